From an optimization exercise on the open Yosys and OpenROAD flow, aimed at small area, a short achievable clock period and few clock cycles per item; shortcuts taken in it are not production practice. At most, simulation tests tie the RTL to the original design; equivalence was not proved. The runs stand in the order in which they began. Some may have run side by side, so a run need not build on the results above it, and the first need not be the original design. The series may have gaps, and a smaller design here may also do less where the tests do not look. No functional check of the RTL was part of runs 2, 6 to 9, 17 and 18.

[flow/config.mk]
export PLATFORM = sky130hd
export DESIGN_NAME = pwd_processor
export DESIGN_NICKNAME = pwd_processor
export VERILOG_FILES = /design/flow/design.v
export SDC_FILE = /design/flow/constraint.sdc
export NUM_CORES = 4
export LEC_CHECK = 0
export CAP_MARGIN = 20
export CORE_MARGIN = 2
export CORE_UTILIZATION = 40
export SLEW_MARGIN = 20
[flow/run.sh]
#!/bin/bash
# synth_recipe.tcl (not shown) runs the flow's synth.tcl, then flattens the netlist and writes it again
# the make line also repeats each setting of config.mk as NAME=value (left out here)
make -C /OpenROAD-flow-scripts/flow DESIGN_CONFIG=/design/flow/config.mk WORK_HOME=/design/flow/orfs CLKGATE_MAP_FILE= SYNTH_SCRIPT=/design/flow/synth_recipe.tcl finish
[flow/design.v]
`default_nettype none
module pwd_collector (
    input  logic        clk,
    input  logic        rst_n,
    input  logic        in_valid,
    input  logic [8:0]  in_data,
    input  logic        done,
    output logic        busy,
    output logic        set_valid,
    output logic [35:0] set_words,
    output logic [2:0]  set_cnt
);
    localparam int MAX_WORDS = 4;    
    logic accept;
    assign accept = in_valid && !busy;
    always_ff @(posedge clk or negedge rst_n) begin
        if (!rst_n) begin
            busy      <= 1'b0;
            set_valid <= 1'b0;
            set_words <= '0;
            set_cnt   <= '0;
        end else begin
            set_valid <= 1'b0;
            if (set_valid) begin
                set_words <= '0;
                set_cnt   <= '0;
            end else if (accept) begin
                for (int k = 0; k < MAX_WORDS; k++) begin
                    if (3'(k) == set_cnt)
                        set_words[9*k +: 9] <= in_data;
                end
                if (set_cnt < 3'(MAX_WORDS))
                    set_cnt <= set_cnt + 3'd1;
            end else if (!busy && set_cnt != '0) begin
                set_valid <= 1'b1;    
                busy      <= 1'b1;
            end
            if (done)
                busy <= 1'b0;         
        end
    end
endmodule
`default_nettype wire
`default_nettype none
module pwd_sorter (
    input  logic        clk,
    input  logic        rst_n,
    input  logic        set_valid,
    input  logic [35:0] set_words,
    input  logic [2:0]  set_cnt,
    output logic        sort_valid,
    output logic [35:0] sort_words,
    output logic [2:0]  sort_cnt
);
    localparam int MAX_WORDS = 4;
    logic signed [8:0] w0, w1, w2, w3;
    logic signed [8:0] tmp;
    logic [35:0]       sorted;
    always_comb begin
        tmp = '0;
        w0 = set_words[8:0];
        w1 = set_words[17:9];
        w2 = set_words[26:18];
        w3 = set_words[35:27];
        if (3'd1 < set_cnt) begin
            if (w0 < w1) begin tmp = w0; w0 = w1; w1 = tmp; end
        end
        if (3'd2 < set_cnt) begin
            if (w1 < w2) begin tmp = w1; w1 = w2; w2 = tmp; end
            if (w0 < w1) begin tmp = w0; w0 = w1; w1 = tmp; end
        end
        if (3'd3 < set_cnt) begin
            if (w2 < w3) begin tmp = w2; w2 = w3; w3 = tmp; end
            if (w1 < w2) begin tmp = w1; w1 = w2; w2 = tmp; end
            if (w0 < w1) begin tmp = w0; w0 = w1; w1 = tmp; end
        end
        sorted = {w3, w2, w1, w0};
    end
    always_ff @(posedge clk or negedge rst_n) begin
        if (!rst_n)
            sort_valid <= 1'b0;
        else
            sort_valid <= set_valid;
    end
    always_ff @(posedge clk) begin
        if (set_valid) begin
            sort_words <= sorted;
            sort_cnt   <= set_cnt;
        end
    end
endmodule
`default_nettype wire
`default_nettype none
module pwd_decoder (
    input  logic        clk,
    input  logic        rst_n,
    input  logic        sort_valid,
    input  logic [35:0] sort_words,
    input  logic [2:0]  sort_cnt,
    output logic        dec_valid,
    output logic [35:0] dec_words,
    output logic [2:0]  dec_cnt
);
    localparam int         MAX_WORDS   = 4;
    localparam logic [3:0] EXCESS_BIAS = 4'd3;
    logic [8:0]  word;
    logic [8:0]  mag;
    logic [35:0] decoded;
    always_comb begin
        decoded = '0;
        word    = '0;
        mag     = '0;
        for (int k = 0; k < MAX_WORDS; k++) begin
            word = sort_words[9*k +: 9];
            mag  = ({5'b0, word[7:4]} - {5'b0, EXCESS_BIAS}) * 9'd10
                 + ({5'b0, word[3:0]} - {5'b0, EXCESS_BIAS});
            if (!sort_cnt[0] && 3'(k) < sort_cnt)
                decoded[9*k +: 9] = word[8] ? -mag : mag;
            else
                decoded[9*k +: 9] = word;    
        end
    end
    always_ff @(posedge clk or negedge rst_n) begin
        if (!rst_n)
            dec_valid <= 1'b0;
        else
            dec_valid <= sort_valid;
    end
    always_ff @(posedge clk) begin
        if (sort_valid) begin
            dec_words <= decoded;
            dec_cnt   <= sort_cnt;
        end
    end
endmodule
`default_nettype wire
`default_nettype none
module pwd_centering (
    input  logic        clk,
    input  logic        rst_n,
    input  logic        dec_valid,
    input  logic [35:0] dec_words,
    input  logic [2:0]  dec_cnt,
    output logic        ctr_valid,
    output logic [35:0] ctr_words,
    output logic [2:0]  ctr_cnt
);
    localparam int MAX_WORDS = 4;
    logic signed [8:0] w;
    logic signed [8:0] w_min;
    logic signed [8:0] w_max;
    logic signed [9:0] sum;    
    logic signed [9:0] mid;
    logic [35:0]       centered;
    always_comb begin
        w        = '0;
        centered = '0;
        w_min    = dec_words[8:0];
        w_max    = dec_words[8:0];
        for (int k = 1; k < MAX_WORDS; k++) begin
            w = dec_words[9*k +: 9];
            if (3'(k) < dec_cnt) begin
                if (w < w_min)
                    w_min = w;
                if (w > w_max)
                    w_max = w;
            end
        end
        sum = w_min + w_max;
        mid = sum / 10'sd2;              
        for (int k = 0; k < MAX_WORDS; k++)
            centered[9*k +: 9] = dec_words[9*k +: 9] - mid[8:0];
    end
    always_ff @(posedge clk or negedge rst_n) begin
        if (!rst_n)
            ctr_valid <= 1'b0;
        else
            ctr_valid <= dec_valid;
    end
    always_ff @(posedge clk) begin
        if (dec_valid) begin
            ctr_words <= centered;
            ctr_cnt   <= dec_cnt;
        end
    end
endmodule
`default_nettype wire
`default_nettype none
module pwd_smoother (
    input  logic        clk,
    input  logic        rst_n,
    input  logic        ctr_valid,
    input  logic [35:0] ctr_words,
    input  logic [2:0]  ctr_cnt,
    output logic        smo_valid,
    output logic [35:0] smo_words,
    output logic [2:0]  smo_cnt
);
    localparam int MAX_WORDS = 4;
    logic signed [8:0]  prev;
    logic signed [8:0]  cur;
    logic signed [10:0] acc;     
    logic signed [10:0] quot;
    logic [35:0]        smoothed;
    always_comb begin
        acc      = '0;
        quot     = '0;
        cur      = '0;
        smoothed = '0;
        prev     = ctr_words[8:0];
        smoothed[8:0] = prev;
        for (int k = 1; k < MAX_WORDS; k++) begin
            cur  = ctr_words[9*k +: 9];
            acc  = 11'sd2 * prev + cur;
            quot = acc / 11'sd3;      
            prev = quot[8:0];
            smoothed[9*k +: 9] = prev;
        end
    end
    always_ff @(posedge clk or negedge rst_n) begin
        if (!rst_n)
            smo_valid <= 1'b0;
        else
            smo_valid <= ctr_valid;
    end
    always_ff @(posedge clk) begin
        if (ctr_valid) begin
            smo_words <= smoothed;
            smo_cnt   <= ctr_cnt;
        end
    end
endmodule
`default_nettype wire
`default_nettype none
module pwd_serializer (
    input  logic        clk,
    input  logic        rst_n,
    input  logic        smo_valid,
    input  logic [35:0] smo_words,
    input  logic [2:0]  smo_cnt,
    output logic        out_valid,
    output logic [8:0]  out_data,
    output logic        done
);
    localparam int MAX_WORDS = 4;
    logic [35:0] lat_words;
    logic [2:0]  lat_cnt;
    logic [2:0]  idx;         
    logic [8:0]  next_word;
    always_comb begin
        next_word = '0;
        for (int k = 0; k < MAX_WORDS; k++) begin
            if (3'(k) == idx)
                next_word = lat_words[9*k +: 9];
        end
    end
    always_ff @(posedge clk) begin
        if (smo_valid)
            lat_words <= smo_words;
    end
    always_ff @(posedge clk or negedge rst_n) begin
        if (!rst_n) begin
            out_valid <= 1'b0;
            out_data  <= '0;
            done      <= 1'b0;
            idx       <= '0;
            lat_cnt   <= '0;
        end else if (smo_valid) begin
            out_valid <= 1'b1;
            out_data  <= smo_words[8:0];
            done      <= (smo_cnt == 3'd1);
            idx       <= 3'd1;
            lat_cnt   <= smo_cnt;
        end else if (out_valid && idx != lat_cnt) begin
            out_data  <= next_word;
            done      <= (idx + 3'd1 == lat_cnt);
            idx       <= idx + 3'd1;
        end else begin
            out_valid <= 1'b0;
            out_data  <= '0;    
            done      <= 1'b0;
            idx       <= '0;
        end
    end
endmodule
`default_nettype wire
`default_nettype none
module pwd_processor (
    input  logic       clk,
    input  logic       rst_n,
    input  logic       in_valid,
    input  logic [8:0] in_data,
    output logic       busy,
    output logic       out_valid,
    output logic [8:0] out_data
);
    logic        set_valid, sort_valid, dec_valid, ctr_valid, smo_valid;
    logic [35:0] set_words, sort_words, dec_words, ctr_words, smo_words;
    logic [2:0]  set_cnt, sort_cnt, dec_cnt, ctr_cnt, smo_cnt;
    logic        done;
    pwd_collector u_collector (
        .clk       (clk),       .rst_n     (rst_n),
        .in_valid  (in_valid),  .in_data   (in_data),
        .done      (done),      .busy      (busy),
        .set_valid (set_valid), .set_words (set_words), .set_cnt (set_cnt)
    );
    pwd_sorter u_sorter (
        .clk        (clk),        .rst_n      (rst_n),
        .set_valid  (set_valid),  .set_words  (set_words),  .set_cnt  (set_cnt),
        .sort_valid (sort_valid), .sort_words (sort_words), .sort_cnt (sort_cnt)
    );
    pwd_decoder u_decoder (
        .clk        (clk),        .rst_n      (rst_n),
        .sort_valid (sort_valid), .sort_words (sort_words), .sort_cnt (sort_cnt),
        .dec_valid  (dec_valid),  .dec_words  (dec_words),  .dec_cnt  (dec_cnt)
    );
    pwd_centering u_centering (
        .clk       (clk),       .rst_n     (rst_n),
        .dec_valid (dec_valid), .dec_words (dec_words), .dec_cnt (dec_cnt),
        .ctr_valid (ctr_valid), .ctr_words (ctr_words), .ctr_cnt (ctr_cnt)
    );
    pwd_smoother u_smoother (
        .clk       (clk),       .rst_n     (rst_n),
        .ctr_valid (ctr_valid), .ctr_words (ctr_words), .ctr_cnt (ctr_cnt),
        .smo_valid (smo_valid), .smo_words (smo_words), .smo_cnt (smo_cnt)
    );
    pwd_serializer u_serializer (
        .clk       (clk),       .rst_n     (rst_n),
        .smo_valid (smo_valid), .smo_words (smo_words), .smo_cnt (smo_cnt),
        .out_valid (out_valid), .out_data  (out_data),  .done    (done)
    );
endmodule
`default_nettype wire
[flow/constraint.sdc]
create_clock -name core_clock -period 18.0 [get_ports {clk}]
set_input_delay 3.6000 -clock core_clock [delete_from_list [all_inputs] [get_ports {clk}]]
set_output_delay 3.6000 -clock core_clock [all_outputs]
set_load 0.01 [all_outputs]
==> results of run 1 <==
[layout by cell type, fill, tap and decap left out, types with 21 or more instances in the layout]
cell,instances
a21o_1,64
a21oi_1,166
a31oi_1,25
buf_4,41
clkbuf_16,31
clkdlybuf4s50_1,21
dfrtp_1,60
edfxtp_1,192
ha_1,245
inv_1,160
mux2_2,34
mux2i_1,74
nand2_1,234
nand2b_1,38
nand3_1,41
nand4_1,24
nor2_1,163
nor2b_1,35
nor3_1,64
o21ai_0,213
o21bai_1,39
or3_1,22
xnor2_1,125
xor2_1,69
[kinds of logic (layout without fill, tap and decap cells)]
| logic type | count (synthesis) | in the layout | share of synthesized area (%) |
|---|---|---|---|
| adders and majority gates | 262 | 262 | 14.7 |
| and+or+nand+nor | 729 | 729 | 15.5 |
| buffers and inverters | 234 | 273 | 3.96 |
| AOI/OAI and AO/OA | 747 | 747 | 21.2 |
| muxes | 108 | 108 | 4.87 |
| xor gates and xnor gates | 206 | 206 | 8.06 |
| DFF | 254 | 254 | 31.7 |
| other | 0 | 1 | 0 |
[worst paths after layout]
kind / start / end / slack, ps / cells after the start
worst max-delay path: u_centering.ctr_words[0] / u_smoother.smo_words[35] / 1030 / 74
worst min-delay path: u_smoother.smo_words[28] / u_serializer.lat_words[28] / 420 / 0
worst max register to register: u_centering.ctr_words[0] / u_smoother.smo_words[35] / 1030 / 74
max in group asynchronous: rst_n / u_collector.set_valid / 14070 / 2
min in group asynchronous: rst_n / u_collector.set_words[17] / 3250 / 2
worst min register to register: u_smoother.smo_words[28] / u_serializer.lat_words[28] / 420 / 0
[per-stage QoR]
stage                     setup slack, ps  util, %
after floorplan                      2320        -
after global placement                974     42.1
after detailed placement              456     42.1
after CTS                             426     43.8
after global routing                 15.3     44.3
final                                1030     44.3
[worst max-delay path: cells and delay by family (launching register included)]
kind | cells | cell delay [ps]
fa+ha+maj | 10 | 2940
simple gates | 23 | 4760
flops | 1 | 400
compound gates | 34 | 7480
buf+inv | 3 | 480
xor+xnor | 4 | 650
[layout make-up]
| class | instances | area [um^2] |
|---|---|---|
| clock buffers | 40 | 840 |
| multi-input cells | 2052 | 15100 |
| diodes | 1 | 2.50 |
| clock inverters | 10 | 108 |
| repair buffers | 63 | 523 |
| inverters | 160 | 601 |
| fillers | 5542 | 31900 |
| flip-flops and latches | 254 | 7320 |
| well taps | 765 | 957 |
[what timing repair did]
item | CTS | global route
hold endpoints to repair | 0 | 0
setup buffers | 0 | 11
endpoints found under the setup margin | 0 | 6
resized for setup | 0 | 37
[layer usage]
| layer | share of wire (%) | up-vias | GRT usage (%) |
|---|---|---|---|
| li1 | - | 9413 | - |
| met1 | 43 | 9088 | 24.7 |
| met2 | 49 | 450 | 36.4 |
| met3 | 3.7 | 140 | 2.28 |
| met4 | 4.1 | 0 | 7.66 |
| met5 | 0 | - | 0 |
==> run notes, run 1 <==
status complete, no violations; Slew @ Worst Pin 1030 ps; Seq cells post-synth 254; DR vias 19,091; cts hold-fix bufs 0; Die Area 59,600 um^2; setup violators final 0; most common cell in the synthesized netlist ha_1; Worst Path Arrival 17,280 ps; worst-path fanout max 14; first-pass GRT wire length 98,300 um; Root Buffer clkbuf_16; core outline area 57,400 um^2; clk latency of the worst-skew pair 560 ps; Die Height 244 um; clock sink count 254; Synth top cells by count ha_1 (245), nand2_1 (236), o21ai_0 (213), edfxtp_1 (192), a21oi_1 (167); EDFF count, synth 192; RSZ-0062 raised after global routing false; fin crit share 94.3%; Hold Fails Final Rpt 0; max cap viols 0; dpl cells 3,283; DRC Markers 0; Synth top area share 25.0%; vias in the first global route 18,760; crit path kind register to register; grt total ovfl 0; Vias per Instance 5.71; cell repeated most along the worst path ha_1; design area 25,400 um^2; initial core utilization 40.2%; CP required 18,310 ps; max-slew violations 0; Slew headroom 31.4%; chip width 244 um; slowest cell delay on critical path 610 ps; crit path max-delay cell type fa_2; Hold/Removal Path Class register to register; syn_area_per_cell 9.09 um^2; Num CTS Buffers 28; setup tns final 0 ps; wire length per cell 18.2 um; GRT Total Usage 20.2%; Mapped Cells 2,540; Reg clk slew, reported paths 60 ps; Finished Layout Cells 3,345; skew final 15.6 ps; Final Critical Period 16,970 ps; First DRT Iteration DRCs 1,278; Worst setup EP type register; Yosys warning count 6; area delta synth->final 10.2%; CTS tree done; hold_ws 417 ps; Cell Area, Synth 23,100 um^2; Async SR Flop Fraction 24.4%; Max clock buf depth 3; Routed Antenna Nets 0; IO buf count 22; post-synthesis cell type count 108; row cnt 88; synth top area cells edfxtp_1 (25%), ha_1 (13%), dfrtp_1 (6.7%); largest net degree at the start of global routing 63; Post-Route WL 60,900 um; DP Wirelength 48,000 um; Fmax achieved 0.0589 GHz; Post-synth top flop edfxtp_1; Synth area leader edfxtp_1; proportion of layout cells with a drive suffix above 1 8.22%; sequential area share after synthesis 31.7%; Initial DRT Pass Iterations 6; gpl congestion 0.938; I/O pin cnt 23; Nets 2,832; initial antenna violation count 1; Post-DP Area 24,200 um^2; Max H-tree Level 1; Critical Path Start Type register; Post-Synthesis Net Count 2,813
Testbench counts, summed over its fixed seeds: cycles 26,296, bursts 2,400.
Power of run 1 is not shown: default switching activity piles up to over one toggle a cycle in this logic, so the estimate is an artifact.
==> run 2: changes to the inputs <==
==> flow/design.v (replaced) <==
`default_nettype none
module pwd_processor (
    input  logic       clk,
    input  logic       rst_n,
    input  logic       in_valid,
    input  logic [8:0] in_data,
    output logic       busy,
    output logic       out_valid,
    output logic [8:0] out_data
);
    logic       vreg;
    logic [8:0] x;
    always_ff @(posedge clk or negedge rst_n) begin
        if (!rst_n) vreg <= 1'b0;
        else        vreg <= in_valid & ~busy;
    end
    always_ff @(posedge clk) x <= in_data;
    logic [8:0] d [4];       
    logic [2:0] m;           
    logic [2:0] r;           
    logic       done_col;    
    logic signed [8:0] dmin, dmax;    
    logic [8:0] h;           
    logic       cin;         
    logic       even;        
    logic       fresh;       
    logic [2:0] cnt;
    logic       pend, load, pop, ins;
    logic [2:0] rs;
    assign cnt  = m - r;
    assign pend = done_col | (~vreg & (cnt != 3'd0));
    assign pop  = (r != 3'd0);
    assign load = pend & (r[2:1] == 2'b00);
    assign ins  = vreg;
    assign rs   = load ? m : r;
    function automatic [8:0] decode(input [8:0] w);
        reg [8:0] t;
        begin
            t = {1'b0, w[7:4], 3'b000} + {3'b000, w[7:4], 1'b0} + {5'b0, w[3:0]};
            decode = w[8] ? (9'd33 - t) : (t - 9'd33);
        end
    endfunction
    logic signed [8:0] dx;
    assign dx = decode(x);
    logic [4:0] g, hpos;
    always_comb begin
        for (int i = 0; i < 4; i++)
            g[i] = (3'(i) >= rs) && (3'(i) < m) && ($signed(x) > $signed(d[i]));
        g[4] = 1'b0;
        for (int i = 0; i < 5; i++)
            hpos[i] = g[i] | (3'(i) == m);
    end
    logic [8:0] pre [5];
    always_comb begin
        for (int i = 0; i < 5; i++) begin
            if (ins && i > 0 && g[i-1])
                pre[i] = d[i-1];
            else if (ins && hpos[i])
                pre[i] = x;
            else
                pre[i] = (i < 4) ? d[i] : x;
        end
    end
    always_ff @(posedge clk) begin
        for (int i = 0; i < 4; i++)
            d[i] <= pop ? pre[i+1] : pre[i];
    end
    logic first_word;
    assign first_word = (rs == m);
    logic [8:0] lo_raw, hi_raw;
    logic signed [9:0] sum;
    always_comb begin
        lo_raw = d[m[1:0] - 2'd1];
        hi_raw = r[0] ? d[1] : d[0];
        if (!cnt[0])
            sum = {dmin[8], dmin} + {dmax[8], dmax};
        else
            sum = {hi_raw[8], hi_raw} + {lo_raw[8], lo_raw};
    end
    always_ff @(posedge clk or negedge rst_n) begin
        if (!rst_n) begin
            m        <= '0;
            r        <= '0;
            done_col <= 1'b0;
        end else begin
            m        <= m + 3'(ins) - 3'(pop);
            r        <= load ? cnt : r - 3'(pop);
            done_col <= pend & ~load;
        end
    end
    always_ff @(posedge clk) begin
        if (ins) begin
            if (first_word || dx < dmin) dmin <= dx;
            if (first_word || dx > dmax) dmax <= dx;
        end
        if (load) begin
            h    <= sum[9:1];
            cin  <= ~(sum[9] & sum[0]);
            even <= ~cnt[0];
        end
        fresh <= load | (fresh & ~pop);
    end
    logic [2:0] r_next;
    assign r_next = load ? cnt : r - 3'(pop);
    always_ff @(posedge clk or negedge rst_n) begin
        if (!rst_n) busy <= 1'b0;
        else        busy <= ((vreg & ~in_valid) | busy) & (r_next >= 3'd3);
    end
    logic       c_valid, c_first;
    logic [8:0] c_reg;
    logic [8:0] v;
    assign v = even ? decode(d[0]) : d[0];
    always_ff @(posedge clk or negedge rst_n) begin
        if (!rst_n) c_valid <= 1'b0;
        else        c_valid <= pop;
    end
    always_ff @(posedge clk) begin
        c_reg   <= v + ~h + 9'(cin);
        c_first <= fresh;
    end
    function automatic [8:0] div3(input signed [10:0] a);
        reg signed [10:0] q;
        begin
            q = a / 11'sd3;
            div3 = q[8:0];
        end
    endfunction
    logic signed [10:0] acc;
    assign acc = {out_data[8], out_data[8], out_data, 1'b0} + {c_reg[8], c_reg[8], c_reg};
    always_ff @(posedge clk or negedge rst_n) begin
        if (!rst_n) out_valid <= 1'b0;
        else        out_valid <= c_valid;
    end
    always_ff @(posedge clk) begin
        out_data <= c_first ? c_reg : div3(acc);
    end
endmodule
`default_nettype wire
==> run 2 against run 1 <==
Count of clock-buffer cells in the layout decreased by 30. Cell area is 57% lower. First-iteration DRC count down 64%. Sequential share of layout area shrank 4.7 points. Global-route usage decreased by 0.64 points. Sequential cell count fell by 149. Clock skew increased by 4.8 ps. Critical path type unchanged.
==> run notes, run 2 <==
Biggest register d; Routed Antenna Nets 0; Synth top area share 14.4%; post-synthesis cell type count 84; syn_area_per_cell 8.82 um^2; max reg flops 36; Slew @ Worst Pin 972 ps; most common cell in the synthesized netlist ha_1; Initial DRT Pass Iterations 5; Hold Fails Final Rpt 0; GR Util met2 33.3%; Yosys warning count 4; worst-path fanout max 11; grt total ovfl 0; proportion of layout cells with a drive suffix above 1 8.55%; Max clock buf depth 2; crit path kind register to register; IO buf count 22; Post-synth top flop edfxtp_1; status complete, no violations; Async SR Flop Fraction 10.5%; Nets 1,280; Vias per Instance 5.67; Reg clk slew, reported paths 70 ps; cell repeated most along the worst path ha_1; Worst Path Buf+Inv 1; DP Wirelength 19,900 um; postcts setup bufs 0; met3 Usage GRT 2.11%; Die Area 26,500 um^2; core outline area 25,000 um^2; slowest cell delay on critical path 600 ps; Cell Area, Synth 10,100 um^2; clk latency of the worst-skew pair 360 ps; Synth top cells by count ha_1 (116), inv_1 (113), a21oi_1 (99), nor2_1 (92), nand2_1 (58); Root Buffer clkbuf_16; commonest cells after routing, fill and taps aside ha_1 (116), inv_1 (113), a21oi_1 (99); max cap viols 0; CP top delay family compound AO/OA/AOI/OAI gates; Fmax achieved 0.156 GHz; Seq cells post-synth 105; vias in the first global route 7,915; initial core utilization 40.4%; antenna cell count 0; Die Height 163 um; EDFF count, synth 47; Post-Synthesis Net Count 1,284; wire length per cell 17.3 um; clock sink count 105; crit path max-delay cell type nor2_1; Num CTS Buffers 9; first-pass GRT wire length 41,600 um; skew final 20.3 ps; synth top area cells ha_1 (14%), edfxtp_1 (14%), dfxtp_1 (9.3%); max-slew violations 0; met1 Track Usage GR 26.9%; Critical Path Start Type register; post-cts resize count 0; Mapped Cells 1,145; Final Critical Period 6410 ps; fin crit share 35.6%; row cnt 58; most common cell after layout, fill and taps aside ha_1; chip width 163 um; setup tns final 0 ps; initial antenna violation count 0; setup violators final 0; First DRT Iteration DRCs 456; Worst setup EP type register; cts hold-fix bufs 0; gpl congestion 0.895; fillcell total 2,457; CP Cell Sequence ha_1 -> fa_1 -> xor2_1 -> nor3b_2 -> o221ai_1 -> nor2_1 -> nand4_1 -> a2111oi_0 -> a311o_1 -> a21oi_1 -> nor2_1 -> o22ai_2 -> a21boi_4 -> xnor2_1 -> ha_1 -> a21oi_1 -> nand2_1 -> o21ai_0 -> ha_1 -> inv_1 -> o41ai_1 -> xor2_1 -> o21ai_1; DR vias 8,368; Max H-tree Level 3; sequential area share after synthesis 26.0%; Most Crowded Layer GR met2; RSZ-0062 raised after global routing false; largest net degree at the start of global routing 29; area delta synth->final 7.83%; Hold/Removal Path Class register to register; DRC Markers 0; CP required 18,220 ps; Synth area leader ha_1; I/O pin cnt 23; Slew headroom 35.0%; GRT Total Usage 19.6%; CTS tree done; Post-Route WL 25,600 um; Worst Path Arrival 6630 ps
==> run 2: cell count changes after synthesis, sizes merged, moves of 49 or more <==
cell / before / now
nand2: 236 / 59
o21ai: 226 / 58
edfxtp: 192 / 47
ha: 245 / 116
xnor2: 134 / 49
nor2: 165 / 94
a21oi: 169 / 99
dfrtp: 62 / 11
xor2: 72 / 23
==> run 2: path summary, 6_finish.rpt <==
| kind | startpoint | slack, ps | end | cells past startpoint |
|---|---|---|---|---|
| setup / recovery | out_data[0] | 11590 | out_data[6] | 23 |
| hold / removal | fresh | 350 | c_first | 0 |
| setup reg to reg | out_data[0] | 11590 | out_data[6] | 23 |
| hold reg to reg | fresh | 350 | c_first | 0 |
| max in group asynchronous | rst_n | 14120 | m[2] | 1 |
| min in group asynchronous | rst_n | 3560 | done_col | 1 |
==> run 2: cell families after synthesis <==
family,Yosys count,synth area share (%)
AOI/OAI and AO/OA,313,20.6
xor gates and xnor gates,72,6.47
adders and majority gates,127,16.6
buffers and inverters,159,6.20
DFF,105,26.0
muxes,94,10.9
and+or+nand+nor,275,13.3
==> run 2: metrics by stage <==
step	util (%)	setup WS (ps)	cells	hold WS (ps)	instance area, um^2
floorplan	-	12680	1145	331	10100
CTS	43.6	11600	1476	358	10900
detailed placement	42.5	11680	1460	337	10600
finish	43.6	11590	1476	355	10900
global placement	42.5	11740	1460	338	10600
global route	43.6	11050	1476	371	10900
==> run 2: layout make-up <==
type,count,area [um^2],area share (%)
Inverter,113,424,3.90
Timing Repair Buffer,31,288,2.64
Clock buffer,10,229,2.10
Sequential cell,105,2630,24.1
Clock inverter,6,57.6,0.529
Multi-Input combinational cell,881,6850,62.9
Tap cell,330,413,3.79
==> run 2: routing by layer <==
| layer | up-vias | wire, um | share of wire, % |
|---|---|---|---|
| met5 | - | 0 | 0 |
| met4 | 0 | 275 | 1.1 |
| met3 | 20 | 911 | 3.6 |
| met2 | 193 | 12200 | 48 |
| met1 | 3987 | 12200 | 48 |
| li1 | 4168 | - | - |
Power of run 2 is left out for the same reason.
==> run 3: changes to the inputs <==
--- a/flow/design.v
+++ b/flow/design.v
@@ -45,7 +45,7 @@
     logic [4:0] g, hpos;
     always_comb begin
         for (int i = 0; i < 4; i++)
-            g[i] = (3'(i) >= rs) && (3'(i) < m) && ($signed(x) > $signed(d[i]));
+            g[i] = (3'(i) >= rs) && (3'(i) < m) && ({~x[8], x[7:0]} > {~d[i][8], d[i][7:0]});
         g[4] = 1'b0;
         for (int i = 0; i < 5; i++)
             hpos[i] = g[i] | (3'(i) == m);
==> run 3 against run 2 <==
Register-to-register slack better by 370 ps. Synthesized cell count fell by 4.4%. Via count down 3.9%. Global-route usage shrank 0.45 points. Setup slack better by 370 ps. Utilization rose by 0.46 points. Routed wire length down 3.5%.
==> run notes, run 3 <==
status complete, no violations; Yosys warning count 4; Storage cell area 2630 um^2; row cnt 57; proportion of layout cells with a drive suffix above 1 9.70%; fin crit share 33.5%; worst min-delay path startpoint c_valid; Vias per Instance 5.64; Multi-input gate area 6690 um^2; Hold Fails Final Rpt 0; wire length per cell 17.3 um; Post-Route WL 24,700 um; CP Cell Sequence ha_1 -> fa_1 -> a211o_1 -> a21oi_1 -> o22ai_1 -> o31ai_4 -> xor2_2 -> nand3_1 -> or3_1 -> o311ai_1 -> o21ai_1 -> a221o_1 -> a32o_1 -> inv_1 -> ha_1 -> or3_1 -> nand4_1 -> a221oi_2 -> a2bb2oi_2 -> ha_1 -> and2_1 -> a311oi_1 -> a21oi_1; most common cell after layout, fill and taps aside ha_1; slowest cell delay on critical path 640 ps; setup violators final 0; Worst Path Arrival 6250 ps; grt total ovfl 0; syn_area_per_cell 9.06 um^2; CP top delay family compound AO/OA/AOI/OAI gates; First DRT Iteration DRCs 680; Synth top cells by count ha_1 (116), inv_1 (114), a21oi_1 (78), nand2_1 (71), o21ai_0 (65); Crit. Startpoint out_data[0]; Seq cells post-synth 105; CTS tree done; EDFF count, synth 47; cell repeated most along the worst path ha_1; gpl congestion 0.843; max reg flops 36; Async SR Flop Fraction 10.5%; sequential area share after synthesis 26.5%; RSZ-0062 raised after global routing false; Initial DRT Pass Iterations 6; Biggest register d; Critical Path Start Type register; initial antenna violation count 0; Slew headroom 29.6%; Die Height 162 um; commonest cells after routing, fill and taps aside ha_1 (116), inv_1 (114), a21oi_1 (78); initial core utilization 40.8%; Final Critical Period 6040 ps; crit path kind register to register; Fmax achieved 0.166 GHz; crit path max-delay cell type xor2_2; area delta synth->final 7.98%; cts hold-fix bufs 0; fillcell total 2,394; Max clock buf depth 2; post-cts resize count 0; Nets 1,237; CP required 18,210 ps; Post-Synthesis Net Count 1,234; max-slew violations 0; Die Area 26,100 um^2; Synth area leader ha_1; chip width 162 um; Synth top area share 14.6%; reg2reg start out_data[0]; core outline area 24,300 um^2; Hold/Removal Path Class register to register; Root Buffer clkbuf_16; Post-synth top flop edfxtp_1; setup tns final 0 ps; Mapped Cells 1,095; Routed Antenna Nets 0; worst-path fanout max 18; max cap viols 0; first-pass GRT wire length 40,200 um; Worst Path Buf+Inv 1; Num CTS Buffers 9; synth top area cells ha_1 (15%), edfxtp_1 (14%), dfxtp_1 (9.5%); antenna cell count 0; DP Wirelength 19,100 um; Max H-tree Level 3; DR vias 8,042; Worst setup EP type register; largest net degree at the start of global routing 29; clk latency of the worst-skew pair 360 ps; I/O pin cnt 23; vias in the first global route 7,627; Slew @ Worst Pin 1060 ps; skew final 7.95 ps; post-synthesis cell type count 88; most common cell in the synthesized netlist ha_1; postcts setup bufs 0; Cell Area, Synth 9920 um^2; IO buf count 22; DRC Markers 0; Reg clk slew, reported paths 70 ps; GRT Total Usage 19.1%; clock sink count 105
[run 3: cell count changes in the layout (fill, tap and decap cells not counted), sizes merged, moves of 6 or more]
cell | previous run | this run
nor3 | 23 | 16
a21oi | 99 | 78
o21ai | 58 | 74
xnor2 | 49 | 38
or3 | 5 | 11
nor2 | 94 | 56
nand2 | 59 | 72
[run 3: layer usage]
metal | GRT usage (%) | wire length [um] | share of wire, %
met5 | 0 | 0 | 0
met4 | 4.95 | 447 | 1.8
met3 | 2.47 | 797 | 3.2
met2 | 32.2 | 11500 | 47
met1 | 25.9 | 11900 | 48
[run 3: through the flow]
stage	hold WS, ps	area (um^2)	setup WS [ps]	util, %	instances
2_1_floorplan	331	9920	12710	-	1095
3_3_place_gp	336	10400	12110	43.0	1411
3_5_place_dp	339	10400	12020	43.0	1411
4_1_cts	357	10700	12010	44.1	1427
5_1_grt	362	10700	11500	44.1	1427
6_report	353	10700	11960	44.1	1427
[run 3: worst paths after layout]
check	slack (ps)	to	depth (start not counted)
worst max-delay path	11960	out_data[1]	23
worst min-delay path	350	out_valid	0
worst max register to register	11960	out_data[1]	23
worst min register to register	350	out_valid	0
max in group asynchronous	14130	r[0]	1
min in group asynchronous	3560	busy	1
[run 3: cell type report]
type	count	area share [%]
Inverter	115	4.03
Sequential cell	105	24.5
Tap cell	324	3.78
Clock buffer	10	2.14
Clock inverter	6	0.374
Multi-Input combinational cell	836	62.5
Timing Repair Buffer	31	2.69
[run 3: kinds of logic (layout without fill, tap and decap cells)]
| logic type | after synthesis | in the layout | synth area share [%] |
|---|---|---|---|
| buf+inv | 154 | 162 | 6.17 |
| flops | 105 | 105 | 26.5 |
| xor+xnor | 62 | 62 | 5.55 |
| compound gates | 299 | 299 | 21.2 |
| simple gates | 253 | 253 | 12.5 |
| fa+ha+maj | 127 | 127 | 16.8 |
| mux | 95 | 95 | 11.3 |
Testbench counts for the RTL of run 3, summed over its fixed seeds: cycles 8,547, bursts 2,400.
Power of run 3 is left out for the same reason.
==> run 4: changes to the inputs <==
--- a/flow/config.mk
+++ b/flow/config.mk
@@ -5,6 +5,7 @@
 export SDC_FILE = /design/flow/constraint.sdc
 export NUM_CORES = 4
 export LEC_CHECK = 0
+export ABC_AREA = 1
 export CAP_MARGIN = 20
 export CORE_MARGIN = 2
 export CORE_UTILIZATION = 40
==> run 4 against run 3 <==
Still clean. First-iteration DRC count shrank 32%. Cell area decreased by 5.7%. Register-to-register slack improved by 360 ps. Synthesized cell count up 14%. Sequential share of layout area is 1.5 points higher. Count of clock-buffer cells in the layout is 1 lower.
==> run notes, run 4 <==
CP required 18,220 ps; Hold/Removal Path Class register to register; chip width 156 um; Yosys warning count 4; clock sink count 105; gpl congestion 0.862; Critical Path Start Type register; Async SR Flop Fraction 10.5%; commonest cells after routing, fill and taps aside nand2_1 (261), inv_1 (193), o21ai_0 (123); clk latency of the worst-skew pair 370 ps; Max clock buf depth 2; Crit. Startpoint out_data[0]; cell repeated most along the worst path nand2_1; Synth area leader ha_1; I/O pin cnt 23; Synth top area share 15.7%; sequential area share after synthesis 28.4%; wire length per cell 15.0 um; Routed Antenna Nets 0; EDFF count, synth 47; DRC Markers 0; area delta synth->final 9.09%; Post-Route WL 23,300 um; grt total ovfl 0; Slew headroom 29.1%; Final Critical Period 5680 ps; Root Buffer clkbuf_16; DR vias 8,118; Seq cells post-synth 105; worst-case reg-to-reg path depth 42; syn_area_per_cell 7.43 um^2; Cell Area, Synth 9270 um^2; Worst Path Arrival 5900 ps; max cap viols 0; max reg flops 36; Post-synth top flop edfxtp_1; reg2reg start out_data[0]; crit path max-delay cell type fa_1; Post-Synthesis Net Count 1,386; slowest cell delay on critical path 480 ps; hold_ws 371 ps; max-slew violations 0; status complete, no violations; Fmax achieved 0.176 GHz; setup violators final 0; Die Height 156 um; worst min-delay path startpoint c_valid; setup tns final 0 ps; IO buf count 22; post-cts resize count 0; fillcell total 2,303; Die Area 24,400 um^2; Hold Fails Final Rpt 0; Vias per Instance 5.22; Worst setup EP type register; Nets 1,403; Slew @ Worst Pin 1060 ps; worst-path fanout max 6; crit path kind register to register; Synth top cells by count nand2_1 (261), inv_1 (193), o21ai_0 (123), ha_1 (116), nor2_1 (70); Biggest register d; design area 10,100 um^2; initial antenna violation count 0; Reg clk slew, reported paths 80 ps; synth top area cells ha_1 (16%), edfxtp_1 (15%), nand2_1 (11%); most common cell in the synthesized netlist nand2_1; row cnt 55; flop-to-flop setup slack 12,320 ps; DP Wirelength 18,500 um; largest net degree at the start of global routing 41; reg-to-reg endpoint out_data[6]; most common cell after layout, fill and taps aside nand2_1; Num CTS Buffers 9; Initial DRT Pass Iterations 7; Max H-tree Level 3; post-synthesis cell type count 53; vias in the first global route 7,637; GRT Total Usage 19.8%; postcts setup bufs 0; core outline area 22,700 um^2; Mapped Cells 1,247; skew final 13.5 ps; fin util 44.5%; CTS tree done; Post-DP Area 9800 um^2; fin crit share 31.6%; antenna cell count 0; CP Capture Point out_data[6]; cts hold-fix bufs 0; proportion of layout cells with a drive suffix above 1 6.70%; RSZ-0062 raised after global routing false; First DRT Iteration DRCs 463; initial core utilization 40.8%; first-pass GRT wire length 38,300 um
==> run 4: how the worst min path moves through the flow <==
stage | endpoint | slack [ps] | cells past startpoint
after floorplan | c_first | 330 | 0
after global placement | out_valid | 340 | 0
after detailed placement | out_valid | 340 | 0
after CTS | out_valid | 370 | 0
after global routing | c_first | 390 | 0
final | out_valid | 370 | 0
==> run 4: area by class of cell <==
cell class	count	area (um^2)	area share [%]
clock inverters	7	71.3	0.705
repair buffers	30	280	2.77
flip-flops and latches	105	2630	26.0
well taps	285	357	3.53
inverters	201	754	7.46
clock buffers	9	225	2.23
multi-input cells	917	5790	57.3
==> run 4: critical path: cells and delay by family, from the launching register on <==
family                   cells  cell delay, ps
AO/OA/AOI/OAI                2             230
AND/OR/NAND/NOR             32            3370
XOR/XNOR                     1             230
adder cells (fa/ha/maj)      4            1190
flip-flops                   1             320
buffers and inverters        3             160
==> run 4: per-layer routing <==
metal  part of all wire, %  GRT usage, %
met2                    47          33.9
met4                   1.8          5.33
met3                   3.1          2.77
met5                     0             0
met1                    48          26.3
==> run 4: stage by stage <==
step / setup WS, ps / cells
2_1_floorplan: 13100 / 1247
3_3_place_gp: 12520 / 1536
3_5_place_dp: 12400 / 1537
4_1_cts: 12370 / 1553
5_1_grt: 11620 / 1554
6_report: 12320 / 1554
==> run 4: logic make-up after synthesis <==
kind of cell | after synthesis | synth area share, %
buf+inv | 225 | 9.19
fa+ha+maj | 127 | 18.0
xor+xnor | 40 | 3.86
mux | 11 | 1.19
compound gates | 281 | 17.7
flops | 105 | 28.4
simple gates | 458 | 21.6
Power of run 4 is left out for the same reason.
==> run 5: changes to the inputs <==
--- a/flow/design.v
+++ b/flow/design.v
@@ -118,21 +118,52 @@
         c_reg   <= v + ~h + 9'(cin);
         c_first <= fresh;
     end
-    function automatic [8:0] div3(input signed [10:0] a);
-        reg signed [10:0] q;
-        begin
-            q = a / 11'sd3;
-            div3 = q[8:0];
+    logic [10:0] b;
+    assign b = {1'b0, ~out_data[8], out_data[7:0], 1'b0} + {2'b0, ~c_reg[8], c_reg[7:0]};
+    function automatic [1:0] madd(input [1:0] p, input [1:0] q);
+        madd = (p == 2'd0) ? q :
+               (q == 2'd0) ? p :
+               (p == q) ? ((p == 2'd1) ? 2'd2 : 2'd1) : 2'd0;
+    endfunction
+    logic [1:0] e [6];
+    logic [1:0] rr [7];
+    logic [1:0] e54, e32, e10;
+    logic [11:0] qd;
+    always_comb begin
+        for (int k = 0; k < 6; k++) begin
+            logic [1:0] dg;
+            dg = (k == 5) ? {1'b0, b[10]} : b[2*k +: 2];
+            e[k] = (dg == 2'd3) ? 2'd0 : dg;
         end
-    endfunction
-    logic signed [10:0] acc;
-    assign acc = {out_data[8], out_data[8], out_data, 1'b0} + {c_reg[8], c_reg[8], c_reg};
+        e54   = madd(e[5], e[4]);
+        e32   = madd(e[3], e[2]);
+        e10   = madd(e[1], e[0]);
+        rr[6] = 2'd0;
+        rr[5] = e[5];
+        rr[4] = e54;
+        rr[3] = madd(e54, e[3]);
+        rr[2] = madd(e54, e32);
+        rr[1] = madd(rr[2], e[1]);
+        rr[0] = madd(rr[2], e10);
+        for (int k = 0; k < 6; k++) begin
+            logic [3:0] t;
+            t = {rr[k+1], 2'b00} + ((k == 5) ? {3'b0, b[10]} : {2'b0, b[2*k +: 2]});
+            qd[2*k +: 2] = (t >= 4'd9) ? 2'd3 : (t >= 4'd6) ? 2'd2 : (t >= 4'd3) ? 2'd1 : 2'd0;
+        end
+    end
+    logic       corr;
+    logic [8:0] qt;
+    always_comb begin
+        corr = ~(b[10] | (b[9] & b[8])) & (rr[0] != 2'd0);
+        for (int j = 0; j < 9; j++)
+            qt[j] = qd[j] ^ (corr & ((qd[8:0] & ((9'd1 << j) - 9'd1)) == ((9'd1 << j) - 9'd1)));
+    end
     always_ff @(posedge clk or negedge rst_n) begin
         if (!rst_n) out_valid <= 1'b0;
         else        out_valid <= c_valid;
     end
     always_ff @(posedge clk) begin
-        out_data <= c_first ? c_reg : div3(acc);
+        out_data <= c_first ? c_reg : {~qt[8], qt[7:0]};
     end
 endmodule
 `default_nettype wire
==> run 5 against run 4 <==
Hold slack lost 9.8 ps. Synthesized area grew 2.6%. Via count grew 1.8%. Clock skew grew 2.8 ps. Sequential share of layout area shrank 0.62 points. Cell area grew 2.5%. First-iteration DRC count grew 4.3%. Critical path type is now register to output port. Critical endpoint is now out_data[8].
==> run notes, run 5 <==
status complete, no violations; gpl congestion 0.846; largest net degree at the start of global routing 42; Hold Fails Final Rpt 0; max-slew violations 0; clk latency of the worst-skew pair 370 ps; core outline area 23,400 um^2; post-synthesis cell type count 60; Seq cells post-synth 105; Fmax achieved 0.202 GHz; most common cell after layout, fill and taps aside nand2_1; fillcell total 2,411; antenna cell count 0; Initial DRT Pass Iterations 5; commonest cells after routing, fill and taps aside nand2_1 (322), inv_1 (197), ha_1 (137); syn_area_per_cell 7.43 um^2; Synth area leader ha_1; wire length per cell 14.8 um; Nets 1,452; DP Wirelength 18,900 um; Slew @ Worst Pin 1040 ps; Worst Path Buf+Inv 1; CP required 14,400 ps; GRT Total Usage 20.2%; clock sink count 105; proportion of layout cells with a drive suffix above 1 5.09%; Post-Route WL 23,900 um; initial antenna violation count 0; Worst setup EP type output port; postcts setup bufs 0; area delta synth->final 8.95%; Die Area 25,000 um^2; sequential area share after synthesis 27.6%; Die Height 158 um; design area 10,400 um^2; crit path kind register to output port; Biggest register d; max reg flops 36; Max H-tree Level 3; Worst Path Arrival 1350 ps; CP top delay family buffers and inverters; Async SR Flop Fraction 10.5%; Max clock buf depth 2; setup tns final 0 ps; Mapped Cells 1,280; skew final 16.3 ps; CTS tree done; Critical Path Start Type register; cts hold-fix bufs 0; row cnt 56; Synth top area share 18.0%; post-cts resize count 0; Yosys warning count 6; I/O pin cnt 23; Routed Antenna Nets 0; DR vias 8,262; first-pass GRT wire length 39,900 um; Num CTS Buffers 9; worst-path fanout max 5; vias in the first global route 7,920; Synth top cells by count nand2_1 (322), inv_1 (197), ha_1 (137), o21ai_0 (98), nor2_1 (76); Reg clk slew, reported paths 70 ps; most common cell in the synthesized netlist nand2_1; CP Cell Sequence clkdlybuf4s50_1; crit path max-delay cell type clkdlybuf4s50_1; max cap viols 0; grt total ovfl 0; Post-synth top flop edfxtp_1; Slew headroom 30.7%; fin crit share 27.5%; slowest cell delay on critical path 570 ps; setup violators final 0; synth top area cells ha_1 (18%), edfxtp_1 (15%), nand2_1 (13%); EDFF count, synth 47; Post-Synthesis Net Count 1,440; initial core utilization 40.6%; Root Buffer clkbuf_16; DRC Markers 0; IO buf count 22; Final Critical Period 4950 ps; Hold/Removal Path Class register to register; First DRT Iteration DRCs 483; RSZ-0062 raised after global routing false; Cell Area, Synth 9510 um^2; Vias per Instance 5.11; Post-DP Area 10,100 um^2; chip width 158 um
==> run 5: worst register-to-register path: cells and delay by family (launching register included) <==
| kind | cells | cell delay, ps |
|---|---|---|
| AO/OA/AOI/OAI | 4 | 1430 |
| adder cells (fa/ha/maj) | 3 | 1180 |
| XOR/XNOR | 2 | 740 |
| flip-flops | 1 | 610 |
| AND/OR/NAND/NOR | 3 | 190 |
| multiplexers | 1 | 160 |
==> run 5: layout make-up <==
| cell class | count | area, um^2 | area share (%) |
|---|---|---|---|
| Clock inverter | 5 | 42.5 | 0.411 |
| Timing Repair Buffer | 27 | 258 | 2.49 |
| Clock buffer | 11 | 255 | 2.46 |
| Inverter | 203 | 762 | 7.36 |
| Multi-Input combinational cell | 946 | 6010 | 58.1 |
| Tap cell | 319 | 399 | 3.85 |
| Sequential cell | 105 | 2630 | 25.4 |
==> run 5: worst paths after layout <==
path | startpoint | cells after the start | end | slack, ps
setup / recovery | out_data[8] | 1 | out_data[8] | 13050
hold reg to reg | fresh | 0 | c_first | 360
min in group asynchronous | rst_n | 1 | vreg | 3560
max in group asynchronous | rst_n | 1 | done_col | 14110
hold / removal | fresh | 0 | c_first | 360
setup reg to reg | x[6] | 13 | dmax[3] | 13310
==> run 5: stage by stage <==
stage / util [%] / worst slack (ps) / hold slack (ps) / cells
floorplan: - / 13960 / 331 / 1280
global placement: 43.0 / 13400 / 347 / 1600
detailed placement: 43.0 / 13310 / 339 / 1600
CTS: 44.2 / 13060 / 365 / 1616
global route: 44.3 / 12900 / 380 / 1616
finish: 44.3 / 13050 / 361 / 1616
==> run 5: kinds of logic (layout without fill, tap and decap cells) <==
logic type               count (synthesis)  after routing  synth area share (%)
adder cells (fa/ha/maj)                148            148                  20.3
multiplexers                             2              2                 0.211
XOR/XNOR                                37             37                  3.41
flip-flops                             105            105                  27.6
buffers and inverters                  229            246                  9.17
AND/OR/NAND/NOR                        499            499                  21.9
AO/OA/AOI/OAI                          260            260                  17.3
==> run 5: routing by layer <==
layer	vias to the layer above	track usage (%)	part of all wire [%]
met5	-	0	0
met4	0	5.92	2.4
met3	37	2.66	3.6
met2	141	35.1	48
met1	3803	26.1	46
li1	4281	-	-
Testbench counts for the RTL of run 5, summed over its fixed seeds: cycles 8,547, bursts 2,400.
Power of run 5 is left out for the same reason.
==> run 6: changes to the inputs <==
--- a/flow/design.v
+++ b/flow/design.v
@@ -19,7 +19,7 @@
     logic [2:0] m;           
     logic [2:0] r;           
     logic       done_col;    
-    logic signed [8:0] dmin, dmax;    
+    logic [8:0] dmin, dmax;    
     logic [8:0] h;           
     logic       cin;         
     logic       even;        
@@ -33,19 +33,44 @@
     assign load = pend & (r[2:1] == 2'b00);
     assign ins  = vreg;
     assign rs   = load ? m : r;
-    function automatic [8:0] decode(input [8:0] w);
-        reg [8:0] t;
+    function automatic [11:0] radd(input [10:0] a, input [10:0] b, input ci);
+        reg cc;
+        integer k;
         begin
-            t = {1'b0, w[7:4], 3'b000} + {3'b000, w[7:4], 1'b0} + {5'b0, w[3:0]};
-            decode = w[8] ? (9'd33 - t) : (t - 9'd33);
+            cc = ci;
+            for (k = 0; k < 11; k = k + 1) begin
+                radd[k] = a[k] ^ b[k] ^ cc;
+                cc = (a[k] & b[k]) | (cc & (a[k] | b[k]));
+            end
+            radd[11] = cc;
         end
     endfunction
-    logic signed [8:0] dx;
+    function automatic sgt(input [8:0] a, input [8:0] b);
+        reg r;
+        integer k;
+        begin
+            r = 1'b0;
+            for (k = 0; k < 8; k = k + 1)
+                r = (a[k] & ~b[k]) | ((a[k] | ~b[k]) & r);
+            sgt = (b[8] & ~a[8]) | ((b[8] | ~a[8]) & r);
+        end
+    endfunction
+    function automatic [8:0] decode(input [8:0] w);
+        reg [3:0] hh, ll;
+        reg [11:0] t;
+        begin
+            hh = w[7:4] ^ {4{w[8]}};
+            ll = w[3:0] ^ {4{w[8]}};
+            t  = {1'b0, hh, 3'b000} + {3'b0, hh, 1'b0} + {5'b0, ll} + (w[8] ? 9'd380 : 9'd479);
+            decode = t[8:0];
+        end
+    endfunction
+    logic [8:0] dx;
     assign dx = decode(x);
     logic [4:0] g, hpos;
     always_comb begin
         for (int i = 0; i < 4; i++)
-            g[i] = (3'(i) >= rs) && (3'(i) < m) && ({~x[8], x[7:0]} > {~d[i][8], d[i][7:0]});
+            g[i] = (3'(i) >= rs) && (3'(i) < m) && sgt(x, d[i]);
         g[4] = 1'b0;
         for (int i = 0; i < 5; i++)
             hpos[i] = g[i] | (3'(i) == m);
@@ -68,14 +93,16 @@
     logic first_word;
     assign first_word = (rs == m);
     logic [8:0] lo_raw, hi_raw;
-    logic signed [9:0] sum;
+    logic [8:0] sa, sb;
+    logic [11:0] sr;
+    logic [9:0] sum;
     always_comb begin
         lo_raw = d[m[1:0] - 2'd1];
         hi_raw = r[0] ? d[1] : d[0];
-        if (!cnt[0])
-            sum = {dmin[8], dmin} + {dmax[8], dmax};
-        else
-            sum = {hi_raw[8], hi_raw} + {lo_raw[8], lo_raw};
+        sa  = cnt[0] ? hi_raw : dmax;
+        sb  = cnt[0] ? lo_raw : dmin;
+        sr  = {2'b0, {sa[8], sa} + {sb[8], sb}};
+        sum = sr[9:0];
     end
     always_ff @(posedge clk or negedge rst_n) begin
         if (!rst_n) begin
@@ -90,8 +117,8 @@
     end
     always_ff @(posedge clk) begin
         if (ins) begin
-            if (first_word || dx < dmin) dmin <= dx;
-            if (first_word || dx > dmax) dmax <= dx;
+            if (first_word || sgt(dmin, dx)) dmin <= dx;
+            if (first_word || sgt(dx, dmax)) dmax <= dx;
         end
         if (load) begin
             h    <= sum[9:1];
@@ -110,12 +137,14 @@
     logic [8:0] c_reg;
     logic [8:0] v;
     assign v = even ? decode(d[0]) : d[0];
+    logic [11:0] cres;
+    assign cres = {3'b0, v + ~h + 9'(cin)};
     always_ff @(posedge clk or negedge rst_n) begin
         if (!rst_n) c_valid <= 1'b0;
         else        c_valid <= pop;
     end
     always_ff @(posedge clk) begin
-        c_reg   <= v + ~h + 9'(cin);
+        c_reg   <= cres[8:0];
         c_first <= fresh;
     end
     logic [10:0] b;
==> run 6 against run 5 <==
Highest routed layer unchanged. Maximum frequency up 0.24%. Non-clock buffer count down 2. First-iteration DRC count increased by 14%. Synthesized cell count is 5.3% lower. Via count is 3.9% lower. Register-to-register slack worse by 210 ps. Sequential share of layout area up 1.8 points.
==> run notes, run 6 <==
clock sink count 105; flop-to-flop setup slack 13,100 ps; EDFF count, synth 47; crit path kind register to output port; Die Height 153 um; first-pass GRT wire length 38,700 um; I/O pin cnt 23; commonest cells after routing, fill and taps aside nand2_1 (287), inv_1 (157), nand3_1 (141); design area 9660 um^2; area delta synth->final 8.60%; IO buf count 22; Hold Fails Final Rpt 0; Yosys warning count 6; post-synthesis cell type count 51; Worst Path Buf+Inv 1; worst-path fanout max 5; CP required 14,400 ps; wire length per cell 15.7 um; skew final 14.1 ps; Die Area 23,400 um^2; Post-synth top flop edfxtp_1; Cell Area, Synth 8890 um^2; antenna cell count 0; setup tns final 0 ps; fin crit share 27.4%; clk latency of the worst-skew pair 360 ps; CP Cell Sequence clkdlybuf4s50_1; Worst Path Arrival 1340 ps; RSZ-0062 raised after global routing false; setup violators final 0; grt total ovfl 0; reg2reg start x[8]; DP Wirelength 18,500 um; Initial DRT Pass Iterations 5; postcts setup bufs 0; synth top area cells edfxtp_1 (16%), nand2_1 (12%), ha_1 (12%); sequential area share after synthesis 29.5%; Hold Path End c_first; row cnt 54; CP top delay family buffers and inverters; Seq cells post-synth 105; initial core utilization 40.8%; Final Critical Period 4940 ps; Async SR Flop Fraction 10.5%; Synth top cells by count nand2_1 (287), inv_1 (157), nand3_1 (141), ha_1 (86), nor2_1 (74); post-cts resize count 0; Slew @ Worst Pin 945 ps; cts hold-fix bufs 0; worst-case reg-to-reg path depth 16; crit path max-delay cell type clkdlybuf4s50_1; Critical Path Start Type register; Synth top area share 15.9%; Num CTS Buffers 9; Max H-tree Level 3; most common cell in the synthesized netlist nand2_1; CTS tree done; Mapped Cells 1,212; max-slew violations 0; core outline area 21,800 um^2; Root Buffer clkbuf_16; largest net degree at the start of global routing 43; slowest cell delay on critical path 570 ps; Synth area leader edfxtp_1; Worst setup EP type output port; status complete, no violations; vias in the first global route 7,585; Fmax achieved 0.203 GHz; fillcell total 2,240; Hold/Removal Path Class register to register; chip width 153 um; Max clock buf depth 2; Slew headroom 36.8%; most common cell after layout, fill and taps aside nand2_1; First DRT Iteration DRCs 550; GRT Total Usage 20.3%; max cap viols 0; DR vias 7,937; Biggest register d; syn_area_per_cell 7.34 um^2; Nets 1,325; reg-to-reg endpoint dmax[4]; initial antenna violation count 0; Post-DP Area 9360 um^2; worst min-delay path startpoint fresh; Routed Antenna Nets 0; Post-Synthesis Net Count 1,320; gpl congestion 0.935; proportion of layout cells with a drive suffix above 1 7.69%; DRC Markers 0; Vias per Instance 5.28; Worst Hold Path Cells 0; Post-Route WL 23,600 um; max reg flops 36; Reg clk slew, reported paths 70 ps
==> run 6: cell types whose count changed after synthesis, moves of 12 or more <==
cell      before  now
ha_1         137   86
inv_1        197  157
nand2_1      322  287
nand3_1       54  141
nand3_2        2   14
o211ai_1      37    3
o21ai_0       98   57
o22ai_1        2   25
==> run 6: logic make-up (layout without fill, tap and decap cells) <==
family,count (synthesis),after routing,synth area share [%]
AND/OR/NAND/NOR,573,573,30.2
buffers and inverters,201,211,8.62
AO/OA/AOI/OAI,190,190,12.7
flip-flops,105,105,29.5
adder cells (fa/ha/maj),96,96,14.3
XOR/XNOR,47,47,4.63
==> run 6: layer usage <==
layer | part of all wire (%) | up-vias | track usage [%]
met1 | 45 | 3649 | 26.6
met2 | 48 | 203 | 34.6
li1 | - | 4047 | -
met5 | 0 | - | 0
met3 | 4.4 | 38 | 2.92
met4 | 2.4 | 0 | 6.39
==> run 6: worst max-delay path by stage <==
stage                            from          end  slack [ps]  cells past startpoint
after floorplan                  x[6]      dmax[0]       13750                     17
after global placement           x[8]      dmin[1]       13360                     16
after detailed placement         x[8]      dmax[0]       13150                     16
after CTS                 out_data[8]  out_data[8]       13060                      1
after global routing             x[8]      dmin[5]       12690                     16
final                     out_data[8]  out_data[8]       13060                      1
==> run 6: area by class of cell <==
cell class,instances,area (um^2),area share [%]
Clock buffer,10,239,2.47
Multi-Input combinational cell,906,5500,56.9
Clock inverter,6,61.3,0.635
Sequential cell,105,2630,27.2
Tap cell,280,350,3.63
Inverter,170,638,6.61
Timing Repair Buffer,25,243,2.51
==> run 6: through the flow <==
step / std cells / hold slack [ps] / worst slack (ps) / utilization, %
after floorplan: 1212 / 331 / 13750 / -
after global placement: 1486 / 349 / 13360 / 42.9
after detailed placement: 1486 / 337 / 13150 / 42.9
after CTS: 1502 / 362 / 13060 / 44.3
after global routing: 1502 / 371 / 12690 / 44.3
final: 1502 / 362 / 13060 / 44.3
Power of run 6 is left out for the same reason.
==> run 7: changes to the inputs <==
==> flow/flow/run.sh (new file) <==
#!/bin/bash
# The standard layout, with the port buffers inserted at placement made
# buf_2 cells instead of the default pick. Every tool's output goes to a log
# file in this folder.
set -euo pipefail
bash standard.sh "BUFFER_PORTS_ARGS=-buffer_cell sky130_fd_sc_hd__buf_2" finish > standard_run.log 2>&1
==> flow/standard.sh (new file) <==
#!/bin/bash
# synth_recipe.tcl (not shown) runs the flow's synth.tcl, then flattens the netlist and writes it again
# the make line also repeats each setting of config.mk as NAME=value (left out here)
make -C /OpenROAD-flow-scripts/flow DESIGN_CONFIG=/design/flow/config.mk WORK_HOME=/design/flow/orfs CLKGATE_MAP_FILE= SYNTH_SCRIPT=/design/flow/synth_recipe.tcl "${@:-finish}"
removed: flow/run.sh
==> run 7 against run 6 <==
Still clean. Register-to-register slack worse by 20 ps. Non-clock buffer count unchanged. Critical path depth up 15. Sequential cell count unchanged. Cell area down 0.91%.
==> run notes, run 7 <==
Mapped Cells 1,212; Worst Path Arrival 4900 ps; RSZ-0062 raised after global routing false; Synth top cells by count nand2_1 (287), inv_1 (157), nand3_1 (141), ha_1 (86), nor2_1 (74); slowest cell delay on critical path 780 ps; design area 9570 um^2; Final Critical Period 4920 ps; hold_ws 356 ps; post-synthesis cell type count 51; syn_area_per_cell 7.34 um^2; max cap viols 0; max reg flops 36; initial antenna violation count 0; Post-DP Area 9250 um^2; skew final 17.0 ps; Slew @ Worst Pin 929 ps; largest net degree at the start of global routing 43; Seq cells post-synth 105; Num CTS Buffers 9; CP required 17,980 ps; xor/xnor share of the synthesized area 4.63%; most common cell after layout, fill and taps aside nand2_1; CP Cell Sequence clkinv_1 -> ha_1 -> ha_1 -> inv_1 -> ha_1 -> ha_1 -> inv_1 -> nor2_1 -> o21ai_0 -> nand2_1 -> a21oi_1 -> o21ai_0 -> xor2_1 -> o21ai_0 -> o21bai_1 -> a21oi_1; Post-synth top flop edfxtp_1; row cnt 54; Die Height 153 um; Cell Area, Synth 8890 um^2; clock sink count 105; max-slew violations 0; synth top area cells edfxtp_1 (16%), nand2_1 (12%), ha_1 (12%); post-synthesis compound-gate area fraction 12.7%; grt total ovfl 0; CP top delay family adder cells; Slew headroom 37.9%; Die Area 23,400 um^2; fin util 43.9%; commonest cells after routing, fill and taps aside nand2_1 (287), inv_1 (157), nand3_1 (141); Biggest register d; antenna cell count 0; status complete, no violations; gpl congestion 0.899; Reg clk slew, reported paths 80 ps; postcts setup bufs 0; Max H-tree Level 3; cts hold-fix bufs 0; Synth area leader edfxtp_1; Post-Route WL 23,200 um; Hold/Removal Path Class register to register; sequential area share after synthesis 29.5%; area delta synth->final 7.61%; proportion of layout cells with a drive suffix above 1 9.49%; chip width 153 um; simple-gate area share of the yosys netlist 30.2%; Async SR Flop Fraction 10.5%; EDFF count, synth 47; largest family of logic cells by synthesized area simple AND/OR/NAND/NOR gates; crit path kind register to register; Adder-Cell Fraction of Synth Area 14.4%; DR vias 7,922; Fmax achieved 0.203 GHz; post-cts resize count 0; Post-Synthesis Net Count 1,320; wire length per cell 15.5 um; fin crit share 27.3%; crit path max-delay cell type dfxtp_1; Initial DRT Pass Iterations 8; initial core utilization 40.8%; core outline area 21,800 um^2; vias in the first global route 7,625; DP Wirelength 18,000 um; worst-path fanout max 17; I/O pin cnt 23; Critical Path Start Type register; cell repeated most along the worst path ha_1; Routed Antenna Nets 0; Synth top area share 15.9%; Vias per Instance 5.27; setup tns final 0 ps; most common cell in the synthesized netlist nand2_1; Worst setup EP type register; clk latency of the worst-skew pair 370 ps; DRC Markers 0; Root Buffer clkbuf_16; mux share of post-synthesis cell area 0%; GRT Total Usage 20.1%; Yosys warning count 6; Nets 1,325; First DRT Iteration DRCs 580; first-pass GRT wire length 38,400 um; setup violators final 0; IO buf count 22; Max clock buf depth 2; Worst Path Buf+Inv 3; CTS tree done; Hold Fails Final Rpt 0
[run 7: cell count changes in the layout (fill, tap and decap cells not counted), sizes merged]
cell           before  now
clkdlybuf4s50      22    0
buf                 3   25
clkinv              6    7
clkbuf             10    9
bufinv              0    1
clkinvlp            1    0
[run 7: per-layer routing]
metal  track usage [%]  wire, um  up-vias
li1                  -         -     4042
met2              34.8     11000      217
met1              25.6     10300     3611
met5                 0         0        -
met4              7.85       748        0
met3              2.69      1160       52
[run 7: path summary, 6_finish.rpt]
path | startpoint | to | slack [ps] | cells past startpoint
worst max-delay path | x[8] | dmax[4] | 13080 | 16
worst min-delay path | c_valid | out_valid | 360 | 0
worst max register to register | x[8] | dmax[4] | 13080 | 16
worst min register to register | c_valid | out_valid | 360 | 0
max in group asynchronous | rst_n | busy | 14720 | 1
min in group asynchronous | rst_n | m[2] | 3080 | 1
[run 7: cells by family (layout without fill, tap and decap cells)]
group,after synthesis,in the layout
flip-flops,105,105
XOR/XNOR,47,47
AO/OA/AOI/OAI,190,190
adder cells (fa/ha/maj),96,96
AND/OR/NAND/NOR,573,573
buffers and inverters,201,211
[run 7: cell type report]
type	instances	area, um^2
clock buffers	9	225
clock inverters	7	97.6
fillers	2218	12300
inverters	170	638
multi-input cells	906	5500
flip-flops and latches	105	2630
well taps	280	350
repair buffers	25	133
[run 7: per-stage QoR]
step                worst slack (ps)  cells
global placement               13300   1486
finish                         13080   1502
detailed placement             13180   1486
global route                   12690   1502
CTS                            13120   1502
floorplan                      13750   1212
Power of run 7 is left out for the same reason.
==> run 8: changes to the inputs <==
--- a/flow/design.v
+++ b/flow/design.v
@@ -55,6 +55,18 @@
             sgt = (b[8] & ~a[8]) | ((b[8] | ~a[8]) & r);
         end
     endfunction
+    function automatic [8:0] decode_r(input [8:0] w);
+        reg [3:0] hh, ll;
+        reg [11:0] t;
+        begin
+            hh = w[7:4] ^ {4{w[8]}};
+            ll = w[3:0] ^ {4{w[8]}};
+            t  = radd({4'b0, hh, 3'b000}, {6'b0, hh, 1'b0}, 1'b0);
+            t  = radd(t[10:0], {7'b0, ll}, 1'b0);
+            t  = radd(t[10:0], w[8] ? 11'd380 : 11'd479, 1'b0);
+            decode_r = t[8:0];
+        end
+    endfunction
     function automatic [8:0] decode(input [8:0] w);
         reg [3:0] hh, ll;
         reg [11:0] t;
@@ -125,7 +137,7 @@
             cin  <= ~(sum[9] & sum[0]);
             even <= ~cnt[0];
         end
-        fresh <= load | (fresh & ~pop);
+        fresh <= load;    
     end
     logic [2:0] r_next;
     assign r_next = load ? cnt : r - 3'(pop);
@@ -136,7 +148,7 @@
     logic       c_valid, c_first;
     logic [8:0] c_reg;
     logic [8:0] v;
-    assign v = even ? decode(d[0]) : d[0];
+    assign v = even ? decode_r(d[0]) : d[0];
     logic [11:0] cres;
     assign cres = {3'b0, v + ~h + 9'(cin)};
     always_ff @(posedge clk or negedge rst_n) begin
==> run 8 against run 7 <==
Count of clock-buffer cells in the layout is the same. Synthesized area down 2.3%. Cell area down 2.9%. Synthesized cell count down 0.99%. Critical endpoint is now dmin[4]. Final cell count shrank 1.5%. Utilization is 0.063 points higher. Largest cell class unchanged.
==> run notes, run 8 <==
status complete, no violations; DRC Markers 0; Max H-tree Level 3; setup violators final 0; Worst setup EP type register; fillcell total 2,169; reg2reg start x[8]; First DRT Iteration DRCs 596; proportion of layout cells with a drive suffix above 1 7.30%; Seq cells post-synth 105; row cnt 53; Fmax achieved 0.203 GHz; Synth top cells by count nand2_1 (305), inv_1 (152), nand3_1 (112), ha_1 (82), nor2_1 (74); Most Crowded Layer GR met2; syn_area_per_cell 7.24 um^2; initial antenna violation count 0; Reg clk slew, reported paths 70 ps; area delta synth->final 6.90%; fin crit share 27.4%; wire length per cell 15.0 um; grt total ovfl 0; Routed Antenna Nets 0; skew final 14.6 ps; synth top area cells edfxtp_1 (16%), nand2_1 (13%), ha_1 (12%); Post-Synthesis Net Count 1,306; met3 Usage GRT 3.34%; RSZ-0062 raised after global routing false; gpl congestion 0.932; max cap viols 0; Die Height 151 um; core outline area 21,200 um^2; commonest cells after routing, fill and taps aside nand2_1 (305), inv_1 (152), nand3_1 (112); largest net degree at the start of global routing 43; IO buf count 22; GRT Total Usage 20.1%; Initial DRT Pass Iterations 8; Nets 1,306; Slew headroom 30.4%; DP Wirelength 17,000 um; most common cell after layout, fill and taps aside nand2_1; Root Buffer clkbuf_16; postcts setup bufs 0; clk latency of the worst-skew pair 360 ps; GR Util met2 33.7%; Max clock buf depth 2; reg-to-reg endpoint dmin[4]; max reg flops 36; Biggest register d; Die Area 22,900 um^2; Storage cell area 2630 um^2; Final Critical Period 4930 ps; Hold Fails Final Rpt 0; CP required 17,980 ps; I/O pin cnt 23; Vias per Instance 5.24; Hold/Removal Path Class register to register; worst-case reg-to-reg path depth 16; flop-to-flop setup slack 13,070 ps; chip width 151 um; max-slew violations 0; clock sink count 105; worst min-delay path startpoint fresh; Synth area leader edfxtp_1; Yosys warning count 6; worst-path fanout max 18; Cell Area, Synth 8690 um^2; Num CTS Buffers 9; Worst Hold Path Cells 0; EDFF count, synth 47; Synth top area share 16.2%; Critical Path Start Type register; vias in the first global route 7,258; most common cell in the synthesized netlist nand2_1; Post-synth top flop edfxtp_1; setup tns final 0 ps; Worst Path Arrival 4910 ps; post-synthesis cell type count 50; first-pass GRT wire length 36,400 um; Post-Route WL 22,100 um; crit path kind register to register; CTS tree done; Mapped Cells 1,200; cts hold-fix bufs 0; DR vias 7,755; met1 Track Usage GR 25.9%; Multi-input gate area 5300 um^2; Slew @ Worst Pin 1040 ps; Hold Path End c_first; sequential area share after synthesis 30.2%; initial core utilization 41.1%; antenna cell count 0; Async SR Flop Fraction 10.5%; post-cts resize count 0
[run 8: logic make-up (layout without fill, tap and decap cells)]
logic type / count (synthesis) / after routing / synth area share, %
and+or+nand+nor: 546 / 546 / 27.8
AOI/OAI and AO/OA: 214 / 214 / 14.3
buffers and inverters: 197 / 202 / 8.74
DFF: 105 / 105 / 30.2
adders and majority gates: 94 / 94 / 14.6
xor gates and xnor gates: 44 / 44 / 4.43
[run 8: metal layers]
layer / vias to the layer above / wire, um
met5: - / 0
met4: 0 / 681
met3: 39 / 1210
met2: 239 / 10200
met1: 3491 / 9990
li1: 3986 / -
[run 8: cell type report]
type | count | area share, %
clock inverter | 7 | 0.566
clock buffer | 9 | 2.42
inverter | 161 | 6.51
multi-input combinational | 898 | 57.1
sequential | 105 | 28.3
tap | 275 | 3.70
timing repair buffer | 25 | 1.43
[run 8: how the worst max path moves through the flow]
stage / slack (ps) / cells after the start / endpoint / from
finish: 13070 / 16 / dmin[4] / x[8]
global route: 12550 / 17 / dmin[4] / x[8]
CTS: 13010 / 16 / dmin[4] / x[8]
detailed placement: 13080 / 16 / dmin[0] / x[8]
global placement: 13300 / 16 / dmin[0] / x[8]
floorplan: 13870 / 29 / out_data[1] / out_data[0]
[run 8: stage by stage]
stage / instances / setup WS, ps / util (%) / hold WS [ps] / cell area [um^2]
finish: 1480 / 13070 / 43.9 / 328 / 9290
global route: 1480 / 12550 / 43.9 / 348 / 9290
CTS: 1480 / 13010 / 43.9 / 332 / 9290
detailed placement: 1464 / 13080 / 42.6 / 314 / 9010
global placement: 1464 / 13300 / 42.6 / 310 / 9010
floorplan: 1200 / 13870 / - / 310 / 8690
[run 8: worst max-delay path: stages, from the launching register on]
cell      delay [ps]
dfxtp_1          660
clkinv_1         590
ha_1             520
inv_1             60
a21oi_1          100
o21ai_0          100
ha_1             300
ha_1             330
inv_1             60
or2_2            300
nand2_1           70
a21oi_1           70
xnor2_1          240
inv_1            130
nor2_1           110
o221ai_1         140
a31oi_1          780
Power of run 8 is left out for the same reason.
==> run 9: changes to the inputs <==
--- a/flow/design.v
+++ b/flow/design.v
@@ -67,6 +67,24 @@
             decode_r = t[8:0];
         end
     endfunction
+    function automatic [8:0] decode_f(input [8:0] w);
+        reg [8:0] tb;
+        reg [31:0] oh;
+        reg [11:0] t;
+        begin
+            oh = 32'd1 << {w[8], w[7:4]};
+            tb[0] = |(oh & 32'h0000ffff);
+            tb[1] = |(oh & 32'h55555555);
+            tb[2] = |(oh & 32'hcccc9999);
+            tb[3] = |(oh & 32'h96964b4b);
+            tb[4] = |(oh & 32'hb24d926d);
+            tb[5] = |(oh & 32'h8e3ce38e);
+            tb[6] = |(oh & 32'h81fcfc0f);
+            tb[7] = |(oh & 32'h7ffc000f);
+            tb[8] = |(oh & 32'hfffc000f);
+            decode_f = tb + {5'b0, w[3:0] ^ {4{w[8]}}};
+        end
+    endfunction
     function automatic [8:0] decode(input [8:0] w);
         reg [3:0] hh, ll;
         reg [11:0] t;
@@ -78,7 +96,7 @@
         end
     endfunction
     logic [8:0] dx;
-    assign dx = decode(x);
+    assign dx = decode_f(x);
     logic [4:0] g, hpos;
     always_comb begin
         for (int i = 0; i < 4; i++)
==> run 9 against run 8 <==
Still clean. Routed wire length is 6.5% higher. Hold slack better by 5.6 ps. Count of clock-buffer cells in the layout is 1 higher. Cell area is 2.4% higher. Die area is 2.6% higher. Clock skew is 3.9 ps lower. Sequential cell count stayed put. Synthesized cell count is 3.9% higher. Utilization is 0.47 points lower. Setup slack better by 210 ps. Register-to-register slack better by 210 ps. Synthesized area is 2.6% higher. Highest routed layer unchanged.
==> run notes, run 9 <==
proportion of layout cells with a drive suffix above 1 8.23%; Yosys warning count 6; IO buf count 22; Storage cell area 2630 um^2; synth top area cells edfxtp_1 (16%), nand2_1 (12%), dfxtp_1 (11%); max cap viols 0; setup violators final 0; Fmax achieved 0.212 GHz; I/O pin cnt 23; skew final 10.7 ps; Worst Path Arrival 4970 ps; max-slew violations 0; max reg flops 36; GRT Total Usage 20.3%; wire length per cell 15.4 um; Hold Fails Final Rpt 0; commonest cells after routing, fill and taps aside nand2_1 (290), inv_1 (164), nand3_1 (140); Post-Synthesis Net Count 1,343; area delta synth->final 6.62%; design area 9510 um^2; Root Buffer clkbuf_16; WL met2 10,600 um; clock sink count 105; Worst setup EP type register; slowest cell delay on critical path 390 ps; row cnt 54; clk latency of the worst-skew pair 360 ps; core outline area 21,900 um^2; Seq cells post-synth 105; first-pass GRT wire length 39,100 um; vias in the first global route 7,608; CP required 18,260 ps; Post-synth top flop edfxtp_1; cts hold-fix bufs 0; RSZ-0062 raised after global routing false; setup tns final 0 ps; DR vias 8,142; Slew @ Worst Pin 981 ps; Cell Area, Synth 8920 um^2; Synth top area share 15.8%; final setup margin 13,280 ps; Async SR Flop Fraction 10.5%; Vias per Instance 5.32; Final Critical Period 4720 ps; Die Height 153 um; chip width 153 um; fillcell total 2,283; Num CTS Buffers 9; Max clock buf depth 2; grt total ovfl 0; Initial DRT Pass Iterations 6; most common cell in the synthesized netlist nand2_1; Mapped Cells 1,247; sequential area share after synthesis 29.5%; DRC Markers 0; largest net degree at the start of global routing 46; cell repeated most along the worst path nand2_1; hold_ws 334 ps; Post-DP Area 9210 um^2; EDFF count, synth 47; CTS tree done; crit path max-delay cell type fa_1; initial core utilization 40.8%; crit path kind register to register; most common cell after layout, fill and taps aside nand2_1; Synth area leader edfxtp_1; met3 wire length 1410 um; highest metal used met4; Synth top cells by count nand2_1 (290), inv_1 (164), nand3_1 (140), nor2_1 (99), ha_1 (73); First DRT Iteration DRCs 757; initial antenna violation count 0; Slew headroom 34.6%; Metal-1 WL 11,100 um; Reg clk slew, reported paths 80 ps; status complete, no violations; Nets 1,342; post-cts resize count 0; Max H-tree Level 3; Multi-input gate area 5450 um^2; antenna cell count 0; syn_area_per_cell 7.15 um^2; Hold/Removal Path Class register to register; Post-Route WL 23,600 um; DP Wirelength 18,300 um; postcts setup bufs 0; fin crit share 26.2%; post-synthesis cell type count 51; post-place setup slack 13,280 ps; worst-path fanout max 10; Routed Antenna Nets 0; Die Area 23,500 um^2; Critical Path Start Type register; gpl congestion 0.948; Biggest register d
## run 9: cell count changes after synthesis, moves of 9 or more
cell     previous run  this run
nand3_2             6        16
nand3_1           112       140
xnor2_1            19         8
nand4_1             7        16
inv_1             152       164
nor2_1             74        99
o21ai_0            64        51
nand2_1           305       290
ha_1               82        73
xor2_1             25        36
o21ai_1            17         4
## run 9: through the flow
stage / instances / util (%)
5_1_grt: 1531 / 43.4
3_5_place_dp: 1515 / 42.1
2_1_floorplan: 1247 / -
6_report: 1531 / 43.4
3_3_place_gp: 1515 / 42.1
4_1_cts: 1531 / 43.4
## run 9: logic make-up (layout without fill, tap and decap cells)
logic type,count (synthesis),after routing,share of synthesized area [%]
buffers and inverters,209,213,9.41
flip-flops,105,105,29.5
AND/OR/NAND/NOR,604,604,30.7
XOR/XNOR,44,44,4.32
adder cells (fa/ha/maj),87,87,13.0
AO/OA/AOI/OAI,198,198,13.1
## run 9: layer usage
| metal | GRT usage (%) | vias up |
|---|---|---|
| met1 | 28.6 | 3714 |
| met5 | 0 | - |
| met3 | 3.09 | 30 |
| li1 | - | 4144 |
| met4 | 5.29 | 0 |
| met2 | 32.7 | 254 |
## run 9: critical path, delay by kind of cell, from the launching register on
kind	cells	cell delay (ps)
buffers and inverters	4	320
adders and majority gates	4	1030
DFF	1	330
AOI/OAI and AO/OA	5	990
and+or+nand+nor	13	1390
xor gates and xnor gates	2	530
## run 9: layout make-up
class | instances | share of cell area [%]
multi-input combinational | 933 | 57.3
sequential | 105 | 27.6
inverter | 173 | 6.85
tap | 280 | 3.68
clock buffer | 10 | 2.63
timing repair buffer | 24 | 1.32
clock inverter | 6 | 0.552
## run 9: final timing paths
path,to,from,slack [ps],depth (start not counted)
max,out_data[1],out_data[0],13280,28
min,c_first,fresh,330,0
max reg2reg,out_data[1],out_data[0],13280,28
min reg2reg,c_first,fresh,330,0
max in group asynchronous,done_col,rst_n,14690,1
min in group asynchronous,m[0],rst_n,3100,1
Power of run 9 is left out for the same reason.
==> run 10: changes to the inputs <==
--- a/flow/design.v
+++ b/flow/design.v
@@ -177,8 +177,12 @@
         c_reg   <= cres[8:0];
         c_first <= fresh;
     end
+    logic [8:0]  sq;
+    logic        sk;
+    logic [8:0]  cp;
     logic [10:0] b;
-    assign b = {1'b0, ~out_data[8], out_data[7:0], 1'b0} + {2'b0, ~c_reg[8], c_reg[7:0]};
+    assign cp = {~c_reg[8], c_reg[7:0]};
+    assign b  = {{1'b0, sq} + {2'b0, cp[8:1]} + {9'b0, sk}, cp[0]};
     function automatic [1:0] madd(input [1:0] p, input [1:0] q);
         madd = (p == 2'd0) ? q :
                (q == 2'd0) ? p :
@@ -205,24 +209,41 @@
         rr[1] = madd(rr[2], e[1]);
         rr[0] = madd(rr[2], e10);
         for (int k = 0; k < 6; k++) begin
-            logic [3:0] t;
-            t = {rr[k+1], 2'b00} + ((k == 5) ? {3'b0, b[10]} : {2'b0, b[2*k +: 2]});
-            qd[2*k +: 2] = (t >= 4'd9) ? 2'd3 : (t >= 4'd6) ? 2'd2 : (t >= 4'd3) ? 2'd1 : 2'd0;
-        end
-    end
-    logic       corr;
-    logic [8:0] qt;
-    always_comb begin
-        corr = ~(b[10] | (b[9] & b[8])) & (rr[0] != 2'd0);
-        for (int j = 0; j < 9; j++)
-            qt[j] = qd[j] ^ (corr & ((qd[8:0] & ((9'd1 << j) - 9'd1)) == ((9'd1 << j) - 9'd1)));
-    end
-    always_ff @(posedge clk or negedge rst_n) begin
-        if (!rst_n) out_valid <= 1'b0;
-        else        out_valid <= c_valid;
-    end
-    always_ff @(posedge clk) begin
-        out_data <= c_first ? c_reg : {~qt[8], qt[7:0]};
+            logic [1:0] dg;
+            dg = (k == 5) ? {1'b0, b[10]} : b[2*k +: 2];
+            case ({rr[k+1], dg})
+                4'b00_00, 4'b00_01, 4'b00_10: qd[2*k +: 2] = 2'd0;
+                4'b00_11, 4'b01_00, 4'b01_01: qd[2*k +: 2] = 2'd1;
+                4'b01_10, 4'b01_11, 4'b10_00: qd[2*k +: 2] = 2'd2;
+                default:                      qd[2*k +: 2] = 2'd3;
+            endcase
+        end
+    end
+    logic corr;
+    assign corr = ~(b[10] | (b[9] & b[8])) & (rr[0] != 2'd0);
+    always_ff @(posedge clk) begin
+        if (c_first) begin
+            sq <= cp;
+            sk <= 1'b0;
+        end else begin
+            sq <= qd[8:0];
+            sk <= corr;
+        end
+    end
+    logic       s_valid;
+    logic [8:0] st;
+    assign st = sq + {8'b0, sk};
+    always_ff @(posedge clk or negedge rst_n) begin
+        if (!rst_n) begin
+            s_valid   <= 1'b0;
+            out_valid <= 1'b0;
+        end else begin
+            s_valid   <= c_valid;
+            out_valid <= s_valid;
+        end
+    end
+    always_ff @(posedge clk) begin
+        out_data <= {~st[8], st[7:0]};
     end
 endmodule
 `default_nettype wire
==> run 10 against run 9 <==
Non-clock buffer count did not move. Setup slack improved by 150 ps. Die area rose by 1.4%. Still clean on timing, DRC and antenna. Routed wire length fell by 2.0%. Via count rose by 0.21%. Critical path type is now register to output port. Sequential cell count rose by 11. Maximum frequency rose by 3.3%. Utilization rose by 0.94 points. First-iteration DRC count fell by 13%. Synthesized area rose by 1.4%. Critical endpoint is now busy. Global-route usage fell by 0.43 points. Count of clock-buffer cells in the layout rose by 8.
==> run notes, run 10 <==
Yosys warning count 6; slowest cell delay on critical path 390 ps; initial core utilization 40.3%; largest net degree at the start of global routing 43; Reg clk slew, reported paths 60 ps; syn_area_per_cell 7.15 um^2; Vias per Instance 5.21; commonest cells after routing, fill and taps aside nand2_1 (304), inv_1 (166), nand3_1 (156); crit path max-delay cell type dfrtp_1; postcts setup bufs 0; wire length per cell 14.8 um; clock sink count 116; Critical Path Start Type register; First DRT Iteration DRCs 655; max-slew violations 0; CP top delay family flip-flops; Worst setup EP type output port; Synth top area share 15.6%; Hold/Removal Path Class register to register; setup tns final 0 ps; clk latency of the worst-skew pair 440 ps; initial antenna violation count 0; Worst Path Buf+Inv 1; cts hold-fix bufs 0; CP Cell Sequence buf_2; crit path kind register to output port; DRC Markers 0; area delta synth->final 10.1%; Seq cells post-synth 116; status complete, no violations; Post-DP Area 9340 um^2; reg2reg start d[0][8]; Cell Area, Synth 9050 um^2; antenna cell count 0; I/O pin cnt 23; DR vias 8,159; Post-synth top flop dfxtp_1; Post-Synthesis Net Count 1,358; Max H-tree Level 4; Max clock buf depth 2; setup violators final 0; proportion of layout cells with a drive suffix above 1 7.73%; most common cell in the synthesized netlist nand2_1; Nets 1,361; CP required 14,400 ps; Worst Path Arrival 960 ps; sequential area share after synthesis 31.5%; fin crit share 25.4%; post-synthesis cell type count 52; Hold Fails Final Rpt 0; Async SR Flop Fraction 10.3%; Die Height 154 um; Synth top cells by count nand2_1 (304), inv_1 (166), nand3_1 (156), nor2_1 (87), ha_1 (69); Biggest register d; post-cts resize count 0; IO buf count 22; Fmax achieved 0.219 GHz; Final Critical Period 4560 ps; vias in the first global route 7,725; max reg flops 36; worst min-delay path startpoint fresh; Crit. Startpoint busy; row cnt 55; grt total ovfl 0; first-pass GRT wire length 37,900 um; Mapped Cells 1,265; synth top area cells edfxtp_1 (16%), dfxtp_1 (13%), nand2_1 (13%); design area 9960 um^2; RSZ-0062 raised after global routing false; Die Area 23,800 um^2; DP Wirelength 17,700 um; Num CTS Buffers 17; max cap viols 0; Post-Route WL 23,100 um; most common cell after layout, fill and taps aside nand2_1; Slew headroom 44.5%; Routed Antenna Nets 0; skew final 13.2 ps; Slew @ Worst Pin 831 ps; fillcell total 2,260; CTS tree done; Initial DRT Pass Iterations 6; core outline area 22,400 um^2; chip width 154 um; Root Buffer clkbuf_16; gpl congestion 0.863; Synth area leader edfxtp_1; GRT Total Usage 19.9%; worst-path fanout max 3; EDFF count, synth 47
[run 10: routing by layer]
metal	share of wire [%]	global-route usage [%]	routed length (um)
met5	0	0	0
met4	2.4	6.75	545
met3	4.7	3.75	1090
met2	49	35.8	11400
met1	44	23.8	10100
[run 10: per-stage QoR]
stage	instances	setup WS, ps	util (%)	hold slack [ps]
after floorplan	1265	14010	-	310
after global placement	1534	13510	41.7	313
after detailed placement	1534	13470	41.7	325
after CTS	1566	13420	44.4	340
after global routing	1566	13160	44.4	346
final	1566	13440	44.4	334
[run 10: worst paths after layout]
| kind | endpoint | slack, ps | depth (start not counted) |
|---|---|---|---|
| max | busy | 13440 | 1 |
| min | c_first | 330 | 0 |
| max reg2reg | c_reg[8] | 13480 | 14 |
| min reg2reg | c_first | 330 | 0 |
| max in group asynchronous | m[0] | 14740 | 1 |
| min in group asynchronous | out_valid | 3030 | 1 |
[run 10: logic make-up after synthesis]
| logic type | synth area share (%) |
|---|---|
| simple gates | 28.8 |
| buf+inv | 9.38 |
| compound gates | 13.4 |
| flops | 31.5 |
| fa+ha+maj | 12.3 |
| xor+xnor | 4.65 |
[run 10: cell type report]
cell class	count	area (um^2)	share of cell area [%]
clock inverters	14	165	1.66
flip-flops and latches	116	2850	28.6
multi-input cells	933	5350	53.7
well taps	285	357	3.58
inverters	176	663	6.66
repair buffers	24	125	1.26
clock buffers	18	450	4.52
Testbench counts for the RTL of run 10, summed over its fixed seeds: cycles 8,555, bursts 2,400.
Power of run 10 is left out for the same reason.
==> run 11: changes to the inputs <==
--- a/flow/config.mk
+++ b/flow/config.mk
@@ -9,4 +9,5 @@
 export CAP_MARGIN = 20
 export CORE_MARGIN = 2
 export CORE_UTILIZATION = 40
+export CTS_BUF_LIST = sky130_fd_sc_hd__clkbuf_8
 export SLEW_MARGIN = 20
==> run 11 against run 10 <==
Still clean on timing, DRC and antenna. Routed wire length is 1.5% lower. Die area did not move. First-iteration DRC count shrank 3.8%. Maximum frequency shrank 0.71%. Synthesized cell count stayed put. Utilization shrank 0.83 points. Count of clock-buffer cells in the layout decreased by 1. Final cell count stayed put. Cell area is 1.9% lower. Sequential cell count unchanged. Via count down 0.48%. Synthesized area stayed put. Largest cell class unchanged.
==> run notes, run 11 <==
post-synthesis cell type count 52; Hold/Removal Path Class register to register; largest family of logic cells by synthesized area simple AND/OR/NAND/NOR gates; initial antenna violation count 0; CP Cell Sequence buf_2; postcts setup bufs 0; Post-synth top flop dfxtp_1; Vias per Instance 5.19; Routed Antenna Nets 0; status complete, no violations; Slew headroom 45.0%; commonest cells after routing, fill and taps aside nand2_1 (304), inv_1 (166), nand3_1 (156); EDFF count, synth 47; grt total ovfl 0; Biggest register d; Seq cells post-synth 116; post-synthesis compound-gate area fraction 13.4%; max-slew violations 0; Mapped Cells 1,265; Synth top area share 15.6%; skew final 22.3 ps; mux share of post-synthesis cell area 0%; Critical Path Start Type register; simple-gate area share of the yosys netlist 28.8%; antenna cell count 0; Worst Path Arrival 1000 ps; met3 Usage GRT 3.33%; Max H-tree Level 4; chip width 154 um; Die Height 154 um; flop-to-flop setup slack 13,500 ps; CTS tree done; worst min-delay path startpoint fresh; crit path max-delay cell type dfrtp_1; worst-case reg-to-reg path depth 14; Initial DRT Pass Iterations 5; setup violators final 0; Most Crowded Layer GR met2; reg-to-reg endpoint c_reg[8]; Worst Path Buf+Inv 1; Nets 1,361; syn_area_per_cell 7.15 um^2; Max clock buf depth 2; Hold Path End c_first; row cnt 55; max reg flops 36; Worst Hold Path Cells 0; most common cell in the synthesized netlist nand2_1; Post-Route WL 22,800 um; fin crit share 25.5%; DRC Markers 0; First DRT Iteration DRCs 630; GR Util met2 35.7%; worst-path fanout max 3; post-cts resize count 0; Async SR Flop Fraction 10.3%; Root Buffer clkbuf_8; Adder-Cell Fraction of Synth Area 12.3%; fillcell total 2,284; Num CTS Buffers 17; max cap viols 0; Storage cell area 2850 um^2; Reg clk slew, reported paths 90 ps; gpl congestion 0.863; DR vias 8,120; crit path kind register to output port; xor/xnor share of the synthesized area 4.65%; Die Area 23,800 um^2; sequential area share after synthesis 31.5%; core outline area 22,400 um^2; initial core utilization 40.3%; proportion of layout cells with a drive suffix above 1 7.73%; Synth top cells by count nand2_1 (304), inv_1 (166), nand3_1 (156), nor2_1 (87), ha_1 (69); Cell Area, Synth 9050 um^2; Yosys warning count 6; most common cell after layout, fill and taps aside nand2_1; Final Critical Period 4600 ps; synth top area cells edfxtp_1 (16%), dfxtp_1 (13%), nand2_1 (13%); CP top delay family flip-flops; area delta synth->final 8.02%; largest net degree at the start of global routing 43; Post-Synthesis Net Count 1,358; setup tns final 0 ps; vias in the first global route 7,722; Synth area leader edfxtp_1; slowest cell delay on critical path 400 ps; first-pass GRT wire length 37,700 um; DP Wirelength 17,700 um; reg2reg start d[0][8]; Fmax achieved 0.218 GHz; Multi-input gate area 5350 um^2; I/O pin cnt 23; clock sink count 116; met1 Track Usage GR 23.5%; clk latency of the worst-skew pair 460 ps; Hold Fails Final Rpt 0; wire length per cell 14.5 um; IO buf count 22; RSZ-0062 raised after global routing false; Slew @ Worst Pin 825 ps; GRT Total Usage 19.7%; Worst setup EP type output port; cts hold-fix bufs 0; CP required 14,400 ps
## run 11: cell counts after synthesis
No cell type changed its count.
## run 11: worst max-delay path by stage
| stage | startpoint | to | slack (ps) | depth (start not counted) |
|---|---|---|---|---|
| 3_3_place_gp | d[0][8] | c_reg[8] | 13510 | 14 |
| 5_1_grt | sq[0] | sq[0] | 13150 | 28 |
| 4_1_cts | busy | busy | 13380 | 1 |
| 2_1_floorplan | busy | busy | 14010 | 0 |
| 6_report | busy | busy | 13400 | 1 |
| 3_5_place_dp | d[0][8] | c_reg[8] | 13470 | 14 |
## run 11: kinds of logic (layout without fill, tap and decap cells)
group,count (synthesis),count (layout)
AND/OR/NAND/NOR,598,598
buffers and inverters,216,232
AO/OA/AOI/OAI,205,205
flip-flops,116,116
adder cells (fa/ha/maj),82,82
XOR/XNOR,48,48
## run 11: layer usage
metal / wire length (um) / up-vias
li1: - / 4206
met1: 9960 / 3651
met2: 11200 / 223
met3: 1020 / 40
met4: 618 / 0
met5: 0 / -
## run 11: per-stage QoR
stage          cell area [um^2]  hold WS [ps]  cells  util [%]  worst slack, ps
6_report                   9770           335   1566      43.6            13400
4_1_cts                    9770           344   1566      43.6            13380
3_5_place_dp               9340           325   1534      41.7            13470
3_3_place_gp               9340           313   1534      41.7            13510
2_1_floorplan              9050           310   1265         -            14010
5_1_grt                    9770           352   1566      43.6            13150
## run 11: layout make-up
class | count | area share (%)
multi-input cells | 933 | 54.7
flip-flops and latches | 116 | 29.2
inverters | 176 | 6.79
well taps | 285 | 3.65
clock buffers | 17 | 2.39
clock inverters | 15 | 2.00
repair buffers | 24 | 1.28
Power of run 11 is left out for the same reason.
==> run 12: changes to the inputs <==
==> flow/flow/run.sh (replaced) <==
#!/bin/bash
# The standard layout, with two changes made through ORFS variables: the
# port buffers inserted at placement are buf_2 cells instead of the default
# pick, and clock tree synthesis uses larger sink clusters of clkbuf_8 cells
# and no dummy balancing loads. Every tool's output goes to a log file in
# this folder.
set -euo pipefail
bash standard.sh \
  "BUFFER_PORTS_ARGS=-buffer_cell sky130_fd_sc_hd__buf_2" \
  "CTS_ARGS=-sink_clustering_enable -repair_clock_nets -sink_clustering_size 40 -dont_use_dummy_load -buf_list sky130_fd_sc_hd__clkbuf_8" \
  finish > standard_run.log 2>&1
--- a/flow/config.mk
+++ b/flow/config.mk
@@ -9,5 +9,4 @@
 export CAP_MARGIN = 20
 export CORE_MARGIN = 2
 export CORE_UTILIZATION = 40
-export CTS_BUF_LIST = sky130_fd_sc_hd__clkbuf_8
 export SLEW_MARGIN = 20
==> run 12 against run 11 <==
Register-to-register slack hardly changed. Critical path depth stayed put. Global-route usage is 0.090 points lower. Count of clock-buffer cells in the layout stayed put. Sequential cell count stayed put. Hold slack worse by 3.9 ps. Setup slack better by 16 ps. Final cell count is 0.96% lower. Highest routed layer unchanged. Via count is 0.69% lower. Maximum frequency is 0.35% higher. Sequential share of layout area is 0.59 points higher. Synthesized area stayed put.
==> run notes, run 12 <==
core outline area 22,400 um^2; clk latency of the worst-skew pair 460 ps; post-place setup slack 13,470 ps; synth top area cells edfxtp_1 (16%), dfxtp_1 (13%), nand2_1 (13%); I/O pin cnt 23; vias in the first global route 7,665; DRC Markers 0; proportion of layout cells with a drive suffix above 1 6.64%; CTS tree done; max cap viols 0; DP Wirelength 17,700 um; largest net degree at the start of global routing 43; design area 9580 um^2; Seq cells post-synth 116; worst-case reg-to-reg path depth 14; Critical Path Start Type register; post-cts resize count 0; Mapped Cells 1,265; clock sink count 116; Worst setup EP type output port; Synth top cells by count nand2_1 (304), inv_1 (166), nand3_1 (156), nor2_1 (87), ha_1 (69); Async SR Flop Fraction 10.3%; final setup margin 13,420 ps; Routed Antenna Nets 0; WP depth 1; postcts setup bufs 0; CP Cell Sequence buf_2; highest metal used met4; chip width 154 um; syn_area_per_cell 7.15 um^2; Vias per Instance 5.20; fin crit share 25.4%; IO buf count 22; Cell Area, Synth 9050 um^2; Post-Route WL 22,800 um; Initial DRT Pass Iterations 6; Worst Path Arrival 980 ps; Root Buffer clkbuf_8; first-pass GRT wire length 37,500 um; fillcell total 2,307; GRT Total Usage 19.6%; flop-to-flop setup slack 13,510 ps; cts hold-fix bufs 0; setup tns final 0 ps; CP Capture Point busy; CP top delay family flip-flops; First DRT Iteration DRCs 563; Metal-1 WL 9980 um; skew final 42.4 ps; Biggest register d; reg-to-reg endpoint c_reg[8]; RSZ-0062 raised after global routing false; area delta synth->final 5.86%; Max H-tree Level 4; Fmax achieved 0.218 GHz; Slew headroom 45.1%; antenna cell count 0; WL met2 11,200 um; CP required 14,400 ps; Synth top area share 15.6%; initial core utilization 40.3%; EDFF count, synth 47; most common cell in the synthesized netlist nand2_1; Post-Synthesis Net Count 1,358; Worst Path Buf+Inv 1; Max clock buf depth 2; Die Area 23,800 um^2; max-slew violations 0; post-synthesis cell type count 52; status complete, no violations; crit path kind register to output port; Nets 1,361; Yosys warning count 6; Finished Layout Cells 1,551; reg2reg start d[0][8]; Slew @ Worst Pin 824 ps; dpl cells 1,534; slowest cell delay on critical path 390 ps; commonest cells after routing, fill and taps aside nand2_1 (304), inv_1 (166), nand3_1 (156); initial antenna violation count 0; row cnt 55; Die Height 154 um; Post-synth top flop dfxtp_1; Final Critical Period 4580 ps; Num CTS Buffers 17; Post-DP Area 9340 um^2; crit path max-delay cell type dfrtp_1; DR vias 8,064; Crit. Startpoint busy; Hold/Removal Path Class register to register; grt total ovfl 0; wire length per cell 14.7 um; worst-path fanout max 3; sequential area share after synthesis 31.5%; Synth area leader edfxtp_1; Reg clk slew, reported paths 80 ps; max reg flops 36; met3 wire length 1030 um; gpl congestion 0.863; Hold Fails Final Rpt 0; most common cell after layout, fill and taps aside nand2_1; setup violators final 0; worst min-delay path startpoint fresh
## run 12: cell count changes in the layout (fill, tap and decap cells not counted)
cell	change
inv_8	-1
clkinvlp_4	-2
inv_6	-6
clkinv_4	-3
bufinv_16	-3
## run 12: stage by stage
step                      utilization (%)  hold WS (ps)
after floorplan                         -           310
after global placement               41.7           313
after detailed placement             41.7           325
after CTS                            42.7           339
after global routing                 42.7           345
final                                42.7           332
## run 12: logic make-up after synthesis
logic type | share of synthesized area [%]
AO/OA/AOI/OAI | 13.4
XOR/XNOR | 4.65
adder cells (fa/ha/maj) | 12.3
buffers and inverters | 9.38
flip-flops | 31.5
AND/OR/NAND/NOR | 28.8
## run 12: final cells by class
cell class	instances	area (um^2)	area share, %
flip-flops and latches	116	2850	29.8
inverters	176	663	6.92
well taps	285	357	3.72
repair buffers	24	125	1.31
multi-input cells	933	5350	55.8
clock buffers	17	234	2.44
## run 12: per-layer routing
metal	vias up	global-route usage, %
met4	0	6.83
met2	205	35.6
met1	3644	23.5
met5	-	0
met3	29	3.17
li1	4186	-
## run 12: worst min-delay path by stage
stage	slack, ps	depth (start not counted)	end
2_1_floorplan	310	0	c_first
3_3_place_gp	310	0	c_first
3_5_place_dp	330	0	c_first
4_1_cts	340	0	c_first
5_1_grt	340	0	c_first
6_report	330	0	c_first
Power of run 12 is left out for the same reason.
==> run 13: changes to the inputs <==
==> flow/flow/run.sh (replaced) <==
#!/bin/bash
# The standard layout, with the port buffers inserted at placement made
# buf_2 cells instead of the default pick. Every tool's output goes to a log
# file in this folder.
set -euo pipefail
bash standard.sh "BUFFER_PORTS_ARGS=-buffer_cell sky130_fd_sc_hd__buf_2" finish > standard_run.log 2>&1
--- a/flow/config.mk
+++ b/flow/config.mk
@@ -9,4 +9,5 @@
 export CAP_MARGIN = 20
 export CORE_MARGIN = 2
 export CORE_UTILIZATION = 40
+export CTS_CLUSTER_SIZE = 40
 export SLEW_MARGIN = 20
==> run 13 against run 12 <==
Clock skew fell by 29 ps. Synthesized area did not move. Sequential cell count did not move. Non-clock buffer count is the same. Synthesized cell count did not move. Hold slack better by 2.2 ps. Sequential share of layout area down 1.1 points. Critical endpoint unchanged.
==> run notes, run 13 <==
status complete, no violations; worst min-delay path startpoint fresh; grt total ovfl 0; CP Cell Sequence buf_2; Reg clk slew, reported paths 60 ps; fillcell total 2,260; initial core utilization 40.3%; CP Capture Point busy; Mapped Cells 1,265; Fmax achieved 0.219 GHz; fin util 44.4%; flop-to-flop setup slack 13,480 ps; reg-to-reg endpoint c_reg[8]; Initial DRT Pass Iterations 6; DR vias 8,159; Worst Path Arrival 960 ps; Hold/Removal Path Class register to register; Slew headroom 44.5%; Biggest register d; WP depth 1; Synth top area share 15.6%; Post-Route WL 23,100 um; Cell Area, Synth 9050 um^2; first-pass GRT wire length 37,900 um; Max H-tree Level 4; postcts setup bufs 0; Die Area 23,800 um^2; Synth top cells by count nand2_1 (304), inv_1 (166), nand3_1 (156), nor2_1 (87), ha_1 (69); sequential area share after synthesis 31.5%; initial antenna violation count 0; wire length per cell 14.8 um; CP top delay family flip-flops; Worst Path Buf+Inv 1; Nets 1,361; Async SR Flop Fraction 10.3%; Seq cells post-synth 116; skew final 13.2 ps; Critical Path Start Type register; Crit. Startpoint busy; CTS tree done; most common cell in the synthesized netlist nand2_1; Multi-input gate area 5350 um^2; setup tns final 0 ps; chip width 154 um; syn_area_per_cell 7.15 um^2; IO buf count 22; most common cell after layout, fill and taps aside nand2_1; commonest cells after routing, fill and taps aside nand2_1 (304), inv_1 (166), nand3_1 (156); max cap viols 0; Post-Synthesis Net Count 1,358; Synth area leader edfxtp_1; Routed Antenna Nets 0; Max clock buf depth 2; max-slew violations 0; Yosys warning count 6; fin crit share 25.4%; Worst setup EP type output port; cts hold-fix bufs 0; Root Buffer clkbuf_16; worst-case reg-to-reg path depth 14; Slew @ Worst Pin 831 ps; crit path max-delay cell type dfrtp_1; post-cts resize count 0; antenna cell count 0; EDFF count, synth 47; Die Height 154 um; synth top area cells edfxtp_1 (16%), dfxtp_1 (13%), nand2_1 (13%); Hold Fails Final Rpt 0; CP required 14,400 ps; crit path kind register to output port; GRT Total Usage 19.9%; Storage cell area 2850 um^2; area delta synth->final 10.1%; Num CTS Buffers 17; DRC Markers 0; RSZ-0062 raised after global routing false; max reg flops 36; slowest cell delay on critical path 390 ps; largest net degree at the start of global routing 43; post-synthesis cell type count 52; vias in the first global route 7,725; Vias per Instance 5.21; Final Critical Period 4560 ps; worst-path fanout max 3; gpl congestion 0.863; clk latency of the worst-skew pair 440 ps; reg2reg start d[0][8]; DP Wirelength 17,700 um; setup violators final 0; clock sink count 116; proportion of layout cells with a drive suffix above 1 7.73%; core outline area 22,400 um^2; Post-synth top flop dfxtp_1; row cnt 55; I/O pin cnt 23; First DRT Iteration DRCs 655
## run 13: worst min path at each step
stage,slack (ps),end,cells past startpoint
final,330,c_first,0
after global routing,350,c_first,0
after CTS,340,c_first,0
after detailed placement,330,c_first,0
after global placement,310,c_first,0
after floorplan,310,c_first,0
## run 13: metrics by stage
step | hold slack (ps) | cells | setup slack, ps | instance area [um^2]
global placement | 313 | 1534 | 13510 | 9340
CTS | 340 | 1566 | 13420 | 9960
detailed placement | 325 | 1534 | 13470 | 9340
global route | 346 | 1566 | 13160 | 9960
finish | 334 | 1566 | 13440 | 9960
floorplan | 310 | 1265 | 14010 | 9050
## run 13: final cells by class
class,count,area share (%)
Clock buffer,18,4.52
Sequential cell,116,28.6
Tap cell,285,3.58
Clock inverter,14,1.66
Timing Repair Buffer,24,1.26
Inverter,176,6.66
Multi-Input combinational cell,933,53.7
## run 13: cell families (layout without fill, tap and decap cells)
group / after synthesis / in the layout / share of synthesized area [%]
AND/OR/NAND/NOR: 598 / 598 / 28.8
buffers and inverters: 216 / 232 / 9.38
AO/OA/AOI/OAI: 205 / 205 / 13.4
flip-flops: 116 / 116 / 31.5
adder cells (fa/ha/maj): 82 / 82 / 12.3
XOR/XNOR: 48 / 48 / 4.65
## run 13: per-layer routing
metal  track usage (%)  wire length [um]  up-vias
li1                  -                 -     4214
met4              6.75               545        0
met5                 0                 0        -
met3              3.75              1090       38
met2              35.8             11400      221
met1              23.8             10100     3686
Power of run 13 is left out for the same reason.
==> run 14: changes to the inputs <==
==> flow/flow/run.sh (replaced) <==
#!/bin/bash
# The standard layout, with two changes made through ORFS variables: the
# port buffers inserted at placement are buf_2 cells instead of the default
# pick, and clock tree synthesis uses a clkbuf_16 root and clkbuf_8 cells below it,
# and no dummy balancing loads. Every tool's output goes to a log file in
# this folder.
set -euo pipefail
bash standard.sh \
  "BUFFER_PORTS_ARGS=-buffer_cell sky130_fd_sc_hd__buf_2" \
  "CTS_ARGS=-sink_clustering_enable -repair_clock_nets -sink_clustering_size 40 -dont_use_dummy_load -root_buf sky130_fd_sc_hd__clkbuf_16 -buf_list sky130_fd_sc_hd__clkbuf_8" \
  finish > standard_run.log 2>&1
--- a/flow/config.mk
+++ b/flow/config.mk
@@ -9,5 +9,4 @@
 export CAP_MARGIN = 20
 export CORE_MARGIN = 2
 export CORE_UTILIZATION = 40
-export CTS_CLUSTER_SIZE = 40
 export SLEW_MARGIN = 20
==> run 14 against run 13 <==
Die area unchanged. Sequential cell count unchanged. Critical endpoint unchanged. First-iteration DRC count is 14% lower. Clock skew is 29 ps higher. Final cell count decreased by 0.96%. Global-route usage decreased by 0.29 points. Non-clock buffer count is the same. Sequential share of layout area grew 1.1 points. Critical path type unchanged.
==> run notes, run 14 <==
first-pass GRT wire length 37,500 um; Critical Path Start Type register; Fmax achieved 0.222 GHz; Routed Antenna Nets 0; Hold Fails Final Rpt 0; Synth top cells by count nand2_1 (304), inv_1 (166), nand3_1 (156), nor2_1 (87), ha_1 (69); DR vias 8,084; commonest cells after routing, fill and taps aside nand2_1 (304), inv_1 (166), nand3_1 (156); GRT Total Usage 19.6%; Slew @ Worst Pin 853 ps; fillcell total 2,306; hold_ws 331 ps; wire length per cell 14.7 um; Synth top area share 15.6%; status complete, no violations; gpl congestion 0.863; setup violators final 0; setup tns final 0 ps; Slew headroom 43.1%; Worst Path Arrival 910 ps; Reg clk slew, reported paths 70 ps; Vias per Instance 5.21; max-slew violations 0; Max clock buf depth 2; Finished Layout Cells 1,551; sequential area share after synthesis 31.5%; CP Cell Sequence buf_2; largest net degree at the start of global routing 43; slowest cell delay on critical path 390 ps; Post-synth top flop dfxtp_1; crit path max-delay cell type dfrtp_1; Worst setup EP type output port; post-cts resize count 0; most common cell after layout, fill and taps aside nand2_1; Synth area leader edfxtp_1; Biggest register d; CTS tree done; EDFF count, synth 47; CP top delay family flip-flops; Max H-tree Level 4; Nets 1,361; syn_area_per_cell 7.15 um^2; vias in the first global route 7,665; Die Height 154 um; proportion of layout cells with a drive suffix above 1 6.64%; DRC Markers 0; postcts setup bufs 0; max cap viols 0; area delta synth->final 5.99%; initial antenna violation count 0; clock sink count 116; Yosys warning count 6; fin crit share 25.0%; most common cell in the synthesized netlist nand2_1; Post-Route WL 22,800 um; Mapped Cells 1,265; max reg flops 36; Num CTS Buffers 17; clk latency of the worst-skew pair 380 ps; Async SR Flop Fraction 10.3%; Root Buffer clkbuf_16; IO buf count 22; crit path kind register to output port; row cnt 55; skew final 42.0 ps; worst-path fanout max 3; Seq cells post-synth 116; I/O pin cnt 23; DP Wirelength 17,700 um; Initial DRT Pass Iterations 6; Worst Path Buf+Inv 1; Cell Area, Synth 9050 um^2; First DRT Iteration DRCs 563; dpl cells 1,534; Hold/Removal Path Class register to register; post-synthesis cell type count 52; Post-Synthesis Net Count 1,358; chip width 154 um; cts hold-fix bufs 0; synth top area cells edfxtp_1 (16%), dfxtp_1 (13%), nand2_1 (13%); antenna cell count 0; core outline area 22,400 um^2; Die Area 23,800 um^2; grt total ovfl 0; initial core utilization 40.3%; Final Critical Period 4510 ps; RSZ-0062 raised after global routing false; CP required 14,400 ps
[run 14: cell counts after synthesis]
No cell type changed its count.
[run 14: worst paths after layout]
kind	startpoint	endpoint	slack [ps]	cells past startpoint
worst max-delay path	busy	busy	13490	1
worst min-delay path	fresh	c_first	330	0
worst max register to register	d[0][8]	c_reg[8]	13520	14
worst min register to register	fresh	c_first	330	0
max in group asynchronous	rst_n	done_col	14680	1
min in group asynchronous	rst_n	out_valid	3080	1
[run 14: cell type report]
| type | count | area (um^2) | share of cell area [%] |
|---|---|---|---|
| Tap cell | 285 | 357 | 3.72 |
| Timing Repair Buffer | 24 | 125 | 1.30 |
| Clock buffer | 17 | 245 | 2.56 |
| Multi-Input combinational cell | 933 | 5350 | 55.8 |
| Inverter | 176 | 663 | 6.92 |
| Sequential cell | 116 | 2850 | 29.7 |
[run 14: cell families after synthesis]
kind of cell               after synthesis  share of synthesized area (%)
AOI/OAI and AO/OA                      205                           13.4
buffers and inverters                  216                           9.38
xor gates and xnor gates                48                           4.65
adders and majority gates               82                           12.3
DFF                                    116                           31.5
and+or+nand+nor                        598                           28.8
[run 14: routing by layer]
metal	vias to the layer above	routed length, um	track usage, %
met5	-	0	0
met4	0	582	6.83
met3	35	1020	3.17
met2	219	11200	35.6
met1	3645	9980	23.5
li1	4185	-	-
[run 14: through the flow]
| step | util (%) | worst slack (ps) | instance area, um^2 |
|---|---|---|---|
| after floorplan | - | 14010 | 9050 |
| after global placement | 41.7 | 13510 | 9340 |
| after detailed placement | 41.7 | 13470 | 9340 |
| after CTS | 42.7 | 13430 | 9590 |
| after global routing | 42.7 | 13160 | 9590 |
| final | 42.7 | 13490 | 9590 |
Power of run 14 is left out for the same reason.
==> run 15: changes to the inputs <==
--- a/flow/config.mk
+++ b/flow/config.mk
@@ -8,5 +8,6 @@
 export ABC_AREA = 1
 export CAP_MARGIN = 20
 export CORE_MARGIN = 2
-export CORE_UTILIZATION = 40
+export CORE_UTILIZATION = 65
+export PLACE_DENSITY = 0.75
 export SLEW_MARGIN = 20
==> run 15 against run 14 <==
Final cell count shrank 6.8%. Utilization grew 26 points. Via count grew 3.4%. Sequential share of layout area grew 0.44 points. First-iteration DRC count grew 18%. Cell area shrank 1.4%. Synthesized cell count is the same. Register-to-register slack lost 190 ps.
==> run notes, run 15 <==
clk latency of the worst-skew pair 380 ps; Hold/Removal Path Class register to register; commonest cells after routing, fill and taps aside nand2_1 (304), inv_1 (166), nand3_1 (156); post-cts resize count 0; synth top area cells edfxtp_1 (16%), dfxtp_1 (13%), nand2_1 (13%); Worst Hold Path Cells 0; max cap viols 0; max-slew violations 0; most common cell after layout, fill and taps aside nand2_1; Post-Route WL 22,600 um; Max H-tree Level 4; syn_area_per_cell 7.15 um^2; proportion of layout cells with a drive suffix above 1 6.56%; gpl congestion 0.919; first-pass GRT wire length 36,900 um; Worst Path Arrival 4670 ps; Hold Fails Final Rpt 0; GRT Total Usage 31.9%; Seq cells post-synth 116; Worst setup EP type register; largest net degree at the start of global routing 42; setup violators final 0; worst-case reg-to-reg path depth 16; Biggest register d; Synth top area share 15.6%; max reg flops 36; EDFF count, synth 47; initial core utilization 65.9%; Root Buffer clkbuf_16; Final Critical Period 4670 ps; Nets 1,360; Synth area leader edfxtp_1; Initial DRT Pass Iterations 6; crit path kind register to register; Async SR Flop Fraction 10.3%; fin crit share 26.0%; worst-path fanout max 20; area delta synth->final 4.45%; Post-Synthesis Net Count 1,358; flop-to-flop setup slack 13,330 ps; DRC Markers 0; DP Wirelength 17,500 um; Fmax achieved 0.214 GHz; chip width 122 um; Routed Antenna Nets 0; vias in the first global route 7,723; wire length per cell 15.7 um; row cnt 43; Multi-input gate area 5350 um^2; Reg clk slew, reported paths 60 ps; reg2reg start x[8]; reg-to-reg endpoint dmax[1]; Slew @ Worst Pin 887 ps; Critical Path Start Type register; worst min-delay path startpoint fresh; fillcell total 1,209; Mapped Cells 1,265; Storage cell area 2850 um^2; CP required 17,990 ps; Vias per Instance 5.78; antenna cell count 0; I/O pin cnt 23; skew final 22.0 ps; IO buf count 22; grt total ovfl 0; status complete, no violations; post-synthesis cell type count 52; RSZ-0062 raised after global routing false; clock sink count 116; DR vias 8,357; First DRT Iteration DRCs 664; CTS tree done; Yosys warning count 6; initial antenna violation count 0; Post-synth top flop dfxtp_1; most common cell in the synthesized netlist nand2_1; Synth top cells by count nand2_1 (304), inv_1 (166), nand3_1 (156), nor2_1 (87), ha_1 (69); Cell Area, Synth 9050 um^2; Num CTS Buffers 17; Die Area 14,900 um^2; Slew headroom 40.6%; Max clock buf depth 2; cts hold-fix bufs 0; Die Height 122 um; sequential area share after synthesis 31.5%; setup tns final 0 ps; core outline area 13,700 um^2; postcts setup bufs 0; Hold Path End c_first
[run 15: layout make-up]
class,instances,area share (%)
Clock buffer,17,2.59
Tap cell,180,2.38
Multi-Input combinational cell,933,56.6
Sequential cell,116,30.2
Inverter,176,7.02
Timing Repair Buffer,23,1.24
[run 15: worst max path at each step]
stage	from	to	slack, ps
after floorplan	busy	busy	14010
after global placement	x[8]	dmax[5]	13570
after detailed placement	x[8]	dmax[5]	13460
after CTS	x[8]	dmax[1]	13450
after global routing	x[8]	dmax[8]	12860
final	x[8]	dmax[1]	13330
[run 15: through the flow]
stage          util, %  hold WS, ps  setup WS, ps  cell area, um^2  instances
6_report          68.9          328         13330             9450       1445
5_1_grt           68.9          330         12860             9450       1445
4_1_cts           68.9          328         13450             9450       1445
3_5_place_dp      67.1          314         13460             9210       1428
3_3_place_gp      67.1          311         13570             9210       1428
2_1_floorplan        -          310         14010             9050       1265
[run 15: critical path: stages (launching register included)]
cell      delay [ps]
dfxtp_1          870
clkinv_1         560
nand2_1          200
o21ai_0          100
a211oi_1         210
nand3_1          110
ha_1             320
inv_1             60
o31ai_1          470
nand3_1          180
o21ai_1          160
nand2_1          160
nand2_1           90
o21ai_1           60
inv_1             50
nand2_1           50
a21oi_1          650
[run 15: cells by family after synthesis]
| family | Yosys count | share of synthesized area (%) |
|---|---|---|
| xor gates and xnor gates | 48 | 4.65 |
| and+or+nand+nor | 598 | 28.8 |
| DFF | 116 | 31.5 |
| adders and majority gates | 82 | 12.3 |
| buffers and inverters | 216 | 9.38 |
| AOI/OAI and AO/OA | 205 | 13.4 |
[run 15: layer usage]
layer	vias up	track usage (%)	share of wire, %
li1	4183	-	-
met1	3767	37.9	40
met2	339	55.3	49
met3	68	5.90	6.6
met4	0	15.9	4.3
met5	-	0	0
Power of run 15 is left out for the same reason.
==> run 16: changes to the inputs <==
--- a/flow/design.v
+++ b/flow/design.v
@@ -70,7 +70,6 @@
     function automatic [8:0] decode_f(input [8:0] w);
         reg [8:0] tb;
         reg [31:0] oh;
-        reg [11:0] t;
         begin
             oh = 32'd1 << {w[8], w[7:4]};
             tb[0] = |(oh & 32'h0000ffff);
@@ -83,16 +82,6 @@
             tb[7] = |(oh & 32'h7ffc000f);
             tb[8] = |(oh & 32'hfffc000f);
             decode_f = tb + {5'b0, w[3:0] ^ {4{w[8]}}};
-        end
-    endfunction
-    function automatic [8:0] decode(input [8:0] w);
-        reg [3:0] hh, ll;
-        reg [11:0] t;
-        begin
-            hh = w[7:4] ^ {4{w[8]}};
-            ll = w[3:0] ^ {4{w[8]}};
-            t  = {1'b0, hh, 3'b000} + {3'b0, hh, 1'b0} + {5'b0, ll} + (w[8] ? 9'd380 : 9'd479);
-            decode = t[8:0];
         end
     endfunction
     logic [8:0] dx;
==> flow/flow/run.sh (replaced) <==
#!/bin/bash
set -euo pipefail
bash standard.sh \
  "BUFFER_PORTS_ARGS=-buffer_cell sky130_fd_sc_hd__buf_2" \
  "CTS_ARGS=-sink_clustering_enable -repair_clock_nets -sink_clustering_size 40 -dont_use_dummy_load -root_buf sky130_fd_sc_hd__clkbuf_16 -buf_list sky130_fd_sc_hd__clkbuf_8" \
  "SETUP_SLACK_MARGIN=13.8" \
  finish > standard_run.log 2>&1
--- a/flow/config.mk
+++ b/flow/config.mk
@@ -8,6 +8,5 @@
 export ABC_AREA = 1
 export CAP_MARGIN = 20
 export CORE_MARGIN = 2
-export CORE_UTILIZATION = 65
-export PLACE_DENSITY = 0.75
+export CORE_UTILIZATION = 40
 export SLEW_MARGIN = 20
==> run 16 against run 15 <==
Utilization fell by 25 points. Final cell count rose by 7.8%. Die area up 60%. Sequential share of layout area fell by 0.83 points. Routed wire length rose by 3.9%. Clock skew grew 19 ps. Sequential cell count did not move. First-iteration DRC count is 14% lower. Critical path depth shrank 15. Register-to-register slack better by 780 ps. Via count shrank 0.83%. Cell area increased by 3.2%. Critical endpoint is now busy. Largest cell class unchanged. Highest routed layer unchanged.
==> run notes, run 16 <==
status complete, no violations; row cnt 55; fin util 43.5%; sequential area share after synthesis 31.5%; commonest cells after routing, fill and taps aside nand2_1 (304), inv_1 (165), nand3_1 (155); Mapped Cells 1,265; DR vias 8,288; Die Height 154 um; DP Wirelength 18,000 um; IO buf count 22; Num CTS Buffers 17; Seq cells post-synth 116; final setup margin 13,510 ps; setup tns final 0 ps; Fmax achieved 0.223 GHz; Slew headroom 49.8%; setup violators final 0; proportion of layout cells with a drive suffix above 1 8.81%; Worst Path Arrival 890 ps; Yosys warning count 6; Hold Fails Final Rpt 0; Cell Area, Synth 9050 um^2; synth top area cells edfxtp_1 (16%), dfxtp_1 (13%), nand2_1 (13%); Initial DRT Pass Iterations 6; chip width 154 um; initial core utilization 40.3%; Biggest register d; most common cell in the synthesized netlist nand2_1; area delta synth->final 7.81%; Worst setup EP type output port; CP Cell Sequence buf_2; Synth top area share 15.6%; antenna cell count 0; Final Critical Period 4490 ps; CP required 14,400 ps; GRT Total Usage 20.2%; skew final 41.0 ps; slowest cell delay on critical path 380 ps; Nets 1,367; RSZ-0062 raised after global routing true; Synth top cells by count nand2_1 (304), inv_1 (166), nand3_1 (156), nor2_1 (87), ha_1 (69); grt total ovfl 0; hold_ws 330 ps; wire length per cell 15.1 um; max reg flops 36; crit path kind register to output port; First DRT Iteration DRCs 574; gpl congestion 0.848; Post-Route WL 23,500 um; Die Area 23,800 um^2; clk latency of the worst-skew pair 390 ps; EDFF count, synth 47; syn_area_per_cell 7.15 um^2; Synth area leader edfxtp_1; first-pass GRT wire length 38,600 um; largest net degree at the start of global routing 43; Vias per Instance 5.32; core outline area 22,400 um^2; vias in the first global route 7,964; clock sink count 116; fillcell total 2,310; CP top delay family flip-flops; Slew @ Worst Pin 750 ps; post-place setup slack 13,490 ps; Routed Antenna Nets 0; DRC Markers 0; most common cell after layout, fill and taps aside nand2_1; crit path max-delay cell type dfrtp_1; Post-synth top flop dfxtp_1; Max clock buf depth 2; Hold/Removal Path Class register to register; max cap viols 0; Post-Synthesis Net Count 1,358; post-synthesis cell type count 52; Critical Path Start Type register; fin crit share 24.9%; Max H-tree Level 4; CTS tree done; Worst Path Buf+Inv 1; initial antenna violation count 0; worst-path fanout max 2; Async SR Flop Fraction 10.3%; Reg clk slew, reported paths 70 ps; max-slew violations 0; Root Buffer clkbuf_16; I/O pin cnt 23
-- run 16: cell counts after synthesis --
No cell type changed its count.
-- run 16: kinds of logic (layout without fill, tap and decap cells) --
| family | count (synthesis) | after routing | share of synthesized area [%] |
|---|---|---|---|
| xor gates and xnor gates | 48 | 48 | 4.65 |
| AOI/OAI and AO/OA | 205 | 205 | 13.4 |
| DFF | 116 | 116 | 31.5 |
| and+or+nand+nor | 598 | 598 | 28.8 |
| buffers and inverters | 216 | 223 | 9.38 |
| adders and majority gates | 82 | 82 | 12.3 |
-- run 16: routing by layer --
metal	up-vias	wire [um]	GRT usage, %
met5	-	0	0
met4	0	680	7.85
met3	43	1160	3.36
met2	262	11700	35.9
li1	4191	-	-
met1	3792	9950	24.4
-- run 16: layout make-up --
class / instances / area, um^2 / share of cell area [%]
clock buffers: 17 / 245 / 2.51
repair buffers: 29 / 195 / 2.00
inverters: 176 / 667 / 6.84
multi-input cells: 933 / 5420 / 55.6
repair inverters: 1 / 5.00 / 0.0513
flip-flops and latches: 116 / 2860 / 29.4
well taps: 285 / 357 / 3.66
-- run 16: worst paths after layout --
check                           to  slack [ps]     start  cells past startpoint
min                        c_first         330     fresh                      0
max                           busy       13510      busy                      1
min reg2reg                c_first         330     fresh                      0
max in group asynchronous     m[0]       14660     rst_n                      1
max reg2reg                  sq[0]       14110  c_reg[1]                     28
min in group asynchronous  c_valid        3080     rst_n                      1
-- run 16: what timing repair did --
item / 4_1_cts / 5_1_grt
resized for setup: 6 / 23
pin swaps: 1 / 3
hold buffers: 0 / 0
endpoints found under the setup margin: 25 / 75
gates cloned: 0 / 1
setup buffers: 2 / 2
-- run 16: metrics by stage --
stage / cell area [um^2] / std cells
final: 9750 / 1557
after global routing: 9750 / 1557
after CTS: 9630 / 1553
after detailed placement: 9340 / 1534
after global placement: 9340 / 1534
after floorplan: 9050 / 1265
Testbench counts for the RTL of run 16, summed over its fixed seeds: cycles 8,555, bursts 2,400.
Power of run 16 is left out for the same reason.
==> run 17: changes to the inputs <==
==> flow/design.v: back to that of run 9 <==
==> flow/flow/run.sh (replaced) <==
#!/bin/bash
# The standard layout, with two changes made through ORFS variables: the
# port buffers inserted at placement are buf_2 cells instead of the default
# pick, and clock tree synthesis uses a clkbuf_16 root and clkbuf_8 cells below it,
# and no dummy balancing loads. Every tool's output goes to a log file in
# this folder.
set -euo pipefail
bash standard.sh \
  "BUFFER_PORTS_ARGS=-buffer_cell sky130_fd_sc_hd__buf_2" \
  "CTS_ARGS=-sink_clustering_enable -repair_clock_nets -sink_clustering_size 40 -dont_use_dummy_load -root_buf sky130_fd_sc_hd__clkbuf_16 -buf_list sky130_fd_sc_hd__clkbuf_8" \
  finish > standard_run.log 2>&1
==> run 17 against run 16 <==
Count of clock-buffer cells in the layout down 8. Register-to-register slack worse by 800 ps. Largest cell class unchanged. First-iteration DRC count up 18%. Highest routed layer unchanged. Routed wire length up 0.69%. Non-clock buffer count down 5. Critical endpoint is now out_data[1]. Cell area down 3.3%. Die area down 1.4%. Sequential share of layout area down 1.5 points. Synthesized cell count down 1.4%. Clock skew down 20 ps. Sequential cell count down 11. Hold slack better by 1.1 ps.
==> run notes, run 17 <==
status complete, no violations; Worst Path Arrival 4950 ps; max reg flops 36; GRT Total Usage 20.3%; skew final 20.5 ps; grt total ovfl 0; Yosys warning count 6; wire length per cell 15.5 um; largest net degree at the start of global routing 46; Post-Route WL 23,700 um; max-slew violations 0; most common cell after layout, fill and taps aside nand2_1; Hold Fails Final Rpt 0; post-synthesis cell type count 51; Vias per Instance 5.33; antenna cell count 0; Fmax achieved 0.213 GHz; initial antenna violation count 0; Synth area leader edfxtp_1; chip width 153 um; Synth top area share 15.8%; most common cell in the synthesized netlist nand2_1; Async SR Flop Fraction 10.5%; initial core utilization 40.8%; Nets 1,342; I/O pin cnt 23; slowest cell delay on critical path 390 ps; synth top area cells edfxtp_1 (16%), nand2_1 (12%), dfxtp_1 (11%); Die Area 23,500 um^2; gpl congestion 0.948; Critical Path Start Type register; EDFF count, synth 47; crit path kind register to register; DR vias 8,122; IO buf count 22; vias in the first global route 7,588; proportion of layout cells with a drive suffix above 1 7.72%; postcts setup bufs 0; cell repeated most along the worst path nand2_1; Slew @ Worst Pin 964 ps; crit path max-delay cell type fa_1; first-pass GRT wire length 38,900 um; fin crit share 26.1%; clk latency of the worst-skew pair 360 ps; DRC Markers 0; sequential area share after synthesis 29.5%; Routed Antenna Nets 0; Final Critical Period 4690 ps; Reg clk slew, reported paths 80 ps; setup violators final 0; CTS tree done; setup tns final 0 ps; syn_area_per_cell 7.15 um^2; Slew headroom 35.8%; Post-synth top flop edfxtp_1; Synth top cells by count nand2_1 (290), inv_1 (164), nand3_1 (140), nor2_1 (99), ha_1 (73); Num CTS Buffers 9; cts hold-fix bufs 0; Cell Area, Synth 8920 um^2; fin util 43.1%; Die Height 153 um; row cnt 54; Hold/Removal Path Class register to register; Seq cells post-synth 105; max cap viols 0; clock sink count 105; RSZ-0062 raised after global routing false; Max H-tree Level 3; Root Buffer clkbuf_16; post-cts resize count 0; Post-Synthesis Net Count 1,343; worst-path fanout max 10; core outline area 21,900 um^2; commonest cells after routing, fill and taps aside nand2_1 (290), inv_1 (164), nand3_1 (140); First DRT Iteration DRCs 676; Initial DRT Pass Iterations 7; Biggest register d; area delta synth->final 5.75%; Worst setup EP type register; fillcell total 2,290; Mapped Cells 1,247; Max clock buf depth 2; DP Wirelength 18,300 um; CP required 18,260 ps
## run 17: logic make-up (layout without fill, tap and decap cells)
kind of cell | after synthesis | in the layout | synth area share, %
buffers and inverters | 209 | 206 | 9.41
and+or+nand+nor | 604 | 604 | 30.7
AOI/OAI and AO/OA | 198 | 198 | 13.1
adders and majority gates | 87 | 87 | 13.0
DFF | 105 | 105 | 29.5
xor gates and xnor gates | 44 | 44 | 4.32
## run 17: area by class of cell
| type | count | area [um^2] | share of cell area (%) |
|---|---|---|---|
| well taps | 280 | 350 | 3.71 |
| flip-flops and latches | 105 | 2630 | 27.9 |
| repair buffers | 24 | 125 | 1.33 |
| inverters | 173 | 652 | 6.91 |
| clock buffers | 9 | 225 | 2.39 |
| multi-input cells | 933 | 5450 | 57.8 |
## run 17: worst paths after layout
check                            start           to  slack (ps)  depth (start not counted)
max                        out_data[0]  out_data[1]       13310                         28
min                              fresh      c_first         330                          0
max reg2reg                out_data[0]  out_data[1]       13310                         28
min reg2reg                      fresh      c_first         330                          0
max in group asynchronous        rst_n     done_col       14680                          1
min in group asynchronous        rst_n         m[0]        3110                          1
## run 17: worst max-delay path: cells and delay by family (launching register included)
family                     cells  cell delay (ps)
and+or+nand+nor               13             1390
xor gates and xnor gates       2              530
adders and majority gates      4             1020
AOI/OAI and AO/OA              5              990
buffers and inverters          4              320
DFF                            1              330
## run 17: metrics by stage
stage | std cells | cell area [um^2] | hold WS [ps] | worst slack (ps)
2_1_floorplan | 1247 | 8920 | 310 | 13740
3_3_place_gp | 1515 | 9210 | 313 | 13460
3_5_place_dp | 1515 | 9210 | 320 | 13280
4_1_cts | 1524 | 9430 | 335 | 13290
5_1_grt | 1524 | 9430 | 345 | 12730
6_report | 1524 | 9430 | 331 | 13310
## run 17: per-layer routing
layer | vias up | global-route usage (%) | wire (um)
met5 | - | 0 | 0
met4 | 0 | 6.38 | 583
met2 | 273 | 32.2 | 10500
met1 | 3679 | 28.2 | 11200
met3 | 38 | 3.46 | 1370
li1 | 4132 | - | -
Power of run 17 is left out for the same reason.
==> run 18: changes to the inputs <==
==> flow/flow/run.sh (replaced) <==
#!/bin/bash
set -euo pipefail
bash standard.sh \
  "BUFFER_PORTS_ARGS=-buffer_cell sky130_fd_sc_hd__buf_2" \
  "CTS_ARGS=-sink_clustering_enable -repair_clock_nets -sink_clustering_size 40 -dont_use_dummy_load -root_buf sky130_fd_sc_hd__clkbuf_16 -buf_list sky130_fd_sc_hd__clkbuf_8" \
  "SETUP_SLACK_MARGIN=13.8" \
  finish > standard_run.log 2>&1
==> run 18 against run 17 <==
First-iteration DRC count fell by 1.5%. Utilization is 2.3 points higher. Register-to-register slack improved by 470 ps. Maximum frequency is 4.5% higher. Critical path depth shrank 27. Sequential cell count stayed put. Via count is 0.91% higher. Global-route usage rose by 0.25 points. Die area is the same. Critical endpoint is now busy. Non-clock buffer count up 28.
==> run notes, run 18 <==
Hold Fails Final Rpt 0; initial core utilization 40.8%; Async SR Flop Fraction 10.5%; status complete, no violations; Fmax achieved 0.223 GHz; Nets 1,370; IO buf count 22; Slew headroom 47.0%; Post-Synthesis Net Count 1,343; Slew @ Worst Pin 792 ps; RSZ-0062 raised after global routing true; I/O pin cnt 23; Die Height 153 um; commonest cells after routing, fill and taps aside nand2_1 (284), inv_1 (159), nand3_1 (139); Post-Route WL 24,200 um; Initial DRT Pass Iterations 7; sequential area share after synthesis 29.5%; wire length per cell 15.6 um; area delta synth->final 11.4%; Seq cells post-synth 105; WP depth 1; vias in the first global route 7,570; Reg clk slew, reported paths 70 ps; Worst Path Arrival 890 ps; Worst Path Buf+Inv 1; grt total ovfl 0; Synth top cells by count nand2_1 (290), inv_1 (164), nand3_1 (140), nor2_1 (99), ha_1 (73); row cnt 54; Post-synth top flop edfxtp_1; Multi-input gate area 5650 um^2; Die Area 23,500 um^2; CP top delay family flip-flops; CTS tree done; Storage cell area 2650 um^2; chip width 153 um; CP Cell Sequence buf_2; max cap viols 0; worst-case reg-to-reg path depth 28; most common cell after layout, fill and taps aside nand2_1; post-synthesis cell type count 51; synth top area cells edfxtp_1 (16%), nand2_1 (12%), dfxtp_1 (11%); Critical Path Start Type register; Synth top area share 15.8%; gpl congestion 0.910; Vias per Instance 5.28; DP Wirelength 18,300 um; Worst setup EP type output port; Post-DP Area 9220 um^2; first-pass GRT wire length 39,100 um; Max clock buf depth 2; syn_area_per_cell 7.15 um^2; fin crit share 25.0%; CP required 14,400 ps; fillcell total 2,224; max reg flops 36; DRC Markers 0; setup violators final 0; Routed Antenna Nets 0; initial antenna violation count 0; Worst Hold Path Cells 0; DR vias 8,196; crit path max-delay cell type dfrtp_1; crit path kind register to output port; Cell Area, Synth 8920 um^2; proportion of layout cells with a drive suffix above 1 13.4%; Max H-tree Level 3; slowest cell delay on critical path 400 ps; antenna cell count 0; skew final 24.6 ps; Final Critical Period 4490 ps; design area 9930 um^2; core outline area 21,900 um^2; First DRT Iteration DRCs 666; clock sink count 105; GRT Total Usage 20.5%; Root Buffer clkbuf_16; Biggest register d; EDFF count, synth 47; max-slew violations 0; cts hold-fix bufs 0; most common cell in the synthesized netlist nand2_1; worst-path fanout max 3; Num CTS Buffers 9; Synth area leader edfxtp_1; setup tns final 0 ps; Mapped Cells 1,247; Hold/Removal Path Class register to register; Yosys warning count 6; largest net degree at the start of global routing 46; clk latency of the worst-skew pair 360 ps
## run 18: cell counts after synthesis
Identical to the previous run, type by type.
## run 18: cell families (layout without fill, tap and decap cells)
kind of cell	Yosys count	after routing	share of synthesized area, %
compound gates	198	198	13.1
xor+xnor	44	44	4.32
fa+ha+maj	87	87	13.0
buf+inv	209	234	9.41
flops	105	105	29.5
simple gates	604	604	30.7
## run 18: area by class of cell
class                      instances  area share (%)
tap                              280            3.53
timing repair buffer              52            4.07
sequential                       105            26.7
multi-input combinational        933            56.8
clock buffer                       9            2.27
inverter                         173            6.64
## run 18: worst register-to-register path: cells and delay by family (launching register included)
kind | cells | cell delay [ps]
AND/OR/NAND/NOR | 13 | 1450
adder cells (fa/ha/maj) | 4 | 900
AO/OA/AOI/OAI | 4 | 690
buffers and inverters | 5 | 390
flip-flops | 1 | 350
XOR/XNOR | 2 | 330
## run 18: path summary, 6_finish.rpt
| check | slack [ps] | end | from |
|---|---|---|---|
| max reg2reg | 13780 | out_data[1] | c_reg[1] |
| min reg2reg | 320 | c_first | fresh |
| max | 13510 | busy | busy |
| max in group asynchronous | 14680 | m[2] | rst_n |
| min | 320 | c_first | fresh |
| min in group asynchronous | 3110 | vreg | rst_n |
## run 18: what timing repair did
item,CTS,global route
pin swaps,5,18
endpoints found under the setup margin,40,42
resized for setup,31,41
setup buffers,12,15
## run 18: per-layer routing
metal	share of wire [%]	GRT usage, %	vias up
li1	-	-	4186
met1	46	28.3	3720
met2	46	33.0	267
met3	6.0	4.00	23
met4	1.8	5.33	0
met5	0	0	-
## run 18: stage by stage
stage	instances	hold WS, ps	util (%)	setup slack [ps]
after floorplan	1247	310	-	13840
after global placement	1516	311	42.1	13490
after detailed placement	1516	319	42.1	13370
after CTS	1537	313	44.1	13490
after global routing	1552	337	45.4	13480
final	1552	316	45.4	13510
Power of run 18 is left out for the same reason.
==> run 19: changes to the inputs <==
==> flow/design.v: back to that of run 16 <==
==> flow/flow/run.sh (replaced) <==
#!/bin/bash
# The standard layout, with two changes made through ORFS variables: the
# port buffers inserted at placement are buf_2 cells instead of the default
# pick, and clock tree synthesis uses a clkbuf_16 root and clkbuf_8 cells below it,
# and no dummy balancing loads. Every tool's output goes to a log file in
# this folder.
set -euo pipefail
bash standard.sh \
  "BUFFER_PORTS_ARGS=-buffer_cell sky130_fd_sc_hd__buf_2" \
  "CTS_ARGS=-sink_clustering_enable -repair_clock_nets -sink_clustering_size 40 -dont_use_dummy_load -root_buf sky130_fd_sc_hd__clkbuf_16 -buf_list sky130_fd_sc_hd__clkbuf_8" \
  finish > standard_run.log 2>&1
==> run 19 against run 18 <==
Routed wire length shrank 4.1%. Final cell count is the same. Critical endpoint unchanged. First-iteration DRC count shrank 15%. Die area grew 1.4%. Count of clock-buffer cells in the layout grew 8. Synthesized cell count grew 1.4%. Via count is essentially flat. Synthesized area grew 1.4%. Non-clock buffer count shrank 27. Sequential share of layout area grew 3.0 points. Global-route usage shrank 0.43 points.
==> run notes, run 19 <==
core outline area 22,400 um^2; Adder-Cell Fraction of Synth Area 12.3%; Post-synth top flop dfxtp_1; final setup margin 13,490 ps; Critical Path Start Type register; met3 wire length 1080 um; GRT Total Usage 20.1%; max-slew violations 0; Synth top cells by count nand2_1 (304), inv_1 (166), nand3_1 (156), nor2_1 (87), ha_1 (69); commonest cells after routing, fill and taps aside nand2_1 (304), inv_1 (166), nand3_1 (156); Worst Path Arrival 910 ps; CTS tree done; chip width 154 um; Worst setup EP type output port; DRC Markers 0; Yosys warning count 6; post-synthesis cell type count 52; Async SR Flop Fraction 10.3%; First DRT Iteration DRCs 565; crit path max-delay cell type dfrtp_1; clock sink count 116; gpl congestion 0.848; xor/xnor share of the synthesized area 4.65%; sequential area share after synthesis 31.5%; Max H-tree Level 4; Final Critical Period 4510 ps; mux share of post-synthesis cell area 0%; post-cts resize count 0; design area 9620 um^2; crit path kind register to output port; Max clock buf depth 2; Nets 1,362; largest net degree at the start of global routing 43; status complete, no violations; Fmax achieved 0.222 GHz; Metal-1 WL 9980 um; DR vias 8,189; Vias per Instance 5.28; I/O pin cnt 23; Slew headroom 43.4%; Reg clk slew, reported paths 70 ps; clk latency of the worst-skew pair 390 ps; Root Buffer clkbuf_16; WL met2 11,500 um; initial antenna violation count 0; postcts setup bufs 0; fin crit share 25.1%; Mapped Cells 1,265; synth top area cells edfxtp_1 (16%), dfxtp_1 (13%), nand2_1 (13%); post-synthesis compound-gate area fraction 13.4%; Die Height 154 um; Initial DRT Pass Iterations 5; row cnt 55; setup violators final 0; syn_area_per_cell 7.15 um^2; Synth top area share 15.6%; Post-Synthesis Net Count 1,358; simple-gate area share of the yosys netlist 28.8%; slowest cell delay on critical path 400 ps; Biggest register d; max cap viols 0; Cell Area, Synth 9050 um^2; post-place setup slack 13,490 ps; cts hold-fix bufs 0; DP Wirelength 18,000 um; initial core utilization 40.3%; skew final 40.5 ps; Hold/Removal Path Class register to register; first-pass GRT wire length 38,400 um; Post-DP Area 9340 um^2; Synth area leader edfxtp_1; setup tns final 0 ps; Worst Path Buf+Inv 1; EDFF count, synth 47; area delta synth->final 6.29%; Die Area 23,800 um^2; highest metal used met4; Slew @ Worst Pin 847 ps; RSZ-0062 raised after global routing false; vias in the first global route 7,949; Routed Antenna Nets 0; proportion of layout cells with a drive suffix above 1 6.63%; most common cell after layout, fill and taps aside nand2_1; fillcell total 2,316; max reg flops 36; CP required 14,400 ps; hold_ws 330 ps; IO buf count 22; worst-path fanout max 3; CP Cell Sequence buf_2; Storage cell area 2850 um^2; antenna cell count 0; Post-Route WL 23,200 um; Seq cells post-synth 116; wire length per cell 14.9 um; CP top delay family flip-flops; Hold Fails Final Rpt 0; largest family of logic cells by synthesized area simple AND/OR/NAND/NOR gates; Num CTS Buffers 17; grt total ovfl 0; Multi-input gate area 5350 um^2; most common cell in the synthesized netlist nand2_1
[run 19: path summary, 6_finish.rpt]
kind,slack [ps],to,from,cells past startpoint
max,13490,busy,busy,1
min,330,c_first,fresh,0
min reg2reg,330,c_first,fresh,0
max in group asynchronous,14660,m[0],rst_n,1
min in group asynchronous,3080,c_valid,rst_n,1
max reg2reg,13530,c_reg[8],d[0][8],14
[run 19: final cells by class]
cell class / instances / share of cell area (%)
Clock buffer: 17 / 2.55
Tap cell: 285 / 3.71
Sequential cell: 116 / 29.7
Inverter: 176 / 6.90
Multi-Input combinational cell: 933 / 55.6
Timing Repair Buffer: 25 / 1.59
[run 19: cell families (layout without fill, tap and decap cells)]
logic type      after synthesis  after routing
fa+ha+maj                    82             82
xor+xnor                     48             48
compound gates              205            205
buf+inv                     216            218
flops                       116            116
simple gates                598            598
[run 19: through the flow]
stage	std cells	util, %
final	1552	42.9
after global routing	1552	42.9
after CTS	1551	42.7
after detailed placement	1534	41.7
after global placement	1534	41.7
after floorplan	1265	-
[run 19: metal layers]
metal | vias to the layer above | global-route usage, %
met3 | 43 | 3.36
met4 | 0 | 7.85
met1 | 3709 | 24.3
li1 | 4191 | -
met5 | - | 0
met2 | 246 | 35.7
Testbench counts for the RTL of run 19, summed over its fixed seeds: cycles 8,555, bursts 2,400.
Power of run 19 is left out for the same reason.
==> run 20: changes to the inputs <==
==> flow/flow/run.sh (replaced) <==
#!/bin/bash
set -euo pipefail
bash standard.sh \
  "BUFFER_PORTS_ARGS=-buffer_cell sky130_fd_sc_hd__buf_2" \
  "CTS_ARGS=-sink_clustering_enable -repair_clock_nets -sink_clustering_size 40 -dont_use_dummy_load -root_buf sky130_fd_sc_hd__clkbuf_16 -buf_list sky130_fd_sc_hd__clkbuf_8" \
  "SETUP_SLACK_MARGIN=13.5" \
  finish > standard_run.log 2>&1
==> run 20 against run 19 <==
Cell area rose by 0.43%. Sequential cell count did not move. Count of clock-buffer cells in the layout did not move. First-iteration DRC count rose by 12%. Final cell count rose by 0.13%. Hold slack barely moved. Critical path depth did not move. Sequential share of layout area fell by 0.11 points. Setup slack improved by 23 ps. Critical endpoint unchanged.
==> run notes, run 20 <==
Cell Area, Synth 9050 um^2; DRC Markers 0; reg2reg start sq[0]; reg-to-reg endpoint sq[0]; Mapped Cells 1,265; cts hold-fix bufs 0; Hold/Removal Path Class register to register; Slew @ Worst Pin 847 ps; grt total ovfl 0; fillcell total 2,318; Async SR Flop Fraction 10.3%; Root Buffer clkbuf_16; commonest cells after routing, fill and taps aside nand2_1 (304), inv_1 (166), nand3_1 (156); Final Critical Period 4490 ps; Slew headroom 43.4%; initial core utilization 40.3%; CP Cell Sequence buf_2; most common cell after layout, fill and taps aside nand2_1; skew final 41.7 ps; setup violators final 0; IO buf count 22; clock sink count 116; status complete, no violations; Max clock buf depth 2; Storage cell area 2850 um^2; Worst Path Buf+Inv 1; chip width 154 um; core outline area 22,400 um^2; first-pass GRT wire length 38,500 um; I/O pin cnt 23; EDFF count, synth 47; max reg flops 36; Hold Path End c_first; Fmax achieved 0.223 GHz; DR vias 8,198; GRT Total Usage 20.1%; Nets 1,364; crit path kind register to output port; worst-case reg-to-reg path depth 28; initial antenna violation count 0; Worst Path Arrival 890 ps; max-slew violations 0; Synth top cells by count nand2_1 (304), inv_1 (166), nand3_1 (156), nor2_1 (87), ha_1 (69); slowest cell delay on critical path 380 ps; vias in the first global route 7,956; Worst setup EP type output port; Hold Fails Final Rpt 0; RSZ-0062 raised after global routing true; syn_area_per_cell 7.15 um^2; Yosys warning count 6; max cap viols 0; Worst Hold Path Cells 0; CP top delay family flip-flops; flop-to-flop setup slack 13,880 ps; largest net degree at the start of global routing 43; Post-synth top flop dfxtp_1; Synth top area share 15.6%; crit path max-delay cell type dfrtp_1; CP required 14,400 ps; Multi-input gate area 5370 um^2; fin crit share 24.9%; Synth area leader edfxtp_1; Die Height 154 um; Vias per Instance 5.28; Post-Synthesis Net Count 1,358; Critical Path Start Type register; synth top area cells edfxtp_1 (16%), dfxtp_1 (13%), nand2_1 (13%); row cnt 55; Seq cells post-synth 116; most common cell in the synthesized netlist nand2_1; proportion of layout cells with a drive suffix above 1 7.33%; Routed Antenna Nets 0; DP Wirelength 18,000 um; Post-Route WL 23,300 um; sequential area share after synthesis 31.5%; Reg clk slew, reported paths 70 ps; antenna cell count 0; WP depth 1; area delta synth->final 6.75%; Max H-tree Level 4; setup tns final 0 ps; wire length per cell 15.0 um; CTS tree done; Initial DRT Pass Iterations 7; worst-path fanout max 2; post-synthesis cell type count 52; Num CTS Buffers 17; Die Area 23,800 um^2; gpl congestion 0.848; worst min-delay path startpoint fresh; Biggest register d; clk latency of the worst-skew pair 390 ps; First DRT Iteration DRCs 635
[run 20: through the flow]
| step | setup slack [ps] | hold WS, ps | instances | cell area [um^2] | utilization (%) |
|---|---|---|---|---|---|
| after floorplan | 14010 | 310 | 1265 | 9050 | - |
| after global placement | 13500 | 313 | 1534 | 9340 | 41.7 |
| final | 13510 | 330 | 1554 | 9660 | 43.1 |
| after CTS | 13500 | 328 | 1553 | 9600 | 42.8 |
| after detailed placement | 13490 | 316 | 1534 | 9340 | 41.7 |
| after global routing | 13470 | 334 | 1554 | 9660 | 43.1 |
[run 20: cell type report]
type                            instances  share of cell area (%)
Inverter                              176                    6.87
Clock buffer                           17                    2.54
Sequential cell                       116                    29.6
Multi-Input combinational cell        933                    55.6
Timing Repair Buffer                   27                    1.74
Tap cell                              285                    3.69
[run 20: kinds of logic (layout without fill, tap and decap cells)]
group           count (synthesis)  count (layout)  share of synthesized area [%]
fa+ha+maj                      82              82                           12.3
flops                         116             116                           31.5
buf+inv                       216             220                           9.38
compound gates                205             205                           13.4
xor+xnor                       48              48                           4.65
simple gates                  598             598                           28.8
[run 20: routing by layer]
layer  track usage, %  up-vias  wire, um
met5                0        -         0
met4             7.85        0       646
met3             3.36       39      1130
met2             35.8      235     11600
met1             24.4     3738      9960
li1                 -     4186         -
[run 20: timing repair]
action,in CTS,in global routing
setup buffers,2,0
resized for setup,0,8
endpoints found under the setup margin,3,25
[run 20: worst max-delay path by stage]
stage / start / endpoint
finish: busy / busy
detailed placement: d[0][8] / c_reg[8]
global placement: d[0][8] / c_reg[8]
CTS: busy / busy
global route: busy / busy
floorplan: busy / busy
Power of run 20 is left out for the same reason.
==> run 21: changes to the inputs <==
--- a/flow/config.mk
+++ b/flow/config.mk
@@ -8,5 +8,5 @@
 export ABC_AREA = 1
 export CAP_MARGIN = 20
 export CORE_MARGIN = 2
-export CORE_UTILIZATION = 40
+export CORE_UTILIZATION = 50
 export SLEW_MARGIN = 20
==> run 21 against run 20 <==
Still clean. Critical path depth stayed put. Cell area is 0.63% lower. Sequential share of layout area is 0.19 points higher. Maximum frequency is 0.32% higher. Routed wire length is 1.5% higher. Non-clock buffer count is 1 lower. Sequential cell count stayed put. Utilization is 11 points higher. Critical endpoint unchanged.
==> run notes, run 21 <==
Slew headroom 43.1%; grt total ovfl 0; CTS tree done; Post-Synthesis Net Count 1,358; Worst Path Arrival 870 ps; vias in the first global route 7,807; initial antenna violation count 0; Seq cells post-synth 116; clk latency of the worst-skew pair 380 ps; Reg clk slew, reported paths 60 ps; DRC Markers 0; Root Buffer clkbuf_16; CP Cell Sequence buf_2; Worst Path Buf+Inv 1; Slew @ Worst Pin 851 ps; fin crit share 24.9%; Async SR Flop Fraction 10.3%; proportion of layout cells with a drive suffix above 1 7.57%; largest net degree at the start of global routing 43; syn_area_per_cell 7.15 um^2; Post-synth top flop dfxtp_1; status complete, no violations; Initial DRT Pass Iterations 5; First DRT Iteration DRCs 531; Biggest register d; Critical Path Start Type register; RSZ-0062 raised after global routing true; Max clock buf depth 2; most common cell after layout, fill and taps aside nand2_1; commonest cells after routing, fill and taps aside nand2_1 (304), inv_1 (165), nand3_1 (156); DP Wirelength 18,300 um; clock sink count 116; slowest cell delay on critical path 380 ps; Fmax achieved 0.224 GHz; CP top delay family flip-flops; area delta synth->final 6.07%; Routed Antenna Nets 0; Yosys warning count 6; dpl cells 1,478; max cap viols 0; setup violators final 0; CP required 14,400 ps; first-pass GRT wire length 38,800 um; post-synthesis cell type count 52; wire length per cell 15.8 um; Die Height 139 um; most common cell in the synthesized netlist nand2_1; synth top area cells edfxtp_1 (16%), dfxtp_1 (13%), nand2_1 (13%); Die Area 19,200 um^2; Final Critical Period 4470 ps; chip width 139 um; Synth top area share 15.6%; Worst setup EP type output port; Nets 1,364; worst-path fanout max 3; initial core utilization 50.7%; Hold Fails Final Rpt 0; I/O pin cnt 23; Num CTS Buffers 17; IO buf count 22; Mapped Cells 1,265; Vias per Instance 5.40; GRT Total Usage 25.2%; Max H-tree Level 4; crit path kind register to output port; Post-Route WL 23,700 um; Hold/Removal Path Class register to register; row cnt 49; DR vias 8,086; sequential area share after synthesis 31.5%; crit path max-delay cell type dfrtp_1; Finished Layout Cells 1,498; max reg flops 36; skew final 36.3 ps; Synth area leader edfxtp_1; EDFF count, synth 47; gpl congestion 0.890; core outline area 17,800 um^2; Synth top cells by count nand2_1 (304), inv_1 (166), nand3_1 (156), nor2_1 (87), ha_1 (69); antenna cell count 0; max-slew violations 0; Cell Area, Synth 9050 um^2; setup tns final 0 ps
==> run 21: cell counts after synthesis <==
No cell type changed its count.
==> run 21: area by class of cell <==
| cell class | count | area (um^2) |
|---|---|---|
| flip-flops and latches | 116 | 2850 |
| well taps | 229 | 287 |
| fillers | 1828 | 8240 |
| repair inverters | 1 | 5.00 |
| clock buffers | 17 | 245 |
| repair buffers | 26 | 158 |
| inverters | 176 | 667 |
| multi-input cells | 933 | 5380 |
==> run 21: what timing repair did <==
item,in CTS,in global routing
setup endpoints to repair,1,20
setup buffers,1,0
gates cloned,0,1
gates resized for setup,0,11
pin swaps,0,1
hold buffers,0,0
==> run 21: logic make-up (layout without fill, tap and decap cells) <==
family,Yosys count,after routing,synth area share (%)
AO/OA/AOI/OAI,205,205,13.4
XOR/XNOR,48,48,4.65
adder cells (fa/ha/maj),82,82,12.3
buffers and inverters,216,220,9.38
flip-flops,116,116,31.5
AND/OR/NAND/NOR,598,598,28.8
==> run 21: final timing paths <==
check	start	end	slack, ps	depth (start not counted)
worst min-delay path	fresh	c_first	340	0
worst max-delay path	busy	busy	13530	1
worst max register to register	m[0]	d[0][8]	13900	17
min in group asynchronous	rst_n	s_valid	3080	1
worst min register to register	fresh	c_first	340	0
max in group asynchronous	rst_n	r[0]	14660	1
==> run 21: metrics by stage <==
stage | worst slack [ps] | util (%) | cell area, um^2 | hold WS [ps]
after floorplan | 14010 | - | 9050 | 310
after global placement | 13410 | 52.0 | 9270 | 311
after detailed placement | 13390 | 52.0 | 9270 | 333
after CTS | 13510 | 53.4 | 9530 | 349
after global routing | 13440 | 53.8 | 9600 | 355
final | 13530 | 53.8 | 9600 | 341
==> run 21: routing by layer <==
layer	vias up	wire length (um)	global-route usage, %
li1	4195	-	-
met1	3637	9990	30.2
met2	216	12000	45.8
met3	38	1010	3.78
met4	0	633	9.34
met5	-	0	0
==> run 21: worst reg2reg max path, stage by stage, from the launching register on <==
cell and delay (ps):
dfrtp_1 470, inv_1 170, ha_1 610, clkinvlp_4 390, nor2_1 170, nand3_1 90, nand2_1 90, nand2_2 80
nand3_1 70, nand2_1 140, nor2_1 150, nand3_1 620, nand2_2 450, nand2_1 90, nand3_1 70, nand2_1 80
nand2_1 60, nand2_1 50
Power of run 21 is left out for the same reason.
==> run 22: changes to the inputs <==
==> flow/flow/run.sh (replaced) <==
#!/bin/bash
set -euo pipefail
bash standard.sh \
  "BUFFER_PORTS_ARGS=-buffer_cell sky130_fd_sc_hd__buf_2" \
  "CTS_ARGS=-sink_clustering_enable -repair_clock_nets -sink_clustering_size 40 -dont_use_dummy_load -root_buf sky130_fd_sc_hd__clkbuf_16 -buf_list sky130_fd_sc_hd__clkbuf_8" \
  "SETUP_SLACK_MARGIN=13.65" \
  finish > standard_run.log 2>&1
--- a/flow/config.mk
+++ b/flow/config.mk
@@ -8,5 +8,5 @@
 export ABC_AREA = 1
 export CAP_MARGIN = 20
 export CORE_MARGIN = 2
-export CORE_UTILIZATION = 50
+export CORE_UTILIZATION = 40
 export SLEW_MARGIN = 20
==> run 22 against run 21 <==
Sequential cell count did not move. Cell area is 1.0% higher. Critical path type unchanged. Hold slack lost 11 ps. First-iteration DRC count increased by 12%. Highest routed layer unchanged.
==> run notes, run 22 <==
Worst Path Arrival 890 ps; largest net degree at the start of global routing 43; Post-synth top flop dfxtp_1; setup tns final 0 ps; DP Wirelength 18,000 um; most common cell after layout, fill and taps aside nand2_1; Root Buffer clkbuf_16; Async SR Flop Fraction 10.3%; Post-DP Area 9340 um^2; clock sink count 116; Yosys warning count 6; synth top area cells edfxtp_1 (16%), dfxtp_1 (13%), nand2_1 (13%); First DRT Iteration DRCs 595; gpl congestion 0.848; Seq cells post-synth 116; Post-Route WL 23,300 um; Synth top cells by count nand2_1 (304), inv_1 (166), nand3_1 (156), nor2_1 (87), ha_1 (69); Biggest register d; worst-path fanout max 2; proportion of layout cells with a drive suffix above 1 8.04%; Slew @ Worst Pin 743 ps; slowest cell delay on critical path 380 ps; row cnt 55; Finished Layout Cells 1,554; Initial DRT Pass Iterations 7; max reg flops 36; initial core utilization 40.3%; setup violators final 0; final setup margin 13,510 ps; skew final 41.5 ps; dpl cells 1,534; sequential area share after synthesis 31.5%; Die Area 23,800 um^2; Cell Area, Synth 9050 um^2; EDFF count, synth 47; antenna cell count 0; I/O pin cnt 23; Max clock buf depth 2; CP Cell Sequence buf_2; crit path max-delay cell type dfrtp_1; Critical Path Start Type register; grt total ovfl 0; post-synthesis cell type count 52; Fmax achieved 0.223 GHz; fin crit share 24.9%; Hold/Removal Path Class register to register; Die Height 154 um; Slew headroom 50.3%; Worst setup EP type output port; Max H-tree Level 4; cts hold-fix bufs 0; Nets 1,364; Num CTS Buffers 17; chip width 154 um; first-pass GRT wire length 38,500 um; max-slew violations 0; post-place setup slack 13,490 ps; clk latency of the worst-skew pair 390 ps; crit path kind register to output port; Synth top area share 15.6%; max cap viols 0; CP required 14,400 ps; IO buf count 22; Routed Antenna Nets 0; vias in the first global route 7,956; Reg clk slew, reported paths 70 ps; core outline area 22,400 um^2; GRT Total Usage 20.1%; status complete, no violations; DRC Markers 0; DR vias 8,228; Final Critical Period 4490 ps; Mapped Cells 1,265; CTS tree done; design area 9690 um^2; syn_area_per_cell 7.15 um^2; Vias per Instance 5.29; fillcell total 2,312; Post-Synthesis Net Count 1,358; Synth area leader edfxtp_1; Hold Fails Final Rpt 0; CP top delay family flip-flops; initial antenna violation count 0; wire length per cell 15.0 um; Worst Path Buf+Inv 1; commonest cells after routing, fill and taps aside nand2_1 (304), inv_1 (165), nand3_1 (155); RSZ-0062 raised after global routing true; area delta synth->final 7.14%; most common cell in the synthesized netlist nand2_1
[run 22: cell counts after synthesis]
No cell type changed its count.
[run 22: layout make-up]
cell class              instances  area, um^2  share of cell area, %
clock buffers                  17         245                   2.53
well taps                     285         357                   3.68
repair buffers                 27         180                   1.86
flip-flops and latches        116        2860                   29.5
inverters                     176         667                   6.88
multi-input cells             933        5380                   55.5
[run 22: routing by layer]
metal	global-route usage [%]	up-vias	wire, um
li1	-	4188	-
met1	24.4	3734	9990
met2	35.8	257	11500
met3	3.36	49	1150
met4	7.85	0	677
met5	0	-	0
[run 22: per-stage QoR]
stage,hold WS [ps],util [%]
3_5_place_dp,316,41.7
3_3_place_gp,313,41.7
5_1_grt,334,43.2
4_1_cts,328,42.8
2_1_floorplan,310,-
6_report,330,43.2
[run 22: worst reg2reg max path: cells and delay by family, from the launching register on]
family                     cells  cell delay, ps
xor gates and xnor gates       1             220
and+or+nand+nor               12            1100
DFF                            1             370
AOI/OAI and AO/OA              6             910
adders and majority gates      3             990
buffers and inverters          6             460
[run 22: cells by family (layout without fill, tap and decap cells)]
family	after synthesis	count (layout)	share of synthesized area [%]
simple gates	598	598	28.8
buf+inv	216	220	9.38
flops	116	116	31.5
xor+xnor	48	48	4.65
compound gates	205	205	13.4
fa+ha+maj	82	82	12.3
[run 22: what timing repair did]
item	4_1_cts	5_1_grt
endpoints found under the setup margin	22	45
setup buffers	2	0
endpoints found under the hold margin	0	0
resized for setup	1	18
cloned	0	0
[run 22: worst paths after layout]
check                      startpoint  endpoint  slack, ps  depth (start not counted)
max                              busy      busy      13510                          1
min reg2reg                     fresh   c_first        330                          0
max in group asynchronous       rst_n      m[0]      14660                          1
min in group asynchronous       rst_n   c_valid       3080                          1
min                             fresh   c_first        330                          0
max reg2reg                     sq[0]     sq[0]      13850                         28
Power of run 22 is left out for the same reason.
==> run 23: changes to the inputs <==
==> flow/flow/run.sh (replaced) <==
#!/bin/bash
set -euo pipefail
bash standard.sh \
  "BUFFER_PORTS_ARGS=-buffer_cell sky130_fd_sc_hd__buf_2" \
  "CTS_ARGS=-sink_clustering_enable -repair_clock_nets -sink_clustering_size 40 -dont_use_dummy_load -root_buf sky130_fd_sc_hd__clkbuf_16 -buf_list sky130_fd_sc_hd__clkbuf_8" \
  "SETUP_SLACK_MARGIN=13.75" \
  "MATCH_CELL_FOOTPRINT=0" \
  finish > standard_run.log 2>&1
==> run 23 against run 22 <==
Critical endpoint unchanged. Count of clock-buffer cells in the layout unchanged. Synthesized area did not move. Final cell count increased by 0.19%. Non-clock buffer count grew 2. First-iteration DRC count shrank 6.6%. Cell area grew 0.62%. Sequential share of layout area is 0.16 points lower.
==> run notes, run 23 <==
post-synthesis cell type count 52; Max H-tree Level 4; syn_area_per_cell 7.15 um^2; most common cell in the synthesized netlist nand2_1; Biggest register d; DP Wirelength 18,000 um; CP required 14,400 ps; CP Cell Sequence buf_2; first-pass GRT wire length 38,600 um; initial antenna violation count 0; max reg flops 36; sequential area share after synthesis 31.5%; wire length per cell 15.1 um; Post-synth top flop dfxtp_1; Post-Route WL 23,500 um; initial core utilization 40.3%; Die Area 23,800 um^2; DR vias 8,234; cts hold-fix bufs 0; Cell Area, Synth 9050 um^2; most common cell after layout, fill and taps aside nand2_1; Finished Layout Cells 1,557; EDFF count, synth 47; fin crit share 24.9%; setup violators final 0; Routed Antenna Nets 0; Fmax achieved 0.223 GHz; worst min-delay path startpoint fresh; status complete, no violations; slowest cell delay on critical path 380 ps; core outline area 22,400 um^2; Synth area leader edfxtp_1; Worst setup EP type output port; max-slew violations 0; xor/xnor share of the synthesized area 4.65%; Hold Fails Final Rpt 0; row cnt 55; Synth top area share 15.6%; proportion of layout cells with a drive suffix above 1 8.73%; Root Buffer clkbuf_16; mux share of post-synthesis cell area 0%; synth top area cells edfxtp_1 (16%), dfxtp_1 (13%), nand2_1 (13%); largest family of logic cells by synthesized area simple AND/OR/NAND/NOR gates; crit path kind register to output port; Synth top cells by count nand2_1 (304), inv_1 (166), nand3_1 (156), nor2_1 (87), ha_1 (69); gpl congestion 0.848; Initial DRT Pass Iterations 6; CTS tree done; First DRT Iteration DRCs 556; clk latency of the worst-skew pair 390 ps; Mapped Cells 1,265; grt total ovfl 0; chip width 154 um; fin util 43.5%; Max clock buf depth 2; worst-path fanout max 2; CP top delay family flip-flops; Nets 1,367; commonest cells after routing, fill and taps aside nand2_1 (304), inv_1 (165), nand3_1 (155); post-synthesis compound-gate area fraction 13.4%; Crit. Startpoint busy; area delta synth->final 7.80%; IO buf count 22; Die Height 154 um; GRT Total Usage 20.2%; skew final 41.9 ps; reg2reg start c_reg[1]; Post-DP Area 9340 um^2; setup tns final 0 ps; Num CTS Buffers 17; design area 9750 um^2; simple-gate area share of the yosys netlist 28.8%; crit path max-delay cell type dfrtp_1; dpl cells 1,534; max cap viols 0; Post-Synthesis Net Count 1,358; Adder-Cell Fraction of Synth Area 12.3%; Hold/Removal Path Class register to register; Seq cells post-synth 116; Yosys warning count 6; Vias per Instance 5.29; Slew @ Worst Pin 719 ps; vias in the first global route 7,965; Async SR Flop Fraction 10.3%; Final Critical Period 4490 ps; clock sink count 116; RSZ-0062 raised after global routing true; I/O pin cnt 23; Worst Path Buf+Inv 1; Slew headroom 51.9%; antenna cell count 0; largest net degree at the start of global routing 43; Reg clk slew, reported paths 70 ps; Critical Path Start Type register; Worst Path Arrival 890 ps; DRC Markers 0
==> run 23: metrics by stage <==
step | hold slack [ps] | setup WS (ps)
after floorplan | 310 | 14010
after global placement | 313 | 13500
after detailed placement | 316 | 13490
after CTS | 328 | 13500
after global routing | 334 | 13470
final | 330 | 13510
==> run 23: cells by family after synthesis <==
family / after synthesis
AO/OA/AOI/OAI: 205
XOR/XNOR: 48
adder cells (fa/ha/maj): 82
buffers and inverters: 216
flip-flops: 116
AND/OR/NAND/NOR: 598
==> run 23: metal layers <==
metal	track usage [%]	up-vias	part of all wire (%)
met5	0	-	0
met4	7.85	0	2.8
met3	3.36	45	4.8
met2	35.9	241	50
met1	24.4	3750	43
li1	-	4198	-
==> run 23: layout make-up <==
class,instances,area [um^2]
Fill cell,2311,12700
Multi-Input combinational cell,933,5420
Sequential cell,116,2860
Inverter,176,667
Tap cell,285,357
Clock buffer,17,245
Timing Repair Buffer,29,195
Timing Repair inverter,1,5.00
==> run 23: path summary, 6_finish.rpt <==
| path | end | slack (ps) | cells past startpoint |
|---|---|---|---|
| setup / recovery | busy | 13510 | 1 |
| hold / removal | c_first | 330 | 0 |
| setup reg to reg | sq[0] | 14100 | 28 |
| hold reg to reg | c_first | 330 | 0 |
| max in group asynchronous | m[0] | 14660 | 1 |
| min in group asynchronous | c_valid | 3080 | 1 |
==> run 23: repair_timing <==
| item | in CTS | in global routing |
|---|---|---|
| gates resized for setup | 5 | 23 |
| cloned | 0 | 1 |
| setup buffers | 2 | 2 |
| pin swaps | 1 | 3 |
| setup endpoints to repair | 23 | 69 |
Power of run 23 is left out for the same reason.
==> run 24: changes to the inputs <==
==> flow/flow/run.sh (replaced) <==
#!/bin/bash
set -euo pipefail
bash standard.sh \
  "BUFFER_PORTS_ARGS=-buffer_cell sky130_fd_sc_hd__buf_2" \
  "CTS_ARGS=-sink_clustering_enable -repair_clock_nets -sink_clustering_size 40 -dont_use_dummy_load -root_buf sky130_fd_sc_hd__clkbuf_16 -buf_list sky130_fd_sc_hd__clkbuf_8" \
  "SETUP_SLACK_MARGIN=13.6" \
  "MATCH_CELL_FOOTPRINT=0" \
  finish > standard_run.log 2>&1
==> run 24 against run 23 <==
Final cell count decreased by 0.13%. Register-to-register slack got worse by 150 ps. Non-clock buffer count decreased by 1. Sequential cell count unchanged. Utilization decreased by 0.27 points. Critical path type unchanged. Largest cell class unchanged.
==> run notes, run 24 <==
status complete, no violations; Worst Path Arrival 880 ps; Hold/Removal Path Class register to register; CP required 14,400 ps; most common cell after layout, fill and taps aside nand2_1; reg2reg start m[0]; area delta synth->final 7.14%; First DRT Iteration DRCs 579; Mapped Cells 1,265; fin crit share 24.9%; chip width 154 um; Worst Path Buf+Inv 1; post-place setup slack 13,490 ps; skew final 41.1 ps; Storage cell area 2860 um^2; Nets 1,365; Final Critical Period 4480 ps; worst min-delay path startpoint fresh; largest net degree at the start of global routing 43; Worst setup EP type output port; IO buf count 22; initial antenna violation count 0; Seq cells post-synth 116; Multi-input gate area 5380 um^2; Post-DP Area 9340 um^2; Reg clk slew, reported paths 60 ps; gpl congestion 0.848; max-slew violations 0; sequential area share after synthesis 31.5%; clk latency of the worst-skew pair 380 ps; Die Area 23,800 um^2; CTS tree done; grt total ovfl 0; most common cell in the synthesized netlist nand2_1; Post-Synthesis Net Count 1,358; setup tns final 0 ps; slowest cell delay on critical path 380 ps; syn_area_per_cell 7.15 um^2; fillcell total 2,315; Cell Area, Synth 9050 um^2; Yosys warning count 6; synth top area cells edfxtp_1 (16%), dfxtp_1 (13%), nand2_1 (13%); Hold Fails Final Rpt 0; RSZ-0062 raised after global routing true; Max H-tree Level 4; proportion of layout cells with a drive suffix above 1 7.87%; max reg flops 36; fin util 43.2%; CP Cell Sequence buf_2; Die Height 154 um; Biggest register d; vias in the first global route 7,956; post-synthesis cell type count 52; core outline area 22,400 um^2; DP Wirelength 18,000 um; Fmax achieved 0.223 GHz; reg-to-reg endpoint cin; Routed Antenna Nets 0; EDFF count, synth 47; design area 9690 um^2; crit path kind register to output port; wire length per cell 14.9 um; Max clock buf depth 2; initial core utilization 40.3%; Vias per Instance 5.29; worst-path fanout max 2; flop-to-flop setup slack 13,950 ps; Critical Path Start Type register; GRT Total Usage 20.1%; setup violators final 0; DR vias 8,231; CP top delay family flip-flops; commonest cells after routing, fill and taps aside nand2_1 (304), inv_1 (166), nand3_1 (155); final setup margin 13,520 ps; DRC Markers 0; cts hold-fix bufs 0; Async SR Flop Fraction 10.3%; clock sink count 116; Synth top cells by count nand2_1 (304), inv_1 (166), nand3_1 (156), nor2_1 (87), ha_1 (69); I/O pin cnt 23; Root Buffer clkbuf_16; antenna cell count 0; row cnt 55; first-pass GRT wire length 38,500 um; Slew headroom 51.3%; Initial DRT Pass Iterations 6; Num CTS Buffers 17; CP Capture Point busy; Post-synth top flop dfxtp_1; crit path max-delay cell type dfrtp_1; WP depth 1; Slew @ Worst Pin 727 ps; Crit. Startpoint busy; worst-case reg-to-reg path depth 17; Post-Route WL 23,200 um; Synth area leader edfxtp_1; Synth top area share 15.6%; max cap viols 0
[run 24: cell count changes in the layout (fill, tap and decap cells not counted), sizes merged]
cell / previous run / this run
clkinvlp: 2 / 0
inv: 171 / 172
buf: 29 / 28
[run 24: how the worst min path moves through the flow]
stage	cells after the start	slack, ps	endpoint
after floorplan	0	310	c_first
after detailed placement	0	320	c_first
after global routing	0	330	c_first
after global placement	0	310	c_first
after CTS	0	330	c_first
final	0	330	c_first
[run 24: cell families after synthesis]
kind of cell	count (synthesis)	share of synthesized area, %
buf+inv	216	9.38
fa+ha+maj	82	12.3
compound gates	205	13.4
simple gates	598	28.8
flops	116	31.5
xor+xnor	48	4.65
[run 24: metal layers]
| metal | vias up | global-route usage (%) | wire, um | part of all wire [%] |
|---|---|---|---|---|
| met3 | 49 | 3.36 | 1210 | 5.2 |
| met5 | - | 0 | 0 | 0 |
| met4 | 0 | 7.85 | 664 | 2.9 |
| li1 | 4193 | - | - | - |
| met2 | 247 | 35.8 | 11500 | 50 |
| met1 | 3742 | 24.4 | 9810 | 42 |
[run 24: what timing repair did]
action	4_1_cts	5_1_grt
pin swaps	0	2
gates resized for setup	0	16
endpoints found under the setup margin	10	37
setup buffers	2	1
[run 24: final cells by class]
| cell class | count | share of cell area (%) |
|---|---|---|
| flip-flops and latches | 116 | 29.5 |
| inverters | 176 | 6.84 |
| well taps | 285 | 3.68 |
| repair buffers | 28 | 1.94 |
| clock buffers | 17 | 2.53 |
| multi-input cells | 933 | 55.5 |
[run 24: stage by stage]
step	hold WS (ps)	cells
detailed placement	316	1534
global route	334	1555
CTS	328	1553
finish	330	1555
global placement	313	1534
floorplan	310	1265
Power of run 24 is left out for the same reason.

port drivers added, routing unchanged:
Ports are ideal in the flow. The routed layouts listed here were re-timed in OpenROAD. Step 1 (the two cells are an assumption about what drives the block):
set clk [get_ports {clk}]
set_driving_cell -lib_cell sky130_fd_sc_hd__clkbuf_16 $clk
set_driving_cell -lib_cell sky130_fd_sc_hd__buf_2 [delete_from_list [all_inputs] $clk]
Step 2 adds t to the input delays and takes it off the output delays; t is the mean of the earliest and latest rising clock arrival at the registers after step 1. Input paths then give back, and output paths get back, about the clock's delay inside the block. a / b / c = no drivers / after step 1 / after step 2; a / b = the first two.
run | t (ns) | setup WS [ns] | worst setup path after step 2
run 1 | 0.607 | 1.026 / 1.026 / 1.026 | register to register
run 2 | 0.400 | 11.591 / 11.591 / 11.591 | register to register
run 3 | 0.402 | 11.964 / 11.964 / 11.964 | register to register
run 4 | 0.405 | 12.319 / 12.319 / 12.319 | register to register
run 5 | 0.408 | 13.052 / 13.002 / 13.310 | register to register
run 6 | 0.400 | 13.064 / 13.019 / 13.099 | register to register
run 7 | 0.400 | 13.081 / 13.081 / 13.081 | register to register
run 8 | 0.402 | 13.071 / 13.071 / 13.071 | register to register
run 9 | 0.397 | 13.285 / 13.285 / 13.285 | register to register
run 10 | 0.479 | 13.436 / 13.387 / 13.476 | register to register
run 11 | 0.496 | 13.404 / 13.360 / 13.504 | register to register
run 12 | 0.480 | 13.419 / 13.375 / 13.514 | register to register
run 13 | 0.479 | 13.436 / 13.387 / 13.476 | register to register
run 14 | 0.410 | 13.494 / 13.445 / 13.516 | register to register
run 15 | 0.413 | 13.326 / 13.326 / 13.326 | register to register
run 16 | 0.414 | 13.514 / 13.464 / 13.879 | register to output
run 17 | 0.388 | 13.307 / 13.307 / 13.307 | register to register
run 18 | 0.398 | 13.508 / 13.462 / 13.779 | register to register
run 19 | 0.414 | 13.490 / 13.440 / 13.534 | register to register
run 20 | 0.415 | 13.512 / 13.462 / 13.877 | register to output
run 21 | 0.412 | 13.527 / 13.478 / 13.890 | register to output
run 22 | 0.414 | 13.512 / 13.462 / 13.852 | register to register
run 23 | 0.417 | 13.510 / 13.459 / 13.876 | register to output
run 24 | 0.412 | 13.520 / 13.471 / 13.883 | register to output
After both steps every run listed still meets setup and hold.
